Background: an optimization exercise with open tools, aiming at small area, a short achievable clock period and few clock cycles per item. Do not read the settings as production practice. Where RTL was checked, it was by simulation tests only, not by an equivalence proof against the original. The runs stand in the order in which they began. Some may have run side by side, so a run need not build on the results above it, and the first need not be the original design. The series may have gaps, and a smaller design here may also do less where the tests do not look. No functional check of the RTL was part of runs 3 and 4. Power is estimated from default activity; no workload was simulated.

[flow/run.sh]
#!/bin/bash
# synth_recipe.tcl (not shown) runs the flow's synth.tcl, then flattens the netlist and writes it again
# the make line also repeats each setting of config.mk as NAME=value (left out here)
make -C /OpenROAD-flow-scripts/flow DESIGN_CONFIG=/design/flow/config.mk WORK_HOME=/design/flow/orfs CLKGATE_MAP_FILE= SYNTH_SCRIPT=/design/flow/synth_recipe.tcl finish
[flow/config.mk]
export PLATFORM = sky130hd
export DESIGN_NAME = array_list_insert_remove_core
export DESIGN_NICKNAME = array_list_insert_remove_core
export VERILOG_FILES = /design/flow/design.v
export SDC_FILE = /design/flow/constraint.sdc
export NUM_CORES = 8
export LEC_CHECK = 0
export CAP_MARGIN = 20
export CORE_MARGIN = 2
export CORE_UTILIZATION = 25
export PLACE_DENSITY = 0.35
export SLEW_MARGIN = 20
[flow/constraint.sdc]
create_clock -name core_clock -period 8.5 [get_ports {aclk}]
set_input_delay 1.7000 -clock core_clock [delete_from_list [all_inputs] [get_ports {aclk}]]
set_output_delay 1.7000 -clock core_clock [all_outputs]
set_load 0.01 [all_outputs]
[flow/design.v]
package alir_pkg;
    localparam int DEPTH_DEF = 128;
    localparam int OPCODE_W  = 3;
    localparam int VALUE_W   = 32;
    localparam int POS_W     = 8;
    localparam int STATUS_W  = 2;
    localparam int LEN_W     = 8;
    localparam int S_TDATA_W = 48;
    localparam int M_TDATA_W = 48;
    localparam logic [OPCODE_W-1:0] OP_APPEND     = 3'd0;
    localparam logic [OPCODE_W-1:0] OP_PREPEND    = 3'd1;
    localparam logic [OPCODE_W-1:0] OP_INSERT_AT  = 3'd2;
    localparam logic [OPCODE_W-1:0] OP_REMOVE_AT  = 3'd3;
    localparam logic [OPCODE_W-1:0] OP_REMOVE_VAL = 3'd4;
    localparam logic [OPCODE_W-1:0] OP_READ       = 3'd5;
    localparam logic [STATUS_W-1:0] ST_OK    = 2'd0;
    localparam logic [STATUS_W-1:0] ST_FULL  = 2'd1;
    localparam logic [STATUS_W-1:0] ST_RANGE = 2'd2;
    typedef struct packed {
        logic                capture;
        logic                ins;
        logic                rem;
        logic                scan_step;
        logic                drop;
        logic                commit;
        logic                out_load;
        logic [STATUS_W-1:0] status;
    } alir_cmd_t;
    typedef struct packed {
        logic full;
        logic ins_ok;
        logic idx_ok;
        logic scan_end;
    } alir_stat_t;
endpackage
import alir_pkg::*;
module alir_ctrl
(
    input  logic                aclk,
    input  logic                aresetn,
    input  logic                s_tvalid,
    output logic                s_tready,
    input  logic [OPCODE_W-1:0] s_opcode,
    output logic                m_tvalid,
    input  logic                m_tready,
    input  alir_pkg::alir_stat_t          stat,
    output alir_pkg::alir_cmd_t           cmd
);
    localparam logic [1:0] S_IDLE = 2'd0;
    localparam logic [1:0] S_EXEC = 2'd1;
    localparam logic [1:0] S_SCAN = 2'd2;
    localparam logic [1:0] S_DONE = 2'd3;
    logic [1:0]          state_reg, state_next;
    logic [OPCODE_W-1:0] op_reg;
    logic [STATUS_W-1:0] status_reg, status_next;
    logic                m_tvalid_reg;
    logic                slot_free;
    logic                accept;
    assign slot_free = !m_tvalid_reg || m_tready;
    assign s_tready  = (state_reg == S_IDLE) || ((state_reg == S_DONE) && slot_free);
    assign accept    = s_tvalid && s_tready;
    assign m_tvalid  = m_tvalid_reg;
    always_comb begin
        state_next   = state_reg;
        status_next  = status_reg;
        cmd          = '0;
        cmd.capture  = accept;
        cmd.drop     = (op_reg == OP_REMOVE_VAL);
        cmd.status   = status_reg;
        unique case (state_reg)
            S_IDLE: begin
                if (accept) begin
                    state_next = S_EXEC;
                end
            end
            S_EXEC: begin
                state_next = S_DONE;
                unique case (op_reg)
                    OP_APPEND, OP_PREPEND, OP_INSERT_AT: begin
                        if (stat.full) begin
                            status_next = ST_FULL;
                        end else if (!stat.ins_ok) begin
                            status_next = ST_RANGE;
                        end else begin
                            status_next = ST_OK;
                            cmd.ins     = 1'b1;
                        end
                    end
                    OP_REMOVE_AT: begin
                        if (!stat.idx_ok) begin
                            status_next = ST_RANGE;
                        end else begin
                            status_next = ST_OK;
                            cmd.rem     = 1'b1;
                        end
                    end
                    OP_REMOVE_VAL: begin
                        status_next = ST_OK;
                        state_next  = S_SCAN;
                    end
                    OP_READ: begin
                        if (!stat.idx_ok) begin
                            status_next = ST_RANGE;
                        end else begin
                            status_next = ST_OK;
                            state_next  = S_SCAN;
                        end
                    end
                    default: begin
                        status_next = ST_RANGE;
                    end
                endcase
            end
            S_SCAN: begin
                if (stat.scan_end) begin
                    cmd.commit = 1'b1;
                    state_next = S_DONE;
                end else begin
                    cmd.scan_step = 1'b1;
                end
            end
            S_DONE: begin
                if (slot_free) begin
                    cmd.out_load = 1'b1;
                    state_next   = accept ? S_EXEC : S_IDLE;
                end
            end
            default: begin
                state_next = S_IDLE;
            end
        endcase
    end
    always_ff @(posedge aclk) begin
        if (!aresetn) begin
            state_reg    <= S_IDLE;
            m_tvalid_reg <= 1'b0;
        end else begin
            state_reg <= state_next;
            if (cmd.out_load) begin
                m_tvalid_reg <= 1'b1;
            end else if (m_tready) begin
                m_tvalid_reg <= 1'b0;
            end
        end
    end
    always_ff @(posedge aclk) begin
        status_reg <= status_next;
        if (accept) begin
            op_reg <= s_opcode;
        end
    end
endmodule
import alir_pkg::*;
module alir_datapath
#(
    parameter int DEPTH = DEPTH_DEF
) (
    input  logic                 aclk,
    input  logic                 aresetn,
    input  logic [OPCODE_W-1:0]  s_opcode,
    input  logic [VALUE_W-1:0]   s_item_value,
    input  logic [POS_W-1:0]     s_item_position,
    input  alir_pkg::alir_cmd_t            cmd,
    output alir_pkg::alir_stat_t           stat,
    output logic [M_TDATA_W-1:0] m_tdata
);
    localparam int CW = $clog2(DEPTH + 1);
    localparam int XW = (CW > POS_W) ? CW : POS_W;
    localparam int PAD_W = M_TDATA_W - VALUE_W - LEN_W - STATUS_W;
    logic [VALUE_W-1:0]   cell_reg [DEPTH];
    logic [CW-1:0]        count_reg;
    logic [CW-1:0]        len_reg;
    logic [CW-1:0]        step_reg;
    logic [XW-1:0]        pos_reg;
    logic [VALUE_W-1:0]   val_reg;
    logic [VALUE_W-1:0]   rd_reg;
    logic [M_TDATA_W-1:0] m_tdata_reg;
    logic [XW-1:0]        pos_in;
    logic [XW-1:0]        count_x;
    logic [CW-1:0]        len_m1;
    logic                 head_match;
    logic                 keep;
    assign count_x    = XW'(count_reg);
    assign len_m1     = len_reg - 1'b1;
    assign head_match = (cell_reg[0] == val_reg);
    assign keep       = !(cmd.drop && head_match);
    always_comb begin
        unique case (s_opcode)
            OP_APPEND:  pos_in = count_x;
            OP_PREPEND: pos_in = '0;
            default:    pos_in = XW'(s_item_position);
        endcase
    end
    assign stat.full     = (count_reg == CW'(DEPTH));
    assign stat.ins_ok   = (pos_reg <= count_x);
    assign stat.idx_ok   = (pos_reg < count_x);
    assign stat.scan_end = (step_reg == count_reg);
    for (genvar j = 0; j < DEPTH; j++) begin : g_cell
        logic [VALUE_W-1:0] below;
        logic [VALUE_W-1:0] above;
        logic [VALUE_W-1:0] cell_next;
        if (j > 0) begin : g_below
            assign below = cell_reg[j-1];
        end else begin : g_bottom
            assign below = cell_reg[j];
        end
        if (j < DEPTH - 1) begin : g_above
            assign above = cell_reg[j+1];
        end else begin : g_top
            assign above = cell_reg[j];
        end
        always_comb begin
            cell_next = cell_reg[j];
            if (cmd.ins) begin
                if (XW'(j) == pos_reg) begin
                    cell_next = val_reg;
                end else if (XW'(j) > pos_reg) begin
                    cell_next = below;
                end
            end else if (cmd.rem) begin
                if (XW'(j) >= pos_reg) begin
                    cell_next = above;
                end
            end else if (cmd.scan_step) begin
                if (keep && (CW'(j) == len_m1)) begin
                    cell_next = cell_reg[0];
                end else begin
                    cell_next = above;
                end
            end
        end
        always_ff @(posedge aclk) begin
            cell_reg[j] <= cell_next;
        end
    end
    always_ff @(posedge aclk) begin
        if (!aresetn) begin
            count_reg <= '0;
        end else if (cmd.ins) begin
            count_reg <= count_reg + 1'b1;
        end else if (cmd.rem) begin
            count_reg <= count_reg - 1'b1;
        end else if (cmd.commit) begin
            count_reg <= len_reg;
        end
    end
    always_ff @(posedge aclk) begin
        if (cmd.capture) begin
            pos_reg  <= pos_in;
            val_reg  <= s_item_value;
            len_reg  <= count_reg;
            step_reg <= '0;
            rd_reg   <= '0;
        end else if (cmd.scan_step) begin
            step_reg <= step_reg + 1'b1;
            if (!keep) begin
                len_reg <= len_m1;
            end
            if (!cmd.drop && (XW'(step_reg) == pos_reg)) begin
                rd_reg <= cell_reg[0];
            end
        end
        if (cmd.out_load) begin
            m_tdata_reg <= {PAD_W'(0), rd_reg, LEN_W'(count_reg), cmd.status};
        end
    end
    assign m_tdata = m_tdata_reg;
endmodule
import alir_pkg::*;
module array_list_insert_remove_core
#(
    parameter int DEPTH = DEPTH_DEF
) (
    input  logic                 aclk,
    input  logic                 aresetn,
    input  logic                 s_tvalid,
    output logic                 s_tready,
    input  logic [S_TDATA_W-1:0] s_tdata,    
    output logic                 m_tvalid,
    input  logic                 m_tready,
    output logic [M_TDATA_W-1:0] m_tdata     
);
    alir_pkg::alir_cmd_t  cmd;
    alir_pkg::alir_stat_t stat;
    logic [OPCODE_W-1:0] s_opcode;
    logic [VALUE_W-1:0]  s_item_value;
    logic [POS_W-1:0]    s_item_position;
    assign s_opcode        = s_tdata[OPCODE_W-1:0];
    assign s_item_value    = s_tdata[OPCODE_W +: VALUE_W];
    assign s_item_position = s_tdata[OPCODE_W + VALUE_W +: POS_W];
    alir_ctrl u_ctrl (
        .aclk     (aclk),
        .aresetn  (aresetn),
        .s_tvalid (s_tvalid),
        .s_tready (s_tready),
        .s_opcode (s_opcode),
        .m_tvalid (m_tvalid),
        .m_tready (m_tready),
        .stat     (stat),
        .cmd      (cmd)
    );
    alir_datapath #(
        .DEPTH (DEPTH)
    ) u_datapath (
        .aclk            (aclk),
        .aresetn         (aresetn),
        .s_opcode        (s_opcode),
        .s_item_value    (s_item_value),
        .s_item_position (s_item_position),
        .cmd             (cmd),
        .stat            (stat),
        .m_tdata         (m_tdata)
    );
endmodule
==> metrics.md, run 1 <==
| Metric | Value |
|---|---|
| Core area | 972000 um^2 |
| YS warnings | 3 |
| R2R depth | 10 |
| Critical Path RT | 9.21 ns |
| Leak pwr | 109 nW |
| Top FF cell, synth | edfxtp_1 |
| Die X | 992 um |
| Synthesized area | 244000 um^2 |
| DP HPWL | 873000 um |
| Vias/cell | 6.24 |
| Syn Inst Count | 21500 |
| Clock transition at path regs | 0.06 ns |
| Vias in the first global route | 198000 |
| WL final | 1350000 um |
| Final Instance Count excl. Fillers | 33500 |
| Asr flop ratio synth | 0 |
| Largest net degree at the start of global routing | 256 |
| Worst slack, placed | 2.50 ns |
| Max-slew headroom | 0.0820 |
| Filler instances | 101000 |
| # placed instances | 32400 |
| Setup bufs post-CTS | 0 |
| Unrepaired setup endpoints after global routing | false |
| Worst-skew pair later-pin latency | 1.12 ns |
| Seq cells post-synth | 4242 |
| Max Transition Viols Final | 0 |
| Die Ht | 992 um |
| DRT antenna net count | 0 |
| Final number of setup-violating endpoints | 0 |
| FF-to-FF End | u_datapath.cell_reg[123][7] |
| Die area | 984000 um^2 |
| Fin Clk Skew | 0.125 ns |
| DR iter-0 viols | 29900 |
| Grt total ovfl | 0 |
| Io pins | 102 |
| Worst EP arrival | 6.96 ns |
| Sum Neg Setup Slack | 0 ns |
| WHS Endpoint | u_datapath.m_tdata_reg[31] |
| Crit path buffers/inverters | 5 |
| Sequential-to-total area share from yosys stat | 0.520 |
| Layout area overhead | 14.2% |
| Gates resized, CTS repair | 0 |
| HP Class | flip-flop to flip-flop |
| Final core occ | 0.287 |
| Hold_sp | u_datapath.rd_reg[21] |
| Worst Setup End Kind | flip-flop |
| Startpoint Class | flip-flop |
| Worst-margin pin slew | 1.37 ns |
| CP max-delay cell | buf_12 |
| Worst setup margin | 2.25 ns |
| Max reg flops | 4096 |
| Hold Crit Depth | 0 |
| CTS buffer count | 607 |
| Tmin final | 6.25 ns |
| GR Util All Layers | 0.262 |
| Share of cells above drive strength 1 | 0.109 |
| CTS root buf | clkbuf_16 |
| Mean routed wirelength per cell | 40.4 um |
| Gpl congestion | 0.927 |
| First-pass GRT wire length | 1820000 um |
| Number of synthesized flops with an enable pin | 4191 |
| Commonest non-fill, non-tap cell in the layout | edfxtp_1 |
| Pwr Density | 368 nW/um^2 |
| Via count | 209000 |
| CP delay by family, top | buffers and inverters |
| Row count | 362 |
| H-tree Lvls | 6 |
| Clk sinks | 4242 |
| CTS tree | built |
| Fin. Hold Viols | 0 |
| Fin crit share | 0.735 |
| Worst-case clock buffer depth | 5 |
| CP Max Fanout | 255 |
| MaxCap Viol Count | 0 |
| Mapped Avg Cell Area | 11.3 um^2 |
| Setup CP Type | flip-flop to flip-flop |
| Initial DRT Pass Iterations | 8 |
| Hold-fix buffers, CTS | 0 |
| CP max stage delay | 0.79 ns |
| Initial antenna violation count | 145 |
| Fmax | 160 MHz |
| Maximum vdd drop | 0.294 mV |
| Status | timing/DRC/antenna clean |
| R2R Path Start | u_datapath.count_reg[5] |
| Critical Path, Cell by Cell | inv_1 > ha_1 > a21oi_1 > o21ai_1 > a221o_4 > buf_4 > buf_4 > buf_12 > buf_12 > o221ai_1 |
| DR DRC count | 0 |
| Initial Util | 0.251 |
| Commonest non-fill, non-tap cells in the layout | 4191 x edfxtp_1, 3687 x mux2i_1, 3254 x nand3_1 |
| Reg2reg setup slack | 2.25 ns |
| Netlist cell types | 75 |
| Port bufs | 90 |
| Nets | 20100 |
-- worst reg2reg max path, cell delays in order (launching register included) --
cell and delay, ns:
dfxtp_1 0.62, inv_1 0.30, ha_1 0.38, a21oi_1 0.07
o21ai_1 0.54, a221o_4 0.67, buf_4 0.48, buf_4 0.65
buf_12 0.69, buf_12 0.96, o221ai_1 0.48
-- cell families (layout without fill, tap and decap cells) --
logic type / Yosys count / after routing / synth area share
and+or+nand+nor: 4911 / 4911 / 0.0993
adders and majority gates: 23 / 23 / 0.00118
buffers and inverters: 3121 / 2054 / 0.0492
xor gates and xnor gates: 60 / 60 / 0.00215
other: 1 / 133 / 0.0000154
muxes: 3714 / 3714 / 0.152
AOI/OAI and AO/OA: 5463 / 5463 / 0.176
DFF: 4242 / 4242 / 0.520
-- how the worst max path moves through the flow --
stage	from	to	slack, ns	cells past startpoint
floorplan	m_tready	u_ctrl.op_reg[0]	2.32	6
global placement	u_datapath.count_reg[5]	u_datapath.cell_reg[64][23]	2.51	10
detailed placement	u_datapath.count_reg[5]	u_datapath.cell_reg[60][19]	2.50	10
CTS	u_datapath.count_reg[5]	u_datapath.cell_reg[72][5]	2.48	10
global route	u_datapath.count_reg[5]	u_datapath.cell_reg[125][7]	2.08	10
finish	u_datapath.count_reg[5]	u_datapath.cell_reg[123][7]	2.25	10
-- power breakdown --
| part | internal (mW) | switching [mW] | leakage [nW] |
|---|---|---|---|
| Clock | 13.8 | 10.4 | 8.56 |
| Sequential | 34.9 | 5.38 | 38.6 |
| Combinational | 10.2 | 27.7 | 61.8 |
| Total | 58.9 | 43.5 | 109 |
-- per-layer routing --
layer,wire length [um],global-route usage,vias up
met5,287,0,-
met4,59400,0.110,44
met3,119000,0.0632,1963
met2,560000,0.372,11000
met1,614000,0.378,111000
li1,-,-,85000
-- Yosys cell counts, drive strengths merged (4+ instances only) --
cell type  count  area [um^2]
nor2         249          937
a31oi        216         1350
mux2i       3687        36900
a221oi       507         4440
nand3       3341        16700
o211ai       694         5210
mux2          27          304
and3          28          175
nor3b          4         35.0
or4            5         37.5
nor4          11         90.1
nand2b       300         1880
o21ai        179          896
o221ai      2821        24700
inv           33          124
or3           70          438
nand4         26          163
dfxtp         51         1020
or2            8         50.1
xnor2         45          394
edfxtp      4191       126000
a211oi        16          120
nor2b         17          106
nand2        680         2560
a21oi        692         3490
ha            23          288
buf          459         2010
o22ai         52          332
a21o          50          375
and2         116          726
o31ai         20          150
xor2          15          131
a211o         12          105
a22oi        152         1140
o221a         24          270
o21a           5         37.5
clkbuf      2628         9860
nor3          47          245
-- cell type report --
cell class                      instances  area, um^2  area share
Sequential cell                      4242      127000       0.455
Multi-Input combinational cell      14200      109000       0.389
Inverter                               34         130    0.000467
Timing Repair Buffer                 1012        9040      0.0324
Clock buffer                          793       16200      0.0583
Clock inverter                        215        1390     0.00497
Antenna cell                          127         318     0.00114
Tap cell                            12900       16200      0.0580
-- through the flow --
step	area, um^2	total power [mW]	hold WS (ns)
after floorplan	244000	58.4	0.400
after detailed placement	261000	77.4	0.416
after CTS	278000	102	0.430
after global routing	278000	106	0.442
after global placement	260000	77.0	0.416
final	279000	102	0.427
Testbench counts, summed over its fixed seeds: cycles 91,653, ops 4,800.
==> inputs of run 2 (changes only) <==
==> flow/design.v (replaced) <==
package alir_pkg;
    localparam int DEPTH_DEF = 128;
    localparam int OPCODE_W  = 3;
    localparam int VALUE_W   = 32;
    localparam int POS_W     = 8;
    localparam int STATUS_W  = 2;
    localparam int LEN_W     = 8;
    localparam int S_TDATA_W = 48;
    localparam int M_TDATA_W = 48;
    localparam int CMD_W     = OPCODE_W + VALUE_W + POS_W;
    localparam int RES_W     = STATUS_W + LEN_W + VALUE_W;
    localparam logic [OPCODE_W-1:0] OP_APPEND     = 3'd0;
    localparam logic [OPCODE_W-1:0] OP_PREPEND    = 3'd1;
    localparam logic [OPCODE_W-1:0] OP_INSERT_AT  = 3'd2;
    localparam logic [OPCODE_W-1:0] OP_REMOVE_AT  = 3'd3;
    localparam logic [OPCODE_W-1:0] OP_REMOVE_VAL = 3'd4;
    localparam logic [OPCODE_W-1:0] OP_READ       = 3'd5;
    localparam logic [STATUS_W-1:0] ST_OK    = 2'd0;
    localparam logic [STATUS_W-1:0] ST_FULL  = 2'd1;
    localparam logic [STATUS_W-1:0] ST_RANGE = 2'd2;
endpackage
import alir_pkg::*;
module alir_ctrl
(
    input  logic                 aclk,
    input  logic                 aresetn,
    input  logic                 s_tvalid,
    output logic                 s_tready,
    input  logic [CMD_W-1:0]     s_cmd,
    output logic                 m_tvalid,
    input  logic                 m_tready,
    output logic [M_TDATA_W-1:0] m_tdata,
    output logic                 x_valid,
    output logic [CMD_W-1:0]     x_cmd,
    output logic                 x_go,      
    input  logic                 x_done,    
    input  logic [RES_W-1:0]     x_res
);
    logic             x_valid_reg;
    logic [CMD_W-1:0] x_cmd_reg;
    logic             k_valid_reg;
    logic [CMD_W-1:0] k_cmd_reg;
    logic [1:0]       q_cnt_reg;
    logic [RES_W-1:0] q0_reg, q1_reg;
    logic             accept;
    logic             finish;
    logic             pop;
    logic             x_free;
    assign s_tready = !k_valid_reg;
    assign accept   = s_tvalid && !k_valid_reg;
    assign x_go     = x_valid_reg && !q_cnt_reg[1];
    assign finish   = x_go && x_done;
    assign x_free   = !x_valid_reg || finish;
    assign pop      = m_tvalid && m_tready;
    assign x_valid  = x_valid_reg;
    assign x_cmd    = x_cmd_reg;
    assign m_tvalid = (q_cnt_reg != 2'd0);
    assign m_tdata  = {(M_TDATA_W-RES_W)'(0), q0_reg};
    always_ff @(posedge aclk) begin
        if (!aresetn) begin
            x_valid_reg <= 1'b0;
            k_valid_reg <= 1'b0;
            q_cnt_reg   <= 2'd0;
        end else begin
            if (x_free) begin
                x_valid_reg <= k_valid_reg || accept;
                k_valid_reg <= 1'b0;
            end else if (accept) begin
                k_valid_reg <= 1'b1;
            end
            q_cnt_reg <= q_cnt_reg + 2'(finish) - 2'(pop);
        end
    end
    always_ff @(posedge aclk) begin
        if (x_free) begin
            x_cmd_reg <= k_valid_reg ? k_cmd_reg : s_cmd;
        end
        if (accept) begin
            k_cmd_reg <= s_cmd;
        end
        if (finish && ((q_cnt_reg == 2'd0) || ((q_cnt_reg == 2'd1) && pop))) begin
            q0_reg <= x_res;
        end else if (pop) begin
            q0_reg <= q1_reg;
        end
        if (finish) begin
            q1_reg <= x_res;
        end
    end
endmodule
import alir_pkg::*;
module alir_datapath
#(
    parameter int DEPTH = DEPTH_DEF
) (
    input  logic             aclk,
    input  logic             aresetn,
    input  logic [CMD_W-1:0] x_cmd,
    input  logic             x_go,
    output logic             x_done,
    output logic [RES_W-1:0] x_res
);
    localparam int AW = $clog2(DEPTH);
    logic [OPCODE_W-1:0] op;
    logic [VALUE_W-1:0]  val;
    logic [POS_W-1:0]    pos;
    assign op  = x_cmd[OPCODE_W-1:0];
    assign val = x_cmd[OPCODE_W +: VALUE_W];
    assign pos = x_cmd[OPCODE_W + VALUE_W +: POS_W];
    logic [VALUE_W-1:0] cell_reg [DEPTH];
    logic [LEN_W-1:0]   count_reg;
    logic [DEPTH-1:0] live;      
    logic [DEPTH-1:0] at_ge;     
    logic [DEPTH-1:0] ins_ge;    
    logic [DEPTH-1:0] match;     
    logic [DEPTH-1:0] first_ge;  
    logic             more;      
    logic             any;
    logic is_ins, full, ins_ok, idx_ok;
    logic do_ins, do_rat, do_rv;
    logic [STATUS_W-1:0] status;
    logic [LEN_W-1:0]    count_next;
    logic [VALUE_W-1:0]  rd;
    always_comb begin
        for (int j = 0; j < DEPTH; j++) begin
            live[j]  = (LEN_W'(j) < count_reg);
            at_ge[j] = (POS_W'(j) >= pos);
            match[j] = live[j] && (cell_reg[j] == val);
        end
    end
    always_comb begin
        first_ge[0] = match[0];
        more        = 1'b0;
        for (int j = 1; j < DEPTH; j++) begin
            first_ge[j] = first_ge[j-1] || match[j];
            more        = more || (first_ge[j-1] && match[j]);
        end
        any = first_ge[DEPTH-1];
    end
    always_comb begin
        unique case (op)
            OP_APPEND:  ins_ge = ~live;
            OP_PREPEND: ins_ge = '1;
            default:    ins_ge = at_ge;
        endcase
    end
    assign is_ins = (op == OP_APPEND) || (op == OP_PREPEND) || (op == OP_INSERT_AT);
    assign full   = (count_reg == LEN_W'(DEPTH));
    assign ins_ok = (op != OP_INSERT_AT) || (pos <= count_reg);
    assign idx_ok = (pos < count_reg);
    assign do_ins = x_go && is_ins && !full && ins_ok;
    assign do_rat = x_go && (op == OP_REMOVE_AT) && idx_ok;
    assign do_rv  = x_go && (op == OP_REMOVE_VAL);
    assign x_done = !((op == OP_REMOVE_VAL) && more);
    always_comb begin
        status = ST_OK;
        unique case (op)
            OP_APPEND, OP_PREPEND, OP_INSERT_AT: begin
                if (full)         status = ST_FULL;
                else if (!ins_ok) status = ST_RANGE;
            end
            OP_REMOVE_AT, OP_READ: begin
                if (!idx_ok) status = ST_RANGE;
            end
            OP_REMOVE_VAL: status = ST_OK;
            default:       status = ST_RANGE;
        endcase
    end
    always_comb begin
        count_next = count_reg;
        if (do_ins) begin
            count_next = count_reg + 1'b1;
        end else if (do_rat || (do_rv && any)) begin
            count_next = count_reg - 1'b1;
        end
    end
    assign rd    = ((op == OP_READ) && idx_ok) ? cell_reg[pos[AW-1:0]] : '0;
    assign x_res = {rd, count_next, status};
    for (genvar j = 0; j < DEPTH; j++) begin : g_cell
        logic               take_val, take_below, take_above, take_hold;
        logic [VALUE_W-1:0] below, above;
        if (j > 0) begin : g_below
            assign below      = cell_reg[j-1];
            assign take_below = do_ins && ins_ge[j-1];
            assign take_val   = do_ins && ins_ge[j] && !ins_ge[j-1];
        end else begin : g_bottom
            assign below      = '0;
            assign take_below = 1'b0;
            assign take_val   = do_ins && ins_ge[j];
        end
        if (j < DEPTH - 1) begin : g_above
            assign above      = cell_reg[j+1];
            assign take_above = (do_rat && at_ge[j]) || (do_rv && first_ge[j]);
        end else begin : g_top
            assign above      = '0;
            assign take_above = 1'b0;
        end
        assign take_hold = !(take_val || take_below || take_above);
        always_ff @(posedge aclk) begin
            cell_reg[j] <= ({VALUE_W{take_val}}   & val)
                         | ({VALUE_W{take_below}} & below)
                         | ({VALUE_W{take_above}} & above)
                         | ({VALUE_W{take_hold}}  & cell_reg[j]);
        end
    end
    always_ff @(posedge aclk) begin
        if (!aresetn) begin
            count_reg <= '0;
        end else begin
            count_reg <= count_next;
        end
    end
endmodule
import alir_pkg::*;
module array_list_insert_remove_core
#(
    parameter int DEPTH = DEPTH_DEF
) (
    input  logic                 aclk,
    input  logic                 aresetn,
    input  logic                 s_tvalid,
    output logic                 s_tready,
    input  logic [S_TDATA_W-1:0] s_tdata,    
    output logic                 m_tvalid,
    input  logic                 m_tready,
    output logic [M_TDATA_W-1:0] m_tdata     
);
    logic             x_valid;
    logic [CMD_W-1:0] x_cmd;
    logic             x_go;
    logic             x_done;
    logic [RES_W-1:0] x_res;
    alir_ctrl u_ctrl (
        .aclk     (aclk),
        .aresetn  (aresetn),
        .s_tvalid (s_tvalid),
        .s_tready (s_tready),
        .s_cmd    (s_tdata[CMD_W-1:0]),
        .m_tvalid (m_tvalid),
        .m_tready (m_tready),
        .m_tdata  (m_tdata),
        .x_valid  (x_valid),
        .x_cmd    (x_cmd),
        .x_go     (x_go),
        .x_done   (x_done),
        .x_res    (x_res)
    );
    alir_datapath #(
        .DEPTH (DEPTH)
    ) u_datapath (
        .aclk    (aclk),
        .aresetn (aresetn),
        .x_cmd   (x_cmd),
        .x_go    (x_go),
        .x_done  (x_done),
        .x_res   (x_res)
    );
endmodule
==> run 2 against run 1 <==
Area after synthesis is 9.2% higher. Synthesized cell count increased by 54%. The flow now stops in 5_1_grt.
==> metrics.md, run 2 <==
| Metric | Value |
|---|---|
| GR Util All Layers | 0.886 |
| Initial Util | 0.250 |
| Asr flop ratio synth | 0 |
| Setup bufs post-CTS | 0 |
| CTS buffer count | 588 |
| Status | stopped before the end |
| Netlist cell types | 112 |
| Syn Inst Count | 33100 |
| Largest net degree at the start of global routing | 66 |
| Top FF cell, synth | dfxtp_1 |
| Gpl congestion | 1.60 |
| Number of synthesized flops with an enable pin | 170 |
| Die Ht | 1040 um |
| Main area contributors after synthesis | dfxtp_1 31%, a221o_1 9.6%, nand2_1 9.0% |
| Sequential-to-total area share from yosys stat | 0.328 |
| First error | [ERROR GRT-0116] Global routing finished with congestion. Check the congestion regions in the DRC Viewer. |
| Yosys top cell by area | dfxtp_1 |
| CTS root buf | clkbuf_16 |
| Top-count cell post-synth | nand2_1 |
| YS warnings | 3 |
| Port bufs | 90 |
| Clk sinks | 4278 |
| Worst-case clock buffer depth | 5 |
| Mapped Avg Cell Area | 8.05 um^2 |
| Post-synthesis simple-gate area fraction | 0.187 |
| DP HPWL | 3500000 um |
| First-pass GRT wire length | 6440000 um |
| Row count | 379 |
| Main combinational cell family by area after synthesis | compound AO/OA/AOI/OAI gates |
| Synthesized area | 267000 um^2 |
| Synth top area share | 0.309 |
| Die X | 1040 um |
| H-tree Lvls | 6 |
| Synth top cells by count | 6369 x nand2_1, 4108 x dfxtp_1, 2810 x clkbuf_1, 2580 x xor2_1, 2562 x a221o_1 |
| Grt total ovfl | 15800 |
| Seq cells post-synth | 4278 |
| Multiplexer share of the synthesized area | 0.00397 |
| Gates resized, CTS repair | 0 |
| XOR/XNOR Fraction of Synth Area | 0.135 |
| Placed cell area | 317000 um^2 |
| Compound-gate portion of the synthesized area | 0.283 |
| Io pins | 102 |
| Vias in the first global route | 477000 |
| Hold-fix buffers, CTS | 0 |
| Adder-cell share of the synthesized area | 0.000948 |
| Fail Step | 5_1_grt |
## run 2: how the worst max path moves through the flow
stage	startpoint	end	cells after the start
floorplan	u_datapath.count_reg[1]	u_ctrl.x_valid_reg	19
global placement	u_datapath.count_reg[1]	u_ctrl.q_cnt_reg[1]	22
detailed placement	u_datapath.count_reg[1]	u_ctrl.q0_reg[37]	19
CTS	u_datapath.count_reg[1]	u_ctrl.q0_reg[33]	19
## run 2: power groups by stage
stage | clock, mW | combinational (mW) | sequential (mW)
after floorplan | 0 | 23.5 | 39.9
after global placement | 0 | 91.0 | 54.7
after detailed placement | 0 | 87.5 | 54.3
after CTS | 26.9 | 87.8 | 53.9
## run 2: metrics by stage
stage                     cells  utilization  setup WS, ns
after detailed placement  48900        0.298         0.306
after CTS                 49900        0.316         0.265
after global placement    48800        0.297       0.00465
after floorplan           33100            -         0.836
## run 2: routing by layer
layer | global-route usage | overflow
met1 | 0.895 | 1668
met2 | 0.951 | 8516
met3 | 0.845 | 1837
met4 | 0.832 | 3635
met5 | 0.697 | 185
## run 2: cells by family after synthesis
logic type	Yosys count
other cells	1
simple gates	11300
fa+ha+maj	22
compound gates	9610
flops	4278
buf+inv	3681
mux	85
xor+xnor	4105
Testbench counts for the RTL of run 2, summed over its fixed seeds: cycles 5,317, ops 4,800.
==> inputs of run 3 (changes only) <==
--- a/flow/design.v
+++ b/flow/design.v
@@ -33,6 +33,8 @@
     output logic                 x_valid,
     output logic [CMD_W-1:0]     x_cmd,
     output logic                 x_go,      
+    output logic                 x_free,    
+    output logic [VALUE_W-1:0]   n_val,     
     input  logic                 x_done,    
     input  logic [RES_W-1:0]     x_res
 );
@@ -45,13 +47,13 @@
     logic             accept;
     logic             finish;
     logic             pop;
-    logic             x_free;
     assign s_tready = !k_valid_reg;
     assign accept   = s_tvalid && !k_valid_reg;
     assign x_go     = x_valid_reg && !q_cnt_reg[1];
     assign finish   = x_go && x_done;
     assign x_free   = !x_valid_reg || finish;
     assign pop      = m_tvalid && m_tready;
+    assign n_val    = k_valid_reg ? k_cmd_reg[OPCODE_W +: VALUE_W] : s_cmd[OPCODE_W +: VALUE_W];
     assign x_valid  = x_valid_reg;
     assign x_cmd    = x_cmd_reg;
     assign m_tvalid = (q_cnt_reg != 2'd0);
@@ -93,14 +95,34 @@
 #(
     parameter int DEPTH = DEPTH_DEF
 ) (
-    input  logic             aclk,
-    input  logic             aresetn,
-    input  logic [CMD_W-1:0] x_cmd,
-    input  logic             x_go,
-    output logic             x_done,
-    output logic [RES_W-1:0] x_res
+    input  logic               aclk,
+    input  logic               aresetn,
+    input  logic [CMD_W-1:0]   x_cmd,
+    input  logic               x_go,
+    input  logic               x_free,
+    input  logic [VALUE_W-1:0] n_val,
+    output logic               x_done,
+    output logic [RES_W-1:0]   x_res
 );
     localparam int AW = $clog2(DEPTH);
+    localparam int LW = AW / 2;        
+    localparam int HW = AW - LW;
+    function automatic logic [DEPTH-1:0] therm_lt(input logic [POS_W-1:0] n);
+        logic [(1<<HW)-1:0] h_lt, h_eq;
+        logic [(1<<LW)-1:0] l_lt;
+        logic               big;
+        big = |(n >> AW);
+        for (int h = 0; h < (1 << HW); h++) begin
+            h_lt[h] = (HW'(h) < n[AW-1:LW]);
+            h_eq[h] = (HW'(h) == n[AW-1:LW]);
+        end
+        for (int l = 0; l < (1 << LW); l++) begin
+            l_lt[l] = (LW'(l) < n[LW-1:0]);
+        end
+        for (int j = 0; j < DEPTH; j++) begin
+            therm_lt[j] = big || h_lt[j >> LW] || (h_eq[j >> LW] && l_lt[j % (1 << LW)]);
+        end
+    endfunction
     logic [OPCODE_W-1:0] op;
     logic [VALUE_W-1:0]  val;
     logic [POS_W-1:0]    pos;
@@ -108,34 +130,55 @@
     assign val = x_cmd[OPCODE_W +: VALUE_W];
     assign pos = x_cmd[OPCODE_W + VALUE_W +: POS_W];
     logic [VALUE_W-1:0] cell_reg [DEPTH];
+    logic [DEPTH-1:0]   flag_reg;    
     logic [LEN_W-1:0]   count_reg;
     logic [DEPTH-1:0] live;      
     logic [DEPTH-1:0] at_ge;     
     logic [DEPTH-1:0] ins_ge;    
     logic [DEPTH-1:0] match;     
     logic [DEPTH-1:0] first_ge;  
+    logic [DEPTH-1:0] cmp;       
+    logic [DEPTH-1:0] src;       
     logic             more;      
     logic             any;
+    logic             val_eq;
     logic is_ins, full, ins_ok, idx_ok;
     logic do_ins, do_rat, do_rv;
     logic [STATUS_W-1:0] status;
     logic [LEN_W-1:0]    count_next;
     logic [VALUE_W-1:0]  rd;
     always_comb begin
+        live  = therm_lt(count_reg);
+        at_ge = ~therm_lt(pos);
         for (int j = 0; j < DEPTH; j++) begin
-            live[j]  = (LEN_W'(j) < count_reg);
-            at_ge[j] = (POS_W'(j) >= pos);
-            match[j] = live[j] && (cell_reg[j] == val);
-        end
-    end
-    always_comb begin
-        first_ge[0] = match[0];
-        more        = 1'b0;
-        for (int j = 1; j < DEPTH; j++) begin
-            first_ge[j] = first_ge[j-1] || match[j];
-            more        = more || (first_ge[j-1] && match[j]);
-        end
-        any = first_ge[DEPTH-1];
+            cmp[j] = live[j] && (cell_reg[j] == n_val);
+        end
+    end
+    assign match  = flag_reg;
+    assign src    = x_free ? cmp : flag_reg;
+    assign val_eq = (val == n_val);
+    always_comb begin
+        logic [DEPTH-1:0] p;
+        p = match;
+        for (int d = 1; d < DEPTH; d = d * 2) begin
+            for (int j = DEPTH - 1; j >= d; j--) begin
+                p[j] = p[j] || p[j-d];
+            end
+        end
+        first_ge = p;
+    end
+    always_comb begin
+        logic [DEPTH-1:0] a, m;
+        a = match;
+        m = '0;
+        for (int w = DEPTH / 2; w >= 1; w = w / 2) begin
+            for (int i = 0; i < w; i++) begin
+                m[i] = m[2*i] || m[2*i+1] || (a[2*i] && a[2*i+1]);
+                a[i] = a[2*i] || a[2*i+1];
+            end
+        end
+        any  = a[0];
+        more = m[0];
     end
     always_comb begin
         unique case (op)
@@ -179,21 +222,26 @@
     for (genvar j = 0; j < DEPTH; j++) begin : g_cell
         logic               take_val, take_below, take_above, take_hold;
         logic [VALUE_W-1:0] below, above;
+        logic               f_below, f_above;
         if (j > 0) begin : g_below
             assign below      = cell_reg[j-1];
+            assign f_below    = src[j-1];
             assign take_below = do_ins && ins_ge[j-1];
             assign take_val   = do_ins && ins_ge[j] && !ins_ge[j-1];
         end else begin : g_bottom
             assign below      = '0;
+            assign f_below    = 1'b0;
             assign take_below = 1'b0;
             assign take_val   = do_ins && ins_ge[j];
         end
         if (j < DEPTH - 1) begin : g_above
             assign above      = cell_reg[j+1];
+            assign f_above    = src[j+1];
             assign take_above = (do_rat && at_ge[j]) || (do_rv && first_ge[j]);
         end else begin : g_top
-            assign above      = '0;
-            assign take_above = 1'b0;
+            assign above      = cell_reg[j];
+            assign f_above    = 1'b0;
+            assign take_above = (do_rat && at_ge[j]) || (do_rv && first_ge[j]);
         end
         assign take_hold = !(take_val || take_below || take_above);
         always_ff @(posedge aclk) begin
@@ -201,6 +249,10 @@
                          | ({VALUE_W{take_below}} & below)
                          | ({VALUE_W{take_above}} & above)
                          | ({VALUE_W{take_hold}}  & cell_reg[j]);
+            flag_reg[j] <= (take_val && val_eq)
+                         | (take_below && f_below)
+                         | (take_above && f_above)
+                         | (take_hold && src[j]);
         end
     end
     always_ff @(posedge aclk) begin
@@ -229,6 +281,8 @@
     logic [CMD_W-1:0] x_cmd;
     logic             x_go;
     logic             x_done;
+    logic             x_free;
+    logic [VALUE_W-1:0] n_val;
     logic [RES_W-1:0] x_res;
     alir_ctrl u_ctrl (
         .aclk     (aclk),
@@ -242,6 +296,8 @@
         .x_valid  (x_valid),
         .x_cmd    (x_cmd),
         .x_go     (x_go),
+        .x_free   (x_free),
+        .n_val    (n_val),
         .x_done   (x_done),
         .x_res    (x_res)
     );
@@ -252,6 +308,8 @@
         .aresetn (aresetn),
         .x_cmd   (x_cmd),
         .x_go    (x_go),
+        .x_free  (x_free),
+        .n_val   (n_val),
         .x_done  (x_done),
         .x_res   (x_res)
     );
--- a/flow/config.mk
+++ b/flow/config.mk
@@ -7,6 +7,6 @@
 export LEC_CHECK = 0
 export CAP_MARGIN = 20
 export CORE_MARGIN = 2
-export CORE_UTILIZATION = 25
-export PLACE_DENSITY = 0.35
+export CORE_UTILIZATION = 40
+export PLACE_DENSITY = 0.55
 export SLEW_MARGIN = 20
==> run 3 against run 2 <==
The run again fails in 5_1_grt. Synthesized cell count grew 2.1%. Area after synthesis grew 1.7%.
==> metrics.md, run 3 <==
| Metric | Value |
|---|---|
| GR Util All Layers | 1.10 |
| Synth top cells by count | 7469 x nand2_1, 4236 x dfxtp_1, 4134 x xnor2_1, 2898 x clkbuf_1, 2234 x a222oi_1 |
| Status | stopped before the end |
| Worst-case clock buffer depth | 4 |
| Main combinational cell family by area after synthesis | compound AO/OA/AOI/OAI gates |
| CTS root buf | clkbuf_16 |
| Die X | 827 um |
| Row count | 302 |
| H-tree Lvls | 6 |
| Clk sinks | 4406 |
| Setup bufs post-CTS | 0 |
| Vias in the first global route | 404000 |
| Main area contributors after synthesis | dfxtp_1 31%, xnor2_1 13%, nand2_1 10% |
| Asr flop ratio synth | 0 |
| Io pins | 102 |
| First-pass GRT wire length | 5060000 um |
| Die Ht | 827 um |
| Mapped Avg Cell Area | 8.02 um^2 |
| Largest net degree at the start of global routing | 71 |
| Top FF cell, synth | dfxtp_1 |
| Multiplexer share of the synthesized area | 0.0148 |
| Number of synthesized flops with an enable pin | 170 |
| Yosys top cell by area | dfxtp_1 |
| CTS buffer count | 550 |
| Sequential-to-total area share from yosys stat | 0.332 |
| XOR/XNOR Fraction of Synth Area | 0.134 |
| Synthesized area | 271000 um^2 |
| Gates resized, CTS repair | 0 |
| Hold-fix buffers, CTS | 0 |
| Gpl congestion | 1.88 |
| Initial Util | 0.401 |
| Compound-gate portion of the synthesized area | 0.265 |
| DP HPWL | 2750000 um |
| Grt total ovfl | 82000 |
| Fail Step | 5_1_grt |
| Port bufs | 90 |
| Netlist cell types | 94 |
| Adder-cell share of the synthesized area | 0.000637 |
| Top-count cell post-synth | nand2_1 |
| First error | [ERROR GRT-0116] Global routing finished with congestion. Check the congestion regions in the DRC Viewer. |
| Post-synthesis simple-gate area fraction | 0.202 |
| Synth top area share | 0.313 |
| YS warnings | 3 |
| Syn Inst Count | 33800 |
| Seq cells post-synth | 4406 |
==> run 3: metrics by stage <==
step           instances  cell area (um^2)  setup slack (ns)
4_1_cts            43500            319000              1.82
3_5_place_dp       42500            300000              1.85
3_3_place_gp       42500            300000              1.08
2_1_floorplan      33800            271000              3.44
==> run 3: how the worst max path moves through the flow <==
stage | startpoint | end | slack, ns | depth (start not counted)
after floorplan | u_datapath.flag_reg[64] | u_ctrl.q_cnt_reg[1] | 3.44 | 12
after CTS | u_ctrl.x_cmd_reg[41] | u_ctrl.q0_reg[29] | 1.82 | 12
after detailed placement | u_ctrl.x_cmd_reg[41] | u_ctrl.q0_reg[29] | 1.85 | 12
after global placement | u_datapath.flag_reg[10] | u_datapath.cell_reg[110][10] | 1.08 | 10
==> run 3: kinds of logic after synthesis <==
group	count (synthesis)
AND/OR/NAND/NOR	12200
AO/OA/AOI/OAI	9051
flip-flops	4406
XOR/XNOR	4134
buffers and inverters	3650
multiplexers	374
adder cells (fa/ha/maj)	14
other	1
==> run 3: power by group through the flow <==
stage	clock network [mW]	logic, mW	registers [mW]
CTS	24.7	54.9	65.1
floorplan	0	21.2	41.6
global placement	0	54.2	65.5
detailed placement	0	54.7	65.5
==> run 3: metal layers <==
layer / GRT overflow / GRT usage
met1: 17000 / 1.05
met5: 959 / 0.882
met4: 9630 / 1.05
met3: 10100 / 0.992
met2: 44200 / 1.29
==> inputs of run 4 (changes only) <==
==> flow/design.v (replaced) <==
package alir_pkg;
    localparam int DEPTH_DEF = 128;
    localparam int OPCODE_W  = 3;
    localparam int VALUE_W   = 32;
    localparam int POS_W     = 8;
    localparam int STATUS_W  = 2;
    localparam int LEN_W     = 8;
    localparam int S_TDATA_W = 48;
    localparam int M_TDATA_W = 48;
    localparam int CMD_W     = OPCODE_W + VALUE_W + POS_W;
    localparam int RES_W     = STATUS_W + LEN_W + VALUE_W;
    localparam logic [OPCODE_W-1:0] OP_APPEND     = 3'd0;
    localparam logic [OPCODE_W-1:0] OP_PREPEND    = 3'd1;
    localparam logic [OPCODE_W-1:0] OP_INSERT_AT  = 3'd2;
    localparam logic [OPCODE_W-1:0] OP_REMOVE_AT  = 3'd3;
    localparam logic [OPCODE_W-1:0] OP_REMOVE_VAL = 3'd4;
    localparam logic [OPCODE_W-1:0] OP_READ       = 3'd5;
    localparam logic [STATUS_W-1:0] ST_OK    = 2'd0;
    localparam logic [STATUS_W-1:0] ST_FULL  = 2'd1;
    localparam logic [STATUS_W-1:0] ST_RANGE = 2'd2;
endpackage
import alir_pkg::*;
module alir_ctrl
(
    input  logic                      aclk,
    input  logic                      aresetn,
    input  logic                      s_tvalid,
    output logic                      s_tready,
    input  logic [CMD_W-1:0]          s_cmd,
    output logic                      m_tvalid,
    input  logic                      m_tready,
    output logic [M_TDATA_W-1:0]      m_tdata,
    output logic [CMD_W-1:0]          x_cmd,
    output logic                      x_go,      
    output logic                      x_free,    
    output logic [CMD_W-1:0]          n_cmd,     
    input  logic                      x_done,    
    input  logic [LEN_W+STATUS_W-1:0] x_stat,    
    input  logic [VALUE_W-1:0]        r_rd       
);
    localparam int QN = 3;
    logic [1:0]       i_cnt_reg;
    logic [CMD_W-1:0] ia_reg, ib_reg;
    logic             x_valid_reg;
    logic [CMD_W-1:0] x_cmd_reg;
    logic             r_valid_reg;
    logic [LEN_W+STATUS_W-1:0] r_stat_reg;
    logic [1:0]       q_cnt_reg;
    logic [RES_W-1:0] q_reg [QN];
    logic [RES_W-1:0] r_res;
    logic             accept;
    logic             deq;
    logic             finish;
    logic             pop;
    assign s_tready = (i_cnt_reg != 2'd2);
    assign accept   = s_tvalid && s_tready;
    assign x_go     = x_valid_reg && ((q_cnt_reg + 2'(r_valid_reg)) <= 2'd2) && (q_cnt_reg != 2'd3);
    assign finish   = x_go && x_done;
    assign x_free   = !x_valid_reg || finish;
    assign deq      = x_free && (i_cnt_reg != 2'd0);
    assign pop      = m_tvalid && m_tready;
    assign n_cmd    = ia_reg;
    assign x_cmd    = x_cmd_reg;
    assign r_res    = {r_rd, r_stat_reg};
    assign m_tvalid = (q_cnt_reg != 2'd0);
    assign m_tdata  = {(M_TDATA_W-RES_W)'(0), q_reg[0]};
    always_ff @(posedge aclk) begin
        if (!aresetn) begin
            i_cnt_reg   <= 2'd0;
            x_valid_reg <= 1'b0;
            r_valid_reg <= 1'b0;
            q_cnt_reg   <= 2'd0;
        end else begin
            i_cnt_reg <= i_cnt_reg - 2'(deq) + 2'(accept);
            if (x_free) begin
                x_valid_reg <= (i_cnt_reg != 2'd0);
            end
            r_valid_reg <= finish;
            q_cnt_reg   <= q_cnt_reg + 2'(r_valid_reg) - 2'(pop);
        end
    end
    always_ff @(posedge aclk) begin
        if (deq) begin
            ia_reg <= (i_cnt_reg == 2'd2) ? ib_reg : s_cmd;
        end else if (i_cnt_reg == 2'd0) begin
            ia_reg <= s_cmd;
        end
        if (accept && ((i_cnt_reg - 2'(deq)) == 2'd1)) begin
            ib_reg <= s_cmd;
        end
        if (x_free) begin
            x_cmd_reg <= ia_reg;
        end
        r_stat_reg <= x_stat;
        for (int i = 0; i < QN; i++) begin
            if (r_valid_reg && (2'(i) == q_cnt_reg - 2'(pop))) begin
                q_reg[i] <= r_res;
            end else if (pop) begin
                q_reg[i] <= q_reg[(i < QN - 1) ? i + 1 : i];
            end
        end
    end
endmodule
import alir_pkg::*;
module alir_datapath
#(
    parameter int DEPTH = DEPTH_DEF
) (
    input  logic                      aclk,
    input  logic                      aresetn,
    input  logic [CMD_W-1:0]          x_cmd,
    input  logic                      x_go,
    input  logic                      x_free,
    input  logic [CMD_W-1:0]          n_cmd,
    output logic                      x_done,
    output logic [LEN_W+STATUS_W-1:0] x_stat,
    output logic [VALUE_W-1:0]        r_rd
);
    localparam int AW = $clog2(DEPTH);
    localparam int LW = AW / 2;        
    localparam int HW = AW - LW;
    function automatic logic [DEPTH-1:0] therm_lt(input logic [POS_W-1:0] n);
        logic [(1<<HW)-1:0] h_lt, h_eq;
        logic [(1<<LW)-1:0] l_lt;
        logic               big;
        big = |(n >> AW);
        for (int h = 0; h < (1 << HW); h++) begin
            h_lt[h] = (HW'(h) < n[AW-1:LW]);
            h_eq[h] = (HW'(h) == n[AW-1:LW]);
        end
        for (int l = 0; l < (1 << LW); l++) begin
            l_lt[l] = (LW'(l) < n[LW-1:0]);
        end
        for (int j = 0; j < DEPTH; j++) begin
            therm_lt[j] = big || h_lt[j >> LW] || (h_eq[j >> LW] && l_lt[j % (1 << LW)]);
        end
    endfunction
    logic [OPCODE_W-1:0] op;
    logic [VALUE_W-1:0]  val;
    logic [POS_W-1:0]    pos;
    logic [VALUE_W-1:0]  n_val;
    logic [POS_W-1:0]    n_pos;
    assign op    = x_cmd[OPCODE_W-1:0];
    assign val   = x_cmd[OPCODE_W +: VALUE_W];
    assign pos   = x_cmd[OPCODE_W + VALUE_W +: POS_W];
    assign n_val = n_cmd[OPCODE_W +: VALUE_W];
    assign n_pos = n_cmd[OPCODE_W + VALUE_W +: POS_W];
    logic [DEPTH-1:0] flag;       
    logic [DEPTH-1:0] live_reg;   
    logic [DEPTH-1:0] age_reg;    
    logic [LEN_W-1:0] count_reg;
    logic [DEPTH-1:0] ins_ge;     
    logic [DEPTH-1:0] first_ge;   
    logic [DEPTH-1:0] cmp;        
    logic             more;       
    logic             any;
    logic             val_eq;
    logic is_ins, full, ins_ok, idx_ok;
    logic do_ins, do_rat, do_rv, do_dec;
    logic [STATUS_W-1:0] status;
    logic [LEN_W-1:0]    count_next;
    assign val_eq = (val == n_val);
    logic [DEPTH-1:0] pf [AW+1];
    logic [DEPTH-1:0] first_ge_n;
    assign pf[0] = flag;
    for (genvar l = 1; l <= AW; l++) begin : g_pf
        localparam int D = 1 << (l - 1);
        if (l % 2 == 1) begin : g_nor
            alir_nor2 #(DEPTH-D) u_g (.a(pf[l-1][DEPTH-1:D]), .b(pf[l-1][DEPTH-D-1:0]), .y(pf[l][DEPTH-1:D]));
        end else begin : g_nand
            alir_nand2 #(DEPTH-D) u_g (.a(pf[l-1][DEPTH-1:D]), .b(pf[l-1][DEPTH-D-1:0]), .y(pf[l][DEPTH-1:D]));
        end
        alir_inv #(D) u_i (.a(pf[l-1][D-1:0]), .y(pf[l][D-1:0]));
    end
    if (AW % 2 == 1) begin : g_pf_odd
        assign first_ge_n = pf[AW];
    end else begin : g_pf_even
        assign first_ge_n = ~pf[AW];
    end
    assign first_ge = ~first_ge_n;
    logic [DEPTH-1:0] ta [AW+1];
    logic [DEPTH-1:0] tm [AW+1];
    assign ta[0] = flag;
    assign tm[0] = '0;
    for (genvar l = 1; l <= AW; l++) begin : g_cnt
        localparam int N = DEPTH >> l;
        logic [N-1:0] al, ar, ml, mr;
        for (genvar i = 0; i < N; i++) begin : g_split
            assign al[i] = ta[l-1][2*i];
            assign ar[i] = ta[l-1][2*i+1];
            assign ml[i] = tm[l-1][2*i];
            assign mr[i] = tm[l-1][2*i+1];
        end
        if (l == 1) begin : g_first
            alir_nor2  #(N) u_a (.a(al), .b(ar), .y(ta[l][N-1:0]));
            alir_nand2 #(N) u_m (.a(al), .b(ar), .y(tm[l][N-1:0]));
        end else if (l % 2 == 1) begin : g_odd
            alir_nor2   #(N) u_a (.a(al), .b(ar), .y(ta[l][N-1:0]));
            alir_a211oi #(N) u_m (.a1(al), .a2(ar), .b1(ml), .c1(mr), .y(tm[l][N-1:0]));
        end else begin : g_even
            alir_nand2  #(N) u_a (.a(al), .b(ar), .y(ta[l][N-1:0]));
            alir_o211ai #(N) u_m (.a1(al), .a2(ar), .b1(ml), .c1(mr), .y(tm[l][N-1:0]));
        end
        if (N < DEPTH) begin : g_pad
            assign ta[l][DEPTH-1:N] = '0;
            assign tm[l][DEPTH-1:N] = '0;
        end
    end
    if (AW % 2 == 1) begin : g_cnt_odd
        assign any  = !ta[AW][0];
        assign more = !tm[AW][0];
    end else begin : g_cnt_even
        assign any  = ta[AW][0];
        assign more = tm[AW][0];
    end
    always_comb begin
        unique case (op)
            OP_APPEND:  ins_ge = ~live_reg;
            OP_PREPEND: ins_ge = '1;
            default:    ins_ge = age_reg;
        endcase
    end
    assign is_ins = (op == OP_APPEND) || (op == OP_PREPEND) || (op == OP_INSERT_AT);
    assign full   = live_reg[DEPTH-1];
    assign ins_ok = (op != OP_INSERT_AT) || (pos <= count_reg);
    assign idx_ok = (pos < count_reg);
    assign do_ins = x_go && is_ins && !full && ins_ok;
    assign do_rat = x_go && (op == OP_REMOVE_AT) && idx_ok;
    assign do_rv  = x_go && (op == OP_REMOVE_VAL);
    assign do_dec = do_rat || (do_rv && any);
    assign x_done = !((op == OP_REMOVE_VAL) && more);
    always_comb begin
        status = ST_OK;
        unique case (op)
            OP_APPEND, OP_PREPEND, OP_INSERT_AT: begin
                if (full)         status = ST_FULL;
                else if (!ins_ok) status = ST_RANGE;
            end
            OP_REMOVE_AT, OP_READ: begin
                if (!idx_ok) status = ST_RANGE;
            end
            OP_REMOVE_VAL: status = ST_OK;
            default:       status = ST_RANGE;
        endcase
    end
    always_comb begin
        count_next = count_reg;
        if (do_ins) begin
            count_next = count_reg + 1'b1;
        end else if (do_dec) begin
            count_next = count_reg - 1'b1;
        end
    end
    assign x_stat = {count_next, status};
    always_ff @(posedge aclk) begin
        if (!aresetn) begin
            count_reg <= '0;
            live_reg  <= '0;
        end else begin
            count_reg <= count_next;
            if (do_ins) begin
                live_reg <= {live_reg[DEPTH-2:0], 1'b1};
            end else if (do_dec) begin
                live_reg <= {1'b0, live_reg[DEPTH-1:1]};
            end
        end
    end
    always_ff @(posedge aclk) begin
        if (x_free) begin
            age_reg <= ~therm_lt(n_pos);
        end
    end
    logic [VALUE_W-1:0] q   [DEPTH];
    logic [DEPTH-1:0]   rs;    
    logic [DEPTH-1:0]   rsel;
    assign rsel = (x_go && (op == OP_READ) && idx_ok) ? (age_reg & ~{age_reg[DEPTH-2:0], 1'b0}) : '0;
    for (genvar j = 0; j < DEPTH; j++) begin : g_cell
        logic take_val, take_below, take_above;
        logic [VALUE_W-1:0] below, above;
        logic c_below, c_above, fl_above;
        if (j > 0) begin : g_below
            assign below      = q[j-1];
            assign c_below    = cmp[j-1];
            assign take_below = do_ins && ins_ge[j-1];
            assign take_val   = do_ins && ins_ge[j] && !ins_ge[j-1];
        end else begin : g_bottom
            assign below      = '0;
            assign c_below    = 1'b0;
            assign take_below = 1'b0;
            assign take_val   = do_ins && ins_ge[j];
        end
        if (j < DEPTH - 1) begin : g_above
            assign above    = q[j+1];
            assign c_above  = cmp[j+1];
            assign fl_above = flag[j+1];
        end else begin : g_top
            assign above    = q[j];
            assign c_above  = 1'b0;
            assign fl_above = 1'b0;
        end
        assign take_above = (do_rat && age_reg[j]) || (do_rv && first_ge[j]);
        alir_cell u_cell (
            .aclk       (aclk),
            .take_val   (take_val),
            .take_below (take_below),
            .take_above (take_above),
            .val        (val),
            .below      (below),
            .above      (above),
            .n_val      (n_val),
            .live       (live_reg[j]),
            .x_free     (x_free),
            .val_eq     (val_eq),
            .c_below    (c_below),
            .c_above    (c_above),
            .fl_above   (fl_above),
            .rsel       (rsel[j]),
            .q          (q[j]),
            .flag       (flag[j]),
            .cmp        (cmp[j]),
            .rs         (rs[j])
        );
    end
    localparam int NP = DEPTH / 2;
    localparam int PW = AW - 1;
    logic [VALUE_W-1:0] rt [2*NP-1];
    for (genvar i = 0; i < NP; i++) begin : g_rd_leaf
        alir_a22oi #(VALUE_W) u_g (
            .a1 (q[2*i]),   .a2 ({VALUE_W{rs[2*i]}}),
            .b1 (q[2*i+1]), .b2 ({VALUE_W{rs[2*i+1]}}),
            .y  (rt[NP-1+i])
        );
    end
    for (genvar k = NP - 2; k >= 0; k--) begin : g_rd_node
        if (($clog2(k + 2) % 2) == (PW % 2)) begin : g_nand
            alir_nand2 #(VALUE_W) u_g (.a(rt[2*k+1]), .b(rt[2*k+2]), .y(rt[k]));
        end else begin : g_nor
            alir_nor2 #(VALUE_W) u_g (.a(rt[2*k+1]), .b(rt[2*k+2]), .y(rt[k]));
        end
    end
    if (PW % 2 == 1) begin : g_rd_odd
        assign r_rd = rt[0];
    end else begin : g_rd_even
        assign r_rd = ~rt[0];
    end
endmodule
module alir_cell
(
    input  logic               aclk,
    input  logic               take_val,
    input  logic               take_below,
    input  logic               take_above,
    input  logic [VALUE_W-1:0] val,
    input  logic [VALUE_W-1:0] below,
    input  logic [VALUE_W-1:0] above,
    input  logic [VALUE_W-1:0] n_val,
    input  logic               live,
    input  logic               x_free,
    input  logic               val_eq,
    input  logic               c_below,   
    input  logic               c_above,   
    input  logic               fl_above,  
    input  logic               rsel,
    output logic [VALUE_W-1:0] q,
    output logic               flag,
    output logic               cmp,       
    output logic               rs         
);
    logic take_hold;
    logic eq;
    assign take_hold = !(take_val || take_below || take_above);
    assign cmp       = live && eq;
    alir_eq32 u_eq (
        .a  (q),
        .b  (n_val),
        .eq (eq)
    );
    always_ff @(posedge aclk) begin
        rs   <= rsel;
        q    <= ({VALUE_W{take_val}}   & val)
              | ({VALUE_W{take_below}} & below)
              | ({VALUE_W{take_above}} & above)
              | ({VALUE_W{take_hold}}  & q);
        if (x_free) begin
            flag <= (take_val && val_eq)
                  | (take_below && c_below)
                  | (take_above && c_above)
                  | (take_hold && cmp);
        end else begin
            flag <= take_above ? fl_above : flag;
        end
    end
endmodule
module alir_eq32
(
    input  logic [VALUE_W-1:0] a,
    input  logic [VALUE_W-1:0] b,
    output logic               eq
);
    logic [31:0] e;    
    logic [7:0]  n1;   
    logic [3:0]  e2;   
    logic [1:0]  n3;   
    assign e = ~(a ^ b);
    alir_nand4 #(8) u_l1 (.a(e[31:24]), .b(e[23:16]), .c(e[15:8]), .d(e[7:0]), .y(n1));
    alir_nor2  #(4) u_l2 (.a(n1[7:4]),  .b(n1[3:0]),  .y(e2));
    alir_nand2 #(2) u_l3 (.a(e2[3:2]),  .b(e2[1:0]),  .y(n3));
    alir_nor2  #(1) u_l4 (.a(n3[1]),    .b(n3[0]),    .y(eq));
endmodule
module alir_nor2
#(
    parameter int W = 1
) (
    input  logic [W-1:0] a,
    input  logic [W-1:0] b,
    output logic [W-1:0] y
);
    assign y = ~(a | b);
endmodule
module alir_nand2
#(
    parameter int W = 1
) (
    input  logic [W-1:0] a,
    input  logic [W-1:0] b,
    output logic [W-1:0] y
);
    assign y = ~(a & b);
endmodule
module alir_inv
#(
    parameter int W = 1
) (
    input  logic [W-1:0] a,
    output logic [W-1:0] y
);
    assign y = ~a;
endmodule
module alir_a211oi
#(
    parameter int W = 1
) (
    input  logic [W-1:0] a1,
    input  logic [W-1:0] a2,
    input  logic [W-1:0] b1,
    input  logic [W-1:0] c1,
    output logic [W-1:0] y
);
    assign y = ~((a1 & a2) | b1 | c1);
endmodule
module alir_o211ai
#(
    parameter int W = 1
) (
    input  logic [W-1:0] a1,
    input  logic [W-1:0] a2,
    input  logic [W-1:0] b1,
    input  logic [W-1:0] c1,
    output logic [W-1:0] y
);
    assign y = ~((a1 | a2) & b1 & c1);
endmodule
module alir_nand4
#(
    parameter int W = 1
) (
    input  logic [W-1:0] a,
    input  logic [W-1:0] b,
    input  logic [W-1:0] c,
    input  logic [W-1:0] d,
    output logic [W-1:0] y
);
    assign y = ~(a & b & c & d);
endmodule
module alir_a22oi
#(
    parameter int W = 1
) (
    input  logic [W-1:0] a1,
    input  logic [W-1:0] a2,
    input  logic [W-1:0] b1,
    input  logic [W-1:0] b2,
    output logic [W-1:0] y
);
    assign y = ~((a1 & a2) | (b1 & b2));
endmodule
import alir_pkg::*;
module array_list_insert_remove_core
#(
    parameter int DEPTH = DEPTH_DEF
) (
    input  logic                 aclk,
    input  logic                 aresetn,
    input  logic                 s_tvalid,
    output logic                 s_tready,
    input  logic [S_TDATA_W-1:0] s_tdata,    
    output logic                 m_tvalid,
    input  logic                 m_tready,
    output logic [M_TDATA_W-1:0] m_tdata     
);
    logic [CMD_W-1:0]          x_cmd;
    logic                      x_go;
    logic                      x_free;
    logic [CMD_W-1:0]          n_cmd;
    logic                      x_done;
    logic [LEN_W+STATUS_W-1:0] x_stat;
    logic [VALUE_W-1:0]        r_rd;
    alir_ctrl u_ctrl (
        .aclk     (aclk),
        .aresetn  (aresetn),
        .s_tvalid (s_tvalid),
        .s_tready (s_tready),
        .s_cmd    (s_tdata[CMD_W-1:0]),
        .m_tvalid (m_tvalid),
        .m_tready (m_tready),
        .m_tdata  (m_tdata),
        .x_cmd    (x_cmd),
        .x_go     (x_go),
        .x_free   (x_free),
        .n_cmd    (n_cmd),
        .x_done   (x_done),
        .x_stat   (x_stat),
        .r_rd     (r_rd)
    );
    alir_datapath #(
        .DEPTH (DEPTH)
    ) u_datapath (
        .aclk    (aclk),
        .aresetn (aresetn),
        .x_cmd   (x_cmd),
        .x_go    (x_go),
        .x_free  (x_free),
        .n_cmd   (n_cmd),
        .x_done  (x_done),
        .x_stat  (x_stat),
        .r_rd    (r_rd)
    );
endmodule
--- a/flow/config.mk
+++ b/flow/config.mk
@@ -6,7 +6,11 @@
 export NUM_CORES = 8
 export LEC_CHECK = 0
 export CAP_MARGIN = 20
+export CELL_PAD_IN_SITES_DETAIL_PLACEMENT = 1
 export CORE_MARGIN = 2
-export CORE_UTILIZATION = 40
-export PLACE_DENSITY = 0.55
+export CORE_UTILIZATION = 25
+export PLACE_DENSITY = 0.33
+export SETUP_SLACK_MARGIN = 5
 export SLEW_MARGIN = 20
+export SYNTH_HIERARCHICAL = 1
+export TNS_END_PERCENT = 10
==> run 4 against run 3 <==
The run now finishes clean. Synthesized cell count down 1.5%. Area after synthesis up 7.3%.
==> metrics.md, run 4 <==
| Metric | Value |
|---|---|
| Fin Clk Skew | 0.0963 ns |
| YS warnings | 18 |
| Final core occ | 0.298 |
| CP Max Fanout | 1 |
| MaxCap Viol Count | 0 |
| GR Util All Layers | 0.280 |
| Final number of setup-violating endpoints | 0 |
| Asr flop ratio synth | 0 |
| Critical Path RT | 6.80 ns |
| Top FF cell, synth | dfxtp_1 |
| Main area contributors after synthesis | dfxtp_1 30%, a222oi_1 15%, nand2_1 14% |
| Mean routed wirelength per cell | 34.8 um |
| Max-slew headroom | 0.0255 |
| DP HPWL | 1260000 um |
| First-pass GRT wire length | 2390000 um |
| Maximum vdd drop | 0.230 mV |
| Fin. Hold Viols | 0 |
| Synth top cells by count | 10600 x nand2_1, 4376 x dfxtp_1, 4224 x a222oi_1, 4105 x xnor2_1, 2149 x nor2_1 |
| Synth top area share | 0.301 |
| Share of cells above drive strength 1 | 0.182 |
| Crit path launch | u_ctrl.q_reg[0][18] |
| Via count | 294000 |
| Sum Neg Setup Slack | 0 ns |
| Io pins | 102 |
| Fmax | 234 MHz |
| DRT antenna net count | 0 |
| Yosys top cell by area | dfxtp_1 |
| Nets | 33900 |
| Initial DRT Pass Iterations | 14 |
| HP Class | flip-flop to flip-flop |
| Gpl congestion | 0.924 |
| Port bufs | 90 |
| Layout area overhead | 19.0% |
| Syn Inst Count | 33300 |
| Worst-case clock buffer depth | 5 |
| Commonest non-fill, non-tap cell in the layout | nand2_1 |
| Seq cells post-synth | 4887 |
| Netlist cell types | 67 |
| CTS root buf | clkbuf_16 |
| Max reg flops | 4096 |
| Initial Util | 0.250 |
| CTS buffer count | 674 |
| H-tree Lvls | 6 |
| Worst slack, placed | 2.81 ns |
| DR iter-0 viols | 46800 |
| Vias/cell | 5.87 |
| R2R Path Start | u_datapath.g_cell[7].u_cell.flag |
| Largest net degree at the start of global routing | 82 |
| Clock transition at path regs | 0.07 ns |
| Top-count cell post-synth | nand2_1 |
| Worst EP arrival | 2.58 ns |
| Mapped Avg Cell Area | 8.73 um^2 |
| Core area | 1160000 um^2 |
| Grt total ovfl | 0 |
| WL final | 1740000 um |
| Critical Path, Cell by Cell | buf_2 |
| Vias in the first global route | 290000 |
| Synthesized area | 291000 um^2 |
| Startpoint Class | flip-flop |
| Row count | 396 |
| CP max-delay cell | edfxtp_1 |
| Max Transition Viols Final | 0 |
| Tmin final | 4.28 ns |
| Leak pwr | 132 nW |
| Worst setup margin | 4.22 ns |
| Fin crit share | 0.503 |
| Die X | 1080 um |
| Initial antenna violation count | 96 |
| Setup CP Type | flip-flop to output pin |
| CTS tree | built |
| Status | timing/DRC/antenna clean |
| Number of synthesized flops with an enable pin | 511 |
| CP delay by family, top | flip-flops |
| Power Total | 138 mW |
| Sequential-to-total area share from yosys stat | 0.354 |
| Worst-skew pair later-pin latency | 1.19 ns |
| Clk sinks | 4887 |
| Commonest non-fill, non-tap cells in the layout | 10600 x nand2_1, 4234 x dfxtp_1, 4224 x a222oi_1 |
| Crit path buffers/inverters | 1 |
| Die Ht | 1080 um |
| Worst-margin pin slew | 1.46 ns |
| CP max stage delay | 1.05 ns |
| Worst Setup End Kind | output pin |
| Die area | 1170000 um^2 |
| Unrepaired setup endpoints after global routing | true |
| DR DRC count | 0 |
| Hold_sp | u_ctrl.r_stat_reg[5] |
| Pwr Density | 399 nW/um^2 |
[run 4: changes by cell type after synthesis, moves of 645 or more]
cell | before | now
a221o_1 | 1197 | 0
buf_2 | 401 | 1309
nand3_1 | 949 | 80
nand2_1 | 7469 | 10648
a22oi_2 | 0 | 2048
buf_6 | 4 | 649
a222oi_1 | 2234 | 4224
nor4_1 | 1006 | 10
nor2_1 | 833 | 2149
o21ai_0 | 1376 | 146
a22oi_1 | 1788 | 6
clkbuf_1 | 2898 | 145
[run 4: power breakdown]
part | switching [mW] | internal, mW | total [mW] | leakage (nW)
Combinational | 35.6 | 20.7 | 56.2 | 79.8
Sequential | 19.2 | 33.2 | 52.3 | 41.8
Clock | 12.4 | 16.9 | 29.3 | 10.7
[run 4: metal layers]
| layer | routed length, um | vias to the layer above | track usage |
|---|---|---|---|
| met2 | 770000 | 12100 | 0.439 |
| li1 | - | 126000 | - |
| met4 | 90500 | 28 | 0.129 |
| met1 | 756000 | 153000 | 0.379 |
| met5 | 198 | - | 0 |
| met3 | 121000 | 2318 | 0.0407 |
[run 4: area by class of cell]
cell class	count	area, um^2
clock buffer	1023	19900
clock inverter	189	1970
antenna	124	310
multi-input combinational	26100	177000
fill	133000	815000
inverter	197	774
timing repair buffer	1924	23400
sequential	4887	103000
tap	15500	19400
[run 4: worst paths after layout]
path | to | slack, ns | cells after the start
worst max-delay path | m_tdata[18] | 4.22 | 1
worst min-delay path | u_ctrl.q_reg[2][5] | 0.47 | 0
worst max register to register | u_ctrl.ib_reg[22] | 4.28 | 18
worst min register to register | u_ctrl.q_reg[2][5] | 0.47 | 0
[run 4: kinds of logic after synthesis]
kind of cell             Yosys count  synth area share
buffers and inverters           2331            0.0527
adder cells (fa/ha/maj)           15          0.000646
multiplexers                     132           0.00561
XOR/XNOR                        4138             0.125
flip-flops                      4887             0.354
AND/OR/NAND/NOR                14600             0.209
AO/OA/AOI/OAI                   7165             0.253
other                              2         0.0000258
[run 4: metrics by stage]
step | area, um^2 | hold WS [ns] | cells
after floorplan | 291000 | 0.400 | 33300
after global placement | 308000 | 0.436 | 48000
after detailed placement | 308000 | 0.447 | 48000
after CTS | 341000 | 0.462 | 49700
after global routing | 346000 | 0.484 | 49900
final | 346000 | 0.471 | 50000
[run 4: per-module statistics from Yosys, one instance, submodules excluded, excerpt]
module	copies in the design	area, um^2	flip-flops and latches
alir_ctrl	1	10000	271
alir_cell	128	1410	34
alir_eq32	128	280	0
[run 4: timing repair]
item / in CTS / in global routing
endpoints found under the setup margin: 5075 / 5025
setup buffers: 350 / 154
resized for setup: 979 / 687
pin swaps: 130 / 86
gates cloned: 125 / 56
hold buffers: 0 / 0
==> inputs of run 5 (changes only) <==
--- a/flow/design.v
+++ b/flow/design.v
@@ -34,7 +34,9 @@
     output logic                      x_go,      
     output logic                      x_free,    
     output logic [CMD_W-1:0]          n_cmd,     
-    input  logic                      x_done,    
+    output logic [VALUE_W-1:0]        h_val,     
+    input  logic                      pend,      
+    input  logic                      r_fin,     
     input  logic [LEN_W+STATUS_W-1:0] x_stat,    
     input  logic [VALUE_W-1:0]        r_rd       
 );
@@ -50,54 +52,70 @@
     logic [RES_W-1:0] r_res;
     logic             accept;
     logic             deq;
-    logic             finish;
+    logic             room_reg;     
     logic             pop;
-    assign s_tready = (i_cnt_reg != 2'd2);
+    logic             s_rdy_reg;    
+    logic             m_vld_reg;    
+    logic [1:0]       i_cnt_next;
+    logic [1:0]       q_cnt_next;
+    assign s_tready = s_rdy_reg;
     assign accept   = s_tvalid && s_tready;
-    assign x_go     = x_valid_reg && ((q_cnt_reg + 2'(r_valid_reg)) <= 2'd2) && (q_cnt_reg != 2'd3);
-    assign finish   = x_go && x_done;
-    assign x_free   = !x_valid_reg || finish;
+    assign x_go     = x_valid_reg && !pend && room_reg;
+    assign x_free   = !x_valid_reg || x_go;
     assign deq      = x_free && (i_cnt_reg != 2'd0);
     assign pop      = m_tvalid && m_tready;
-    assign n_cmd    = ia_reg;
+    assign n_cmd    = x_free ? ia_reg : x_cmd_reg;
+    assign h_val    = ia_reg[OPCODE_W +: VALUE_W];
     assign x_cmd    = x_cmd_reg;
     assign r_res    = {r_rd, r_stat_reg};
-    assign m_tvalid = (q_cnt_reg != 2'd0);
+    assign m_tvalid = m_vld_reg;
     assign m_tdata  = {(M_TDATA_W-RES_W)'(0), q_reg[0]};
+    assign i_cnt_next = i_cnt_reg - 2'(deq) + 2'(accept);
+    assign q_cnt_next = pop ? (q_cnt_reg + 2'(r_valid_reg) - 2'd1) : (q_cnt_reg + 2'(r_valid_reg));
     always_ff @(posedge aclk) begin
         if (!aresetn) begin
             i_cnt_reg   <= 2'd0;
+            s_rdy_reg   <= 1'b1;
             x_valid_reg <= 1'b0;
             r_valid_reg <= 1'b0;
             q_cnt_reg   <= 2'd0;
+            m_vld_reg   <= 1'b0;
+            room_reg    <= 1'b1;
         end else begin
-            i_cnt_reg <= i_cnt_reg - 2'(deq) + 2'(accept);
+            i_cnt_reg <= i_cnt_next;
+            s_rdy_reg <= (i_cnt_next != 2'd2);
             if (x_free) begin
                 x_valid_reg <= (i_cnt_reg != 2'd0);
             end
-            r_valid_reg <= finish;
-            q_cnt_reg   <= q_cnt_reg + 2'(r_valid_reg) - 2'(pop);
-        end
+            r_valid_reg <= r_fin;
+            q_cnt_reg   <= q_cnt_next;
+            m_vld_reg   <= (q_cnt_next != 2'd0);
+            room_reg    <= r_fin ? (q_cnt_next <= 2'd1) : (q_cnt_next <= 2'd2);
+        end
+    end
+    logic [CMD_W-1:0] ia_src, ia_next, x_next;
+    logic [RES_W-1:0] q_stay [QN];    
+    logic [RES_W-1:0] q_move [QN];    
+    logic [RES_W-1:0] q_next [QN];
+    logic             ia_load;
+    assign ia_load = deq || (i_cnt_reg == 2'd0);
+    assign ia_src  = (deq && (i_cnt_reg == 2'd2)) ? ib_reg : s_cmd;
+    alir_mux2 #(CMD_W) u_ia (.s(ia_load), .a(ia_reg),    .b(ia_src), .y(ia_next));
+    alir_mux2 #(CMD_W) u_x  (.s(x_free),  .a(x_cmd_reg), .b(ia_reg), .y(x_next));
+    for (genvar i = 0; i < QN; i++) begin : g_q
+        assign q_stay[i] = (r_valid_reg && (q_cnt_reg == 2'(i))) ? r_res : q_reg[i];
+        assign q_move[i] = (r_valid_reg && (q_cnt_reg == 2'(i + 1))) ? r_res : q_reg[(i < QN - 1) ? i + 1 : i];
+        alir_mux2 #(RES_W) u_q (.s(pop), .a(q_stay[i]), .b(q_move[i]), .y(q_next[i]));
     end
     always_ff @(posedge aclk) begin
-        if (deq) begin
-            ia_reg <= (i_cnt_reg == 2'd2) ? ib_reg : s_cmd;
-        end else if (i_cnt_reg == 2'd0) begin
-            ia_reg <= s_cmd;
-        end
-        if (accept && ((i_cnt_reg - 2'(deq)) == 2'd1)) begin
+        ia_reg    <= ia_next;
+        x_cmd_reg <= x_next;
+        if (accept && (i_cnt_reg == 2'd1)) begin
             ib_reg <= s_cmd;
         end
-        if (x_free) begin
-            x_cmd_reg <= ia_reg;
-        end
         r_stat_reg <= x_stat;
         for (int i = 0; i < QN; i++) begin
-            if (r_valid_reg && (2'(i) == q_cnt_reg - 2'(pop))) begin
-                q_reg[i] <= r_res;
-            end else if (pop) begin
-                q_reg[i] <= q_reg[(i < QN - 1) ? i + 1 : i];
-            end
+            q_reg[i] <= q_next[i];
         end
     end
 endmodule
@@ -112,7 +130,9 @@
     input  logic                      x_go,
     input  logic                      x_free,
     input  logic [CMD_W-1:0]          n_cmd,
-    output logic                      x_done,
+    input  logic [VALUE_W-1:0]        h_val,
+    output logic                      pend,
+    output logic                      r_fin,
     output logic [LEN_W+STATUS_W-1:0] x_stat,
     output logic [VALUE_W-1:0]        r_rd
 );
@@ -120,16 +140,27 @@
     localparam int LW = AW / 2;        
     localparam int HW = AW - LW;
     function automatic logic [DEPTH-1:0] therm_lt(input logic [POS_W-1:0] n);
-        logic [(1<<HW)-1:0] h_lt, h_eq;
-        logic [(1<<LW)-1:0] l_lt;
+        logic [(1<<HW)-1:0] h_eq, h_lt;
+        logic [(1<<LW)-1:0] l_eq, l_lt;
         logic               big;
         big = |(n >> AW);
         for (int h = 0; h < (1 << HW); h++) begin
-            h_lt[h] = (HW'(h) < n[AW-1:LW]);
-            h_eq[h] = (HW'(h) == n[AW-1:LW]);
+            h_eq[h] = (n[AW-1:LW] == HW'(h));
         end
         for (int l = 0; l < (1 << LW); l++) begin
-            l_lt[l] = (LW'(l) < n[LW-1:0]);
+            l_eq[l] = (n[LW-1:0] == LW'(l));
+        end
+        for (int h = 0; h < (1 << HW); h++) begin
+            h_lt[h] = 1'b0;
+            for (int k = h + 1; k < (1 << HW); k++) begin
+                h_lt[h] = h_lt[h] | h_eq[k];
+            end
+        end
+        for (int l = 0; l < (1 << LW); l++) begin
+            l_lt[l] = 1'b0;
+            for (int k = l + 1; k < (1 << LW); k++) begin
+                l_lt[l] = l_lt[l] | l_eq[k];
+            end
         end
         for (int j = 0; j < DEPTH; j++) begin
             therm_lt[j] = big || h_lt[j >> LW] || (h_eq[j >> LW] && l_lt[j % (1 << LW)]);
@@ -138,15 +169,16 @@
     logic [OPCODE_W-1:0] op;
     logic [VALUE_W-1:0]  val;
     logic [POS_W-1:0]    pos;
-    logic [VALUE_W-1:0]  n_val;
     logic [POS_W-1:0]    n_pos;
     assign op    = x_cmd[OPCODE_W-1:0];
     assign val   = x_cmd[OPCODE_W +: VALUE_W];
     assign pos   = x_cmd[OPCODE_W + VALUE_W +: POS_W];
-    assign n_val = n_cmd[OPCODE_W +: VALUE_W];
     assign n_pos = n_cmd[OPCODE_W + VALUE_W +: POS_W];
     logic [DEPTH-1:0] flag;       
-    logic [DEPTH-1:0] live_reg;   
+    logic             pend_reg;   
+    logic             pend_next;
+    logic [DEPTH-1:0] nflag;      
+    logic [DEPTH-1:0] live;       
     logic [DEPTH-1:0] age_reg;    
     logic [LEN_W-1:0] count_reg;
     logic [DEPTH-1:0] ins_ge;     
@@ -156,10 +188,14 @@
     logic             any;
     logic             val_eq;
     logic is_ins, full, ins_ok, idx_ok;
+    logic             idx_ok_reg, ins_ok_reg;
+    logic             n_lt_m1, n_lt_0, n_lt_p1, n_lt_p2;
+    logic             n_idx_ok, n_ins_ok;
+    logic [LEN_W:0]   cnt_x;
     logic do_ins, do_rat, do_rv, do_dec;
     logic [STATUS_W-1:0] status;
     logic [LEN_W-1:0]    count_next;
-    assign val_eq = (val == n_val);
+    assign val_eq = (val == h_val);
     logic [DEPTH-1:0] pf [AW+1];
     logic [DEPTH-1:0] first_ge_n;
     assign pf[0] = flag;
@@ -215,20 +251,42 @@
     end
     always_comb begin
         unique case (op)
-            OP_APPEND:  ins_ge = ~live_reg;
+            OP_APPEND:  ins_ge = ~live;
             OP_PREPEND: ins_ge = '1;
             default:    ins_ge = age_reg;
         endcase
     end
     assign is_ins = (op == OP_APPEND) || (op == OP_PREPEND) || (op == OP_INSERT_AT);
-    assign full   = live_reg[DEPTH-1];
-    assign ins_ok = (op != OP_INSERT_AT) || (pos <= count_reg);
-    assign idx_ok = (pos < count_reg);
+    assign full   = count_reg[LEN_W-1];
+    assign ins_ok = (op != OP_INSERT_AT) || ins_ok_reg;
+    assign idx_ok = idx_ok_reg;
+    assign cnt_x   = {1'b0, count_reg};
+    assign n_lt_m1 = ({1'b0, n_pos} + 1'b1) < cnt_x;
+    assign n_lt_0  = {1'b0, n_pos} < cnt_x;
+    assign n_lt_p1 = {1'b0, n_pos} < cnt_x + 1'b1;
+    assign n_lt_p2 = {1'b0, n_pos} < cnt_x + 2'd2;
+    always_comb begin
+        if (do_ins) begin
+            n_idx_ok = n_lt_p1;
+            n_ins_ok = n_lt_p2;
+        end else if (do_dec) begin
+            n_idx_ok = n_lt_m1;
+            n_ins_ok = n_lt_0;
+        end else begin
+            n_idx_ok = n_lt_0;
+            n_ins_ok = n_lt_p1;
+        end
+    end
+    always_ff @(posedge aclk) begin
+        idx_ok_reg <= n_idx_ok;
+        ins_ok_reg <= n_ins_ok;
+    end
     assign do_ins = x_go && is_ins && !full && ins_ok;
     assign do_rat = x_go && (op == OP_REMOVE_AT) && idx_ok;
-    assign do_rv  = x_go && (op == OP_REMOVE_VAL);
+    assign do_rv  = (x_go && (op == OP_REMOVE_VAL)) || pend_reg;
     assign do_dec = do_rat || (do_rv && any);
-    assign x_done = !((op == OP_REMOVE_VAL) && more);
+    assign r_fin  = (x_go && !((op == OP_REMOVE_VAL) && more)) || (pend_reg && !more);
+    assign pend   = pend_reg;
     always_comb begin
         status = ST_OK;
         unique case (op)
@@ -251,33 +309,35 @@
             count_next = count_reg - 1'b1;
         end
     end
-    assign x_stat = {count_next, status};
+    assign x_stat = {count_next, pend_reg ? ST_OK : status};
+    assign pend_next = aresetn && do_rv && more;
+    always_ff @(posedge aclk) begin
+        pend_reg <= pend_next;
+    end
     always_ff @(posedge aclk) begin
         if (!aresetn) begin
             count_reg <= '0;
-            live_reg  <= '0;
+            live      <= '0;
         end else begin
             count_reg <= count_next;
             if (do_ins) begin
-                live_reg <= {live_reg[DEPTH-2:0], 1'b1};
+                live <= {live[DEPTH-2:0], 1'b1};
             end else if (do_dec) begin
-                live_reg <= {1'b0, live_reg[DEPTH-1:1]};
+                live <= {1'b0, live[DEPTH-1:1]};
             end
         end
     end
     always_ff @(posedge aclk) begin
-        if (x_free) begin
-            age_reg <= ~therm_lt(n_pos);
-        end
+        age_reg <= ~therm_lt(n_pos);
     end
     logic [VALUE_W-1:0] q   [DEPTH];
-    logic [DEPTH-1:0]   rs;    
+    logic [VALUE_W-1:0] rdn [DEPTH];    
     logic [DEPTH-1:0]   rsel;
     assign rsel = (x_go && (op == OP_READ) && idx_ok) ? (age_reg & ~{age_reg[DEPTH-2:0], 1'b0}) : '0;
     for (genvar j = 0; j < DEPTH; j++) begin : g_cell
         logic take_val, take_below, take_above;
         logic [VALUE_W-1:0] below, above;
-        logic c_below, c_above, fl_above;
+        logic c_below, c_above, fl_above, nf_above;
         if (j > 0) begin : g_below
             assign below      = q[j-1];
             assign c_below    = cmp[j-1];
@@ -293,10 +353,12 @@
             assign above    = q[j+1];
             assign c_above  = cmp[j+1];
             assign fl_above = flag[j+1];
+            assign nf_above = nflag[j+1];
         end else begin : g_top
             assign above    = q[j];
             assign c_above  = 1'b0;
             assign fl_above = 1'b0;
+            assign nf_above = 1'b0;
         end
         assign take_above = (do_rat && age_reg[j]) || (do_rv && first_ge[j]);
         alir_cell u_cell (
@@ -307,41 +369,43 @@
             .val        (val),
             .below      (below),
             .above      (above),
-            .n_val      (n_val),
-            .live       (live_reg[j]),
+            .h_val      (h_val),
             .x_free     (x_free),
+            .live       (live[j]),
+            .pend_next  (pend_next),
             .val_eq     (val_eq),
             .c_below    (c_below),
             .c_above    (c_above),
             .fl_above   (fl_above),
+            .nf_above   (nf_above),
             .rsel       (rsel[j]),
             .q          (q[j]),
             .flag       (flag[j]),
+            .nflag      (nflag[j]),
             .cmp        (cmp[j]),
-            .rs         (rs[j])
+            .rdn        (rdn[j])
         );
     end
-    localparam int NP = DEPTH / 2;
-    localparam int PW = AW - 1;
-    logic [VALUE_W-1:0] rt [2*NP-1];
-    for (genvar i = 0; i < NP; i++) begin : g_rd_leaf
-        alir_a22oi #(VALUE_W) u_g (
-            .a1 (q[2*i]),   .a2 ({VALUE_W{rs[2*i]}}),
-            .b1 (q[2*i+1]), .b2 ({VALUE_W{rs[2*i+1]}}),
-            .y  (rt[NP-1+i])
+    localparam int NG = DEPTH / 4;
+    localparam int GW = AW - 2;
+    logic [VALUE_W-1:0] rt [2*NG-1];
+    for (genvar i = 0; i < NG; i++) begin : g_rd_leaf
+        alir_nand4 #(VALUE_W) u_g (
+            .a (rdn[4*i]), .b (rdn[4*i+1]), .c (rdn[4*i+2]), .d (rdn[4*i+3]),
+            .y (rt[NG-1+i])
         );
     end
-    for (genvar k = NP - 2; k >= 0; k--) begin : g_rd_node
-        if (($clog2(k + 2) % 2) == (PW % 2)) begin : g_nand
-            alir_nand2 #(VALUE_W) u_g (.a(rt[2*k+1]), .b(rt[2*k+2]), .y(rt[k]));
-        end else begin : g_nor
+    for (genvar k = NG - 2; k >= 0; k--) begin : g_rd_node
+        if (($clog2(k + 2) % 2) == (GW % 2)) begin : g_nor
             alir_nor2 #(VALUE_W) u_g (.a(rt[2*k+1]), .b(rt[2*k+2]), .y(rt[k]));
+        end else begin : g_nand
+            alir_nand2 #(VALUE_W) u_g (.a(rt[2*k+1]), .b(rt[2*k+2]), .y(rt[k]));
         end
     end
-    if (PW % 2 == 1) begin : g_rd_odd
-        assign r_rd = rt[0];
-    end else begin : g_rd_even
+    if (GW % 2 == 1) begin : g_rd_odd
         assign r_rd = ~rt[0];
+    end else begin : g_rd_even
+        assign r_rd = rt[0];
     end
 endmodule
 module alir_cell
@@ -353,42 +417,60 @@
     input  logic [VALUE_W-1:0] val,
     input  logic [VALUE_W-1:0] below,
     input  logic [VALUE_W-1:0] above,
-    input  logic [VALUE_W-1:0] n_val,
+    input  logic [VALUE_W-1:0] h_val,     
+    input  logic               x_free,    
     input  logic               live,
-    input  logic               x_free,
+    input  logic               pend_next,
     input  logic               val_eq,
     input  logic               c_below,   
     input  logic               c_above,   
     input  logic               fl_above,  
+    input  logic               nf_above,  
     input  logic               rsel,
     output logic [VALUE_W-1:0] q,
-    output logic               flag,
+    output logic               flag,      
+    output logic               nflag,     
     output logic               cmp,       
-    output logic               rs         
+    output logic [VALUE_W-1:0] rdn        
 );
     logic take_hold;
     logic eq;
+    logic rflag;    
+    logic rs;       
+    logic pend;     
+    assign flag = pend ? rflag : nflag;
+    logic nflag_rm;
+    alir_mux2 #(1) u_nrm (.s(take_above), .a(nflag), .b(nf_above), .y(nflag_rm));
     assign take_hold = !(take_val || take_below || take_above);
     assign cmp       = live && eq;
+    alir_nand2 #(VALUE_W) u_rdn (.a(q), .b({VALUE_W{rs}}), .y(rdn));
+    logic [VALUE_W-1:0] q_mix, q_ins, q_next;
+    alir_a222oi #(VALUE_W) u_mix (
+        .a1 ({VALUE_W{take_below}}), .a2 (below),
+        .b1 ({VALUE_W{take_above}}), .b2 (above),
+        .c1 ({VALUE_W{take_hold}}),  .c2 (q),
+        .y  (q_mix)
+    );
+    alir_nand2 #(VALUE_W) u_ins (.a({VALUE_W{take_val}}), .b(val), .y(q_ins));
+    alir_nand2 #(VALUE_W) u_nxt (.a(q_mix), .b(q_ins), .y(q_next));
     alir_eq32 u_eq (
         .a  (q),
-        .b  (n_val),
+        .b  (h_val),
         .eq (eq)
     );
     always_ff @(posedge aclk) begin
         rs   <= rsel;
-        q    <= ({VALUE_W{take_val}}   & val)
-              | ({VALUE_W{take_below}} & below)
-              | ({VALUE_W{take_above}} & above)
-              | ({VALUE_W{take_hold}}  & q);
+        q    <= q_next;
         if (x_free) begin
-            flag <= (take_val && val_eq)
-                  | (take_below && c_below)
-                  | (take_above && c_above)
-                  | (take_hold && cmp);
+            nflag <= (take_val && val_eq)
+                   | (take_below && c_below)
+                   | (take_above && c_above)
+                   | (take_hold && cmp);
         end else begin
-            flag <= take_above ? fl_above : flag;
+            nflag <= nflag_rm;
         end
+        rflag <= take_above ? fl_above : flag;
+        pend  <= pend_next;
     end
 endmodule
 module alir_eq32
@@ -484,6 +566,31 @@
 );
     assign y = ~((a1 & a2) | (b1 & b2));
 endmodule
+module alir_mux2
+#(
+    parameter int W = 1
+) (
+    input  logic         s,
+    input  logic [W-1:0] a,
+    input  logic [W-1:0] b,
+    output logic [W-1:0] y
+);
+    assign y = s ? b : a;
+endmodule
+module alir_a222oi
+#(
+    parameter int W = 1
+) (
+    input  logic [W-1:0] a1,
+    input  logic [W-1:0] a2,
+    input  logic [W-1:0] b1,
+    input  logic [W-1:0] b2,
+    input  logic [W-1:0] c1,
+    input  logic [W-1:0] c2,
+    output logic [W-1:0] y
+);
+    assign y = ~((a1 & a2) | (b1 & b2) | (c1 & c2));
+endmodule
 import alir_pkg::*;
 module array_list_insert_remove_core
 #(
@@ -500,9 +607,11 @@
 );
     logic [CMD_W-1:0]          x_cmd;
     logic                      x_go;
-    logic                      x_free;
+    logic                      pend;
+    logic                      r_fin;
     logic [CMD_W-1:0]          n_cmd;
-    logic                      x_done;
+    logic                      x_free;
+    logic [VALUE_W-1:0]        h_val;
     logic [LEN_W+STATUS_W-1:0] x_stat;
     logic [VALUE_W-1:0]        r_rd;
     alir_ctrl u_ctrl (
@@ -518,7 +627,9 @@
         .x_go     (x_go),
         .x_free   (x_free),
         .n_cmd    (n_cmd),
-        .x_done   (x_done),
+        .h_val    (h_val),
+        .pend     (pend),
+        .r_fin    (r_fin),
         .x_stat   (x_stat),
         .r_rd     (r_rd)
     );
@@ -531,7 +642,9 @@
         .x_go    (x_go),
         .x_free  (x_free),
         .n_cmd   (n_cmd),
-        .x_done  (x_done),
+        .h_val   (h_val),
+        .pend    (pend),
+        .r_fin   (r_fin),
         .x_stat  (x_stat),
         .r_rd    (r_rd)
     );
==> flow/flow/run.sh (new file) <==
#!/bin/bash
# The standard layout (standard.sh: standard synthesis and the ORFS steps), with the
# port buffers that ORFS puts on every input and output made buf_4 cells rather than the
# default choice of buffer. Make's full output goes to flow_make.log.
set -euo pipefail
bash standard.sh BUFFER_PORTS_ARGS="-buffer_cell sky130_fd_sc_hd__buf_4" finish > flow_make.log 2>&1
==> flow/standard.sh (new file) <==
#!/bin/bash
# synth_recipe.tcl (not shown) runs the flow's synth.tcl, then flattens the netlist and writes it again
# the make line also repeats each setting of config.mk as NAME=value (left out here)
make -C /OpenROAD-flow-scripts/flow DESIGN_CONFIG=/design/flow/config.mk WORK_HOME=/design/flow/orfs CLKGATE_MAP_FILE= SYNTH_SCRIPT=/design/flow/synth_recipe.tcl "${@:-finish}"
--- a/flow/config.mk
+++ b/flow/config.mk
@@ -9,6 +9,8 @@
 export CELL_PAD_IN_SITES_DETAIL_PLACEMENT = 1
 export CORE_MARGIN = 2
 export CORE_UTILIZATION = 25
+export CTS_CLUSTER_DIAMETER = 80
+export CTS_CLUSTER_SIZE = 24
 export PLACE_DENSITY = 0.33
 export SETUP_SLACK_MARGIN = 5
 export SLEW_MARGIN = 20
removed: flow/run.sh
==> run 5 against run 4 <==
Still clean. Wire length decreased by 4.1%. Clock skew shrank 0.0066 ns. Cell count rose by 3.4%. Fmax rose by 13%. Register-to-register slack improved by 0.43 ns. Clock-buffer cell count decreased by 373. Hold slack worse by 0.022 ns. Critical endpoint is now u_ctrl.q_reg[1][17]. Non-clock buffer count decreased by 364. Clock power is 8.9% lower. Design area decreased by 2.6%. Combinational power barely moved.
==> metrics.md, run 5 <==
| Metric | Value |
|---|---|
| Share of cells above drive strength 1 | 0.121 |
| Maximum vdd drop | 0.318 mV |
| FF-to-FF End | u_ctrl.q_reg[1][17] |
| DR iter-0 viols | 44500 |
| Gpl congestion | 0.899 |
| MaxCap Viol Count | 0 |
| Pwr Density | 395 nW/um^2 |
| Port bufs | 90 |
| Unrepaired setup endpoints after global routing | true |
| Critical path endpoint | u_ctrl.q_reg[1][17] |
| WL final | 1670000 um |
| Die area | 1130000 um^2 |
| Clk sinks | 5149 |
| R2R Path Start | u_datapath.g_cell[98].u_cell.rs |
| Worst-margin pin slew | 1.26 ns |
| H-tree Lvls | 6 |
| Commonest non-fill, non-tap cells in the layout | 13800 x nand2_1, 4964 x dfxtp_1, 4224 x a222oi_1 |
| Setup CP Type | flip-flop to flip-flop |
| CTS root buf | clkbuf_16 |
| Area of the multi-input gates | 179000 um^2 |
| Vias in the first global route | 296000 |
| Hold Crit Depth | 1 |
| Clock transition at path regs | 0.08 ns |
| Initial Util | 0.251 |
| YS warnings | 25 |
| Leak pwr | 130 nW |
| Hold-fix buffers, CTS | 0 |
| Final number of setup-violating endpoints | 0 |
| Mapped Avg Cell Area | 8.10 um^2 |
| Max-slew headroom | 0.162 |
| DRT antenna net count | 0 |
| CTS tree | built |
| Worst Setup End Kind | flip-flop |
| Grt total ovfl | 0 |
| Fin. Hold Viols | 0 |
| Synthesized area | 279000 um^2 |
| Design Area, Final | 337000 um^2 |
| Critical Path RT | 9.53 ns |
| Worst EP arrival | 4.82 ns |
| Row count | 388 |
| DR DRC count | 0 |
| Max reg flops | 4096 |
| Via count | 298000 |
| Vias/cell | 5.76 |
| Power Total | 133 mW |
| Crit path launch | u_datapath.g_cell[98].u_cell.rs |
| Worst-case clock buffer depth | 5 |
| R2R depth | 11 |
| Filler instances | 131000 |
| Worst-skew pair later-pin latency | 1.17 ns |
| CTS buffer count | 530 |
| Fin crit share | 0.446 |
| Layout area overhead | 20.6% |
| Die Ht | 1060 um |
| Placed cell area | 310000 um^2 |
| CP Max Fanout | 32 |
| Mean routed wirelength per cell | 32.3 um |
| Final core occ | 0.302 |
| Sum Neg Setup Slack | 0 ns |
| First-pass GRT wire length | 2340000 um |
| Hold_sp | u_datapath.age_reg[126] |
| HP Class | flip-flop to flip-flop |
| Status | timing/DRC/antenna clean |
| Startpoint Class | flip-flop |
| Core area | 1110000 um^2 |
| Fmax | 264 MHz |
| Tmin final | 3.79 ns |
| Commonest non-fill, non-tap cell in the layout | nand2_1 |
| Initial DRT Pass Iterations | 12 |
| DP HPWL | 1240000 um |
| Nets | 36500 |
| Reg2reg setup slack | 4.71 ns |
| Syn Inst Count | 34500 |
| Register area | 104000 um^2 |
| GR Util All Layers | 0.280 |
| Initial antenna violation count | 83 |
| Die X | 1060 um |
| Hold_ws | 0.449 ns |
| Largest net degree at the start of global routing | 109 |
| Fin Clk Skew | 0.0896 ns |
| Max Transition Viols Final | 0 |
| Io pins | 102 |
-- run 5: area by class of cell --
cell class | instances | share of cell area
multi-input combinational | 29000 | 0.531
sequential | 5149 | 0.308
tap | 14800 | 0.0551
timing repair buffer | 1560 | 0.0483
clock buffer | 650 | 0.0436
clock inverter | 297 | 0.0112
inverter | 197 | 0.00234
antenna | 58 | 0.000431
-- run 5: what timing repair did --
action	CTS	global route
gates resized for setup	742	463
gates cloned	44	25
setup endpoints to repair	4721	4103
pin swaps	105	84
setup buffers	189	85
-- run 5: per-layer routing --
metal | vias up | track usage | wire [um]
li1 | 132000 | - | -
met1 | 153000 | 0.381 | 746000
met2 | 10300 | 0.454 | 755000
met3 | 1835 | 0.0291 | 90100
met4 | 14 | 0.112 | 76500
met5 | - | 0 | 105
-- run 5: worst min-delay path by stage --
stage	endpoint	slack [ns]
finish	u_datapath.g_cell[127].u_cell.rs	0.45
global route	u_datapath.g_cell[127].u_cell.rs	0.46
CTS	u_datapath.g_cell[127].u_cell.rs	0.45
detailed placement	u_datapath.g_cell[127].u_cell.rs	0.45
global placement	u_datapath.g_cell[127].u_cell.rs	0.45
floorplan	u_datapath.g_cell[127].u_cell.rs	0.40
-- run 5: where the power goes --
group | leakage (nW) | switching, mW | internal (mW) | total [mW]
Clock | 8.92 | 12.4 | 14.3 | 26.7
Sequential | 42.6 | 16.8 | 33.4 | 50.2
Combinational | 79.0 | 34.5 | 21.5 | 56.0
Total | 130 | 63.7 | 69.2 | 133
-- run 5: worst max-delay path: stages (launching register included) --
cell     delay [ns]
dfxtp_2        0.32
buf_4          0.28
nand2_1        0.14
nand4_1        0.24
nor2_2         0.41
nand2_1        0.31
nor2_1         0.45
nand2_2        0.33
nor2_4         0.42
inv_1          0.15
mux2_2         0.30
mux2_4         0.26
-- run 5: stage by stage --
stage	setup WS (ns)	instances
after floorplan	4.59	34600
after global routing	4.82	51700
final	4.71	51700
after CTS	4.85	51500
after detailed placement	2.96	50300
after global placement	2.92	50300
Testbench counts for the RTL of run 5, summed over its fixed seeds: cycles 5,333, ops 4,800.
==> inputs of run 6 (changes only) <==
==> flow/run.sh (new file) <==
#!/bin/bash
# synth_recipe.tcl (not shown) runs the flow's synth.tcl, then flattens the netlist and writes it again
# the make line also repeats each setting of config.mk as NAME=value (left out here)
make -C /OpenROAD-flow-scripts/flow DESIGN_CONFIG=/design/flow/config.mk WORK_HOME=/design/flow/orfs CLKGATE_MAP_FILE= SYNTH_SCRIPT=/design/flow/synth_recipe.tcl finish
--- a/flow/config.mk
+++ b/flow/config.mk
@@ -9,8 +9,6 @@
 export CELL_PAD_IN_SITES_DETAIL_PLACEMENT = 1
 export CORE_MARGIN = 2
 export CORE_UTILIZATION = 25
-export CTS_CLUSTER_DIAMETER = 80
-export CTS_CLUSTER_SIZE = 24
 export PLACE_DENSITY = 0.33
 export SETUP_SLACK_MARGIN = 5
 export SLEW_MARGIN = 20
removed: flow/flow/run.sh
removed: flow/standard.sh
==> run 6 against run 5 <==
Global-route usage rose by 0.76 points. Wire length rose by 3.1%. Synthesized cell count did not move. First-iteration DRC count rose by 4.5%. Register-to-register slack got worse by 0.08 ns. Highest routed layer unchanged. Flip-flop and latch count did not move. Still clean on timing, DRC and antenna. Area after synthesis did not move. Clock power rose by 13%. Critical path type unchanged. Total power rose by 3.2%. Worst setup slack got worse by 0.084 ns. Largest power group unchanged.
==> metrics.md, run 6 <==
| Metric | Value |
|---|---|
| GR Util All Layers | 0.288 |
| CTS buffer count | 699 |
| Tmin final | 3.87 ns |
| Max-slew headroom | 0.133 |
| Vias/cell | 5.81 |
| MaxCap Viol Count | 0 |
| Hold Crit Depth | 1 |
| Max Transition Viols Final | 0 |
| Largest net degree at the start of global routing | 102 |
| Grt total ovfl | 0 |
| HP Class | flip-flop to flip-flop |
| Placed cell area | 310000 um^2 |
| Leak pwr | 133 nW |
| Share of cells above drive strength 1 | 0.123 |
| Worst EP arrival | 4.90 ns |
| Final number of setup-violating endpoints | 0 |
| Hold-fix buffers, CTS | 0 |
| Clk sinks | 5149 |
| Hold_sp | u_datapath.age_reg[126] |
| Max reg flops | 4096 |
| YS warnings | 25 |
| Initial Util | 0.251 |
| Mapped Avg Cell Area | 8.10 um^2 |
| Startpoint Class | flip-flop |
| DRT antenna net count | 0 |
| Final Instance Count excl. Fillers | 51900 |
| Reg2reg setup slack | 4.63 ns |
| Die X | 1060 um |
| Commonest non-fill, non-tap cell in the layout | nand2_1 |
| Status | timing/DRC/antenna clean |
| Via count | 302000 |
| DP HPWL | 1260000 um |
| Power Total | 137 mW |
| # placed instances | 50300 |
| Worst-case clock buffer depth | 5 |
| Layout area overhead | 22.1% |
| Worst-margin pin slew | 1.30 ns |
| Setup CP Type | flip-flop to flip-flop |
| Fin crit share | 0.456 |
| WHS Endpoint | u_datapath.g_cell[127].u_cell.rs |
| Fin Clk Skew | 0.0864 ns |
| CP Max Fanout | 32 |
| Port bufs | 90 |
| Maximum vdd drop | 0.284 mV |
| Syn Inst Count | 34500 |
| Synthesized area | 279000 um^2 |
| Core area | 1110000 um^2 |
| Worst-skew pair later-pin latency | 1.17 ns |
| Io pins | 102 |
| Nets | 36600 |
| Fin. Hold Viols | 0 |
| Worst Setup End Kind | flip-flop |
| Mean routed wirelength per cell | 33.1 um |
| Design Area, Final | 341000 um^2 |
| Final core occ | 0.306 |
| Die area | 1130000 um^2 |
| Sum Neg Setup Slack | 0 ns |
| Initial DRT Pass Iterations | 13 |
| R2R Path Start | u_datapath.g_cell[78].u_cell.rs |
| Crit path launch | u_datapath.g_cell[78].u_cell.rs |
| H-tree Lvls | 6 |
| Unrepaired setup endpoints after global routing | true |
| DR iter-0 viols | 46400 |
| Fmax | 258 MHz |
| Critical Path RT | 9.53 ns |
| DR DRC count | 0 |
| R2R depth | 11 |
| Gpl congestion | 0.921 |
| Vias in the first global route | 298000 |
| WL final | 1720000 um |
| Pwr Density | 402 nW/um^2 |
| Clock transition at path regs | 0.06 ns |
| CTS root buf | clkbuf_16 |
| First-pass GRT wire length | 2390000 um |
| FF-to-FF End | u_ctrl.q_reg[2][30] |
| Row count | 388 |
| Initial antenna violation count | 90 |
| Die Ht | 1060 um |
| CTS tree | built |
| Commonest non-fill, non-tap cells in the layout | 13800 x nand2_1, 4918 x dfxtp_1, 4224 x a222oi_1 |
[run 6: changes by cell type in the layout (fill, tap and decap cells not counted), sizes merged, moves of 36 or more]
cell           delta
clkinvlp         -48
buf             -109
clkbuf          +425
dlygate4sd2      +38
inv              -57
clkdlybuf4s50    +45
bufinv           -36
[run 6: how the worst max path moves through the flow]
stage,to,slack (ns),cells after the start
5_1_grt,u_ctrl.q_reg[2][29],4.80,11
4_1_cts,u_datapath.g_cell[67].u_cell.nflag,4.82,15
6_report,u_ctrl.q_reg[2][30],4.63,11
3_5_place_dp,u_datapath.age_reg[112],2.95,8
3_3_place_gp,u_datapath.age_reg[112],2.90,8
2_1_floorplan,u_datapath.g_cell[105].u_cell.q[30],4.59,10
[run 6: worst max-delay path: stages (launching register included)]
cell,delay [ns]
dfxtp_2,0.31
buf_4,0.29
nand2_1,0.15
nand4_1,0.16
nor2_1,0.30
nand2_1,0.35
nor2_2,0.40
nand2_1,0.48
nor2_4,0.55
inv_1,0.16
mux2_2,0.30
mux2_4,0.27
[run 6: power breakdown]
group          internal [mW]  leakage (nW)  switching, mW  total, mW
Clock                   17.5          11.2           12.8       30.3
Sequential              33.5          42.6           17.2       50.6
Combinational           21.3          78.8           35.0       56.2
Total                   72.2           133           65.0        137
[run 6: repair_timing]
item,CTS,global route
gates resized for setup,741,536
cloned,31,28
setup endpoints to repair,4821,4292
pin swaps,109,87
setup buffers,220,84
[run 6: through the flow]
| stage | setup slack (ns) | hold slack, ns |
|---|---|---|
| after floorplan | 4.59 | 0.396 |
| after global placement | 2.90 | 0.436 |
| after detailed placement | 2.95 | 0.438 |
| after CTS | 4.82 | 0.453 |
| after global routing | 4.80 | 0.480 |
| final | 4.63 | 0.456 |
[run 6: routing by layer]
metal	GRT usage	up-vias	part of all wire
met1	0.390	156000	0.44
li1	-	133000	-
met3	0.0310	2063	0.054
met5	0	-	0.00013
met4	0.122	34	0.050
met2	0.463	10800	0.45
[run 6: layout make-up]
cell class	count	area [um^2]
Clock inverter	163	1790
Fill cell	131000	774000
Tap cell	14800	18500
Antenna cell	61	153
Timing Repair Buffer	1536	16100
Clock buffer	1070	20900
Inverter	197	778
Sequential cell	5149	104000
Multi-Input combinational cell	29000	179000
==> inputs of run 7 (changes only) <==
--- a/flow/design.v
+++ b/flow/design.v
@@ -328,12 +328,20 @@
         end
     end
     always_ff @(posedge aclk) begin
-        age_reg <= ~therm_lt(n_pos);
+        age_reg <= age_next;
     end
     logic [VALUE_W-1:0] q   [DEPTH];
     logic [VALUE_W-1:0] rdn [DEPTH];    
     logic [DEPTH-1:0]   rsel;
-    assign rsel = (x_go && (op == OP_READ) && idx_ok) ? (age_reg & ~{age_reg[DEPTH-2:0], 1'b0}) : '0;
+    logic [DEPTH-1:0]   age_next;
+    logic [VALUE_W-1:0] rd_any;
+    logic [VALUE_W-1:0] r_rd_reg;
+    assign age_next = ~therm_lt(n_pos);
+    assign rsel     = age_next & ~{age_next[DEPTH-2:0], 1'b0};
+    always_ff @(posedge aclk) begin
+        r_rd_reg <= (x_go && (op == OP_READ) && idx_ok) ? rd_any : '0;
+    end
+    assign r_rd = r_rd_reg;
     for (genvar j = 0; j < DEPTH; j++) begin : g_cell
         logic take_val, take_below, take_above;
         logic [VALUE_W-1:0] below, above;
@@ -403,9 +411,9 @@
         end
     end
     if (GW % 2 == 1) begin : g_rd_odd
-        assign r_rd = ~rt[0];
+        assign rd_any = ~rt[0];
     end else begin : g_rd_even
-        assign r_rd = rt[0];
+        assign rd_any = rt[0];
     end
 endmodule
 module alir_cell
==> flow/flow/run.sh (new file) <==
#!/bin/bash
# The standard layout (standard.sh: standard synthesis and the ORFS steps), with the
# port buffers that ORFS puts on every input and output made buf_4 cells rather than the
# default choice of buffer. Make's full output goes to flow_make.log.
set -euo pipefail
bash standard.sh BUFFER_PORTS_ARGS="-buffer_cell sky130_fd_sc_hd__buf_4" finish > flow_make.log 2>&1
==> flow/standard.sh (new file) <==
#!/bin/bash
# synth_recipe.tcl (not shown) runs the flow's synth.tcl, then flattens the netlist and writes it again
# the make line also repeats each setting of config.mk as NAME=value (left out here)
make -C /OpenROAD-flow-scripts/flow DESIGN_CONFIG=/design/flow/config.mk WORK_HOME=/design/flow/orfs CLKGATE_MAP_FILE= SYNTH_SCRIPT=/design/flow/synth_recipe.tcl "${@:-finish}"
--- a/flow/config.mk
+++ b/flow/config.mk
@@ -9,6 +9,8 @@
 export CELL_PAD_IN_SITES_DETAIL_PLACEMENT = 1
 export CORE_MARGIN = 2
 export CORE_UTILIZATION = 25
+export CTS_CLUSTER_DIAMETER = 80
+export CTS_CLUSTER_SIZE = 24
 export PLACE_DENSITY = 0.33
 export SETUP_SLACK_MARGIN = 5
 export SLEW_MARGIN = 20
removed: flow/run.sh
==> run 7 against run 6 <==
Sequential power down 1%. Utilization down 0.35 points. Clock power down 11%. Non-clock buffer count down 2. Largest power group unchanged.
==> metrics.md, run 7 <==
| Metric | Value |
|---|---|
| Status | timing/DRC/antenna clean |
| Die X | 1060 um |
| Initial antenna violation count | 85 |
| Combinational share of power | 0.439 |
| GR Util All Layers | 0.286 |
| Maximum vdd drop | 0.343 mV |
| Syn Inst Count | 34600 |
| Mapped Avg Cell Area | 8.09 um^2 |
| Tmin final | 3.89 ns |
| MaxCap Viol Count | 0 |
| Unrepaired setup endpoints after global routing | true |
| Max Transition Viols Final | 0 |
| Worst EP arrival | 4.92 ns |
| Worst Setup End Kind | flip-flop |
| First-pass GRT wire length | 2380000 um |
| Initial Util | 0.251 |
| DP HPWL | 1260000 um |
| Die area | 1130000 um^2 |
| Row count | 388 |
| Fin crit share | 0.458 |
| Initial DRT Pass Iterations | 14 |
| Io pins | 102 |
| Sw Ratio | 0.495 |
| Sequential power share | 0.365 |
| Fin Clk Skew | 0.0738 ns |
| Power Total | 137 mW |
| Grt total ovfl | 0 |
| CTS buffer count | 531 |
| DR iter-0 viols | 45800 |
| CTS tree | built |
| HP Class | flip-flop to flip-flop |
| Clk sinks | 5181 |
| CTS root buf | clkbuf_16 |
| H-tree Lvls | 6 |
| Share of cells above drive strength 1 | 0.117 |
| Vias in the first global route | 296000 |
| Internal power | 69.2 mW |
| Core area | 1120000 um^2 |
| Leak pwr | 130 nW |
| Commonest non-fill, non-tap cell in the layout | nand2_1 |
| Via count | 301000 |
| Vias/cell | 5.81 |
| Final core occ | 0.302 |
| Synthesized area | 280000 um^2 |
| Clock transition at path regs | 0.08 ns |
| Critical Path RT | 9.53 ns |
| Hold_ws | 0.498 ns |
| Commonest non-fill, non-tap cells in the layout | 13800 x nand2_1, 4982 x dfxtp_1, 4224 x a222oi_1 |
| YS warnings | 25 |
| Max reg flops | 4096 |
| CP Max Fanout | 8 |
| Startpoint Class | flip-flop |
| CP max stage delay | 0.57 ns |
| Placed cell area | 310000 um^2 |
| Mean routed wirelength per cell | 33.0 um |
| Fin. Hold Viols | 0 |
| Sum Neg Setup Slack | 0 ns |
| DRT antenna net count | 0 |
| Pwr Density | 407 nW/um^2 |
| Worst-margin pin slew | 1.23 ns |
| CP max-delay cell | dfxtp_1 |
| DR DRC count | 0 |
| WL final | 1710000 um |
| Largest net degree at the start of global routing | 101 |
| Worst-case clock buffer depth | 5 |
| Critical Path, Cell by Cell | nand2_1 > nand4_1 > nor2_1 > nand2_1 > nor2_1 > buf_4 > nand2_1 > nor2_4 > nor2_1 |
| Clk pwr share | 0.197 |
| Final number of setup-violating endpoints | 0 |
| Psw | 68.0 mW |
| Port bufs | 90 |
| Max-slew headroom | 0.179 |
| Layout area overhead | 20.6% |
| Nets | 36500 |
| Design Area, Final | 337000 um^2 |
| Setup CP Type | flip-flop to flip-flop |
| Fmax | 257 MHz |
| Worst-skew pair later-pin latency | 1.16 ns |
| Gpl congestion | 0.922 |
| Die Ht | 1060 um |
run 7: through the flow:
| step | worst slack [ns] | std cells |
|---|---|---|
| after floorplan | 3.98 | 34600 |
| after global placement | 3.37 | 50400 |
| after detailed placement | 3.36 | 50400 |
| after CTS | 4.73 | 51600 |
| after global routing | 4.70 | 51800 |
| final | 4.61 | 51800 |
run 7: cell type report:
class                      instances  area (um^2)
clock buffer                     612        14200
multi-input combinational      29000       178000
fill                          131000       778000
clock inverter                   343         4560
tap                            14800        18500
sequential                      5181       105000
inverter                         164          654
antenna                          134          335
timing repair buffer            1534        16500
run 7: worst paths after layout:
check	start	endpoint	slack (ns)	cells after the start
worst max-delay path	u_datapath.g_cell[63].u_cell.rs	u_datapath.r_rd_reg[8]	4.61	9
worst min register to register	u_ctrl.ia_reg[1]	u_ctrl.x_cmd_reg[1]	0.50	1
worst min-delay path	u_ctrl.ia_reg[1]	u_ctrl.x_cmd_reg[1]	0.50	1
worst max register to register	u_datapath.g_cell[63].u_cell.rs	u_datapath.r_rd_reg[8]	4.61	9
run 7: repair_timing:
action                      CTS  global route
setup buffers               159            87
hold buffers                  0             0
gates cloned                 43            27
gates resized for setup     619           472
setup endpoints to repair  4789          3977
pin swaps                    76            58
run 7: critical path, delay by kind of cell, from the launching register on:
kind          cells  cell delay [ns]
flops             1             0.57
buf+inv           1             0.28
simple gates      8             2.83
run 7: layer usage:
metal  wire length [um]  global-route usage  vias to the layer above
met3             101000              0.0305                     1938
met1             763000               0.394                   156000
li1                   -                   -                   132000
met4              89100               0.126                       20
met2             759000               0.453                    11300
met5                128                   0                        -
run 7: power by group through the flow:
stage | sequential [mW] | combinational (mW) | clock (mW)
CTS | 49.6 | 57.3 | 27.8
global route | 51.1 | 63.4 | 28.5
finish | 50.0 | 60.2 | 27.0
floorplan | 43.6 | 32.2 | 0
global placement | 50.1 | 54.1 | 0
detailed placement | 50.3 | 55.1 | 0
Testbench counts for the RTL of run 7, summed over its fixed seeds: cycles 5,333, ops 4,800.
==> inputs of run 8 (changes only) <==
--- a/flow/design.v
+++ b/flow/design.v
@@ -31,11 +31,12 @@
     input  logic                      m_tready,
     output logic [M_TDATA_W-1:0]      m_tdata,
     output logic [CMD_W-1:0]          x_cmd,
-    output logic                      x_go,      
+    output logic                      x_go_next,  
     output logic                      x_free,    
     output logic [CMD_W-1:0]          n_cmd,     
     output logic [VALUE_W-1:0]        h_val,     
     input  logic                      pend,      
+    input  logic                      pend_next,
     input  logic                      r_fin,     
     input  logic [LEN_W+STATUS_W-1:0] x_stat,    
     input  logic [VALUE_W-1:0]        r_rd       
@@ -58,9 +59,13 @@
     logic             m_vld_reg;    
     logic [1:0]       i_cnt_next;
     logic [1:0]       q_cnt_next;
+    logic             x_go;
+    logic             x_go_reg;     
+    logic             x_valid_next;
+    logic             room_next;
     assign s_tready = s_rdy_reg;
     assign accept   = s_tvalid && s_tready;
-    assign x_go     = x_valid_reg && !pend && room_reg;
+    assign x_go     = x_go_reg;
     assign x_free   = !x_valid_reg || x_go;
     assign deq      = x_free && (i_cnt_reg != 2'd0);
     assign pop      = m_tvalid && m_tready;
@@ -72,6 +77,12 @@
     assign m_tdata  = {(M_TDATA_W-RES_W)'(0), q_reg[0]};
     assign i_cnt_next = i_cnt_reg - 2'(deq) + 2'(accept);
     assign q_cnt_next = pop ? (q_cnt_reg + 2'(r_valid_reg) - 2'd1) : (q_cnt_reg + 2'(r_valid_reg));
+    assign x_valid_next = x_free ? (i_cnt_reg != 2'd0) : x_valid_reg;
+    assign room_next    = r_fin ? (q_cnt_next <= 2'd1) : (q_cnt_next <= 2'd2);
+    assign x_go_next    = aresetn && x_valid_next && !pend_next && room_next;
+    always_ff @(posedge aclk) begin
+        x_go_reg <= x_go_next;
+    end
     always_ff @(posedge aclk) begin
         if (!aresetn) begin
             i_cnt_reg   <= 2'd0;
@@ -84,13 +95,11 @@
         end else begin
             i_cnt_reg <= i_cnt_next;
             s_rdy_reg <= (i_cnt_next != 2'd2);
-            if (x_free) begin
-                x_valid_reg <= (i_cnt_reg != 2'd0);
-            end
+            x_valid_reg <= x_valid_next;
             r_valid_reg <= r_fin;
             q_cnt_reg   <= q_cnt_next;
             m_vld_reg   <= (q_cnt_next != 2'd0);
-            room_reg    <= r_fin ? (q_cnt_next <= 2'd1) : (q_cnt_next <= 2'd2);
+            room_reg    <= room_next;
         end
     end
     logic [CMD_W-1:0] ia_src, ia_next, x_next;
@@ -127,11 +136,12 @@
     input  logic                      aclk,
     input  logic                      aresetn,
     input  logic [CMD_W-1:0]          x_cmd,
-    input  logic                      x_go,
+    input  logic                      x_go_next,
     input  logic                      x_free,
     input  logic [CMD_W-1:0]          n_cmd,
     input  logic [VALUE_W-1:0]        h_val,
     output logic                      pend,
+    output logic                      pend_o_next,
     output logic                      r_fin,
     output logic [LEN_W+STATUS_W-1:0] x_stat,
     output logic [VALUE_W-1:0]        r_rd
@@ -177,6 +187,7 @@
     logic [DEPTH-1:0] flag;       
     logic             pend_reg;   
     logic             pend_next;
+    logic             x_go;       
     logic [DEPTH-1:0] nflag;      
     logic [DEPTH-1:0] live;       
     logic [DEPTH-1:0] age_reg;    
@@ -310,7 +321,11 @@
         end
     end
     assign x_stat = {count_next, pend_reg ? ST_OK : status};
-    assign pend_next = aresetn && do_rv && more;
+    assign pend_next   = aresetn && do_rv && more;
+    assign pend_o_next = pend_next;
+    always_ff @(posedge aclk) begin
+        x_go <= x_go_next;
+    end
     always_ff @(posedge aclk) begin
         pend_reg <= pend_next;
     end
@@ -334,14 +349,16 @@
     logic [VALUE_W-1:0] rdn [DEPTH];    
     logic [DEPTH-1:0]   rsel;
     logic [DEPTH-1:0]   age_next;
-    logic [VALUE_W-1:0] rd_any;
-    logic [VALUE_W-1:0] r_rd_reg;
+    logic [VALUE_W-1:0] rd_part [4];       
+    logic [VALUE_W-1:0] r_part_reg [4];
     assign age_next = ~therm_lt(n_pos);
     assign rsel     = age_next & ~{age_next[DEPTH-2:0], 1'b0};
     always_ff @(posedge aclk) begin
-        r_rd_reg <= (x_go && (op == OP_READ) && idx_ok) ? rd_any : '0;
+        for (int i = 0; i < 4; i++) begin
+            r_part_reg[i] <= (x_go && (op == OP_READ) && idx_ok) ? rd_part[i] : '0;
+        end
     end
-    assign r_rd = r_rd_reg;
+    assign r_rd = r_part_reg[0] | r_part_reg[1] | r_part_reg[2] | r_part_reg[3];
     for (genvar j = 0; j < DEPTH; j++) begin : g_cell
         logic take_val, take_below, take_above;
         logic [VALUE_W-1:0] below, above;
@@ -403,17 +420,15 @@
             .y (rt[NG-1+i])
         );
     end
-    for (genvar k = NG - 2; k >= 0; k--) begin : g_rd_node
+    for (genvar k = NG - 2; k >= 3; k--) begin : g_rd_node
         if (($clog2(k + 2) % 2) == (GW % 2)) begin : g_nor
             alir_nor2 #(VALUE_W) u_g (.a(rt[2*k+1]), .b(rt[2*k+2]), .y(rt[k]));
         end else begin : g_nand
             alir_nand2 #(VALUE_W) u_g (.a(rt[2*k+1]), .b(rt[2*k+2]), .y(rt[k]));
         end
     end
-    if (GW % 2 == 1) begin : g_rd_odd
-        assign rd_any = ~rt[0];
-    end else begin : g_rd_even
-        assign rd_any = rt[0];
+    for (genvar i = 0; i < 4; i++) begin : g_rd_part
+        assign rd_part[i] = ~rt[3+i];
     end
 endmodule
 module alir_cell
@@ -614,7 +629,8 @@
     output logic [M_TDATA_W-1:0] m_tdata     
 );
     logic [CMD_W-1:0]          x_cmd;
-    logic                      x_go;
+    logic                      x_go_next;
+    logic                      pend_next;
     logic                      pend;
     logic                      r_fin;
     logic [CMD_W-1:0]          n_cmd;
@@ -632,11 +648,12 @@
         .m_tready (m_tready),
         .m_tdata  (m_tdata),
         .x_cmd    (x_cmd),
-        .x_go     (x_go),
+        .x_go_next (x_go_next),
         .x_free   (x_free),
         .n_cmd    (n_cmd),
         .h_val    (h_val),
         .pend     (pend),
+        .pend_next (pend_next),
         .r_fin    (r_fin),
         .x_stat   (x_stat),
         .r_rd     (r_rd)
@@ -647,11 +664,12 @@
         .aclk    (aclk),
         .aresetn (aresetn),
         .x_cmd   (x_cmd),
-        .x_go    (x_go),
+        .x_go_next (x_go_next),
         .x_free  (x_free),
         .n_cmd   (n_cmd),
         .h_val   (h_val),
         .pend    (pend),
+        .pend_o_next (pend_next),
         .r_fin   (r_fin),
         .x_stat  (x_stat),
         .r_rd    (r_rd)
==> run 8 against run 7 <==
Sequential power increased by 2%. Synthesized cell count increased by 0.46%. First-iteration DRC count increased by 2.2%. Die area increased by 0.89%. Area after synthesis increased by 0.89%. Flip-flop and latch count increased by 97. Design area about the same. Cell count increased by 0.47%. Largest power group unchanged. Non-clock buffer count decreased by 114. Wire length increased by 2.0%.
==> metrics.md, run 8 <==
| Metric | Value |
|---|---|
| Clock transition at path regs | 0.09 ns |
| Startpoint Class | flip-flop |
| Fin. Hold Viols | 0 |
| DP HPWL | 1290000 um |
| Gpl congestion | 0.938 |
| CTS root buf | clkbuf_16 |
| Status | timing/DRC/antenna clean |
| CTS buffer count | 531 |
| Tmin final | 3.69 ns |
| Largest net degree at the start of global routing | 89 |
| Initial DRT Pass Iterations | 14 |
| R2R depth | 15 |
| Die area | 1140000 um^2 |
| Combinational share of power | 0.472 |
| Reg2reg setup slack | 4.82 ns |
| DR DRC count | 0 |
| Worst-skew pair later-pin latency | 1.19 ns |
| Register area | 107000 um^2 |
| Max-slew headroom | 0.161 |
| Mean routed wirelength per cell | 33.5 um |
| Sw Ratio | 0.508 |
| Worst-margin pin slew | 1.25 ns |
| DR iter-0 viols | 46900 |
| Fmax | 271 MHz |
| Psw | 74.9 mW |
| Die X | 1070 um |
| Worst EP arrival | 1.99 ns |
| CP max stage delay | 0.62 ns |
| WP depth | 1 |
| Clk pwr share | 0.182 |
| Pwr Density | 438 nW/um^2 |
| Sequential power share | 0.346 |
| Share of cells above drive strength 1 | 0.112 |
| First-pass GRT wire length | 2420000 um |
| Fin crit share | 0.434 |
| Vias/cell | 5.83 |
| Filler instances | 132000 |
| Max reg flops | 4096 |
| Syn Inst Count | 34700 |
| Worst setup margin | 4.81 ns |
| Row count | 390 |
| CTS tree | built |
| Leak pwr | 129 nW |
| Critical Path, Cell by Cell | buf_4 |
| H-tree Lvls | 6 |
| YS warnings | 29 |
| Via count | 303000 |
| Final core occ | 0.299 |
| Commonest non-fill, non-tap cell in the layout | nand2_1 |
| Die Ht | 1070 um |
| Area of the multi-input gates | 178000 um^2 |
| FF-to-FF End | u_datapath.g_cell[71].u_cell.q[2] |
| Hold_sp | u_ctrl.x_cmd_reg[40] |
| CP max-delay cell | dfxtp_2 |
| CP delay by family, top | flip-flops |
| Hold Crit Depth | 1 |
| MaxCap Viol Count | 0 |
| WHS Endpoint | u_ctrl.x_cmd_reg[40] |
| Worst slack, placed | 3.68 ns |
| Mapped Avg Cell Area | 8.12 um^2 |
| DRT antenna net count | 0 |
| WL final | 1740000 um |
| Clk sinks | 5278 |
| Initial antenna violation count | 100 |
| HP Class | flip-flop to flip-flop |
| Core area | 1130000 um^2 |
| Unrepaired setup endpoints after global routing | true |
| Critical Path RT | 6.80 ns |
| Nets | 36500 |
| Hold-fix buffers, CTS | 0 |
| Max Transition Viols Final | 0 |
| Maximum vdd drop | 0.404 mV |
| R2R Path Start | u_datapath.g_cell[48].u_cell.nflag |
| Setup CP Type | flip-flop to output pin |
| GR Util All Layers | 0.289 |
| Internal power | 72.7 mW |
| Initial Util | 0.250 |
| Commonest non-fill, non-tap cells in the layout | 13800 x nand2_1, 5039 x dfxtp_1, 4224 x a222oi_1 |
| Grt total ovfl | 0 |
| Sum Neg Setup Slack | 0 ns |
| Vias in the first global route | 299000 |
| Synthesized area | 282000 um^2 |
| Io pins | 102 |
| CP Max Fanout | 2 |
| Port bufs | 90 |
| Worst-case clock buffer depth | 5 |
| Layout area overhead | 19.6% |
| Final number of setup-violating endpoints | 0 |
| Worst Setup End Kind | output pin |
| Fin Clk Skew | 0.114 ns |
| Crit path buffers/inverters | 1 |
## run 8: layer usage
| layer | GRT usage | up-vias | wire length [um] |
|---|---|---|---|
| met5 | 0 | - | 133 |
| met2 | 0.470 | 11100 | 796000 |
| met1 | 0.395 | 157000 | 779000 |
| met4 | 0.106 | 20 | 73100 |
| met3 | 0.0305 | 1950 | 96600 |
| li1 | - | 133000 | - |
## run 8: cell type report
cell class,count,area share
inverter,164,0.00193
multi-input combinational,29100,0.527
clock inverter,310,0.0110
timing repair buffer,1420,0.0432
clock buffer,644,0.0439
tap,14900,0.0553
sequential,5278,0.316
antenna,273,0.00203
## run 8: how the worst max path moves through the flow
stage                                            start                                   to  slack (ns)
global route        u_datapath.g_cell[48].u_cell.nflag   u_datapath.g_cell[119].u_cell.q[3]        4.81
finish                                u_ctrl.m_vld_reg                             m_tvalid        4.81
global placement     u_datapath.g_cell[58].u_cell.pend   u_datapath.g_cell[87].u_cell.nflag        3.65
floorplan                          u_ctrl.x_cmd_reg[2]  u_datapath.g_cell[100].u_cell.q[30]        4.29
detailed placement   u_datapath.g_cell[58].u_cell.pend   u_datapath.g_cell[87].u_cell.nflag        3.68
CTS                                 u_ctrl.q_reg[0][3]                           m_tdata[3]        4.75
## run 8: per-stage QoR
step                      hold slack (ns)  power [mW]  instances  area [um^2]
after floorplan                     0.452        82.9      34800       283000
after global placement              0.465         115      50600       312000
after detailed placement            0.474         117      50600       312000
after CTS                           0.499         146      51700       335000
after global routing                0.520         154      52000       337000
final                               0.505         148      52000       337000
## run 8: power groups by stage
stage	registers, mW	logic (mW)	clock network (mW)
6_report	51.1	69.7	26.8
5_1_grt	52.1	73.8	28.3
4_1_cts	50.7	67.8	27.5
3_5_place_dp	51.3	65.3	0
3_3_place_gp	51.1	64.2	0
2_1_floorplan	44.7	38.2	0
## run 8: what timing repair did
action / 4_1_cts / 5_1_grt
endpoints found under the setup margin: 4742 / 3463
setup buffers: 116 / 47
resized for setup: 520 / 395
cloned: 24 / 19
pin swaps: 68 / 62
Testbench counts for the RTL of run 8, summed over its fixed seeds: cycles 5,333, ops 4,800.
==> inputs of run 9 (changes only) <==
--- a/flow/design.v
+++ b/flow/design.v
@@ -349,16 +349,14 @@
     logic [VALUE_W-1:0] rdn [DEPTH];    
     logic [DEPTH-1:0]   rsel;
     logic [DEPTH-1:0]   age_next;
-    logic [VALUE_W-1:0] rd_part [4];       
-    logic [VALUE_W-1:0] r_part_reg [4];
+    logic [VALUE_W-1:0] rd_any;
+    logic [VALUE_W-1:0] r_rd_reg;
     assign age_next = ~therm_lt(n_pos);
     assign rsel     = age_next & ~{age_next[DEPTH-2:0], 1'b0};
     always_ff @(posedge aclk) begin
-        for (int i = 0; i < 4; i++) begin
-            r_part_reg[i] <= (x_go && (op == OP_READ) && idx_ok) ? rd_part[i] : '0;
-        end
+        r_rd_reg <= (x_go && (op == OP_READ) && idx_ok) ? rd_any : '0;
     end
-    assign r_rd = r_part_reg[0] | r_part_reg[1] | r_part_reg[2] | r_part_reg[3];
+    assign r_rd = r_rd_reg;
     for (genvar j = 0; j < DEPTH; j++) begin : g_cell
         logic take_val, take_below, take_above;
         logic [VALUE_W-1:0] below, above;
@@ -420,15 +418,17 @@
             .y (rt[NG-1+i])
         );
     end
-    for (genvar k = NG - 2; k >= 3; k--) begin : g_rd_node
+    for (genvar k = NG - 2; k >= 0; k--) begin : g_rd_node
         if (($clog2(k + 2) % 2) == (GW % 2)) begin : g_nor
             alir_nor2 #(VALUE_W) u_g (.a(rt[2*k+1]), .b(rt[2*k+2]), .y(rt[k]));
         end else begin : g_nand
             alir_nand2 #(VALUE_W) u_g (.a(rt[2*k+1]), .b(rt[2*k+2]), .y(rt[k]));
         end
     end
-    for (genvar i = 0; i < 4; i++) begin : g_rd_part
-        assign rd_part[i] = ~rt[3+i];
+    if (GW % 2 == 1) begin : g_rd_odd
+        assign rd_any = ~rt[0];
+    end else begin : g_rd_even
+        assign rd_any = rt[0];
     end
 endmodule
 module alir_cell
==> run 9 against run 8 <==
Sequential power down 2%. Cell count fell by 0.56%. Sequential share of layout area shrank 0.36 points. Utilization increased by 0.074 points. Wire length fell by 0.66%. Clock skew is 0.031 ns lower. Combinational power is 2.9% higher. Clock-buffer cell count fell by 8. Global-route usage grew 0.19 points. Worst setup slack worse by 0.47 ns. Critical path depth is 8 higher. Clock power hardly changed. Critical path type is now flip-flop to flip-flop. Critical endpoint is now u_datapath.r_rd_reg[25].
==> metrics.md, run 9 <==
| Metric | Value |
|---|---|
| Vias in the first global route | 299000 |
| Crit path launch | u_datapath.g_cell[82].u_cell.rs |
| Clock transition at path regs | 0.09 ns |
| CP max-delay cell | nor2_1 |
| Sum Neg Setup Slack | 0 ns |
| Tmin final | 4.16 ns |
| Worst-case clock buffer depth | 5 |
| Mean routed wirelength per cell | 33.5 um |
| GR Util All Layers | 0.291 |
| Placed cell area | 310000 um^2 |
| Critical Path, Cell by Cell | buf_4 > nand2_1 > nand4_1 > nor2_1 > nand2_1 > nor2_1 > nand2_1 > nor2_1 > nor2_1 |
| WP depth | 9 |
| R2R Path Start | u_datapath.g_cell[82].u_cell.rs |
| Core area | 1120000 um^2 |
| Mapped Avg Cell Area | 8.09 um^2 |
| Design Area, Final | 335000 um^2 |
| YS warnings | 25 |
| DP HPWL | 1280000 um |
| Most used cell, CP | nor2_1 |
| Gpl congestion | 0.933 |
| Max Transition Viols Final | 0 |
| Syn Inst Count | 34600 |
| Synthesized area | 280000 um^2 |
| HP Class | flip-flop to flip-flop |
| Final number of setup-violating endpoints | 0 |
| Leak pwr | 128 nW |
| Setup CP Type | flip-flop to flip-flop |
| Startpoint Class | flip-flop |
| Fin crit share | 0.490 |
| Initial antenna violation count | 103 |
| Vias/cell | 5.83 |
| Fmax | 240 MHz |
| Max reg flops | 4096 |
| Io pins | 102 |
| Status | timing/DRC/antenna clean |
| CP max stage delay | 1.07 ns |
| Via count | 302000 |
| Hold_ws | 0.496 ns |
| CTS tree | built |
| Unrepaired setup endpoints after global routing | true |
| Pwr Density | 445 nW/um^2 |
| Critical Path RT | 9.43 ns |
| Crit path buffers/inverters | 1 |
| Grt total ovfl | 0 |
| Filler instances | 131000 |
| H-tree Lvls | 6 |
| Die X | 1060 um |
| DR iter-0 viols | 45100 |
| Worst setup margin | 4.34 ns |
| Nets | 36500 |
| Layout area overhead | 19.8% |
| Fin. Hold Viols | 0 |
| Commonest non-fill, non-tap cell in the layout | nand2_1 |
| Worst-skew pair later-pin latency | 1.18 ns |
| R2R depth | 9 |
| Clk sinks | 5182 |
| FF-to-FF End | u_datapath.r_rd_reg[25] |
| Largest net degree at the start of global routing | 111 |
| CP delay by family, top | simple AND/OR/NAND/NOR gates |
| Worst slack, placed | 3.45 ns |
| DR DRC count | 0 |
| Row count | 388 |
| Die Ht | 1060 um |
| Reg2reg setup slack | 4.34 ns |
| Commonest non-fill, non-tap cells in the layout | 13900 x nand2_1, 4973 x dfxtp_1, 4224 x a222oi_1 |
| Fin Clk Skew | 0.0834 ns |
| Critical path endpoint | u_datapath.r_rd_reg[25] |
| CTS root buf | clkbuf_16 |
| Maximum vdd drop | 0.339 mV |
| Share of cells above drive strength 1 | 0.116 |
| Initial Util | 0.251 |
| CP Max Fanout | 32 |
| Initial DRT Pass Iterations | 13 |
| DRT antenna net count | 0 |
| First-pass GRT wire length | 2410000 um |
| Worst Setup End Kind | flip-flop |
| Max-slew headroom | 0.131 |
| Hold-fix buffers, CTS | 0 |
| Die area | 1130000 um^2 |
| MaxCap Viol Count | 0 |
| Worst-margin pin slew | 1.30 ns |
| WL final | 1730000 um |
| Port bufs | 90 |
| Worst EP arrival | 5.09 ns |
| CTS buffer count | 537 |
run 9: per-layer routing:
metal,global-route usage,part of all wire,vias up
met5,0,0.000046,-
met1,0.388,0.44,156000
met3,0.0303,0.053,2106
li1,-,-,132000
met2,0.477,0.46,11000
met4,0.128,0.050,10
run 9: how the worst min path moves through the flow:
stage	endpoint	startpoint	cells past startpoint	slack (ns)
after CTS	u_ctrl.x_cmd_reg[40]	u_ctrl.x_cmd_reg[40]	1	0.50
after detailed placement	u_ctrl.x_cmd_reg[37]	u_ctrl.x_cmd_reg[37]	1	0.47
after global placement	u_ctrl.x_cmd_reg[42]	u_ctrl.x_cmd_reg[42]	1	0.47
after global routing	u_ctrl.x_cmd_reg[35]	u_ctrl.x_cmd_reg[35]	1	0.51
final	u_ctrl.x_cmd_reg[40]	u_ctrl.x_cmd_reg[40]	1	0.50
after floorplan	u_ctrl.ia_reg[0]	u_ctrl.ia_reg[0]	1	0.45
run 9: final cells by class:
class / count / area, um^2 / area share
inverters: 165 / 671 / 0.00200
well taps: 14800 / 18500 / 0.0554
flip-flops and latches: 5182 / 105000 / 0.312
clock buffers: 636 / 14600 / 0.0437
multi-input cells: 29000 / 178000 / 0.531
diodes: 125 / 313 / 0.000934
clock inverters: 326 / 3960 / 0.0118
repair buffers: 1454 / 14400 / 0.0431
repair inverters: 1 / 8.76 / 0.0000261
run 9: metrics by stage:
step / utilization / total power, mW / instances
after floorplan: - / 83.1 / 34700
after global placement: 0.278 / 116 / 50400
after detailed placement: 0.278 / 118 / 50400
after CTS: 0.299 / 148 / 51600
after global routing: 0.300 / 155 / 51700
final: 0.300 / 149 / 51700
run 9: power breakdown:
group	internal, mW	leakage, nW	switching [mW]	total [mW]
combinational	25.0	76.2	46.6	71.7
sequential	33.5	42.9	16.8	50.3
clock	14.2	9.00	12.7	26.9
run 9: repair_timing:
| item | in CTS | in global routing |
|---|---|---|
| resized for setup | 598 | 267 |
| pin swaps | 91 | 44 |
| gates cloned | 33 | 17 |
| setup endpoints to repair | 4730 | 3817 |
| setup buffers | 131 | 33 |
Testbench counts for the RTL of run 9, summed over its fixed seeds: cycles 5,333, ops 4,800.
==> inputs of run 10 (changes only) <==
--- a/flow/design.v
+++ b/flow/design.v
@@ -349,14 +349,16 @@
     logic [VALUE_W-1:0] rdn [DEPTH];    
     logic [DEPTH-1:0]   rsel;
     logic [DEPTH-1:0]   age_next;
-    logic [VALUE_W-1:0] rd_any;
-    logic [VALUE_W-1:0] r_rd_reg;
+    logic [VALUE_W-1:0] rd_part [4];       
+    logic [VALUE_W-1:0] r_part_reg [4];
     assign age_next = ~therm_lt(n_pos);
     assign rsel     = age_next & ~{age_next[DEPTH-2:0], 1'b0};
     always_ff @(posedge aclk) begin
-        r_rd_reg <= (x_go && (op == OP_READ) && idx_ok) ? rd_any : '0;
+        for (int i = 0; i < 4; i++) begin
+            r_part_reg[i] <= (x_go && (op == OP_READ) && idx_ok) ? rd_part[i] : '0;
+        end
     end
-    assign r_rd = r_rd_reg;
+    assign r_rd = r_part_reg[0] | r_part_reg[1] | r_part_reg[2] | r_part_reg[3];
     for (genvar j = 0; j < DEPTH; j++) begin : g_cell
         logic take_val, take_below, take_above;
         logic [VALUE_W-1:0] below, above;
@@ -418,17 +420,15 @@
             .y (rt[NG-1+i])
         );
     end
-    for (genvar k = NG - 2; k >= 0; k--) begin : g_rd_node
+    for (genvar k = NG - 2; k >= 3; k--) begin : g_rd_node
         if (($clog2(k + 2) % 2) == (GW % 2)) begin : g_nor
             alir_nor2 #(VALUE_W) u_g (.a(rt[2*k+1]), .b(rt[2*k+2]), .y(rt[k]));
         end else begin : g_nand
             alir_nand2 #(VALUE_W) u_g (.a(rt[2*k+1]), .b(rt[2*k+2]), .y(rt[k]));
         end
     end
-    if (GW % 2 == 1) begin : g_rd_odd
-        assign rd_any = ~rt[0];
-    end else begin : g_rd_even
-        assign rd_any = rt[0];
+    for (genvar i = 0; i < 4; i++) begin : g_rd_part
+        assign rd_part[i] = ~rt[3+i];
     end
 endmodule
 module alir_cell
--- a/flow/config.mk
+++ b/flow/config.mk
@@ -8,10 +8,10 @@
 export CAP_MARGIN = 20
 export CELL_PAD_IN_SITES_DETAIL_PLACEMENT = 1
 export CORE_MARGIN = 2
-export CORE_UTILIZATION = 25
+export CORE_UTILIZATION = 28
 export CTS_CLUSTER_DIAMETER = 80
 export CTS_CLUSTER_SIZE = 24
-export PLACE_DENSITY = 0.33
+export PLACE_DENSITY = 0.36
 export SETUP_SLACK_MARGIN = 5
 export SLEW_MARGIN = 20
 export SYNTH_HIERARCHICAL = 1
==> run 10 against run 9 <==
Critical path type unchanged. Still clean on timing, DRC and antenna. Largest power group unchanged. Global-route usage rose by 2.6 points. Utilization rose by 3.4 points. Non-clock buffer count rose by 42. Highest routed layer unchanged. Clock skew rose by 0.0052 ns. Hold slack barely moved. Clock-buffer cell count fell by 6. Via count rose by 1.6%.
==> metrics.md, run 10 <==
| Metric | Value |
|---|---|
| Power Total | 150 mW |
| DP HPWL | 1250000 um |
| DR DRC count | 0 |
| YS warnings | 29 |
| Layout area overhead | 19.1% |
| GR Util All Layers | 0.317 |
| Io pins | 102 |
| Vias in the first global route | 299000 |
| Status | timing/DRC/antenna clean |
| CTS tree | built |
| Setup CP Type | flip-flop to flip-flop |
| Mean routed wirelength per cell | 34.2 um |
| Commonest non-fill, non-tap cell in the layout | nand2_1 |
| Unrepaired setup endpoints after global routing | true |
| Gpl congestion | 0.954 |
| Worst-skew pair later-pin latency | 1.13 ns |
| Fin Clk Skew | 0.0886 ns |
| Mapped Avg Cell Area | 8.12 um^2 |
| Worst slack, placed | 3.31 ns |
| Vias/cell | 6.08 |
| Commonest non-fill, non-tap cells in the layout | 13800 x nand2_1, 5088 x dfxtp_1, 4224 x a222oi_1 |
| Core area | 1000000 um^2 |
| Maximum vdd drop | 0.313 mV |
| Die Ht | 1010 um |
| DR iter-0 viols | 50400 |
| Syn Inst Count | 34700 |
| Largest net degree at the start of global routing | 106 |
| Clock transition at path regs | 0.09 ns |
| Initial Util | 0.281 |
| Leak pwr | 129 nW |
| Fin. Hold Viols | 0 |
| HP Class | flip-flop to flip-flop |
| CTS buffer count | 545 |
| Sum Neg Setup Slack | 0 ns |
| Synthesized area | 282000 um^2 |
| Via count | 306000 |
| Worst-case clock buffer depth | 5 |
| Hold-fix buffers, CTS | 0 |
| Clk sinks | 5278 |
| Grt total ovfl | 0 |
| Nets | 36600 |
| CP Max Fanout | 36 |
| Worst Setup End Kind | flip-flop |
| Critical Path RT | 9.51 ns |
| Final number of setup-violating endpoints | 0 |
| DRT antenna net count | 0 |
| Port bufs | 90 |
| Tmin final | 3.78 ns |
| Die area | 1020000 um^2 |
| Initial DRT Pass Iterations | 14 |
| H-tree Lvls | 6 |
| Max reg flops | 4096 |
| Max-slew headroom | 0.0800 |
| Worst EP arrival | 4.80 ns |
| Filler instances | 118000 |
| First-pass GRT wire length | 2380000 um |
| Final core occ | 0.334 |
| Worst-margin pin slew | 1.37 ns |
| Worst setup margin | 4.72 ns |
| MaxCap Viol Count | 0 |
| Fin crit share | 0.445 |
| Share of cells above drive strength 1 | 0.114 |
| Fmax | 264 MHz |
| Row count | 368 |
| Pwr Density | 447 nW/um^2 |
| CTS root buf | clkbuf_16 |
| WL final | 1720000 um |
| Die X | 1010 um |
| Initial antenna violation count | 106 |
| Max Transition Viols Final | 0 |
| Startpoint Class | flip-flop |
==> run 10: report_power, final <==
group	internal, mW	switching [mW]	total, mW	leakage, nW
clock	14.4	12.9	27.3	9.18
combinational	25.1	47.2	72.3	76.1
sequential	33.9	16.7	50.7	43.7
==> run 10: cell type report <==
| cell class | count | area, um^2 | area share |
|---|---|---|---|
| flip-flops and latches | 5278 | 106000 | 0.317 |
| repair inverters | 3 | 28.8 | 0.0000857 |
| diodes | 67 | 168 | 0.000499 |
| clock buffers | 630 | 14600 | 0.0435 |
| inverters | 164 | 707 | 0.00210 |
| multi-input cells | 29100 | 178000 | 0.529 |
| repair buffers | 1496 | 15200 | 0.0452 |
| well taps | 13300 | 16700 | 0.0496 |
| clock inverters | 346 | 4340 | 0.0129 |
==> run 10: path summary, 6_finish.rpt <==
kind,startpoint,to,slack (ns),depth (start not counted)
worst max-delay path,u_datapath.g_cell[6].u_cell.pend,u_datapath.g_cell[19].u_cell.q[19],4.72,14
worst max register to register,u_datapath.g_cell[6].u_cell.pend,u_datapath.g_cell[19].u_cell.q[19],4.72,14
worst min-delay path,u_ctrl.x_cmd_reg[42],u_ctrl.x_cmd_reg[42],0.50,1
worst min register to register,u_ctrl.x_cmd_reg[42],u_ctrl.x_cmd_reg[42],0.50,1
==> run 10: per-layer routing <==
| metal | routed length [um] | GRT usage | vias to the layer above |
|---|---|---|---|
| met1 | 766000 | 0.440 | 158000 |
| met4 | 89800 | 0.142 | 20 |
| met2 | 739000 | 0.483 | 13300 |
| met5 | 103 | 0 | - |
| met3 | 125000 | 0.0501 | 2234 |
| li1 | - | - | 133000 |
==> run 10: stage by stage <==
stage	instance area (um^2)	cells	hold WS [ns]
after floorplan	283000	34800	0.452
after global placement	310000	49100	0.466
after detailed placement	310000	49100	0.476
after CTS	333000	50200	0.499
after global routing	336000	50300	0.513
final	336000	50400	0.497
==> run 10: timing repair <==
action | in CTS | in global routing
endpoints found under the hold margin | 0 | 0
setup buffers | 124 | 62
endpoints found under the setup margin | 4480 | 3982
cloned | 20 | 27
gates resized for setup | 564 | 368
pin swaps | 66 | 54
==> run 10: worst max-delay path, cell delays in order (launching register included) <==
cell      delay [ns]
dfxtp_1         0.33
mux2_4          0.42
nor2_2          0.23
nand2_1         0.14
nor2_1          0.19
nand2_1         0.12
nor2_1          0.23
inv_1           0.12
inv_1           0.40
o21ai_4         0.10
buf_4           0.31
nor3_4          0.25
buf_4           0.48
a222oi_1        0.14
nand2_1         0.11
Testbench counts for the RTL of run 10, summed over its fixed seeds: cycles 5,333, ops 4,800.
==> inputs of run 11 (changes only) <==
--- a/flow/config.mk
+++ b/flow/config.mk
@@ -8,10 +8,10 @@
 export CAP_MARGIN = 20
 export CELL_PAD_IN_SITES_DETAIL_PLACEMENT = 1
 export CORE_MARGIN = 2
-export CORE_UTILIZATION = 28
+export CORE_UTILIZATION = 25
 export CTS_CLUSTER_DIAMETER = 80
 export CTS_CLUSTER_SIZE = 24
-export PLACE_DENSITY = 0.36
+export PLACE_DENSITY = 0.4
 export SETUP_SLACK_MARGIN = 5
 export SLEW_MARGIN = 20
 export SYNTH_HIERARCHICAL = 1
==> run 11 against run 10 <==
Global-route usage decreased by 5.1 points. Flip-flop and latch count unchanged. Sequential share of layout area is 0.24 points higher. Register-to-register slack improved by 0.05 ns. Worst setup slack gained 0.047 ns. Hold slack got worse by 0.080 ns. Wire length down 6.3%. Critical endpoint is now u_datapath.g_cell[81].u_cell.q[24]. Clock-buffer cell count down 120. Critical path type unchanged. Critical path depth down 3. Largest power group unchanged.
==> metrics.md, run 11 <==
| Metric | Value |
|---|---|
| Status | timing/DRC/antenna clean |
| Hold-fix buffers, CTS | 0 |
| Worst-skew pair later-pin latency | 1.26 ns |
| Fin Clk Skew | 0.226 ns |
| DRT antenna net count | 0 |
| CP Max Fanout | 54 |
| Commonest non-fill, non-tap cell in the layout | nand2_1 |
| Row count | 390 |
| Max-slew headroom | 0.144 |
| CP max stage delay | 0.51 ns |
| Grt total ovfl | 0 |
| Io pins | 102 |
| Vias in the first global route | 298000 |
| Fin crit share | 0.439 |
| MaxCap Viol Count | 0 |
| GR Util All Layers | 0.266 |
| Mean routed wirelength per cell | 31.2 um |
| Worst EP arrival | 4.77 ns |
| Largest net degree at the start of global routing | 98 |
| Worst setup margin | 4.77 ns |
| Nets | 36400 |
| Die Ht | 1070 um |
| Worst-margin pin slew | 1.28 ns |
| Max Transition Viols Final | 0 |
| Worst-case clock buffer depth | 5 |
| YS warnings | 29 |
| Setup CP Type | flip-flop to flip-flop |
| Initial DRT Pass Iterations | 14 |
| Max reg flops | 4096 |
| Leak pwr | 127 nW |
| HP Class | flip-flop to flip-flop |
| Vias/cell | 5.90 |
| DR DRC count | 0 |
| Sum Neg Setup Slack | 0 ns |
| Fin. Hold Viols | 0 |
| DR iter-0 viols | 50900 |
| WL final | 1610000 um |
| Initial Util | 0.250 |
| Die area | 1140000 um^2 |
| Critical Path RT | 9.53 ns |
| H-tree Lvls | 5 |
| Fmax | 268 MHz |
| Synthesized area | 282000 um^2 |
| CTS buffer count | 443 |
| DP HPWL | 1180000 um |
| Unrepaired setup endpoints after global routing | true |
| CTS tree | built |
| Final number of setup-violating endpoints | 0 |
| Startpoint Class | flip-flop |
| Commonest non-fill, non-tap cells in the layout | 13800 x nand2_1, 5126 x dfxtp_1, 4224 x a222oi_1 |
| Critical Path, Cell by Cell | or3b_4 > a21o_4 > buf_12 > nor2_2 > buf_8 > and2_1 > clkbuf_8 > nor3_4 > buf_6 > a222oi_1 > nand2_1 |
| Share of cells above drive strength 1 | 0.105 |
| Clk sinks | 5278 |
| Crit path buffers/inverters | 4 |
| Tmin final | 3.73 ns |
| Syn Inst Count | 34700 |
| Die X | 1070 um |
| Via count | 305000 |
| Mapped Avg Cell Area | 8.12 um^2 |
| First-pass GRT wire length | 2270000 um |
| CTS root buf | clkbuf_16 |
| Port bufs | 90 |
| Gpl congestion | 0.970 |
| Initial antenna violation count | 106 |
| Worst slack, placed | 3.17 ns |
| CP max-delay cell | or3b_4 |
| Maximum vdd drop | 0.546 mV |
| Worst Setup End Kind | flip-flop |
| Pwr Density | 428 nW/um^2 |
| Clock transition at path regs | 0.10 ns |
| Core area | 1130000 um^2 |
| Layout area overhead | 18.1% |
| CP delay by family, top | buffers and inverters |
==> run 11: worst paths after layout <==
kind                                          start                                 end  slack [ns]  cells after the start
worst min register to register   u_datapath.live[3]                  u_datapath.live[2]        0.42                      2
worst min-delay path             u_datapath.live[3]                  u_datapath.live[2]        0.42                      2
worst max-delay path            u_ctrl.x_cmd_reg[2]  u_datapath.g_cell[81].u_cell.q[24]        4.77                     11
worst max register to register  u_ctrl.x_cmd_reg[2]  u_datapath.g_cell[81].u_cell.q[24]        4.77                     11
==> run 11: stage by stage <==
stage / hold slack [ns] / instance area, um^2 / std cells / total power, mW / util
floorplan: 0.452 / 283000 / 34800 / 82.9 / -
global placement: 0.466 / 311000 / 50600 / 112 / 0.277
detailed placement: 0.472 / 311000 / 50600 / 114 / 0.277
CTS: 0.408 / 330000 / 51500 / 140 / 0.293
global route: 0.437 / 333000 / 51700 / 149 / 0.296
finish: 0.416 / 333000 / 51700 / 143 / 0.296
==> run 11: metal layers <==
metal,vias up,track usage,part of all wire
met2,13700,0.420,0.44
met4,36,0.115,0.049
met3,2375,0.0360,0.074
met5,-,0,0.00017
met1,157000,0.364,0.43
li1,132000,-,-
==> run 11: worst register-to-register path: cells and delay by family (launching register included) <==
family / cells / cell delay (ns)
and+or+nand+nor: 5 / 1.16
buffers and inverters: 4 / 1.11
AOI/OAI and AO/OA: 2 / 0.85
DFF: 1 / 0.43
==> run 11: layout make-up <==
cell class,count,area [um^2]
antenna,148,370
clock buffer,510,11800
clock inverter,318,3950
fill,133000,793000
inverter,164,663
multi-input combinational,29100,178000
sequential,5278,106000
tap,14900,18600
timing repair buffer,1358,13700
timing repair inverter,1,8.76
==> run 11: power breakdown <==
group	total [mW]	leakage [nW]	internal (mW)	switching [mW]
clock network	23.7	7.60	11.4	12.2
logic	68.2	75.5	24.6	43.6
registers	50.8	43.7	33.9	16.9
total	143	127	70.0	72.7
==> run 11: repair_timing <==
action | CTS | global route
pin swaps | 55 | 51
setup buffers | 111 | 50
setup endpoints to repair | 4648 | 3969
gates cloned | 25 | 16
gates resized for setup | 371 | 407

==> afterwards: timing with drivers on the ports <==
The results above use ideal ports. As a check the final layouts listed here were re-extracted and re-timed, cells and wires unchanged. Step 1 assumes that a clkbuf_16 drives the clock port and a buf_2 every other input. Step 2 moves the port delays by t, midway between the first and last clock arrival at a register: inputs arrive t later, outputs are due t later. That takes back most of the time a late clock gives input paths. a / b / c = ideal ports / drivers / drivers and shift; a / b = the first two.
run	shift t [ns]	slack for setup (ns)	worst setup path at the end	slew at the worst register clock pin (ns)
run 1	1.222	2.250 / 2.250 / 2.250	register to register	0.06 / 0.06
run 4	1.301	4.223 / 4.062 / 3.798	input to register	0.07 / 0.07
run 5	1.276	4.711 / 4.711 / 4.112	input to register	0.10 / 0.10
run 6	1.287	4.627 / 4.627 / 3.783	input to register	0.07 / 0.07
run 7	1.284	4.609 / 4.609 / 4.333	input to register	0.10 / 0.10
run 8	1.296	4.813 / 4.654 / 3.974	input to register	0.10 / 0.10
run 9	1.298	4.339 / 4.339 / 4.025	input to register	0.10 / 0.10
run 10	1.256	4.718 / 4.689 / 4.287	input to register	0.10 / 0.10
run 11	1.299	4.765 / 4.765 / 4.032	input to register	0.11 / 0.11
After both steps every run listed still meets setup and hold. The setup slack of run 6, which loses most, moves by 0.000 ns with the drivers and by -0.844 ns with both steps.
